This design comes from an exercise in tuning for small area on the open sky130 flow, not from production work.
The RTL was checked by simulation tests, not by an equivalence proof against the original design.
The runs stand in the order in which they began. Some may have run side by side, so a run need not build on the results above it, and the first need not be the original design.
Some runs may be left out. An edit can pass the tests and still lose a function that they never use.
Power is estimated from default activity; no workload was simulated. No driver is modelled on the clock port, so clocking that relies on it looks cheaper here than on a real chip.

$ cat design.v
package morphPkg;
    localparam int HCNT_W = 12;
    localparam int VCNT_W = 11;
    localparam int DEF_ACT_W = 320;
    localparam int DEF_ACT_H = 240;
    localparam int DEF_H_BLANK = 8;
    localparam int DEF_V_BLANK = 2;
    typedef enum logic [1:0] {
        OP_PASS   = 2'd0,
        OP_ERODE  = 2'd1,
        OP_DILATE = 2'd2
    } morphOp_e;
    typedef enum logic [1:0] {
        MODE_PASS  = 2'd0,
        MODE_OPEN  = 2'd1,
        MODE_CLOSE = 2'd2
    } pipeMode_e;
endpackage
`timescale 1ns/1ps
module videoTiming #(
    parameter int ACT_W   = morphPkg::DEF_ACT_W,
    parameter int ACT_H   = morphPkg::DEF_ACT_H,
    parameter int H_BLANK = morphPkg::DEF_H_BLANK,
    parameter int V_BLANK = morphPkg::DEF_V_BLANK
) (
    input  logic                        PCLK,
    input  logic                        reset_i,
    output logic [morphPkg::HCNT_W-1:0] hCnt_o,
    output logic [morphPkg::VCNT_W-1:0] vCnt_o,
    output logic                        active_o,
    output logic                        frameStart_o
);
    localparam logic [morphPkg::HCNT_W-1:0] H_LAST = morphPkg::HCNT_W'(ACT_W + H_BLANK - 1);
    localparam logic [morphPkg::VCNT_W-1:0] V_LAST = morphPkg::VCNT_W'(ACT_H + V_BLANK - 1);
    localparam logic [morphPkg::HCNT_W-1:0] H_ACT = morphPkg::HCNT_W'(ACT_W);
    localparam logic [morphPkg::VCNT_W-1:0] V_ACT = morphPkg::VCNT_W'(ACT_H);
    always_ff @(posedge PCLK) begin
        if (reset_i) begin
            hCnt_o <= '0;
            vCnt_o <= '0;
        end else if (hCnt_o == H_LAST) begin
            hCnt_o <= '0;
            if (vCnt_o == V_LAST) begin
                vCnt_o <= '0;
            end else begin
                vCnt_o <= vCnt_o + 1'b1;
            end
        end else begin
            hCnt_o <= hCnt_o + 1'b1;
        end
    end
    assign active_o     = (hCnt_o < H_ACT) && (vCnt_o < V_ACT);
    assign frameStart_o = (hCnt_o == '0) && (vCnt_o == '0);
endmodule
`timescale 1ns/1ps
module binarizer (
    input  logic                        PCLK,
    input  logic                        reset_i,
    input  logic [7:0]                  luma_i,
    input  logic [7:0]                  threshold_i,
    input  logic [morphPkg::HCNT_W-1:0] hCnt_i,
    input  logic [morphPkg::VCNT_W-1:0] vCnt_i,
    input  logic                        active_i,
    output logic                        bit_o,
    output logic [morphPkg::HCNT_W-1:0] hCnt_o,
    output logic [morphPkg::VCNT_W-1:0] vCnt_o,
    output logic                        valid_o
);
    always_ff @(posedge PCLK) begin
        if (reset_i) begin
            bit_o   <= 1'b0;
            valid_o <= 1'b0;
        end else begin
            bit_o   <= active_i && (luma_i >= threshold_i);
            valid_o <= active_i;
        end
    end
    always_ff @(posedge PCLK) begin
        hCnt_o <= hCnt_i;
        vCnt_o <= vCnt_i;
    end
endmodule
`timescale 1ns/1ps
module morphWindow #(
    parameter int ACT_W = morphPkg::DEF_ACT_W,
    parameter int ACT_H = morphPkg::DEF_ACT_H
) (
    input  logic                        PCLK,
    input  logic                        reset_i,
    input  logic                        bit_i,
    input  logic [morphPkg::HCNT_W-1:0] hCnt_i,
    input  logic [morphPkg::VCNT_W-1:0] vCnt_i,
    input  logic                        valid_i,
    output logic [8:0]                  win_o
);
    localparam int AW = (ACT_W > 1) ? $clog2(ACT_W) : 1;
    localparam logic [morphPkg::HCNT_W-1:0] H_ACT  = morphPkg::HCNT_W'(ACT_W);
    localparam logic [morphPkg::HCNT_W-1:0] H_END  = morphPkg::HCNT_W'(ACT_W - 1);
    localparam logic [morphPkg::VCNT_W-1:0] V_ONE  = morphPkg::VCNT_W'(1);
    localparam logic [morphPkg::VCNT_W-1:0] V_ACT  = morphPkg::VCNT_W'(ACT_H);
    localparam logic [morphPkg::VCNT_W-1:0] V_ACT1 = morphPkg::VCNT_W'(ACT_H + 1);
    logic lineBuf [3][ACT_W];
    logic [1:0]    rowIdx;
    logic [1:0]    curIdx;
    logic [1:0]    prevIdx;
    logic [1:0]    oldIdx;
    logic [AW-1:0] addr;
    logic          colIn;
    logic          rowOk1;
    logic          rowOk2;
    logic          newBit;
    logic          rdPrev;
    logic          rdOld;
    logic [1:0]    srCur;
    logic [1:0]    srPrev;
    logic [1:0]    srOld;
    assign curIdx = (vCnt_i == '0) ? 2'd0 : rowIdx;
    always_comb begin
        case (curIdx)
            2'd0:    begin prevIdx = 2'd2; oldIdx = 2'd1; end
            2'd1:    begin prevIdx = 2'd0; oldIdx = 2'd2; end
            default: begin prevIdx = 2'd1; oldIdx = 2'd0; end
        endcase
    end
    always_ff @(posedge PCLK) begin
        if (reset_i) begin
            rowIdx <= 2'd0;
        end else if (valid_i && (hCnt_i == H_END)) begin
            rowIdx <= (curIdx == 2'd2) ? 2'd0 : curIdx + 2'd1;
        end
    end
    assign addr = hCnt_i[AW-1:0];
    always_ff @(posedge PCLK) begin
        if (valid_i) begin
            lineBuf[curIdx][addr] <= bit_i;
        end
    end
    assign colIn  = hCnt_i < H_ACT;
    assign rowOk1 = (vCnt_i != '0) && (vCnt_i <= V_ACT);
    assign rowOk2 = (vCnt_i > V_ONE) && (vCnt_i <= V_ACT1);
    assign newBit = bit_i & valid_i;
    assign rdPrev = (colIn && rowOk1) ? lineBuf[prevIdx][addr] : 1'b0;
    assign rdOld  = (colIn && rowOk2) ? lineBuf[oldIdx][addr] : 1'b0;
    always_ff @(posedge PCLK) begin
        srCur  <= {srCur[0], newBit};
        srPrev <= {srPrev[0], rdPrev};
        srOld  <= {srOld[0], rdOld};
    end
    assign win_o = {rdOld,  srOld[0],  srOld[1],
                    rdPrev, srPrev[0], srPrev[1],
                    newBit, srCur[0],  srCur[1]};
endmodule
`timescale 1ns/1ps
module morphStage #(
    parameter int ACT_W = morphPkg::DEF_ACT_W,
    parameter int ACT_H = morphPkg::DEF_ACT_H
) (
    input  logic                        PCLK,
    input  logic                        reset_i,
    input  morphPkg::morphOp_e          op_i,
    input  logic                        bit_i,
    input  logic [morphPkg::HCNT_W-1:0] hCnt_i,
    input  logic [morphPkg::VCNT_W-1:0] vCnt_i,
    input  logic                        valid_i,
    output logic                        bit_o,
    output logic [morphPkg::HCNT_W-1:0] hCnt_o,
    output logic [morphPkg::VCNT_W-1:0] vCnt_o,
    output logic                        valid_o
);
    localparam logic [morphPkg::HCNT_W-1:0] H_ONE = morphPkg::HCNT_W'(1);
    localparam logic [morphPkg::HCNT_W-1:0] H_ACT = morphPkg::HCNT_W'(ACT_W);
    localparam logic [morphPkg::VCNT_W-1:0] V_ONE = morphPkg::VCNT_W'(1);
    localparam logic [morphPkg::VCNT_W-1:0] V_ACT = morphPkg::VCNT_W'(ACT_H);
    logic [8:0] win;
    logic       centreIn;
    logic       border;
    logic       result;
    morphWindow #(
        .ACT_W (ACT_W),
        .ACT_H (ACT_H)
    ) window (
        .PCLK    (PCLK),
        .reset_i (reset_i),
        .bit_i   (bit_i),
        .hCnt_i  (hCnt_i),
        .vCnt_i  (vCnt_i),
        .valid_i (valid_i),
        .win_o   (win)
    );
    assign centreIn = (hCnt_i >= H_ONE) && (hCnt_i <= H_ACT) &&
                      (vCnt_i >= V_ONE) && (vCnt_i <= V_ACT);
    assign border = (hCnt_i == H_ONE) || (hCnt_i == H_ACT) ||
                    (vCnt_i == V_ONE) || (vCnt_i == V_ACT);
    always_comb begin
        case (op_i)
            morphPkg::OP_ERODE:  result = (&win) & ~border;
            morphPkg::OP_DILATE: result = (|win) & ~border;
            default:   result = win[4];
        endcase
    end
    always_ff @(posedge PCLK) begin
        if (reset_i) begin
            bit_o   <= 1'b0;
            valid_o <= 1'b0;
        end else begin
            bit_o   <= centreIn & result;
            valid_o <= centreIn;
        end
    end
    always_ff @(posedge PCLK) begin
        hCnt_o <= hCnt_i - 1'b1;
        vCnt_o <= vCnt_i - 1'b1;
    end
endmodule
`timescale 1ns/1ps
module morphPipeline #(
    parameter int ACT_W   = morphPkg::DEF_ACT_W,
    parameter int ACT_H   = morphPkg::DEF_ACT_H,
    parameter int H_BLANK = morphPkg::DEF_H_BLANK,
    parameter int V_BLANK = morphPkg::DEF_V_BLANK
) (
    input  logic                        PCLK,
    input  logic                        reset_i,
    input  logic [7:0]                  luma_i,
    input  logic [7:0]                  threshold_i,
    input  morphPkg::pipeMode_e         mode_i,
    output logic [morphPkg::HCNT_W-1:0] hCnt_o,
    output logic [morphPkg::VCNT_W-1:0] vCnt_o,
    output logic                        pixel_o,
    output logic [morphPkg::HCNT_W-1:0] outHCnt_o,
    output logic [morphPkg::VCNT_W-1:0] outVCnt_o,
    output logic                        outValid_o
);
    logic              active;
    logic              frameStart;
    logic [7:0]        thrLatch;
    logic [7:0]        thrUse;
    morphPkg::pipeMode_e         modeLatch;
    morphPkg::morphOp_e          op1;
    morphPkg::morphOp_e          op2;
    logic              binBit;
    logic [morphPkg::HCNT_W-1:0] binHCnt;
    logic [morphPkg::VCNT_W-1:0] binVCnt;
    logic              binValid;
    logic              s1Bit;
    logic [morphPkg::HCNT_W-1:0] s1HCnt;
    logic [morphPkg::VCNT_W-1:0] s1VCnt;
    logic              s1Valid;
    videoTiming #(
        .ACT_W   (ACT_W),
        .ACT_H   (ACT_H),
        .H_BLANK (H_BLANK),
        .V_BLANK (V_BLANK)
    ) timing (
        .PCLK         (PCLK),
        .reset_i      (reset_i),
        .hCnt_o       (hCnt_o),
        .vCnt_o       (vCnt_o),
        .active_o     (active),
        .frameStart_o (frameStart)
    );
    always_ff @(posedge PCLK) begin
        if (reset_i) begin
            modeLatch <= morphPkg::MODE_PASS;
        end else if (frameStart) begin
            modeLatch <= mode_i;
        end
    end
    always_ff @(posedge PCLK) begin
        if (frameStart) begin
            thrLatch <= threshold_i;
        end
    end
    assign thrUse = frameStart ? threshold_i : thrLatch;
    always_comb begin
        case (modeLatch)
            morphPkg::MODE_OPEN: begin
                op1 = morphPkg::OP_ERODE;
                op2 = morphPkg::OP_DILATE;
            end
            morphPkg::MODE_CLOSE: begin
                op1 = morphPkg::OP_DILATE;
                op2 = morphPkg::OP_ERODE;
            end
            default: begin
                op1 = morphPkg::OP_PASS;
                op2 = morphPkg::OP_PASS;
            end
        endcase
    end
    binarizer binarize (
        .PCLK        (PCLK),
        .reset_i     (reset_i),
        .luma_i      (luma_i),
        .threshold_i (thrUse),
        .hCnt_i      (hCnt_o),
        .vCnt_i      (vCnt_o),
        .active_i    (active),
        .bit_o       (binBit),
        .hCnt_o      (binHCnt),
        .vCnt_o      (binVCnt),
        .valid_o     (binValid)
    );
    morphStage #(
        .ACT_W (ACT_W),
        .ACT_H (ACT_H)
    ) stage1 (
        .PCLK    (PCLK),
        .reset_i (reset_i),
        .op_i    (op1),
        .bit_i   (binBit),
        .hCnt_i  (binHCnt),
        .vCnt_i  (binVCnt),
        .valid_i (binValid),
        .bit_o   (s1Bit),
        .hCnt_o  (s1HCnt),
        .vCnt_o  (s1VCnt),
        .valid_o (s1Valid)
    );
    morphStage #(
        .ACT_W (ACT_W),
        .ACT_H (ACT_H)
    ) stage2 (
        .PCLK    (PCLK),
        .reset_i (reset_i),
        .op_i    (op2),
        .bit_i   (s1Bit),
        .hCnt_i  (s1HCnt),
        .vCnt_i  (s1VCnt),
        .valid_i (s1Valid),
        .bit_o   (pixel_o),
        .hCnt_o  (outHCnt_o),
        .vCnt_o  (outVCnt_o),
        .valid_o (outValid_o)
    );
endmodule
$ cat run.sh
#!/bin/bash
# synth_recipe.tcl (not shown) runs the flow's synth.tcl, then flattens the netlist and writes it again
# the make line also repeats each setting of config.mk as NAME=value (left out here)
make -C /OpenROAD-flow-scripts/flow DESIGN_CONFIG=/design/flow/config.mk WORK_HOME=/design/flow/orfs CLKGATE_MAP_FILE= SYNTH_SCRIPT=/design/flow/synth_recipe.tcl finish
$ cat config.mk
export PLATFORM = sky130hd
export DESIGN_NAME = morphPipeline
export DESIGN_NICKNAME = morphPipeline
export VERILOG_FILES = /design/flow/design.v
export SDC_FILE = /design/flow/constraint.sdc
export NUM_CORES = 4
export LEC_CHECK = 0
export CAP_MARGIN = 20
export CORE_MARGIN = 2
export CORE_UTILIZATION = 45
export SLEW_MARGIN = 20
$ cat constraint.sdc
create_clock -name core_clock -period 10.0 [get_ports {PCLK}]
set_input_delay 2.0000 -clock core_clock [delete_from_list [all_inputs] [get_ports {PCLK}]]
set_output_delay 2.0000 -clock core_clock [all_outputs]
set_load 0.01 [all_outputs]
==> impl_metrics.ini, run 1 <==
[critical_path]
r2r_end = stage1.bit_o
worstSetupPathType = reg -> reg
crit_family = compound AO/OA/AOI/OAI gates
cp-end-kind = flop
r2r-start = binarize.hCnt_o[0]
crit_buf_inv = 2
critPathMaxFanout = 37
startpoint = binarize.hCnt_o[0]
critPathRequiredTime_ps = 10750
max_stage_delay_ps = 960
arrival_ps = 5990
worstSetupStartpointType = flop
crit_cells = 13
crit_end = stage1.bit_o
r2r_slack_ps = 4770
rr_worst_depth = 13
path_cells = buf_4, buf_4, mux4_1, o22ai_1, a2111oi_1, a32oi_1, nor2_1, nor4_1, o21ai_2, nand4_2, nor4_1, a211o_1, o311a_1
cpMaxStageDelayCell = a2111oi_1

[grt]
grt_max_degree = 277
antenna_found_initial = 4
grt.total_usage = 0.251
grt_pass1_vias = 54500
grt_pass1_wl_microns = 375000
overflow = 0

[detailed_routing]
wl_microns = 259000
drc = 0
drtIter0Drc = 7181
wl_per_cell_microns = 27.8
vias = 55600
dr.pass1.iters = 5
viasPerCell = 5.98
ant_nets = 0

[placement]
io_buffers = 67
place_congestion = 0.824
dp_cells = 8914
placed_cell_area_sq_um = 92300
post-dp-hpwl_microns = 141000

[die]
coreArea_sq_um = 199000
die_area_sq_um = 203000
die_width_microns = 451
pin_count = 68
die_h_microns = 451
start_util = 0.451
rows = 164

[synth]
synth_edf_count = 1920
synth_area_leaders = edfxtp_1 (64%), nor2_1 (8.7%), mux4_2 (6.8%)
ys_seq_elements = 2044
syn-instance-count = 6643
synth_warnings = 5
synth_area_sq_um = 89900
synth_top_area_frac = 0.642
synth_seq_area_share = 0.669
async_flop_share = 0
synth_cell_type_count = 101
syn_area_per_cell_sq_um = 13.5
synth_top_cell_by_area = edfxtp_1
synth-main-ff-cell = edfxtp_1

[clock_network]
post_cts_buffers = 0
cts-hold-fix-buffers = 0
cts_tree = built
root_buffer = clkbuf_16
clock_path_buffers = 3
htree_levels = 4
ctsResizeCount = 0
cts_sinks = 2044
cts_buffers = 206
insertion_delay_ps = 850
clk_pin_slew_ps = 60

[power_and_ir_drop]
ir_drop_mv = 0.132
power_leakage_nw = 33.2
powerDensity_nw_per_um2 = 188

[layout]
drive_above_1_share = 0.137
layout_commonest_cell = nor2_1
nFillCells = 17200
nNetsFinal = 6539
area_delta_synth_final_pct = 10.2
layout_common_cells = nor2_1 (2,071), edfxtp_1 (1,920), mux2i_1 (365)
layout.cells.non_filler = 9300
final_cell_area_sq_um = 99000

[sta]
slew_violations = 0
finalCriticalPeriod_ps = 5230
tightestPinTransition_ps = 1180
rsz0062_at_grt = false
skew_ps = 38.2
setup_violations = 0
slew_headroom = 0.212
hold_viol = 0
max_freq_ghz = 0.191
finalSetupTns_ps = 0
post-route-period-util = 0.523

[job]
cap_violations = 0

[outcome]
status = timing/DRC/antenna clean

[worst_hold_path]
hold_path.class = reg -> reg
-- report_power, final --
group | total [mW] | internal, mW | switching (mW)
clock | 7.52 | 4.20 | 3.32
sequential | 9.55 | 9.48 | 0.0759
combinational | 1.51 | 0.467 | 1.04
-- worst min-delay path by stage --
stage	from	end	slack [ps]	cells past startpoint
floorplan	stage2.window.srOld[0]	stage2.window.srOld[1]	340	0
global placement	stage2.window.srOld[0]	stage2.window.srOld[1]	350	0
detailed placement	stage2.window.srOld[0]	stage2.window.srOld[1]	360	0
CTS	stage2.window.srOld[0]	stage2.window.srOld[1]	370	0
global route	stage2.window.srOld[0]	stage2.window.srOld[1]	380	0
finish	stage2.window.srOld[0]	stage2.window.srOld[1]	360	0
-- cells by family after synthesis --
| group | Yosys count | share of synthesized area |
|---|---|---|
| DFF | 2044 | 0.669 |
| buffers and inverters | 648 | 0.0374 |
| and+or+nand+nor | 2676 | 0.123 |
| xor gates and xnor gates | 72 | 0.00710 |
| muxes | 687 | 0.120 |
| AOI/OAI and AO/OA | 471 | 0.0375 |
| adders and majority gates | 45 | 0.00660 |
-- layout make-up --
type,instances,area [sq um],share of cell area
Clock inverter,112,966,0.00976
Sequential cell,2044,60200,0.608
Inverter,47,176,0.00178
Tap cell,2656,3320,0.0336
Timing Repair Buffer,224,2050,0.0207
Clock buffer,264,5490,0.0554
Antenna cell,2,5.00,0.0000505
Multi-Input combinational cell,3951,26800,0.271
-- cells in the mapped netlist, types with 24 or more instances --
master,number
nor3_1,46
ha_1,41
mux2_2,24
mux2i_1,365
nor2b_1,27
a21oi_1,75
inv_1,45
nor4_1,33
nor2_1,2072
nand3_1,47
xor2_1,37
o21ai_0,34
nand4_1,42
mux4_2,270
edfxtp_1,1920
buf_2,64
buf_1,57
a22oi_1,97
mux4_1,28
o22ai_1,75
dfxtp_1,124
clkbuf_1,386
buf_6,40
xnor2_1,34
nand2_1,257
-- through the flow --
step	setup slack [ps]	power [mW]	hold WS [ps]	util
3_3_place_gp	4470	11.2	350	0.463
5_1_grt	4550	19.1	379	0.497
2_1_floorplan	2020	10.7	340	-
4_1_cts	4810	18.6	368	0.496
6_report	4770	18.6	358	0.497
3_5_place_dp	4850	11.2	358	0.464
-- per-layer routing --
layer / wire (microns) / vias up / GRT usage
met5: 16 / - / 0
met4: 11100 / 2 / 0.101
met3: 18900 / 520 / 0.0365
met2: 127000 / 2435 / 0.418
met1: 102000 / 28800 / 0.331
li1: - / 23800 / -
-- registers in the layout (all words and copies together), names as in the netlist, 2 cells and up --
signal                 count
stage2.vCnt_o             11
modeLatch                  2
stage2.window.rowIdx       2
stage1.window.srPrev       2
binarize.hCnt_o           12
timing.vCnt_o             11
stage2.hCnt_o             12
stage1.window.srCur        2
stage1.vCnt_o             11
stage2.window.lineBuf    960
binarize.vCnt_o           11
stage1.window.lineBuf    960
stage1.window.srOld        2
stage2.window.srOld        2
stage1.hCnt_o             12
stage1.window.rowIdx       2
stage2.window.srCur        2
stage2.window.srPrev       2
timing.hCnt_o             12
thrLatch                   8
==> run 2, diff against run 1 <==
==> design.v (replaced) <==
package morphPkg;
    localparam int HCNT_W = 12;
    localparam int VCNT_W = 11;
    localparam int H_W = 9;
    localparam int V_W = 8;
    localparam int LINE = 328;
endpackage
`timescale 1ns/1ps
module videoTiming (
    input  logic                     PCLK,
    input  logic                     reset_i,
    output logic [morphPkg::H_W-1:0] h_o,
    output logic [morphPkg::V_W-1:0] v_o
);
    logic hLast;
    logic vLast;
    assign hLast = h_o[8] & h_o[6] & h_o[2] & h_o[1] & h_o[0];
    assign vLast = v_o[7] & v_o[6] & v_o[5] & v_o[4] & v_o[0];
    always_ff @(posedge PCLK) begin
        if (reset_i) begin
            h_o <= '0;
            v_o <= '0;
        end else if (hLast) begin
            h_o <= '0;
            v_o <= (vLast) ? '0 : v_o + 1'b1;
        end else begin
            h_o <= h_o + 1'b1;
        end
    end
endmodule
`timescale 1ns/1ps
module binarizer (
    input  logic       PCLK,
    input  logic       reset_i,
    input  logic       frameStart_i,
    input  logic       active_i,
    input  logic [7:0] luma_i,
    input  logic [7:0] threshold_i,
    output logic       bit_o
);
    logic [7:0] thrLatch;
    logic [7:0] thrUse;
    assign thrUse = frameStart_i ? threshold_i : thrLatch;
    always_ff @(posedge PCLK) begin
        thrLatch <= thrUse;
    end
    assign bit_o = active_i & ~reset_i & (luma_i >= thrUse);
endmodule
`timescale 1ns/1ps
module morphWindow #(
    parameter int LEN = 328
) (
    input  logic           PCLK,
    input  logic           d_i,
    output logic [LEN-1:0] sr_o
);
    always_ff @(posedge PCLK) begin
        sr_o <= {sr_o[LEN-2:0], d_i};
    end
endmodule
`timescale 1ns/1ps
module morphStage (
    input  logic PCLK,
    input  logic isOpen_i,
    input  logic isClose_i,
    input  logic row0_i,       
    input  logic keepOpen_i,   
    input  logic keepClose_i,  
    input  logic bit_i,
    output logic s2_o
);
    localparam int L = morphPkg::LINE;
    logic [L:0]   laneA;
    logic [L-1:0] laneP;
    logic [L-1:0] laneQ;
    logic aO, p1, q1;    
    logic aH, p2, q2;    
    logic bH;            
    logic v1, v1a, v1b;
    logic s1;
    logic v2, v2a, v2b;
    logic pN, qN;
    morphWindow #(.LEN(L + 1)) lineA (.PCLK(PCLK), .d_i(bit_i), .sr_o(laneA));
    morphWindow #(.LEN(L))     lineP (.PCLK(PCLK), .d_i(pN),    .sr_o(laneP));
    morphWindow #(.LEN(L))     lineQ (.PCLK(PCLK), .d_i(qN),    .sr_o(laneQ));
    assign aO = laneA[L-1] & ~row0_i;
    assign p1 = laneP[L-2] & ~row0_i;
    assign q1 = laneQ[L-2] & ~row0_i;
    assign aH = laneA[L]   & ~row0_i;
    assign p2 = laneP[L-1] & ~row0_i;
    assign q2 = laneQ[L-1] & ~row0_i;
    assign bH = laneA[0];
    always_comb begin
        if (isOpen_i)       v1 = aO & (p1 | q1) & bit_i;
        else if (isClose_i) v1 = aO | (p1 & q1) | bit_i;
        else                v1 = aO;
    end
    always_ff @(posedge PCLK) begin
        v1a <= v1;
        v1b <= v1a;
    end
    always_comb begin
        if (isOpen_i)       s1 = v1b & v1a & v1;
        else if (isClose_i) s1 = v1b | v1a | v1;
        else                s1 = v1a;
    end
    always_comb begin
        if (isOpen_i) begin
            v2 = p2 | s1;
            pN = s1 | (p2 & q2);
            qN = pN ? s1 : (aH & bH);
        end else if (isClose_i) begin
            v2 = p2 & s1;
            pN = s1 & (p2 | q2);
            qN = pN ? (aH | bH) : s1;
        end else begin
            v2 = p2;
            pN = s1;
            qN = 1'b0;
        end
    end
    always_ff @(posedge PCLK) begin
        v2a <= v2;
        v2b <= v2a;
    end
    always_comb begin
        if (isOpen_i)       s2_o = (v2b | v2a | v2) & keepOpen_i;
        else if (isClose_i) s2_o = (v2b & v2a & v2) & keepClose_i;
        else                s2_o = v2a;
    end
endmodule
`timescale 1ns/1ps
module morphPipeline (
    input  logic        PCLK,
    input  logic        reset_i,
    input  logic [7:0]  luma_i,
    input  logic [7:0]  threshold_i,
    input  logic [1:0]  mode_i,
    output logic [11:0] hCnt_o,
    output logic [10:0] vCnt_o,
    output logic        pixel_o,
    output logic [11:0] outHCnt_o,
    output logic [10:0] outVCnt_o,
    output logic        outValid_o
);
    logic [morphPkg::H_W-1:0] h;
    logic [morphPkg::V_W-1:0] v;
    logic       frameStart;
    logic       active;
    logic       bin;
    logic [1:0] modeLatch;
    logic [1:0] modeUse;
    logic       hEdge1, vEdge1, hEdge2, vEdge2;
    logic       s2;
    logic [2:0] outPipe;
    videoTiming timing (
        .PCLK    (PCLK),
        .reset_i (reset_i),
        .h_o     (h),
        .v_o     (v)
    );
    assign hCnt_o = {3'b000, h};
    assign vCnt_o = {3'b000, v};
    assign active     = ~(h[8] & h[6]) & ~(&v[7:4]);
    assign frameStart = (h == '0) && (v == '0);
    assign modeUse = frameStart ? mode_i : modeLatch;
    always_ff @(posedge PCLK) begin
        modeLatch <= modeUse;
    end
    binarizer binarize (
        .PCLK         (PCLK),
        .reset_i      (reset_i),
        .frameStart_i (frameStart),
        .active_i     (active),
        .luma_i       (luma_i),
        .threshold_i  (threshold_i),
        .bit_o        (bin)
    );
    assign hEdge1 = (h == 9'd2) || (h == 9'd321);
    assign vEdge1 = (v == 8'd2) || (v == 8'd241);
    assign hEdge2 = hEdge1 || (h == 9'd3) || (h == 9'd320);
    assign vEdge2 = vEdge1 || (v == 8'd3) || (v == 8'd240);
    morphStage engine (
        .PCLK        (PCLK),
        .isOpen_i    (modeLatch == 2'd1),
        .isClose_i   (modeLatch == 2'd2),
        .row0_i      (v == '0),
        .keepOpen_i  (~hEdge1 & ~vEdge1),
        .keepClose_i (~hEdge2 & ~vEdge2),
        .bit_i       (bin),
        .s2_o        (s2)
    );
    always_ff @(posedge PCLK) begin
        outPipe <= {outPipe[1:0], s2};
    end
    assign outValid_o = (h >= 9'd5) && (h <= 9'd324) && (v >= 8'd2);
    assign pixel_o    = outPipe[2] & outValid_o;
    assign outHCnt_o  = {3'b000, h - 9'd5};
    assign outVCnt_o  = {3'b000, v - 8'd2};
endmodule
==> impl_metrics.ini, run 2 <==
[synth]
syn_area_per_cell_sq_um = 17.7
ys_seq_elements = 1019
async_flop_share = 0
syn-instance-count = 1244
synth_top_cell_by_area = dfxtp_1
synth_top_area_frac = 0.927
netlist_top_cells_count = dfxtp_1 (1,017), nor2_1 (26), ha_1 (19)
synth_warnings = 6
synth_cell_type_count = 57
synth_seq_area_share = 0.929
synth-main-ff-cell = dfxtp_1
synth_edf_count = 2
synth.most_common_cell = dfxtp_1
synth_area_leaders = dfxtp_1 (93%), ha_1 (1.1%), xor2_1 (0.56%)
synth_area_sq_um = 22000

[clock_network]
cts-hold-fix-buffers = 0
htree_levels = 3
ctsResizeCount = 0
cts_buffers = 89
post_cts_buffers = 0
cts_sinks = 1019
cts_tree = built
root_buffer = clkbuf_16
clk_pin_slew_ps = 60
insertion_delay_ps = 610
clock_path_buffers = 3

[layout]
final_cell_area_sq_um = 26200
layout_commonest_cell = dfxtp_1
layout_common_cells = dfxtp_1 (1,017), clkbuf_16 (89), clkdlybuf4s50_1 (55)
largest_reg_flops = 329
reg.largest.list = engine.lineA.sr_o (329), engine.lineP.sr_o (328), engine.lineQ.sr_o (328)
layout.cells.non_filler = 2069
nFillCells = 3725
antenna_cells = 0
post-route-util = 0.547
regMostFlops = engine.lineA.sr_o
nNetsFinal = 1417
area_delta_synth_final_pct = 19.3
drive_above_1_share = 0.114

[detailed_routing]
wl_met2_microns = 8970
dr.pass1.iters = 4
viasPerCell = 3.98
wl_met1_microns = 13000
wl_per_cell_microns = 11.6
drc = 0
ant_nets = 0
top_layer = met4
vias = 8244
route.met3.wl_microns = 1240
wl_microns = 24000
drtIter0Drc = 359

[critical_path]
critPathMaxFanout = 10
worstSetupStartpointType = flop
worstSetupPathType = reg -> out
rr_worst_depth = 11
critPathRequiredTime_ps = 8000
cp-end-kind = primary output
arrival_ps = 2650

[die]
die_area_sq_um = 50600
die_width_microns = 225
rows = 80
die_h_microns = 225
pin_count = 68
start_util = 0.458
coreArea_sq_um = 47900

[sta]
slew_violations = 0
fin_ws_ps = 5350
finalCriticalPeriod_ps = 4650
post-route-period-util = 0.465
slew_headroom = 0.597
rsz0062_at_grt = false
tightestPinTransition_ps = 600
hold_viol = 0
max_freq_ghz = 0.215
skew_ps = 13.6
finalSetupTns_ps = 0
setup_violations = 0
hold_ws_ps = 314

[grt]
grt_pass1_vias = 8296
grt_pass1_wl_microns = 41000
grt_max_degree = 17
antenna_found_initial = 0
overflow = 0
grt.total_usage = 0.100

[power_and_ir_drop]
p_total_mw = 7.67
power_leakage_nw = 10.6
powerDensity_nw_per_um2 = 292
ir_drop_mv = 0.155

[placement]
place_congestion = 0.782
io_buffers = 55
pre_cts_ws_ps = 5560
placed_cell_area_sq_um = 23200
post-dp-hpwl_microns = 11500
dp_cells = 1902

[worst_hold_path]
hold_path.class = reg -> reg
whs_path_depth = 0

[outcome]
status = timing/DRC/antenna clean

[job]
cap_violations = 0
run 2: cell count changes after synthesis, sizes merged, moves of 37 or more:
cell    change
nor2     -2046
edfxtp   -1918
dfxtp     +893
clkbuf    -381
mux2i     -360
mux4      -298
nand2     -241
buf       -197
a22oi      -96
o22ai      -74
a21oi      -63
nor3       -42
nand4      -39
nand3      -37
run 2: per-layer routing:
layer / GRT usage / up-vias
li1: - / 4194
met1: 0.145 / 3842
met2: 0.130 / 131
met3: 0.0369 / 77
met4: 0.0519 / 0
met5: 0 / -
run 2: power by group:
part,internal (mW),switching [mW]
combinational,0.0372,0.0372
sequential,4.16,0.0269
clock,1.99,1.42
run 2: worst max-delay path, stage by stage, from the launching register on:
cell,delay [ps]
dfxtp_1,420
nor4_2,540
nand2_1,160
o22ai_1,180
a21oi_1,80
and2_1,180
clkdlybuf4s50_1,480
run 2: layout make-up:
class                   count  area [sq um]  share of cell area
well taps                 615           769              0.0294
inverters                  17          63.8             0.00243
clock buffers             127          2590              0.0988
flip-flops and latches   1019         20400               0.779
repair buffers             55           551              0.0210
multi-input cells         196          1360              0.0520
clock inverters            40           460              0.0176
run 2: path summary, 6_finish.rpt:
kind                           endpoint  slack [ps]                   from
setup / recovery                pixel_o        5350          timing.v_o[4]
hold / removal    engine.lineQ.sr_o[82]         310  engine.lineQ.sr_o[81]
setup reg to reg   engine.lineP.sr_o[0]        6080          timing.v_o[4]
hold reg to reg   engine.lineQ.sr_o[82]         310  engine.lineQ.sr_o[81]
run 2: logic make-up (layout without fill, tap and decap cells):
kind of cell / count (synthesis) / after routing / share of synthesized area
flip-flops: 1019 / 1019 / 0.929
AND/OR/NAND/NOR: 89 / 89 / 0.0215
AO/OA/AOI/OAI: 46 / 46 / 0.0151
buffers and inverters: 40 / 239 / 0.0104
XOR/XNOR: 22 / 22 / 0.00877
adder cells (fa/ha/maj): 19 / 19 / 0.0108
multiplexers: 8 / 8 / 0.00382
other: 1 / 12 / 0.000171
==> run 3, diff against run 2 <==
--- a/design.v
+++ b/design.v
@@ -59,4 +59,18 @@
     end
 endmodule
+module morphSlowWindow #(
+    parameter int LEN = 164
+) (
+    input  logic           PCLK,
+    input  logic           en_i,
+    input  logic           d_i,
+    output logic [LEN-1:0] sr_o
+);
+    always_ff @(posedge PCLK) begin
+        if (en_i) begin
+            sr_o <= {sr_o[LEN-2:0], d_i};
+        end
+    end
+endmodule
 `timescale 1ns/1ps
 module morphStage (
@@ -64,4 +78,5 @@
     input  logic isOpen_i,
     input  logic isClose_i,
+    input  logic odd_i,        
     input  logic row0_i,       
     input  logic keepOpen_i,   
@@ -70,33 +85,53 @@
     output logic s2_o
 );
-    localparam int L = morphPkg::LINE;
-    logic [L:0]   laneA;
-    logic [L-1:0] laneP;
-    logic [L-1:0] laneQ;
-    logic aO, p1, q1;    
-    logic aH, p2, q2;    
-    logic bH;            
-    logic v1, v1a, v1b;
-    logic s1;
-    logic v2, v2a, v2b;
-    logic pN, qN;
-    morphWindow #(.LEN(L + 1)) lineA (.PCLK(PCLK), .d_i(bit_i), .sr_o(laneA));
-    morphWindow #(.LEN(L))     lineP (.PCLK(PCLK), .d_i(pN),    .sr_o(laneP));
-    morphWindow #(.LEN(L))     lineQ (.PCLK(PCLK), .d_i(qN),    .sr_o(laneQ));
-    assign aO = laneA[L-1] & ~row0_i;
-    assign p1 = laneP[L-2] & ~row0_i;
-    assign q1 = laneQ[L-2] & ~row0_i;
-    assign aH = laneA[L]   & ~row0_i;
-    assign p2 = laneP[L-1] & ~row0_i;
-    assign q2 = laneQ[L-1] & ~row0_i;
-    assign bH = laneA[0];
-    always_comb begin
-        if (isOpen_i)       v1 = aO & (p1 | q1) & bit_i;
-        else if (isClose_i) v1 = aO | (p1 & q1) | bit_i;
-        else                v1 = aO;
+    localparam int L  = morphPkg::LINE;
+    localparam int LS = morphPkg::LINE / 2;
+    logic [L:0]    lane1;
+    logic [L:0]    lane0;
+    logic [LS-1:0] laneS;
+    logic isPass;
+    logic inv;
+    logic [1:0] cA, pA;    
+    logic [1:0] cB, pB;    
+    logic       gA, gB;
+    logic [3:0] dA, dB;    
+    logic       a1, c1;
+    logic       a2, e2, m2, p2;
+    logic       bH;
+    logic       v1, v1a, v1b;
+    logic       s1;
+    logic       v2, v2a, v2b;
+    logic       cN, mN;
+    logic [3:0] nN;
+    logic [1:0] code;
+    logic       tN, tH;
+    assign isPass = ~isOpen_i & ~isClose_i;
+    assign inv    = isClose_i;
+    morphWindow #(.LEN(L + 1)) line1 (.PCLK(PCLK), .d_i(code[1]), .sr_o(lane1));
+    morphWindow #(.LEN(L + 1)) line0 (.PCLK(PCLK), .d_i(code[0]), .sr_o(lane0));
+    morphSlowWindow #(.LEN(LS)) lineS (.PCLK(PCLK), .en_i(~odd_i), .d_i(tH & tN), .sr_o(laneS));
+    function automatic logic [3:0] decode(input logic [1:0] c, input logic [1:0] p, input logic g);
+        logic hi;
+        hi = g | (c == 2'd1 && p == 2'd0);
+        decode[3] = ~(c[1] & c[0]) & (c[1] | c[0] | hi);
+        decode[2] = (c[1] & ~c[0]) | (~c[1] & hi);
+        decode[1] = ~c[1] & ~c[0] & hi;
+        decode[0] = ~c[1] & (~c[0] | hi);
+    endfunction
+    assign cA = {lane1[L-2], lane0[L-2]};
+    assign pA = odd_i ? {lane1[L-1], lane0[L-1]} : {lane1[L-3], lane0[L-3]};
+    assign gA = odd_i ? laneS[LS-1] : laneS[LS-2];
+    assign dA = decode(cA, pA, gA);
+    assign a1 = (isPass ? cA[1] : dA[3] ^ inv) & ~row0_i;
+    assign c1 = (dA[2] ^ inv) & ~row0_i;
+    always_comb begin
+        if (isOpen_i)       v1 = c1 & bit_i;
+        else if (isClose_i) v1 = c1 | bit_i;
+        else                v1 = a1;
     end
     always_ff @(posedge PCLK) begin
         v1a <= v1;
         v1b <= v1a;
+        bH  <= bit_i;
     end
     always_comb begin
@@ -105,20 +140,40 @@
         else                s1 = v1a;
     end
+    assign cB = {lane1[L-1], lane0[L-1]};
+    assign pB = odd_i ? {lane1[L-2], lane0[L-2]} : {lane1[L], lane0[L]};
+    assign gB = laneS[LS-1];
+    assign dB = decode(cB, pB, gB);
+    assign a2 = (dB[3] ^ inv) & ~row0_i;
+    assign e2 = (dB[1] ^ inv) & ~row0_i;
+    assign m2 = (dB[0] ^ inv) & ~row0_i;
+    assign p2 = cB[0] & ~row0_i;
     always_comb begin
         if (isOpen_i) begin
-            v2 = p2 | s1;
-            pN = s1 | (p2 & q2);
-            qN = pN ? s1 : (aH & bH);
+            v2 = m2 | s1;
+            cN = a2 & bH;
+            mN = s1 | e2;
         end else if (isClose_i) begin
-            v2 = p2 & s1;
-            pN = s1 & (p2 | q2);
-            qN = pN ? (aH | bH) : s1;
+            v2 = m2 & s1;
+            cN = a2 | bH;
+            mN = s1 & e2;
         end else begin
             v2 = p2;
-            pN = s1;
-            qN = 1'b0;
-        end
-    end
-    always_ff @(posedge PCLK) begin
+            cN = 1'b0;
+            mN = 1'b0;
+        end
+    end
+    assign nN = {bH, cN, s1, mN} ^ {4{inv}};
+    always_comb begin
+        if (isPass) begin
+            code = {bH, s1};
+            tN   = 1'b1;
+        end else begin
+            code[1] = ~nN[0] & (~nN[3] | nN[2]);
+            code[0] = (~nN[3] & ~nN[0]) | (nN[3] & ~nN[2]) | (nN[2] & nN[0] & ~nN[1]);
+            tN      = code[1] | (nN[2] & nN[0]);
+        end
+    end
+    always_ff @(posedge PCLK) begin
+        tH  <= tN;
         v2a <= v2;
         v2b <= v2a;
@@ -183,6 +238,7 @@
     morphStage engine (
         .PCLK        (PCLK),
-        .isOpen_i    (modeLatch == 2'd1),
-        .isClose_i   (modeLatch == 2'd2),
+        .isOpen_i    (modeUse == 2'd1),
+        .isClose_i   (modeUse == 2'd2),
+        .odd_i       (h[0]),
         .row0_i      (v == '0),
         .keepOpen_i  (~hEdge1 & ~vEdge1),
==> impl_metrics.ini, run 3 <==
[outcome]
status = timing/DRC/antenna clean

[power_and_ir_drop]
p_seq_frac = 0.567
intPower_mw = 5.54
p_switching_mw = 1.34
pwr-share-clk = 0.413
p_sw_frac = 0.195
ir_drop_mv = 0.166
power_leakage_nw = 9.52
pwr-share-comb = 0.020
powerDensity_nw_per_um2 = 282

[synth]
synth_area_sq_um = 20700
synth.most_common_cell = dfxtp_1
syn_area_per_cell_sq_um = 18.2
syn-instance-count = 1136
synth_warnings = 6
synth-main-ff-cell = dfxtp_1
synth_edf_count = 164
async_flop_share = 0
synth_cell_type_count = 59
synth_top_area_frac = 0.672
ys_seq_elements = 858
synth_seq_area_share = 0.910
synth_area_leaders = dfxtp_1 (67%), edfxtp_1 (24%), ha_1 (1.3%)
synth_top_cell_by_area = dfxtp_1
netlist_top_cells_count = dfxtp_1 (694), edfxtp_1 (164), nor2_1 (30)

[die]
die_h_microns = 218
start_util = 0.456
die_width_microns = 218
pin_count = 68
rows = 78
coreArea_sq_um = 45400
die_area_sq_um = 47700

[placement]
io_buffers = 55
dp_cells = 1775
post-dp-hpwl_microns = 11700
place_congestion = 0.764

[clock_network]
cts_tree = built
cts_buffers = 75
cts_sinks = 858
post_cts_buffers = 0
root_buffer = clkbuf_16
clk_pin_slew_ps = 60
insertion_delay_ps = 590
clock_path_buffers = 3
cts-hold-fix-buffers = 0
htree_levels = 3
ctsResizeCount = 0

[grt]
grt.total_usage = 0.106
grt_max_degree = 97
grt_pass1_wl_microns = 40700
grt_pass1_vias = 8020
antenna_found_initial = 0
overflow = 0

[sta]
rsz0062_at_grt = false
max_freq_ghz = 0.185
tightestPinTransition_ps = 834
slew_violations = 0
finalSetupTns_ps = 0
slew_headroom = 0.444
finalCriticalPeriod_ps = 5390
post-route-period-util = 0.539
setup_violations = 0
hold_viol = 0
skew_ps = 20.6

[job]
cap_violations = 0

[detailed_routing]
ant_nets = 0
vias = 8028
viasPerCell = 4.21
drtIter0Drc = 463
wl_microns = 23800
drc = 0
dr.pass1.iters = 4
wl_per_cell_microns = 12.4

[critical_path]
arrival_ps = 3390
cp-end-kind = primary output
worstSetupPathType = reg -> out
critPathMaxFanout = 73
critPathRequiredTime_ps = 8000
worstSetupStartpointType = flop

[layout]
layout_common_cells = dfxtp_1 (694), edfxtp_1 (164), clkbuf_16 (76)
ff_latch_area_sq_um = 18800
layout.cells.non_filler = 1909
multiInputGateArea_sq_um = 1630
reg.largest.list = engine.line0.sr_o (329), engine.line1.sr_o (329), engine.lineS.sr_o (164)
antenna_cells = 0
drive_above_1_share = 0.104
nFillCells = 3560
layout_commonest_cell = dfxtp_1
nNetsFinal = 1293
area_delta_synth_final_pct = 17.9

[worst_hold_path]
hold_path.class = reg -> reg
-- run 3: changes by cell type after synthesis, sizes merged, moves of 4 or more --
cell / change
dfxtp: -323
edfxtp: +162
a21oi: +4
nor3: +8
a31oi: +6
inv: +9
nor2: +4
buf: +5
mux2i: +5
-- run 3: power groups by stage --
stage,Sequential (mW),Combinational [mW],Clock (mW)
global placement,3.98,0.136,0
floorplan,3.94,0.108,0
CTS,3.91,0.142,2.93
detailed placement,3.97,0.141,0
global route,3.93,0.159,3.07
finish,3.90,0.140,2.84
-- run 3: cell families after synthesis --
family / synth area share
flops: 0.910
simple gates: 0.0251
compound gates: 0.0215
buf+inv: 0.0132
xor+xnor: 0.0102
fa+ha+maj: 0.0127
mux: 0.00702
other cells: 0.000181
-- run 3: worst max-delay path, cell delays in order (launching register included) --
cell and delay [ps]:
dfxtp_1 480, inv_6 540, ha_1 320, inv_1 60, a21oi_1 140, nand2_1 70, a21o_1 180, a211oi_1 330
and2_1 170, clkdlybuf4s50_1 540
-- run 3: final timing paths --
path | from | end | slack (ps) | depth (start not counted)
setup reg to reg | timing.h_o[0] | engine.lineS.sr_o[0] | 5090 | 16
setup / recovery | timing.h_o[0] | pixel_o | 4610 | 9
hold reg to reg | engine.line0.sr_o[289] | engine.line0.sr_o[290] | 310 | 0
hold / removal | engine.line0.sr_o[289] | engine.line0.sr_o[290] | 310 | 0
-- run 3: cell type report --
cell class | instances | area share
clock inverters | 28 | 0.0143
inverters | 26 | 0.00421
repair buffers | 57 | 0.0233
flip-flops and latches | 858 | 0.772
well taps | 600 | 0.0308
multi-input cells | 234 | 0.0669
clock buffers | 106 | 0.0888
-- run 3: metrics by stage --
step                      area, sq um  hold WS [ps]   util  setup WS, ps  total power, mW
after CTS                       24400           317  0.537          4500             6.98
after global placement          21900           311  0.482          4660             4.11
after global routing            24400           318  0.537          4240             7.16
after floorplan                 20700           310      -          2440             4.05
final                           24400           311  0.537          4610             6.88
after detailed placement        21900           312  0.482          4570             4.12
-- run 3: metal layers --
layer,vias up,GRT usage,routed length (microns)
met5,-,0,0
met4,0,0.0483,607
met3,54,0.0359,1070
met2,112,0.135,9250
met1,3866,0.160,12800
li1,3996,-,-
==> run 4, diff against run 3 <==
==> design.v: back to that of run 2 <==
--- a/config.mk
+++ b/config.mk
@@ -9,3 +9,6 @@
 export CORE_MARGIN = 2
 export CORE_UTILIZATION = 45
+export CTS_BUF_LIST = sky130_fd_sc_hd__clkbuf_8
+export CTS_CLUSTER_DIAMETER = 60
+export CTS_CLUSTER_SIZE = 20
 export SLEW_MARGIN = 20
==> impl_metrics.ini, run 4 <==
[clock_network]
cts_buffers = 59
cts-hold-fix-buffers = 0
cts_tree = built
htree_levels = 2
ctsResizeCount = 0
cts_sinks = 1019
post_cts_buffers = 0
clock_path_buffers = 3
clk_pin_slew_ps = 110
root_buffer = clkbuf_8
insertion_delay_ps = 700

[synth]
synth_mux_area_frac = 0.00382
syn-instance-count = 1244
synth-compound-area-share = 0.0151
ys_seq_elements = 1019
synth_area_leaders = dfxtp_1 (93%), ha_1 (1.1%), xor2_1 (0.56%)
synth-main-ff-cell = dfxtp_1
synth_top_cell_by_area = dfxtp_1
synthSimpleGateAreaFrac = 0.0215
synth_edf_count = 2
synth_fa_ha_area_frac = 0.0108
synth_area_sq_um = 22000
synth_top_area_frac = 0.927
synth_cell_type_count = 57
synth.most_common_cell = dfxtp_1
async_flop_share = 0
synth_comb_area_leader = simple AND/OR/NAND/NOR gates
synthXorXnorAreaFrac = 0.00877
synth_seq_area_share = 0.929
syn_area_per_cell_sq_um = 17.7
synth_warnings = 6
netlist_top_cells_count = dfxtp_1 (1,017), nor2_1 (26), ha_1 (19)

[detailed_routing]
drtIter0Drc = 324
wl_microns = 22700
viasPerCell = 4.01
vias = 7906
ant_nets = 0
wl_per_cell_microns = 11.5
drc = 0
dr.pass1.iters = 4

[layout]
antenna_cells = 0
regMostFlops = engine.lineA.sr_o
drive_above_1_share = 0.0612
largest_reg_flops = 329
layout_commonest_cell = dfxtp_1
layout_common_cells = dfxtp_1 (1,017), clkbuf_8 (59), clkdlybuf4s50_1 (55)
area_delta_synth_final_pct = 9.74
nNetsFinal = 1387
reg.largest.list = engine.lineA.sr_o (329), engine.lineP.sr_o (328), engine.lineQ.sr_o (328)

[sta]
post-route-period-util = 0.473
finalSetupTns_ps = 0
skew_ps = 33.0
finalCriticalPeriod_ps = 4730
max_freq_ghz = 0.211
slew_violations = 0
setup_violations = 0
rsz0062_at_grt = false
slew_headroom = 0.595
tightestPinTransition_ps = 603
hold_viol = 0
hold_ws_ps = 310

[grt]
grt_use_met1 = 0.143
grt_max_degree = 22
grt_pass1_vias = 7793
globalRouteMet2Util = 0.117
grt_use_met3 = 0.0266
antenna_found_initial = 0
overflow = 0
grt_pass1_wl_microns = 38500
busiest_layer = met1
grt.total_usage = 0.0931

[critical_path]
arrival_ps = 2730
critPathMaxFanout = 7
worstSetupPathType = reg -> out
cp-end-kind = primary output
critPathRequiredTime_ps = 8000
path_cells = inv_1, ha_1, inv_1, a21oi_1, nand2_1, a21o_1, a21oi_1, and2_1, clkdlybuf4s50_1
max_stage_delay_ps = 540
cpMaxStageDelayCell = clkdlybuf4s50_1
crit_family = buffers and inverters
crit_buf_inv = 3
worstSetupStartpointType = flop

[die]
coreArea_sq_um = 47900
die_width_microns = 225
pin_count = 68
die_h_microns = 225
die_area_sq_um = 50600
rows = 80
start_util = 0.458

[power_and_ir_drop]
p_switching_mw = 1.18
intPower_mw = 4.75
pwr-share-clk = 0.283
p_seq_frac = 0.704
pwr-share-comb = 0.012
ir_drop_mv = 0.134
power_leakage_nw = 9.58
powerDensity_nw_per_um2 = 246
p_sw_frac = 0.199
p_total_mw = 5.94

[placement]
post-dp-hpwl_microns = 11500
place_congestion = 0.782
io_buffers = 55

[outcome]
status = timing/DRC/antenna clean

[worst_hold_path]
hold_path.class = reg -> reg

[job]
cap_violations = 0
run 4: changes by cell type in the layout (fill, tap and decap cells not counted), moves of 7 or more:
cell and change:
clkbuf_16 -76, dfxtp_1 +323, nor3_1 -7, edfxtp_1 -162, clkbuf_8 +44, clkbuf_1 -15
clkinv_2 -12
run 4: per-layer routing:
metal	vias up	part of all wire
met5	-	0
met4	0	0.037
met3	68	0.045
met2	103	0.36
met1	3680	0.56
li1	4055	-
run 4: path summary, 6_finish.rpt:
path / cells after the start / end / slack, ps / start
max: 9 / pixel_o / 5270 / timing.h_o[0]
min: 0 / engine.lineA.sr_o[251] / 310 / engine.lineA.sr_o[250]
max reg2reg: 12 / outPipe[0] / 6100 / timing.v_o[4]
min reg2reg: 0 / engine.lineA.sr_o[251] / 310 / engine.lineA.sr_o[250]
run 4: cells by family (layout without fill, tap and decap cells):
kind of cell,after synthesis,in the layout
other,1,12
muxes,8,8
DFF,1019,1019
buffers and inverters,40,142
and+or+nand+nor,89,89
adders and majority gates,19,19
AOI/OAI and AO/OA,46,46
xor gates and xnor gates,22,22
run 4: power by group through the flow:
stage / registers, mW / clock network, mW / logic, mW
finish: 4.18 / 1.68 / 0.0741
global route: 4.20 / 1.92 / 0.0825
CTS: 4.18 / 1.77 / 0.0750
detailed placement: 4.27 / 0 / 0.0747
global placement: 4.28 / 0 / 0.0726
floorplan: 4.26 / 0 / 0.0538
run 4: area by class of cell:
type                       instances  area [sq um]
inverter                          17          63.8
sequential                      1019         20400
multi-input combinational        196          1360
timing repair buffer              55           551
tap                              615           769
clock inverter                    11           133
clock buffer                      59           812
fill                            3938         23800
run 4: stage by stage:
stage / utilization / instance area, sq um / cells / setup WS [ps]
after floorplan: - / 22000 / 1255 / 6100
after global placement: 0.483 / 23200 / 1902 / 5510
after detailed placement: 0.483 / 23200 / 1902 / 5560
after CTS: 0.503 / 24100 / 1972 / 5180
after global routing: 0.503 / 24100 / 1972 / 5010
final: 0.503 / 24100 / 1972 / 5270
==> run 5, diff against run 4 <==
--- a/config.mk
+++ b/config.mk
@@ -9,6 +9,6 @@
 export CORE_MARGIN = 2
 export CORE_UTILIZATION = 45
-export CTS_BUF_LIST = sky130_fd_sc_hd__clkbuf_8
-export CTS_CLUSTER_DIAMETER = 60
-export CTS_CLUSTER_SIZE = 20
+export CTS_BUF_LIST = sky130_fd_sc_hd__clkbuf_4
+export CTS_CLUSTER_DIAMETER = 40
+export CTS_CLUSTER_SIZE = 10
 export SLEW_MARGIN = 20
==> impl_metrics.ini, run 5 <==
[outcome]
status = timing/DRC/antenna clean

[sta]
post-route-period-util = 0.487
max_freq_ghz = 0.205
finalSetupTns_ps = 0
tightestPinTransition_ps = 601
skew_ps = 40.3
finalCriticalPeriod_ps = 4870
slew_violations = 0
hold_ws_ps = 293
slew_headroom = 0.597
setup_violations = 0
hold_viol = 0
fin_ws_ps = 5130
rsz0062_at_grt = false

[critical_path]
crit_buf_inv = 3
max_stage_delay_ps = 540
worstSetupPathType = reg -> out
critPathRequiredTime_ps = 8000
cp-end-kind = primary output
arrival_ps = 2870
crit_family = buffers and inverters
path_cells = inv_1, ha_1, inv_1, a21oi_1, nand2_1, a21o_1, a21oi_1, and2_1, clkdlybuf4s50_1
worstSetupStartpointType = flop
critPathMaxFanout = 7
cpMaxStageDelayCell = clkdlybuf4s50_1

[detailed_routing]
vias = 8291
wl_microns = 23400
wl_per_cell_microns = 11.4
viasPerCell = 4.06
ant_nets = 0
drtIter0Drc = 243
drc = 0
dr.pass1.iters = 4

[layout]
area_delta_synth_final_pct = 10.5
drive_above_1_share = 0.105
ff_latch_area_sq_um = 20400
nFillCells = 3962
largest_reg_flops = 329
multiInputGateArea_sq_um = 1360
final_cell_area_sq_um = 24300
layout_common_cells = dfxtp_1 (1,017), clkbuf_4 (119), clkdlybuf4s50_1 (55)
reg.largest.list = engine.lineA.sr_o (329), engine.lineP.sr_o (328), engine.lineQ.sr_o (328)
nNetsFinal = 1444
post-route-util = 0.506
regMostFlops = engine.lineA.sr_o
layout_commonest_cell = dfxtp_1
layout.cells.non_filler = 2042

[power_and_ir_drop]
power_leakage_nw = 9.73
powerDensity_nw_per_um2 = 250
p_total_mw = 6.06
ir_drop_mv = 0.122

[grt]
grt_max_degree = 17
grt.total_usage = 0.0980
overflow = 0
grt_pass1_vias = 8368
antenna_found_initial = 2
grt_use_met3 = 0.0389
busiest_layer = met1
grt_pass1_wl_microns = 40300
globalRouteMet2Util = 0.123
grt_use_met1 = 0.142

[placement]
pre_cts_ws_ps = 5560
placed_cell_area_sq_um = 23200
place_congestion = 0.782
dp_cells = 1902
io_buffers = 55
post-dp-hpwl_microns = 11500

[clock_network]
htree_levels = 3
cts-hold-fix-buffers = 0
ctsResizeCount = 0
cts_sinks = 1019
root_buffer = clkbuf_4
clock_path_buffers = 3
insertion_delay_ps = 830
clk_pin_slew_ps = 100
cts_tree = built
cts_buffers = 116
post_cts_buffers = 0

[worst_hold_path]
hold_path.class = reg -> reg

[synth]
synth_area_sq_um = 22000
ys_seq_elements = 1019
synth-main-ff-cell = dfxtp_1
synth_warnings = 6
synth_edf_count = 2
synth.most_common_cell = dfxtp_1
synth_top_area_frac = 0.927
syn_area_per_cell_sq_um = 17.7
synth_cell_type_count = 57
netlist_top_cells_count = dfxtp_1 (1,017), nor2_1 (26), ha_1 (19)
async_flop_share = 0
synth_area_leaders = dfxtp_1 (93%), ha_1 (1.1%), xor2_1 (0.56%)
synth_seq_area_share = 0.929
syn-instance-count = 1244
synth_top_cell_by_area = dfxtp_1

[die]
die_width_microns = 225
coreArea_sq_um = 47900
pin_count = 68
die_h_microns = 225
rows = 80
die_area_sq_um = 50600
start_util = 0.458

[job]
cap_violations = 0
[run 5: cell families (layout without fill, tap and decap cells)]
kind of cell,count (synthesis),count (layout),synth area share
multiplexers,8,8,0.00382
adder cells (fa/ha/maj),19,19,0.0108
other,1,16,0.000171
XOR/XNOR,22,22,0.00877
AO/OA/AOI/OAI,46,46,0.0151
flip-flops,1019,1019,0.929
AND/OR/NAND/NOR,89,89,0.0215
buffers and inverters,40,208,0.0104
[run 5: metal layers]
metal  vias to the layer above  share of wire
li1                       4226              -
met1                      3860           0.54
met2                       141           0.37
met3                        64          0.052
met4                         0          0.031
met5                         -              0
[run 5: final timing paths]
path	startpoint	end	slack, ps	depth (start not counted)
setup / recovery	timing.h_o[0]	pixel_o	5130	9
hold reg to reg	engine.lineP.sr_o[34]	engine.lineP.sr_o[35]	290	0
hold / removal	engine.lineP.sr_o[34]	engine.lineP.sr_o[35]	290	0
setup reg to reg	timing.v_o[4]	engine.lineP.sr_o[0]	6010	11
[run 5: area by class of cell]
type                    instances  area share
repair buffers                 55      0.0227
flip-flops and latches       1019       0.841
multi-input cells             196      0.0562
clock buffers                 119      0.0368
well taps                     615      0.0317
diodes                          4    0.000412
clock inverters                17     0.00845
inverters                      17     0.00263
[run 5: power breakdown]
group	switching (mW)	internal [mW]
sequential	0.0264	4.15
clock	1.14	0.666
combinational	0.0377	0.0374
==> run 6, diff against run 5 <==
--- a/design.v
+++ b/design.v
@@ -64,4 +64,5 @@
     input  logic isOpen_i,
     input  logic isClose_i,
+    input  logic odd_i,        
     input  logic row0_i,       
     input  logic keepOpen_i,   
@@ -70,33 +71,55 @@
     output logic s2_o
 );
-    localparam int L = morphPkg::LINE;
-    logic [L:0]   laneA;
-    logic [L-1:0] laneP;
-    logic [L-1:0] laneQ;
-    logic aO, p1, q1;    
-    logic aH, p2, q2;    
-    logic bH;            
-    logic v1, v1a, v1b;
-    logic s1;
-    logic v2, v2a, v2b;
-    logic pN, qN;
-    morphWindow #(.LEN(L + 1)) lineA (.PCLK(PCLK), .d_i(bit_i), .sr_o(laneA));
-    morphWindow #(.LEN(L))     lineP (.PCLK(PCLK), .d_i(pN),    .sr_o(laneP));
-    morphWindow #(.LEN(L))     lineQ (.PCLK(PCLK), .d_i(qN),    .sr_o(laneQ));
-    assign aO = laneA[L-1] & ~row0_i;
-    assign p1 = laneP[L-2] & ~row0_i;
-    assign q1 = laneQ[L-2] & ~row0_i;
-    assign aH = laneA[L]   & ~row0_i;
-    assign p2 = laneP[L-1] & ~row0_i;
-    assign q2 = laneQ[L-1] & ~row0_i;
-    assign bH = laneA[0];
-    always_comb begin
-        if (isOpen_i)       v1 = aO & (p1 | q1) & bit_i;
-        else if (isClose_i) v1 = aO | (p1 & q1) | bit_i;
-        else                v1 = aO;
+    localparam int L  = morphPkg::LINE;
+    localparam int LS = morphPkg::LINE / 2;
+    logic [L:0]    lane1;
+    logic [L:0]    lane0;
+    logic [LS:0]   laneS;
+    logic isPass;
+    logic inv;
+    logic [1:0] cA, pA;    
+    logic [1:0] cB, pB;    
+    logic       gA, gB;
+    logic [3:0] dA, dB;    
+    logic       a1, c1;
+    logic       a2, e2, m2, p2;
+    logic       bH;
+    logic       v1, v1a, v1b;
+    logic       s1;
+    logic       v2, v2a, v2b;
+    logic       cN, mN;
+    logic [3:0] nN;
+    logic [1:0] code;
+    logic       tN, tH;
+    assign isPass = ~isOpen_i & ~isClose_i;
+    assign inv    = isClose_i;
+    morphWindow #(.LEN(L + 1)) line1 (.PCLK(PCLK), .d_i(code[1]), .sr_o(lane1));
+    morphWindow #(.LEN(L + 1)) line0 (.PCLK(PCLK), .d_i(code[0]), .sr_o(lane0));
+    always_ff @(posedge PCLK) begin
+        laneS <= {laneS[LS-1:0], odd_i ? laneS[LS] : (tH & tN)};
+    end
+    function automatic logic [3:0] decode(input logic [1:0] c, input logic [1:0] p, input logic g);
+        logic hi;
+        hi = g | (c == 2'd1 && p == 2'd0);
+        decode[3] = ~(c[1] & c[0]) & (c[1] | c[0] | hi);
+        decode[2] = (c[1] & ~c[0]) | (~c[1] & hi);
+        decode[1] = ~c[1] & ~c[0] & hi;
+        decode[0] = ~c[1] & (~c[0] | hi);
+    endfunction
+    assign cA = {lane1[L-2], lane0[L-2]};
+    assign pA = odd_i ? {lane1[L-1], lane0[L-1]} : {lane1[L-3], lane0[L-3]};
+    assign gA = odd_i ? laneS[LS-3] : laneS[LS-4];
+    assign dA = decode(cA, pA, gA);
+    assign a1 = (isPass ? cA[1] : dA[3] ^ inv) & ~row0_i;
+    assign c1 = (dA[2] ^ inv) & ~row0_i;
+    always_comb begin
+        if (isOpen_i)       v1 = c1 & bit_i;
+        else if (isClose_i) v1 = c1 | bit_i;
+        else                v1 = a1;
     end
     always_ff @(posedge PCLK) begin
         v1a <= v1;
         v1b <= v1a;
+        bH  <= bit_i;
     end
     always_comb begin
@@ -105,20 +128,40 @@
         else                s1 = v1a;
     end
+    assign cB = {lane1[L-1], lane0[L-1]};
+    assign pB = odd_i ? {lane1[L-2], lane0[L-2]} : {lane1[L], lane0[L]};
+    assign gB = odd_i ? laneS[LS-3] : laneS[LS-2];
+    assign dB = decode(cB, pB, gB);
+    assign a2 = (dB[3] ^ inv) & ~row0_i;
+    assign e2 = (dB[1] ^ inv) & ~row0_i;
+    assign m2 = (dB[0] ^ inv) & ~row0_i;
+    assign p2 = cB[0] & ~row0_i;
     always_comb begin
         if (isOpen_i) begin
-            v2 = p2 | s1;
-            pN = s1 | (p2 & q2);
-            qN = pN ? s1 : (aH & bH);
+            v2 = m2 | s1;
+            cN = a2 & bH;
+            mN = s1 | e2;
         end else if (isClose_i) begin
-            v2 = p2 & s1;
-            pN = s1 & (p2 | q2);
-            qN = pN ? (aH | bH) : s1;
+            v2 = m2 & s1;
+            cN = a2 | bH;
+            mN = s1 & e2;
         end else begin
             v2 = p2;
-            pN = s1;
-            qN = 1'b0;
+            cN = 1'b0;
+            mN = 1'b0;
         end
     end
-    always_ff @(posedge PCLK) begin
+    assign nN = {bH, cN, s1, mN} ^ {4{inv}};
+    always_comb begin
+        if (isPass) begin
+            code = {bH, s1};
+            tN   = 1'b1;
+        end else begin
+            code[1] = ~nN[0] & (~nN[3] | nN[2]);
+            code[0] = (~nN[3] & ~nN[0]) | (nN[3] & ~nN[2]) | (nN[2] & nN[0] & ~nN[1]);
+            tN      = code[1] | (nN[2] & nN[0]);
+        end
+    end
+    always_ff @(posedge PCLK) begin
+        tH  <= tN;
         v2a <= v2;
         v2b <= v2a;
@@ -183,6 +226,7 @@
     morphStage engine (
         .PCLK        (PCLK),
-        .isOpen_i    (modeLatch == 2'd1),
-        .isClose_i   (modeLatch == 2'd2),
+        .isOpen_i    (modeUse == 2'd1),
+        .isClose_i   (modeUse == 2'd2),
+        .odd_i       (h[0]),
         .row0_i      (v == '0),
         .keepOpen_i  (~hEdge1 & ~vEdge1),
--- a/config.mk
+++ b/config.mk
@@ -9,6 +9,6 @@
 export CORE_MARGIN = 2
 export CORE_UTILIZATION = 45
-export CTS_BUF_LIST = sky130_fd_sc_hd__clkbuf_4
-export CTS_CLUSTER_DIAMETER = 40
-export CTS_CLUSTER_SIZE = 10
+export CTS_BUF_LIST = sky130_fd_sc_hd__clkbuf_8
+export CTS_CLUSTER_DIAMETER = 60
+export CTS_CLUSTER_SIZE = 20
 export SLEW_MARGIN = 20
==> impl_metrics.ini, run 6 <==
[outcome]
status = timing/DRC/antenna clean

[sta]
finalCriticalPeriod_ps = 4970
slew_violations = 0
slew_headroom = 0.535
hold_viol = 0
rsz0062_at_grt = false
setup_violations = 0
tightestPinTransition_ps = 698
finalSetupTns_ps = 0
skew_ps = 32.1
post-route-period-util = 0.497
hold_ws_ps = 307
max_freq_ghz = 0.201

[clock_network]
cts-hold-fix-buffers = 0
ctsResizeCount = 0
insertion_delay_ps = 660
clk_pin_slew_ps = 110
clock_path_buffers = 3
htree_levels = 2
cts_buffers = 51
root_buffer = clkbuf_8
post_cts_buffers = 0
cts_tree = built
cts_sinks = 859

[synth]
ys_seq_elements = 859
async_flop_share = 0
syn_area_per_cell_sq_um = 16.6
synth.most_common_cell = dfxtp_1
syn-instance-count = 1157
synth_top_cell_by_area = dfxtp_1
synth_area_sq_um = 19200
synth_area_leaders = dfxtp_1 (89%), ha_1 (1.4%), xor2_1 (0.64%)
synth_edf_count = 0
synth_seq_area_share = 0.895
synth_warnings = 5
synth_top_area_frac = 0.895
synth_cell_type_count = 69
synth-main-ff-cell = dfxtp_1
netlist_top_cells_count = dfxtp_1 (859), nor2_1 (30), inv_1 (28)

[placement]
post-dp-hpwl_microns = 11400
place_congestion = 0.759
io_buffers = 55

[power_and_ir_drop]
powerDensity_nw_per_um2 = 255
power_leakage_nw = 8.45
ir_drop_mv = 0.134

[critical_path]
max_stage_delay_ps = 580
crit_path_frequent_cell = inv_1
r2r-start = timing.v_o[4]
critPathRequiredTime_ps = 8000
worstSetupPathType = reg -> out
crit_buf_inv = 3
critPathMaxFanout = 14
crit_family = buffers and inverters
cp-end-kind = primary output
rr_worst_depth = 14
r2r_slack_ps = 5420
worstSetupStartpointType = flop
arrival_ps = 2970
cpMaxStageDelayCell = clkdlybuf4s50_1
path_cells = inv_1, ha_1, inv_1, a21oi_1, nor3b_1, xor2_1, clkdlybuf4s50_1
r2r_end = engine.line0.sr_o[0]
startpoint = timing.h_o[0]

[worst_hold_path]
whs_path_depth = 0
hold_path.class = reg -> reg
hold_path_end = engine.line1.sr_o[289]
worstHoldStart = engine.line1.sr_o[288]

[detailed_routing]
wl_microns = 21400
vias = 7388
ant_nets = 0
dr.pass1.iters = 4
drtIter0Drc = 303
drc = 0
wl_per_cell_microns = 11.9
viasPerCell = 4.12

[layout]
reg.largest.list = engine.line0.sr_o (329), engine.line1.sr_o (329), engine.laneS (165)
antenna_cells = 0
layout_commonest_cell = dfxtp_1
layout_common_cells = dfxtp_1 (859), clkdlybuf4s50_1 (55), clkbuf_8 (51)
ff_latch_area_sq_um = 17200
multiInputGateArea_sq_um = 1760
area_delta_synth_final_pct = 9.93
post-route-util = 0.503
nNetsFinal = 1288
drive_above_1_share = 0.0661
nFillCells = 3501

[die]
start_util = 0.457
pin_count = 68
coreArea_sq_um = 42000
die_area_sq_um = 44400
die_width_microns = 211
die_h_microns = 211
rows = 75

[grt]
grt.total_usage = 0.101
antenna_found_initial = 0
grt_pass1_wl_microns = 36400
overflow = 0
grt_pass1_vias = 7249
grt_max_degree = 21

[job]
cap_violations = 0
[run 6: cell types whose count changed after synthesis, moves of 3 or more]
cell / change
a31oi_1: +5
buf_2: +4
clkbuf_1: +3
dfxtp_1: -158
inv_1: +11
mux2i_1: +6
nand2_1: +6
nor2_1: +4
nor2b_1: +4
nor3_1: +4
o21ai_0: +3
[run 6: power by group]
part	leakage [nW]	internal [mW]	switching (mW)
Sequential	6.98	3.71	0.0691
Clock	0.436	0.511	0.951
Combinational	1.03	0.0626	0.0738
Total	8.45	4.28	1.09
[run 6: metrics by stage]
step	std cells	total power [mW]	cell area, sq um	setup slack (ps)
final	1795	5.38	21100	5030
after global routing	1795	5.63	21100	4820
after CTS	1795	5.47	21100	4930
after detailed placement	1733	3.99	20300	5030
after global placement	1733	4.00	20300	5070
after floorplan	1168	3.93	19300	5660
[run 6: layer usage]
metal	vias up	GRT usage	part of all wire
li1	3807	-	-
met1	3424	0.154	0.55
met2	104	0.130	0.38
met3	53	0.0268	0.043
met4	0	0.0510	0.032
met5	-	0	0
[run 6: worst max-delay path by stage]
stage | to | slack (ps) | cells past startpoint
finish | outHCnt_o[8] | 5030 | 7
global route | outHCnt_o[8] | 4820 | 7
CTS | outHCnt_o[8] | 4930 | 7
detailed placement | engine.line0.sr_o[0] | 5030 | 11
global placement | engine.laneS[0] | 5070 | 11
floorplan | engine.line0.sr_o[0] | 5660 | 11
[run 6: logic make-up after synthesis]
| logic type | Yosys count | synth area share |
|---|---|---|
| flip-flops | 859 | 0.895 |
| AND/OR/NAND/NOR | 109 | 0.0301 |
| AO/OA/AOI/OAI | 70 | 0.0262 |
| buffers and inverters | 58 | 0.0159 |
| XOR/XNOR | 23 | 0.0105 |
| adder cells (fa/ha/maj) | 22 | 0.0142 |
| multiplexers | 15 | 0.00807 |
| other | 1 | 0.000195 |
[run 6: worst register-to-register path: cells and delay by family (launching register included)]
| kind | cells | cell delay, ps |
|---|---|---|
| compound gates | 5 | 1400 |
| fa+ha+maj | 1 | 270 |
| buf+inv | 1 | 240 |
| flops | 1 | 460 |
| mux | 1 | 370 |
| simple gates | 6 | 1730 |
[run 6: final cells by class]
class / count / share of cell area
well taps: 539 / 0.0319
flip-flops and latches: 859 / 0.814
multi-input cells: 251 / 0.0834
clock inverters: 11 / 0.00604
clock buffers: 51 / 0.0332
repair buffers: 56 / 0.0264
inverters: 28 / 0.00498
==> run 7, diff against run 6 <==
--- a/config.mk
+++ b/config.mk
@@ -10,5 +10,5 @@
 export CORE_UTILIZATION = 45
 export CTS_BUF_LIST = sky130_fd_sc_hd__clkbuf_8
-export CTS_CLUSTER_DIAMETER = 60
-export CTS_CLUSTER_SIZE = 20
+export CTS_CLUSTER_DIAMETER = 50
+export CTS_CLUSTER_SIZE = 22
 export SLEW_MARGIN = 20
==> impl_metrics.ini, run 7 <==
[detailed_routing]
wl_microns = 21400
vias = 7360
drtIter0Drc = 302
wl_per_cell_microns = 11.8
top_layer = met4
wl_met1_microns = 11800
wl_met2_microns = 7890
viasPerCell = 4.07
drc = 0
route.met3.wl_microns = 980
ant_nets = 0
dr.pass1.iters = 4

[job]
cap_violations = 0

[synth]
async_flop_share = 0
synth_cell_type_count = 69
synth_warnings = 5
ys_seq_elements = 859
syn_area_per_cell_sq_um = 16.6
synth_area_leaders = dfxtp_1 (89%), ha_1 (1.4%), xor2_1 (0.64%)
synth_edf_count = 0
synth-main-ff-cell = dfxtp_1
synth_top_cell_by_area = dfxtp_1
synth_area_sq_um = 19200
synth.most_common_cell = dfxtp_1
netlist_top_cells_count = dfxtp_1 (859), nor2_1 (30), inv_1 (28)
synth_top_area_frac = 0.895
synth_seq_area_share = 0.895
syn-instance-count = 1157

[placement]
placed_cell_area_sq_um = 20300
place_congestion = 0.759
io_buffers = 55
post-dp-hpwl_microns = 11400

[sta]
slew_headroom = 0.539
slew_violations = 0
tightestPinTransition_ps = 692
post-route-period-util = 0.494
max_freq_ghz = 0.202
hold_viol = 0
setup_violations = 0
finalCriticalPeriod_ps = 4940
finalSetupTns_ps = 0
rsz0062_at_grt = false
skew_ps = 24.5

[layout]
antenna_cells = 0
layout_common_cells = dfxtp_1 (859), clkdlybuf4s50_1 (55), clkbuf_8 (54)
drive_above_1_share = 0.0741
final_cell_area_sq_um = 21200
area_delta_synth_final_pct = 10.5
nFillCells = 3497
nNetsFinal = 1288
layout_commonest_cell = dfxtp_1
reg.largest.list = engine.line0.sr_o (329), engine.line1.sr_o (329), engine.laneS (165)

[critical_path]
critPathRequiredTime_ps = 8000
crit_family = buffers and inverters
r2r-start = timing.v_o[4]
startpoint = timing.h_o[0]
crit_path_frequent_cell = inv_1
cpMaxStageDelayCell = clkdlybuf4s50_1
arrival_ps = 2940
path_cells = inv_1, ha_1, inv_1, a21oi_1, nor3b_1, xor2_1, clkdlybuf4s50_1
max_stage_delay_ps = 580
crit_buf_inv = 3
cp-end-kind = primary output
worstSetupStartpointType = flop
critPathMaxFanout = 14
worstSetupPathType = reg -> out

[power_and_ir_drop]
ir_drop_mv = 0.143
powerDensity_nw_per_um2 = 256
power_leakage_nw = 8.49
p_total_mw = 5.45

[die]
die_area_sq_um = 44400
die_h_microns = 211
coreArea_sq_um = 42000
die_width_microns = 211
start_util = 0.457
rows = 75
pin_count = 68

[worst_hold_path]
worstHoldStart = engine.laneS[136]
hold_path.class = reg -> reg

[outcome]
status = timing/DRC/antenna clean

[grt]
antenna_found_initial = 0
grt_pass1_wl_microns = 36200
grt_pass1_vias = 7199
overflow = 0
grt.total_usage = 0.101
grt_max_degree = 23

[clock_network]
htree_levels = 2
cts_tree = built
clock_path_buffers = 3
cts_buffers = 51
cts_sinks = 859
ctsResizeCount = 0
clk_pin_slew_ps = 110
cts-hold-fix-buffers = 0
insertion_delay_ps = 640
root_buffer = clkbuf_8
post_cts_buffers = 0
run 7: cell count changes in the layout (fill, tap and decap cells not counted), moves of 2 or more:
cell / before / now
inv_6: 4 / 1
clkinvlp_4: 0 / 5
clkbuf_8: 51 / 54
clkinv_4: 0 / 2
clkinv_8: 0 / 2
inv_12: 0 / 4
run 7: worst reg2reg max path: stages (launching register included):
cell and delay (ps):
dfxtp_1 460, nor4_4 410, nand3_1 480, nor3_2 310, buf_4 250, mux2_1 370, ha_1 270, nand2b_1 150
a2111oi_0 490, o311a_1 320, or3b_4 170, a31oi_2 160, a221oi_1 340, and3b_1 210, o21ai_1 80
run 7: metrics by stage:
stage / worst slack (ps) / hold slack (ps) / util / std cells
6_report: 5060 / 314 / 0.505 / 1807
5_1_grt: 4840 / 324 / 0.505 / 1807
3_5_place_dp: 5030 / 312 / 0.483 / 1733
3_3_place_gp: 5070 / 310 / 0.483 / 1733
2_1_floorplan: 5660 / 310 / - / 1168
4_1_cts: 4950 / 322 / 0.505 / 1807
run 7: area by class of cell:
| type | count | area, sq um | area share |
|---|---|---|---|
| clock buffer | 54 | 743 | 0.0350 |
| clock inverter | 20 | 201 | 0.00948 |
| inverter | 28 | 105 | 0.00495 |
| multi-input combinational | 251 | 1760 | 0.0829 |
| sequential | 859 | 17200 | 0.810 |
| tap | 539 | 674 | 0.0318 |
| timing repair buffer | 56 | 558 | 0.0263 |
run 7: path summary, 6_finish.rpt:
check / end / slack, ps / cells past startpoint
max: outHCnt_o[8] / 5060 / 7
min: engine.laneS[137] / 310 / 0
max reg2reg: engine.line0.sr_o[0] / 5410 / 14
min reg2reg: engine.laneS[137] / 310 / 0
run 7: logic make-up after synthesis:
logic type	share of synthesized area
DFF	0.895
and+or+nand+nor	0.0301
AOI/OAI and AO/OA	0.0262
buffers and inverters	0.0159
xor gates and xnor gates	0.0105
adders and majority gates	0.0142
muxes	0.00807
other	0.000195
run 7: power by group:
part | total, mW | switching (mW) | internal (mW)
Combinational | 0.137 | 0.0743 | 0.0627
Clock | 1.53 | 0.997 | 0.531
Sequential | 3.78 | 0.0690 | 3.71
run 7: per-layer routing:
| layer | GRT usage | vias up |
|---|---|---|
| met5 | 0 | - |
| met2 | 0.129 | 103 |
| met3 | 0.0265 | 55 |
| met4 | 0.0517 | 0 |
| met1 | 0.154 | 3386 |
| li1 | - | 3816 |
==> run 8, diff against run 7 <==
--- a/design.v
+++ b/design.v
@@ -13,18 +13,15 @@
     output logic [morphPkg::V_W-1:0] v_o
 );
-    logic hLast;
-    logic vLast;
+    logic                     hLast;
+    logic                     vLast;
+    logic [morphPkg::H_W-1:0] hNext;
+    logic [morphPkg::V_W-1:0] vNext;
     assign hLast = h_o[8] & h_o[6] & h_o[2] & h_o[1] & h_o[0];
     assign vLast = v_o[7] & v_o[6] & v_o[5] & v_o[4] & v_o[0];
-    always_ff @(posedge PCLK) begin
-        if (reset_i) begin
-            h_o <= '0;
-            v_o <= '0;
-        end else if (hLast) begin
-            h_o <= '0;
-            v_o <= (vLast) ? '0 : v_o + 1'b1;
-        end else begin
-            h_o <= h_o + 1'b1;
-        end
+    assign hNext = (h_o + 1'b1) & {morphPkg::H_W{~(reset_i | hLast)}};
+    assign vNext = hLast ? ((v_o + 1'b1) & {morphPkg::V_W{~vLast}}) : v_o;
+    always_ff @(posedge PCLK) begin
+        h_o <= hNext;
+        v_o <= vNext & {morphPkg::V_W{~reset_i}};
     end
 endmodule
@@ -220,8 +217,8 @@
         .bit_o        (bin)
     );
-    assign hEdge1 = (h == 9'd2) || (h == 9'd321);
-    assign vEdge1 = (v == 8'd2) || (v == 8'd241);
-    assign hEdge2 = hEdge1 || (h == 9'd3) || (h == 9'd320);
-    assign vEdge2 = vEdge1 || (v == 8'd3) || (v == 8'd240);
+    assign hEdge1 = (~|h[8:2] & ~h[0]) | (h[8] & h[6] & h[0]);       
+    assign vEdge1 = (~|v[7:2] & ~v[0]) | (&v[7:4] & v[0]);           
+    assign hEdge2 = ~|h[8:2] | (h[8] & h[6]);                        
+    assign vEdge2 = ~|v[7:2] | (&v[7:4]);                            
     morphStage engine (
         .PCLK        (PCLK),
@@ -238,5 +235,5 @@
         outPipe <= {outPipe[1:0], s2};
     end
-    assign outValid_o = (h >= 9'd5) && (h <= 9'd324) && (v >= 8'd2);
+    assign outValid_o = (h >= 9'd5) && ~(h[8] & h[6] & h[2] & (h[1] | h[0])) && (|v[7:1]);
     assign pixel_o    = outPipe[2] & outValid_o;
     assign outHCnt_o  = {3'b000, h - 9'd5};
==> flow/run.sh (new file) <==
#!/bin/bash
# The standard layout (standard.sh, unchanged synthesis), with the
# port buffers that placement inserts made of the smallest buffer cell.
set -euo pipefail
export BUFFER_PORTS_ARGS="-buffer_cell sky130_fd_sc_hd__buf_1"
bash standard.sh > standard_flow.log 2>&1
==> standard.sh (new file) <==
#!/bin/bash
# synth_recipe.tcl (not shown) runs the flow's synth.tcl, then flattens the netlist and writes it again
# the make line also repeats each setting of config.mk as NAME=value (left out here)
make -C /OpenROAD-flow-scripts/flow DESIGN_CONFIG=/design/flow/config.mk WORK_HOME=/design/flow/orfs CLKGATE_MAP_FILE= SYNTH_SCRIPT=/design/flow/synth_recipe.tcl "${@:-finish}"
--- a/config.mk
+++ b/config.mk
@@ -6,9 +6,10 @@
 export NUM_CORES = 4
 export LEC_CHECK = 0
+export ABC_AREA = 1
 export CAP_MARGIN = 20
 export CORE_MARGIN = 2
 export CORE_UTILIZATION = 45
 export CTS_BUF_LIST = sky130_fd_sc_hd__clkbuf_8
-export CTS_CLUSTER_DIAMETER = 50
-export CTS_CLUSTER_SIZE = 22
+export CTS_CLUSTER_DIAMETER = 60
+export CTS_CLUSTER_SIZE = 20
 export SLEW_MARGIN = 20
removed: run.sh
==> impl_metrics.ini, run 8 <==
[sta]
hold_ws_ps = 325
skew_ps = 15.0
slew_headroom = 0.600
rsz0062_at_grt = false
post-route-period-util = 0.449
max_freq_ghz = 0.223
finalCriticalPeriod_ps = 4490
tightestPinTransition_ps = 595
finalSetupTns_ps = 0
hold_viol = 0
slew_violations = 0
setup_violations = 0

[clock_network]
cts-hold-fix-buffers = 0
cts_sinks = 859
ctsResizeCount = 0
clock_path_buffers = 3
insertion_delay_ps = 640
cts_tree = built
clk_pin_slew_ps = 110
post_cts_buffers = 0
htree_levels = 2
root_buffer = clkbuf_8
cts_buffers = 50

[synth]
synth_area_sq_um = 19000
synth-main-ff-cell = dfxtp_1
synth_edf_count = 0
synth.most_common_cell = dfxtp_1
synth_top_cell_by_area = dfxtp_1
synth_area_leaders = dfxtp_1 (90%), nand2_1 (1.7%), ha_1 (1.2%)
syn_area_per_cell_sq_um = 15.8
netlist_top_cells_count = dfxtp_1 (859), nand2_1 (88), inv_1 (55)
ys_seq_elements = 859
synth_seq_area_share = 0.904
async_flop_share = 0
syn-instance-count = 1206
synth_top_area_frac = 0.904
synth_warnings = 5
synth_cell_type_count = 38

[die]
die_width_microns = 210
rows = 75
die_h_microns = 210
start_util = 0.455
die_area_sq_um = 43900
pin_count = 68
coreArea_sq_um = 41900

[critical_path]
arrival_ps = 2490
critPathRequiredTime_ps = 8000
cp-end-kind = primary output
worstSetupPathType = reg -> out
worstSetupStartpointType = flop
critPathMaxFanout = 12

[placement]
io_buffers = 55
post-dp-hpwl_microns = 10900
placed_cell_area_sq_um = 19800
place_congestion = 0.796

[grt]
overflow = 0
grt_pass1_wl_microns = 36000
antenna_found_initial = 0
grt_max_degree = 21
grt_pass1_vias = 7333
grt.total_usage = 0.100

[layout]
ff_latch_area_sq_um = 17200
nNetsFinal = 1346
final_cell_area_sq_um = 20600
layout_commonest_cell = dfxtp_1
antenna_cells = 0
layout_common_cells = dfxtp_1 (859), nand2_1 (88), inv_1 (55), buf_1 (55), clkbuf_8 (51)
nFillCells = 3584
area_delta_synth_final_pct = 8.42
multiInputGateArea_sq_um = 1510
reg.largest.list = engine.line0.sr_o (329), engine.line1.sr_o (329), engine.laneS (165)
drive_above_1_share = 0.0647

[detailed_routing]
viasPerCell = 4.08
ant_nets = 0
drc = 0
dr.pass1.iters = 4
drtIter0Drc = 361
wl_per_cell_microns = 11.2
wl_microns = 20700
vias = 7564

[power_and_ir_drop]
ir_drop_mv = 0.146
power_leakage_nw = 8.40
powerDensity_nw_per_um2 = 258
p_total_mw = 5.33

[worst_hold_path]
hold_path.class = reg -> reg

[outcome]
status = timing/DRC/antenna clean

[job]
cap_violations = 0
[run 8: cell types whose count changed after synthesis, moves of 6 or more]
cell | previous run | this run
nand2_2 | 1 | 11
nor2_1 | 30 | 46
inv_2 | 0 | 6
mux2i_1 | 11 | 0
nand2_1 | 22 | 88
clkbuf_1 | 8 | 1
nand3_1 | 8 | 20
xnor2_1 | 9 | 1
inv_1 | 28 | 55
[run 8: report_power, final]
part           internal, mW  switching [mW]
Combinational        0.0396          0.0743
Clock                 0.501           0.931
Sequential             3.71          0.0711
[run 8: worst max-delay path: stages, from the launching register on]
cell and delay [ps]:
dfxtp_1 560, inv_2 210, ha_1 250, o21ai_0 400, nor2_1 120, xor2_1 140
buf_1 160
[run 8: kinds of logic (layout without fill, tap and decap cells)]
kind of cell / Yosys count / count (layout) / share of synthesized area
AOI/OAI and AO/OA: 37 / 37 / 0.0116
xor gates and xnor gates: 13 / 13 / 0.00599
other: 1 / 12 / 0.000197
and+or+nand+nor: 197 / 197 / 0.0468
adders and majority gates: 19 / 19 / 0.0125
DFF: 859 / 859 / 0.904
buffers and inverters: 80 / 176 / 0.0189
[run 8: final cells by class]
class | count | area share
repair buffers | 56 | 0.0104
clock inverters | 7 | 0.00455
multi-input cells | 278 | 0.0732
flip-flops and latches | 859 | 0.834
inverters | 62 | 0.0114
well taps | 539 | 0.0327
clock buffers | 51 | 0.0340
[run 8: path summary, 6_finish.rpt]
check,startpoint,end,slack (ps),cells past startpoint
setup reg to reg,timing.h_o[6],engine.line0.sr_o[0],6060,25
hold reg to reg,engine.line0.sr_o[167],engine.line0.sr_o[168],330,0
hold / removal,engine.line0.sr_o[167],engine.line0.sr_o[168],330,0
setup / recovery,timing.h_o[0],outHCnt_o[8],5510,6
[run 8: routing by layer]
| layer | vias to the layer above | global-route usage | share of wire |
|---|---|---|---|
| met5 | - | 0 | 0 |
| met4 | 0 | 0.0543 | 0.038 |
| met3 | 59 | 0.0256 | 0.043 |
| met2 | 116 | 0.129 | 0.37 |
| met1 | 3517 | 0.152 | 0.55 |
| li1 | 3872 | - | - |
[run 8: metrics by stage]
step                 util  setup WS (ps)  instances
floorplan               -           6290       1217
global placement    0.474           5830       1794
detailed placement  0.474           5740       1794
CTS                 0.493           5370       1852
global route        0.493           5250       1852
finish              0.493           5510       1852
==> run 9, diff against run 8 <==
==> run.sh (new file) <==
#!/bin/bash
# synth_recipe.tcl (not shown) runs the flow's synth.tcl, then flattens the netlist and writes it again
# the make line also repeats each setting of config.mk as NAME=value (left out here)
make -C /OpenROAD-flow-scripts/flow DESIGN_CONFIG=/design/flow/config.mk WORK_HOME=/design/flow/orfs CLKGATE_MAP_FILE= SYNTH_SCRIPT=/design/flow/synth_recipe.tcl finish
--- a/config.mk
+++ b/config.mk
@@ -11,5 +11,5 @@
 export CORE_UTILIZATION = 45
 export CTS_BUF_LIST = sky130_fd_sc_hd__clkbuf_8
-export CTS_CLUSTER_DIAMETER = 60
-export CTS_CLUSTER_SIZE = 20
+export CTS_CLUSTER_DIAMETER = 80
+export CTS_CLUSTER_SIZE = 22
 export SLEW_MARGIN = 20
removed: flow/run.sh
removed: standard.sh
==> impl_metrics.ini, run 9 <==
[outcome]
status = timing/DRC/antenna clean

[worst_hold_path]
hold_path.class = reg -> reg

[power_and_ir_drop]
pwr-share-clk = 0.253
intPower_mw = 4.18
p_sw_frac = 0.200
ir_drop_mv = 0.137
p_switching_mw = 1.05
p_seq_frac = 0.724
powerDensity_nw_per_um2 = 251
power_leakage_nw = 8.48
pwr-share-comb = 0.023

[critical_path]
arrival_ps = 2920
r2r_slack_ps = 6030
cp-end-kind = primary output
critPathRequiredTime_ps = 8000
worstSetupStartpointType = flop
critPathMaxFanout = 12
worstSetupPathType = reg -> out

[synth]
synth_cell_type_count = 38
synth-main-ff-cell = dfxtp_1
synth.most_common_cell = dfxtp_1
syn-instance-count = 1206
synth_area_leaders = dfxtp_1 (90%), nand2_1 (1.7%), ha_1 (1.2%)
netlist_top_cells_count = dfxtp_1 (859), nand2_1 (88), inv_1 (55)
syn_area_per_cell_sq_um = 15.8
synth_top_cell_by_area = dfxtp_1
synth_warnings = 5
synth_edf_count = 0
synth_top_area_frac = 0.904
synth_area_sq_um = 19000
async_flop_share = 0
ys_seq_elements = 859
synth_seq_area_share = 0.904

[detailed_routing]
dr.pass1.iters = 4
wl_per_cell_microns = 11.2
viasPerCell = 4.04
wl_microns = 20600
vias = 7450
drc = 0
drtIter0Drc = 344
ant_nets = 0

[die]
die_width_microns = 210
pin_count = 68
coreArea_sq_um = 41900
start_util = 0.455
die_area_sq_um = 43900
die_h_microns = 210
rows = 75

[layout]
area_delta_synth_final_pct = 9.57
layout_common_cells = dfxtp_1 (859), nand2_1 (88), inv_1 (55), clkdlybuf4s50_1 (55), nor2_1 (46)
antenna_cells = 0
drive_above_1_share = 0.0597
layout_commonest_cell = dfxtp_1
nFillCells = 3558
layout.cells.non_filler = 1845
final_cell_area_sq_um = 20800
reg.largest.list = engine.line0.sr_o (329), engine.line1.sr_o (329), engine.laneS (165)
nNetsFinal = 1341

[job]
cap_violations = 0

[clock_network]
cts_tree = built
clock_path_buffers = 3
root_buffer = clkbuf_8
cts-hold-fix-buffers = 0
cts_sinks = 859
cts_buffers = 45
post_cts_buffers = 0
htree_levels = 2
ctsResizeCount = 0
clk_pin_slew_ps = 120
insertion_delay_ps = 610

[placement]
placed_cell_area_sq_um = 20200
place_congestion = 0.773
io_buffers = 55
post-dp-hpwl_microns = 11100
dp_cells = 1794
pre_cts_ws_ps = 5350

[grt]
overflow = 0
grt_pass1_wl_microns = 35400
grt_max_degree = 23
antenna_found_initial = 0
grt.total_usage = 0.0973
grt_pass1_vias = 7228

[sta]
tightestPinTransition_ps = 606
max_freq_ghz = 0.203
skew_ps = 9.58
finalCriticalPeriod_ps = 4920
rsz0062_at_grt = false
hold_viol = 0
fin_ws_ps = 5080
slew_headroom = 0.594
hold_ws_ps = 328
finalSetupTns_ps = 0
setup_violations = 0
slew_violations = 0
post-route-period-util = 0.492
-- run 9: cell counts after synthesis --
Identical to the previous run, type by type.
-- run 9: power groups by stage --
stage / Sequential, mW / Combinational (mW) / Clock, mW
floorplan: 3.83 / 0.0912 / 0
global placement: 3.87 / 0.119 / 0
detailed placement: 3.86 / 0.122 / 0
CTS: 3.80 / 0.123 / 1.39
global route: 3.82 / 0.141 / 1.51
finish: 3.79 / 0.123 / 1.32
-- run 9: worst max-delay path: stages, from the launching register on --
cell and delay (ps):
dfxtp_1 570, inv_2 210, ha_1 270, o21ai_0 440, nor2_1 120, xor2_1 160, clkdlybuf4s50_1 550
-- run 9: worst paths after layout --
check	startpoint	endpoint	cells past startpoint
setup reg to reg	timing.h_o[6]	engine.line0.sr_o[0]	25
setup / recovery	timing.h_o[0]	outHCnt_o[8]	6
hold reg to reg	engine.line1.sr_o[151]	engine.line1.sr_o[152]	0
hold / removal	engine.line1.sr_o[151]	engine.line1.sr_o[152]	0
-- run 9: metal layers --
layer / up-vias / global-route usage / share of wire
met3: 47 / 0.0238 / 0.043
met5: - / 0 / 0
li1: 3854 / - / -
met1: 3448 / 0.154 / 0.57
met2: 101 / 0.125 / 0.36
met4: 0 / 0.0411 / 0.028
-- run 9: area by class of cell --
type,count,area (sq um),share of cell area
inverters,62,235,0.0113
well taps,539,674,0.0324
multi-input cells,278,1510,0.0724
repair buffers,56,558,0.0268
flip-flops and latches,859,17200,0.825
clock inverters,6,51.3,0.00246
clock buffers,45,619,0.0297
-- run 9: logic make-up after synthesis --
logic type                 synth area share
AOI/OAI and AO/OA                    0.0116
other                              0.000197
and+or+nand+nor                      0.0468
buffers and inverters                0.0189
adders and majority gates            0.0125
DFF                                   0.904
xor gates and xnor gates            0.00599
-- run 9: metrics by stage --
| step | power (mW) | utilization |
|---|---|---|
| detailed placement | 3.99 | 0.482 |
| global route | 5.48 | 0.498 |
| CTS | 5.31 | 0.498 |
| global placement | 3.99 | 0.482 |
| floorplan | 3.92 | - |
| finish | 5.23 | 0.498 |
==> run 10, diff against run 9 <==
--- a/design.v
+++ b/design.v
@@ -19,6 +19,16 @@
     assign hLast = h_o[8] & h_o[6] & h_o[2] & h_o[1] & h_o[0];
     assign vLast = v_o[7] & v_o[6] & v_o[5] & v_o[4] & v_o[0];
-    assign hNext = (h_o + 1'b1) & {morphPkg::H_W{~(reset_i | hLast)}};
-    assign vNext = hLast ? ((v_o + 1'b1) & {morphPkg::V_W{~vLast}}) : v_o;
+    logic [morphPkg::H_W:0] hCarry;
+    logic [morphPkg::V_W:0] vCarry;
+    assign hCarry[0] = 1'b1;
+    assign vCarry[0] = hLast;
+    for (genvar i = 0; i < morphPkg::H_W; i++) begin : g_hInc
+        assign hCarry[i+1] = hCarry[i] & h_o[i];
+        assign hNext[i]    = (h_o[i] ^ hCarry[i]) & ~(reset_i | hLast);
+    end
+    for (genvar i = 0; i < morphPkg::V_W; i++) begin : g_vInc
+        assign vCarry[i+1] = vCarry[i] & v_o[i];
+        assign vNext[i]    = (v_o[i] ^ vCarry[i]) & ~(hLast & vLast);
+    end
     always_ff @(posedge PCLK) begin
         h_o <= hNext;
@@ -42,5 +52,10 @@
         thrLatch <= thrUse;
     end
-    assign bit_o = active_i & ~reset_i & (luma_i >= thrUse);
+    logic [8:0] ge;
+    assign ge[0] = 1'b1;
+    for (genvar i = 0; i < 8; i++) begin : g_cmp
+        assign ge[i+1] = (luma_i[i] & ~thrUse[i]) | (~(luma_i[i] ^ thrUse[i]) & ge[i]);
+    end
+    assign bit_o = active_i & ~reset_i & ge[8];
 endmodule
 `timescale 1ns/1ps
@@ -235,7 +250,27 @@
         outPipe <= {outPipe[1:0], s2};
     end
-    assign outValid_o = (h >= 9'd5) && ~(h[8] & h[6] & h[2] & (h[1] | h[0])) && (|v[7:1]);
+    assign outValid_o = ((|h[8:3]) | (h[2] & (h[1] | h[0]))) &
+                        ~(h[8] & h[6] & h[2] & (h[1] | h[0])) & (|v[7:1]);
     assign pixel_o    = outPipe[2] & outValid_o;
-    assign outHCnt_o  = {3'b000, h - 9'd5};
-    assign outVCnt_o  = {3'b000, v - 8'd2};
-endmodule
+    logic [9:0] hBorrow;
+    logic [8:0] outH;
+    logic [7:0] vBorrow;
+    logic [7:0] outV;
+    localparam logic [8:0] H_OFF = 9'd5;
+    assign hBorrow[0] = 1'b0;
+    for (genvar i = 0; i < 9; i++) begin : g_hSub
+        assign outH[i]      = h[i] ^ H_OFF[i] ^ hBorrow[i];
+        assign hBorrow[i+1] = (~h[i] & (H_OFF[i] | hBorrow[i])) | (H_OFF[i] & hBorrow[i]);
+    end
+    assign outV[0]    = v[0];
+    assign vBorrow[1] = 1'b1;
+    for (genvar i = 1; i < 8; i++) begin : g_vSub
+        assign outV[i] = v[i] ^ vBorrow[i];
+        if (i < 7) begin : g_b
+            assign vBorrow[i+1] = vBorrow[i] & ~v[i];
+        end
+    end
+    assign vBorrow[0] = 1'b0;
+    assign outHCnt_o  = {3'b000, outH};
+    assign outVCnt_o  = {3'b000, outV};
+endmodule
==> flow/run.sh (new file) <==
#!/bin/bash
# The standard layout (standard.sh, unchanged synthesis), with the
# port buffers that placement inserts made of the smallest buffer cell.
set -euo pipefail
export BUFFER_PORTS_ARGS="-buffer_cell sky130_fd_sc_hd__buf_1"
bash standard.sh > standard_flow.log 2>&1
==> standard.sh (new file) <==
#!/bin/bash
# synth_recipe.tcl (not shown) runs the flow's synth.tcl, then flattens the netlist and writes it again
# the make line also repeats each setting of config.mk as NAME=value (left out here)
make -C /OpenROAD-flow-scripts/flow DESIGN_CONFIG=/design/flow/config.mk WORK_HOME=/design/flow/orfs CLKGATE_MAP_FILE= SYNTH_SCRIPT=/design/flow/synth_recipe.tcl "${@:-finish}"
--- a/config.mk
+++ b/config.mk
@@ -9,7 +9,8 @@
 export CAP_MARGIN = 20
 export CORE_MARGIN = 2
-export CORE_UTILIZATION = 45
+export CORE_UTILIZATION = 65
 export CTS_BUF_LIST = sky130_fd_sc_hd__clkbuf_8
-export CTS_CLUSTER_DIAMETER = 80
-export CTS_CLUSTER_SIZE = 22
+export CTS_CLUSTER_DIAMETER = 60
+export CTS_CLUSTER_SIZE = 20
+export PLACE_DENSITY = 0.75
 export SLEW_MARGIN = 20
removed: run.sh
==> impl_metrics.ini, run 10 <==
[sta]
hold_ws_ps = 322
post-route-period-util = 0.498
fin_ws_ps = 5020
finalCriticalPeriod_ps = 4980
skew_ps = 14.8
max_freq_ghz = 0.201
slew_violations = 0
rsz0062_at_grt = false
finalSetupTns_ps = 0
hold_viol = 0
setup_violations = 0

[critical_path]
cpMaxStageDelayCell = dfxtp_1
arrival_ps = 2980
worstSetupPathType = reg -> out
worstSetupStartpointType = flop
crit_path_frequent_cell = ha_1
path_cells = inv_2, ha_1, inv_1, ha_1, inv_1, ha_1, ha_1, ha_1, ha_1, ha_1, xor2_1, buf_1
critPathMaxFanout = 10
max_stage_delay_ps = 530
cp-end-kind = primary output
critPathRequiredTime_ps = 8000

[detailed_routing]
drc = 0
drtIter0Drc = 403
dr.pass1.iters = 4
vias = 7180
wl_microns = 19600
wl_per_cell_microns = 11.7
viasPerCell = 4.30
ant_nets = 0

[grt]
grt_use_met3 = 0.0318
grt_pass1_wl_microns = 33400
grt_pass1_vias = 6898
globalRouteMet2Util = 0.179
overflow = 0
grt_use_met1 = 0.212
grt.total_usage = 0.134
antenna_found_initial = 0
grt_max_degree = 21
busiest_layer = met1

[clock_network]
root_buffer = clkbuf_8
cts_buffers = 50
htree_levels = 2
post_cts_buffers = 0
clk_pin_slew_ps = 110
cts-hold-fix-buffers = 0
cts_sinks = 859
insertion_delay_ps = 590
ctsResizeCount = 0
cts_tree = built
clock_path_buffers = 3

[synth]
netlist_top_cells_count = dfxtp_1 (859), inv_1 (86), nand2_1 (68)
synth_top_cell_by_area = dfxtp_1
syn-instance-count = 1181
synth_top_area_frac = 0.906
synth_edf_count = 0
syn_area_per_cell_sq_um = 16.1
synth_seq_area_share = 0.906
async_flop_share = 0
synth_cell_type_count = 38
synth_warnings = 5
synth_area_sq_um = 19000
ys_seq_elements = 859
synth-main-ff-cell = dfxtp_1
synth_area_leaders = dfxtp_1 (91%), ha_1 (2.3%), inv_1 (1.7%)
synth.most_common_cell = dfxtp_1

[die]
die_h_microns = 175
rows = 62
die_area_sq_um = 30600
coreArea_sq_um = 28700
start_util = 0.661
die_width_microns = 175
pin_count = 68

[job]
cap_violations = 0

[power_and_ir_drop]
pwr-share-comb = 0.023
ir_drop_mv = 0.178
p_sw_frac = 0.201
intPower_mw = 4.22
p_total_mw = 5.29
power_leakage_nw = 8.46
p_seq_frac = 0.716
p_switching_mw = 1.06
powerDensity_nw_per_um2 = 260
pwr-share-clk = 0.261

[layout]
multiInputGateArea_sq_um = 1370
post-route-util = 0.709
drive_above_1_share = 0.0560
antenna_cells = 0
layout.cells.non_filler = 1670
final_cell_area_sq_um = 20300
area_delta_synth_final_pct = 7.21
nFillCells = 1896
layout_commonest_cell = dfxtp_1
layout_common_cells = dfxtp_1 (859), inv_1 (86), nand2_1 (68)
ff_latch_area_sq_um = 17200
nNetsFinal = 1336
reg.largest.list = engine.line0.sr_o (329), engine.line1.sr_o (329), engine.laneS (165)

[placement]
io_buffers = 55
post-dp-hpwl_microns = 10400
pre_cts_ws_ps = 5610
dp_cells = 1613
placed_cell_area_sq_um = 19600
place_congestion = 0.787

[outcome]
status = timing/DRC/antenna clean

[worst_hold_path]
hold_path.class = reg -> reg
[run 10: kinds of logic (layout without fill, tap and decap cells)]
logic type	count (synthesis)	count (layout)	share of synthesized area
DFF	859	859	0.906
and+or+nand+nor	140	140	0.0338
buffers and inverters	107	201	0.0240
adders and majority gates	35	35	0.0231
AOI/OAI and AO/OA	34	34	0.0106
xor gates and xnor gates	5	5	0.00231
other	1	12	0.000198
[run 10: worst paths after layout]
kind	start	endpoint	slack [ps]	cells after the start
worst max-delay path	timing.h_o[0]	outHCnt_o[8]	5020	12
worst min-delay path	engine.line1.sr_o[178]	engine.line1.sr_o[179]	320	0
worst min register to register	engine.line1.sr_o[178]	engine.line1.sr_o[179]	320	0
worst max register to register	timing.h_o[0]	engine.laneS[0]	6450	19
[run 10: cell type report]
cell class	instances	area share
Clock buffer	50	0.0338
Tap cell	384	0.0236
Sequential cell	859	0.845
Inverter	89	0.0164
Clock inverter	7	0.00363
Timing Repair Buffer	55	0.0101
Multi-Input combinational cell	226	0.0673
[run 10: metal layers]
layer / routed length (microns) / vias up
li1: - / 3745
met1: 10700 / 3283
met2: 7570 / 117
met3: 844 / 35
met4: 413 / 0
met5: 0 / -
[run 10: power by group through the flow]
stage / registers, mW / logic, mW / clock network (mW)
after floorplan: 3.83 / 0.0963 / 0
after global placement: 3.86 / 0.114 / 0
after detailed placement: 3.86 / 0.119 / 0
after CTS: 3.79 / 0.120 / 1.44
after global routing: 3.82 / 0.139 / 1.56
final: 3.79 / 0.120 / 1.38
[run 10: critical path: cells and delay by family (launching register included)]
kind,cells,cell delay [ps]
flip-flops,1,530
XOR/XNOR,1,130
adder cells (fa/ha/maj),7,1310
buffers and inverters,4,420
==> run 11, diff against run 10 <==
==> flow/run.sh (replaced) <==
#!/bin/bash
# Own layout flow:
#  1. the standard synthesis, unchanged (bash standard.sh synth);
#  3. the rest of the standard layout (bash standard.sh), with the
#     port buffers that placement inserts made of the smallest buffer.
# Each tool writes its full output to a log file in this folder.
set -euo pipefail
HERE=$(pwd)
R=$HERE/orfs/results/$FLOW_PLATFORM/morphPipeline/base
LIB=$FLOW_HOME/platforms/$FLOW_PLATFORM/lib/sky130_fd_sc_hd__tt_025C_1v80.lib
YOSYS=$FLOW_HOME/../tools/install/yosys/bin/yosys
[[ -x $YOSYS ]] || YOSYS=$(command -v yosys)
export BUFFER_PORTS_ARGS="-buffer_cell sky130_fd_sc_hd__buf_1"

bash standard.sh synth > flow_1_standard_synth.log 2>&1
cp "$R/1_2_yosys.v" std_1_2_yosys.v

sed -e "s#@LIB@#$LIB#g" -e "s#@IN@#$HERE/std_1_2_yosys.v#g" -e "s#@OUT@#$HERE/remap_1_2_yosys.v#g" \
    -e "s#@TMP@#$HERE/remap_flat.v#g" -e "s#@DONTUSE@#$(cat flow/dont_use.txt)#g" flow/remap.ys > remap.ys
sed -e "s#@LIB@#$LIB#g" -e "s#@A@#$HERE/std_1_2_yosys.v#g" -e "s#@B@#$HERE/remap_1_2_yosys.v#g" \
    flow/equiv.ys > equiv.ys

if "$YOSYS" -l flow_2_remap.log -q -s remap.ys > /dev/null 2>&1 &&
   "$YOSYS" -l flow_3_equiv.log -q -s equiv.ys > /dev/null 2>&1; then
  echo "remapped netlist proved equivalent; using it" > flow_remap_decision.log
  cp remap_1_2_yosys.v "$R/1_2_yosys.v"
  touch "$R/1_2_yosys.v"
else
  echo "remap failed or not proved equivalent; keeping the standard netlist" > flow_remap_decision.log
fi

bash standard.sh > flow_4_standard_layout.log 2>&1
==> flow/dont_use.txt (new file) <==
-dont_use sky130_fd_sc_hd__probe_p_8 -dont_use sky130_fd_sc_hd__probec_p_8 -dont_use sky130_fd_sc_hd__lpflow_bleeder_1 -dont_use sky130_fd_sc_hd__lpflow_clkbufkapwr_1 -dont_use sky130_fd_sc_hd__lpflow_clkbufkapwr_16 -dont_use sky130_fd_sc_hd__lpflow_clkbufkapwr_2 -dont_use sky130_fd_sc_hd__lpflow_clkbufkapwr_4 -dont_use sky130_fd_sc_hd__lpflow_clkbufkapwr_8 -dont_use sky130_fd_sc_hd__lpflow_clkinvkapwr_1 -dont_use sky130_fd_sc_hd__lpflow_clkinvkapwr_16 -dont_use sky130_fd_sc_hd__lpflow_clkinvkapwr_2 -dont_use sky130_fd_sc_hd__lpflow_clkinvkapwr_4 -dont_use sky130_fd_sc_hd__lpflow_clkinvkapwr_8 -dont_use sky130_fd_sc_hd__lpflow_decapkapwr_12 -dont_use sky130_fd_sc_hd__lpflow_decapkapwr_3 -dont_use sky130_fd_sc_hd__lpflow_decapkapwr_4 -dont_use sky130_fd_sc_hd__lpflow_decapkapwr_6 -dont_use sky130_fd_sc_hd__lpflow_decapkapwr_8 -dont_use sky130_fd_sc_hd__lpflow_inputiso0n_1 -dont_use sky130_fd_sc_hd__lpflow_inputiso0p_1 -dont_use sky130_fd_sc_hd__lpflow_inputiso1n_1 -dont_use sky130_fd_sc_hd__lpflow_inputiso1p_1 -dont_use sky130_fd_sc_hd__lpflow_inputisolatch_1 -dont_use sky130_fd_sc_hd__lpflow_isobufsrc_1 -dont_use sky130_fd_sc_hd__lpflow_isobufsrc_16 -dont_use sky130_fd_sc_hd__lpflow_isobufsrc_2 -dont_use sky130_fd_sc_hd__lpflow_isobufsrc_4 -dont_use sky130_fd_sc_hd__lpflow_isobufsrc_8 -dont_use sky130_fd_sc_hd__lpflow_isobufsrckapwr_16 -dont_use sky130_fd_sc_hd__lpflow_lsbuf_lh_hl_isowell_tap_1 -dont_use sky130_fd_sc_hd__lpflow_lsbuf_lh_hl_isowell_tap_2 -dont_use sky130_fd_sc_hd__lpflow_lsbuf_lh_hl_isowell_tap_4 -dont_use sky130_fd_sc_hd__lpflow_lsbuf_lh_isowell_4 -dont_use sky130_fd_sc_hd__lpflow_lsbuf_lh_isowell_tap_1 -dont_use sky130_fd_sc_hd__lpflow_lsbuf_lh_isowell_tap_2 -dont_use sky130_fd_sc_hd__lpflow_lsbuf_lh_isowell_tap_4 
==> flow/equiv.ys (new file) <==
# Sequential equivalence of the standard and the re-mapped netlist, with
# every cell read as its function in the library.
read_liberty -ignore_miss_func @LIB@
read_verilog @A@
rename morphPipeline gold
read_verilog @B@
rename morphPipeline gate
flatten gold gate
opt_clean
equiv_make gold gate eq
hierarchy -top eq
equiv_simple -undef
equiv_induct -undef
equiv_status -assert
==> flow/remap.ys (new file) <==
# Re-map the combinational cells of the standard synthesis for area.
# Flip-flops and tie cells stay black boxes, so they keep their instances.
read_liberty -ignore_miss_func @LIB@
blackbox sky130_fd_sc_hd__dfxtp_1
blackbox sky130_fd_sc_hd__edfxtp_1
blackbox sky130_fd_sc_hd__conb_1
read_verilog @IN@
hierarchy -top morphPipeline
flatten
opt -purge
rename -hide w:* x:* %d
opt_clean -purge
write_verilog -noattr @TMP@
design -reset
read_liberty -lib @LIB@
read_verilog @TMP@
hierarchy -top morphPipeline
proc
opt
techmap
opt -purge
abc -liberty @LIB@ @DONTUSE@
opt_clean -purge
splitnets
opt_clean -purge
hilomap -singleton -hicell sky130_fd_sc_hd__conb_1 HI -locell sky130_fd_sc_hd__conb_1 LO
insbuf -buf sky130_fd_sc_hd__buf_4 A X
check -assert -mapped
write_verilog -noattr -nohex -nodec @OUT@
==> impl_metrics.ini, run 11 <==
[clock_network]
cts-hold-fix-buffers = 0
root_buffer = clkbuf_8
cts_buffers = 49
cts_sinks = 859
clk_pin_slew_ps = 110
htree_levels = 2
insertion_delay_ps = 600
ctsResizeCount = 0
cts_tree = built
post_cts_buffers = 0
clock_path_buffers = 3

[detailed_routing]
dr.pass1.iters = 6
drtIter0Drc = 372
ant_nets = 0
wl_microns = 20500
wl_per_cell_microns = 13.2
vias = 6951
viasPerCell = 4.47
drc = 0

[die]
die_h_microns = 172
start_util = 0.662
rows = 61
pin_count = 68
coreArea_sq_um = 27900
die_width_microns = 172
die_area_sq_um = 29700

[layout]
layout_common_cells = dfxtp_1 (859), buf_1 (55), clkbuf_8 (53)
area_delta_synth_final_pct = 7.52
post-route-util = 0.711
layout_commonest_cell = dfxtp_1
antenna_cells = 0
nNetsFinal = 1193
layout.cells.non_filler = 1555
drive_above_1_share = 0.0467
reg.largest.list = engine.line0.sr_o (329), engine.line1.sr_o (329), engine.laneS (165)
final_cell_area_sq_um = 19800

[sta]
finalCriticalPeriod_ps = 5620
skew_ps = 17.8
slew_violations = 0
setup_violations = 0
hold_viol = 0
rsz0062_at_grt = false
fin_ws_ps = 4380
slew_headroom = 0.373
max_freq_ghz = 0.178
tightestPinTransition_ps = 937
post-route-period-util = 0.562
finalSetupTns_ps = 0
hold_ws_ps = 317

[placement]
post-dp-hpwl_microns = 10700
dp_cells = 1500
pre_cts_ws_ps = 4400
place_congestion = 0.806
placed_cell_area_sq_um = 19100
io_buffers = 55

[power_and_ir_drop]
p_sw_frac = 0.198
p_total_mw = 5.26
pwr-share-clk = 0.264
powerDensity_nw_per_um2 = 265
pwr-share-comb = 0.016
p_seq_frac = 0.719
intPower_mw = 4.22
power_leakage_nw = 7.87
ir_drop_mv = 0.110
p_switching_mw = 1.04

[critical_path]
crit_family = simple AND/OR/NAND/NOR gates
cp-end-kind = flop
startpoint = timing.v_o[6]
r2r_end = engine.laneS[0]
worstSetupStartpointType = flop
crit_buf_inv = 0
critPathRequiredTime_ps = 10550
r2r-start = timing.v_o[6]
cpMaxStageDelayCell = nor2_1
crit_path_frequent_cell = nor2_1
r2r_slack_ps = 4380
arrival_ps = 6170
worstSetupPathType = reg -> reg
critPathMaxFanout = 11
rr_worst_depth = 14
max_stage_delay_ps = 820
path_cells = nor4_1, nand4_1, nor2_1, mux2i_1, nor2b_1, nor2_1, a211oi_1, a21oi_1, o41ai_1, a31oi_1, a311oi_1, o22ai_1, o21ai_0, a31o_1

[worst_hold_path]
whs_path_depth = 0
hold_path_end = engine.line1.sr_o[165]
hold_path.class = reg -> reg
worstHoldStart = engine.line1.sr_o[164]

[synth]
syn_area_per_cell_sq_um = 17.3
synth_warnings = 5
syn-instance-count = 1068
synth_area_sq_um = 18400

[grt]
antenna_found_initial = 0
grt_pass1_wl_microns = 34000
grt.total_usage = 0.145
grt_max_degree = 21
grt_pass1_vias = 6769
overflow = 0

[outcome]
status = timing/DRC/antenna clean

[job]
cap_violations = 0
[run 11: how the worst max path moves through the flow]
| stage | to | slack [ps] | depth (start not counted) |
|---|---|---|---|
| finish | engine.laneS[0] | 4380 | 14 |
| global route | engine.laneS[0] | 3810 | 14 |
| CTS | engine.laneS[0] | 4380 | 14 |
| detailed placement | engine.laneS[0] | 4400 | 14 |
| global placement | engine.laneS[0] | 4820 | 14 |
| floorplan | engine.laneS[0] | 5200 | 11 |
[run 11: cell type report]
cell class | instances | area [sq um]
Tap cell | 378 | 473
Clock buffer | 53 | 729
Multi-Input combinational cell | 193 | 1130
Timing Repair Buffer | 55 | 206
Inverter | 15 | 56.3
Clock inverter | 2 | 25.0
Sequential cell | 859 | 17200
Fill cell | 1727 | 8040
[run 11: per-layer routing]
metal | part of all wire | vias up | global-route usage
li1 | - | 3546 | -
met1 | 0.53 | 3194 | 0.220
met2 | 0.40 | 154 | 0.208
met3 | 0.046 | 57 | 0.0318
met4 | 0.028 | 0 | 0.0526
met5 | 0 | - | 0
[run 11: power groups by stage]
| stage | combinational [mW] | sequential (mW) | clock (mW) |
|---|---|---|---|
| 4_1_cts | 0.0857 | 3.79 | 1.44 |
| 6_report | 0.0866 | 3.78 | 1.39 |
| 5_1_grt | 0.0967 | 3.81 | 1.56 |
| 2_1_floorplan | 0.0664 | 3.82 | 0 |
| 3_3_place_gp | 0.0821 | 3.85 | 0 |
| 3_5_place_dp | 0.0848 | 3.85 | 0 |
==> run 12, diff against run 11 <==
--- a/config.mk
+++ b/config.mk
@@ -10,7 +10,7 @@
 export CORE_MARGIN = 2
 export CORE_UTILIZATION = 65
-export CTS_BUF_LIST = sky130_fd_sc_hd__clkbuf_8
-export CTS_CLUSTER_DIAMETER = 60
-export CTS_CLUSTER_SIZE = 20
+export CTS_BUF_LIST = sky130_fd_sc_hd__clkbuf_16
+export CTS_CLUSTER_DIAMETER = 80
+export CTS_CLUSTER_SIZE = 34
 export PLACE_DENSITY = 0.75
 export SLEW_MARGIN = 20
==> impl_metrics.ini, run 12 <==
[sta]
setup_violations = 0
finalCriticalPeriod_ps = 5770
post-route-period-util = 0.577
finalSetupTns_ps = 0
slew_headroom = 0.365
rsz0062_at_grt = false
skew_ps = 23.6
hold_viol = 0
fin_ws_ps = 4230
max_freq_ghz = 0.173
tightestPinTransition_ps = 949
hold_ws_ps = 307
slew_violations = 0

[power_and_ir_drop]
power_leakage_nw = 7.85
p_total_mw = 5.30
ir_drop_mv = 0.147
powerDensity_nw_per_um2 = 267

[layout]
drive_above_1_share = 0.0260
multiInputGateArea_sq_um = 1130
layout_common_cells = dfxtp_1 (859), buf_1 (55), clkbuf_16 (29)
area_delta_synth_final_pct = 7.52
layout.cells.non_filler = 1530
nNetsFinal = 1173
ff_latch_area_sq_um = 17200
reg.largest.list = engine.line0.sr_o (329), engine.line1.sr_o (329), engine.laneS (165)
nFillCells = 1725
layout_commonest_cell = dfxtp_1
post-route-util = 0.711
final_cell_area_sq_um = 19800
antenna_cells = 0

[critical_path]
worstSetupStartpointType = flop
arrival_ps = 6300
critPathRequiredTime_ps = 10530
cp-end-kind = flop
worstSetupPathType = reg -> reg
critPathMaxFanout = 11

[clock_network]
clk_pin_slew_ps = 120
cts-hold-fix-buffers = 0
clock_path_buffers = 3
root_buffer = clkbuf_16
cts_tree = built
htree_levels = 1
insertion_delay_ps = 580
ctsResizeCount = 0
post_cts_buffers = 0
cts_buffers = 29
cts_sinks = 859

[detailed_routing]
vias = 6857
ant_nets = 0
drc = 0
wl_microns = 20800
dr.pass1.iters = 5
wl_per_cell_microns = 13.6
drtIter0Drc = 424
viasPerCell = 4.48

[grt]
grt.total_usage = 0.143
grt_pass1_vias = 6568
grt_pass1_wl_microns = 33700
overflow = 0
antenna_found_initial = 0
grt_max_degree = 35

[die]
coreArea_sq_um = 27900
pin_count = 68
start_util = 0.662
die_area_sq_um = 29700
die_width_microns = 172
rows = 61
die_h_microns = 172

[placement]
place_congestion = 0.806
placed_cell_area_sq_um = 19100
io_buffers = 55
pre_cts_ws_ps = 4400
post-dp-hpwl_microns = 10700
dp_cells = 1500

[synth]
syn-instance-count = 1068
synth_area_sq_um = 18400
synth_warnings = 5
syn_area_per_cell_sq_um = 17.3

[outcome]
status = timing/DRC/antenna clean

[worst_hold_path]
hold_path.class = reg -> reg

[job]
cap_violations = 0
run 12: cell count changes in the layout (fill, tap and decap cells not counted):
cell       previous run  this run
clkbuf_16             0        29
clkbuf_8             53         0
clkinv_16             0         1
inv_12                1         0
inv_6                 1         0
run 12: area by class of cell:
class                      count  share of cell area
multi-input combinational    193              0.0570
timing repair buffer          55              0.0104
inverter                      15             0.00284
clock buffer                  29              0.0366
clock inverter                 1             0.00152
tap                          378              0.0239
sequential                   859               0.868
run 12: worst max-delay path, cell delays in order, from the launching register on:
cell and delay [ps]:
dfxtp_1 400, nor4_1 440, nand4_1 350, nor2_1 830
mux2i_1 410, nor2b_1 680, nor2_1 110, a211oi_1 320
a21oi_1 110, o41ai_1 840, a31oi_1 300, a311oi_1 330
o22ai_1 160, o21ai_0 260, a31o_1 180
run 12: worst paths after layout:
| check | slack [ps] | endpoint | depth (start not counted) | start |
|---|---|---|---|---|
| max | 4230 | engine.laneS[0] | 14 | timing.v_o[6] |
| min | 310 | engine.line1.sr_o[194] | 0 | engine.line1.sr_o[193] |
| max reg2reg | 4230 | engine.laneS[0] | 14 | timing.v_o[6] |
| min reg2reg | 310 | engine.line1.sr_o[194] | 0 | engine.line1.sr_o[193] |
run 12: where the power goes:
part / leakage, nW / internal (mW) / switching (mW)
clock: 0.369 / 0.531 / 0.898
sequential: 6.98 / 3.70 / 0.0798
combinational: 0.505 / 0.0324 / 0.0546
run 12: routing by layer:
metal / vias to the layer above / GRT usage / wire length, microns
li1: 3506 / - / -
met1: 3185 / 0.225 / 11200
met2: 126 / 0.209 / 8310
met3: 40 / 0.0240 / 859
met4: 0 / 0.0380 / 444
met5: - / 0 / 0
==> run 13, diff against run 12 <==
--- a/config.mk
+++ b/config.mk
@@ -10,7 +10,7 @@
 export CORE_MARGIN = 2
 export CORE_UTILIZATION = 65
-export CTS_BUF_LIST = sky130_fd_sc_hd__clkbuf_16
-export CTS_CLUSTER_DIAMETER = 80
-export CTS_CLUSTER_SIZE = 34
+export CTS_BUF_LIST = sky130_fd_sc_hd__clkbuf_8 sky130_fd_sc_hd__clkbuf_16
+export CTS_CLUSTER_DIAMETER = 70
+export CTS_CLUSTER_SIZE = 28
 export PLACE_DENSITY = 0.75
 export SLEW_MARGIN = 20
==> impl_metrics.ini, run 13 <==
[sta]
rsz0062_at_grt = false
tightestPinTransition_ps = 933
skew_ps = 21.2
slew_violations = 0
setup_violations = 0
max_freq_ghz = 0.171
post-route-period-util = 0.584
hold_ws_ps = 316
finalSetupTns_ps = 0
hold_viol = 0
finalCriticalPeriod_ps = 5840
slew_headroom = 0.376

[detailed_routing]
vias = 6918
ant_nets = 0
drc = 0
wl_per_cell_microns = 14.6
dr.pass1.iters = 5
viasPerCell = 4.50
drtIter0Drc = 360
wl_microns = 22400

[outcome]
status = timing/DRC/antenna clean

[grt]
grt.total_usage = 0.155
overflow = 0
grt_pass1_wl_microns = 35600
grt_max_degree = 29
grt_pass1_vias = 6824
antenna_found_initial = 0

[die]
pin_count = 68
die_area_sq_um = 29700
die_h_microns = 172
rows = 61
coreArea_sq_um = 27900
die_width_microns = 172
start_util = 0.662

[critical_path]
cp-end-kind = flop
worstSetupPathType = reg -> reg
critPathRequiredTime_ps = 10480
critPathMaxFanout = 11
arrival_ps = 6320
worstSetupStartpointType = flop

[layout]
reg.largest.list = engine.line0.sr_o (329), engine.line1.sr_o (329), engine.laneS (165)
drive_above_1_share = 0.0327
final_cell_area_sq_um = 20000
nFillCells = 1707
area_delta_synth_final_pct = 8.51
layout_common_cells = dfxtp_1 (859), buf_1 (55), clkbuf_16 (37)
antenna_cells = 0
layout_commonest_cell = dfxtp_1
nNetsFinal = 1180

[placement]
io_buffers = 55
post-dp-hpwl_microns = 10700
place_congestion = 0.806
placed_cell_area_sq_um = 19100

[clock_network]
insertion_delay_ps = 540
post_cts_buffers = 0
cts_buffers = 36
cts-hold-fix-buffers = 0
ctsResizeCount = 0
clk_pin_slew_ps = 110
cts_sinks = 859
cts_tree = built
root_buffer = clkbuf_16
clock_path_buffers = 3
htree_levels = 2

[power_and_ir_drop]
ir_drop_mv = 0.124
powerDensity_nw_per_um2 = 274
power_leakage_nw = 7.95

[synth]
synth_warnings = 5
synth_area_sq_um = 18400
syn-instance-count = 1068
syn_area_per_cell_sq_um = 17.3

[job]
cap_violations = 0

[worst_hold_path]
hold_path.class = reg -> reg
-- run 13: final timing paths --
kind / start / endpoint / slack, ps / depth (start not counted)
worst max-delay path: timing.v_o[6] / engine.laneS[0] / 4160 / 14
worst min-delay path: engine.laneS[72] / engine.laneS[73] / 320 / 0
worst max register to register: timing.v_o[6] / engine.laneS[0] / 4160 / 14
worst min register to register: engine.laneS[72] / engine.laneS[73] / 320 / 0
-- run 13: area by class of cell --
| class | count | area, sq um | share of cell area |
|---|---|---|---|
| inverters | 15 | 56.3 | 0.00282 |
| well taps | 378 | 473 | 0.0236 |
| clock inverters | 2 | 12.5 | 0.000626 |
| repair buffers | 55 | 206 | 0.0103 |
| flip-flops and latches | 859 | 17200 | 0.860 |
| multi-input cells | 193 | 1130 | 0.0564 |
| clock buffers | 37 | 926 | 0.0463 |
-- run 13: critical path: stages (launching register included) --
cell	delay, ps
dfxtp_1	400
nor4_1	450
nand4_1	340
nor2_1	810
mux2i_1	400
nor2b_1	740
nor2_1	110
a211oi_1	300
a21oi_1	110
o41ai_1	790
a31oi_1	290
a311oi_1	350
o22ai_1	200
o21ai_0	300
a31o_1	200
-- run 13: stage by stage --
| stage | std cells | total power, mW | utilization | setup WS, ps |
|---|---|---|---|---|
| floorplan | 1079 | 3.89 | - | 5200 |
| global placement | 1500 | 3.93 | 0.684 | 4820 |
| detailed placement | 1500 | 3.94 | 0.684 | 4400 |
| CTS | 1539 | 5.54 | 0.718 | 4190 |
| global route | 1539 | 5.68 | 0.718 | 3780 |
| finish | 1539 | 5.49 | 0.718 | 4160 |
-- run 13: metal layers --
| layer | track usage | part of all wire |
|---|---|---|
| met1 | 0.228 | 0.51 |
| met2 | 0.237 | 0.42 |
| met3 | 0.0309 | 0.042 |
| met4 | 0.0464 | 0.022 |
| met5 | 0 | 0 |
-- run 13: power breakdown --
part | switching [mW] | internal [mW]
Sequential | 0.0877 | 3.70
Clock | 0.934 | 0.671
Combinational | 0.0592 | 0.0325
Total | 1.08 | 4.40
==> run 14, diff against run 13 <==
--- a/config.mk
+++ b/config.mk
@@ -10,7 +10,7 @@
 export CORE_MARGIN = 2
 export CORE_UTILIZATION = 65
-export CTS_BUF_LIST = sky130_fd_sc_hd__clkbuf_8 sky130_fd_sc_hd__clkbuf_16
-export CTS_CLUSTER_DIAMETER = 70
-export CTS_CLUSTER_SIZE = 28
+export CTS_BUF_LIST = sky130_fd_sc_hd__clkbuf_8
+export CTS_CLUSTER_DIAMETER = 80
+export CTS_CLUSTER_SIZE = 22
 export PLACE_DENSITY = 0.75
 export SLEW_MARGIN = 20
==> impl_metrics.ini, run 14 <==
[clock_network]
root_buffer = clkbuf_8
cts_sinks = 859
clock_path_buffers = 3
cts_buffers = 45
cts-hold-fix-buffers = 0
cts_tree = built
post_cts_buffers = 0
htree_levels = 2
ctsResizeCount = 0
clk_pin_slew_ps = 120
insertion_delay_ps = 590

[power_and_ir_drop]
pwr-share-comb = 0.017
p_sw_frac = 0.199
intPower_mw = 4.17
p_total_mw = 5.21
pwr-share-clk = 0.257
p_switching_mw = 1.04
powerDensity_nw_per_um2 = 264
power_leakage_nw = 7.84
p_seq_frac = 0.726
ir_drop_mv = 0.141

[sta]
post-route-period-util = 0.570
hold_viol = 0
rsz0062_at_grt = false
skew_ps = 23.1
setup_violations = 0
finalCriticalPeriod_ps = 5700
slew_violations = 0
tightestPinTransition_ps = 935
slew_headroom = 0.374
max_freq_ghz = 0.175
finalSetupTns_ps = 0

[layout]
multiInputGateArea_sq_um = 1130
nNetsFinal = 1189
reg.largest.list = engine.line0.sr_o (329), engine.line1.sr_o (329), engine.laneS (165)
ff_latch_area_sq_um = 17200
area_delta_synth_final_pct = 7.10
layout.cells.non_filler = 1550
final_cell_area_sq_um = 19700
layout_common_cells = dfxtp_1 (859), buf_1 (55), clkbuf_8 (47)
post-route-util = 0.709
antenna_cells = 0
layout_commonest_cell = dfxtp_1
nFillCells = 1739
drive_above_1_share = 0.0418

[detailed_routing]
ant_nets = 0
drtIter0Drc = 342
vias = 6888
wl_per_cell_microns = 13.2
drc = 0
dr.pass1.iters = 4
wl_microns = 20500
viasPerCell = 4.44

[grt]
grt_max_degree = 23
overflow = 0
antenna_found_initial = 0
grt.total_usage = 0.144
grt_pass1_wl_microns = 33600
grt_pass1_vias = 6672

[synth]
syn-instance-count = 1068
syn_area_per_cell_sq_um = 17.3
synth_area_sq_um = 18400
synth_warnings = 5

[die]
rows = 61
die_area_sq_um = 29700
die_h_microns = 172
start_util = 0.662
coreArea_sq_um = 27900
die_width_microns = 172
pin_count = 68

[critical_path]
crit_family = compound AO/OA/AOI/OAI gates
cp-end-kind = flop
critPathRequiredTime_ps = 10540
cpMaxStageDelayCell = nor2_1
r2r_slack_ps = 4300
critPathMaxFanout = 11
crit_buf_inv = 0
worstSetupPathType = reg -> reg
path_cells = nor4_1, nand4_1, nor2_1, mux2i_1, nor2b_1, nor2_1, a211oi_1, a21oi_1, o41ai_1, o21ai_0, a311oi_1, o22ai_1, o21ai_0, a31o_1
worstSetupStartpointType = flop
max_stage_delay_ps = 820
arrival_ps = 6240

[placement]
io_buffers = 55
place_congestion = 0.806
post-dp-hpwl_microns = 10700
dp_cells = 1500
placed_cell_area_sq_um = 19100

[worst_hold_path]
hold_path.class = reg -> reg

[job]
cap_violations = 0

[outcome]
status = timing/DRC/antenna clean
==> run 14: area by class of cell <==
type                       instances  share of cell area
clock buffer                      47              0.0328
multi-input combinational        193              0.0572
inverter                          15             0.00285
sequential                       859               0.871
timing repair buffer              55              0.0105
tap                              378              0.0240
clock inverter                     3             0.00158
==> run 14: metal layers <==
metal  vias up  share of wire  track usage
met5         -              0            0
met4         0          0.026       0.0479
met3        53          0.044       0.0307
met2       144           0.40        0.206
met1      3157           0.53        0.220
li1       3534              -            -
==> run 14: worst paths after layout <==
| check | start | end | cells after the start |
|---|---|---|---|
| worst max-delay path | timing.v_o[6] | engine.laneS[0] | 14 |
| worst min-delay path | engine.line1.sr_o[169] | engine.line1.sr_o[170] | 0 |
| worst max register to register | timing.v_o[6] | engine.laneS[0] | 14 |
| worst min register to register | engine.line1.sr_o[169] | engine.line1.sr_o[170] | 0 |
==> run 14: through the flow <==
step | hold slack (ps) | setup slack, ps
floorplan | 310 | 5200
global placement | 310 | 4820
detailed placement | 312 | 4400
CTS | 308 | 4350
global route | 302 | 3800
finish | 310 | 4300
==> run 14: power groups by stage <==
stage,Sequential [mW],Clock (mW),Combinational [mW]
floorplan,3.82,0,0.0664
global placement,3.85,0,0.0821
detailed placement,3.85,0,0.0848
CTS,3.79,1.38,0.0854
global route,3.81,1.50,0.0963
finish,3.78,1.34,0.0862
==> run 15, diff against run 14 <==
--- a/config.mk
+++ b/config.mk
@@ -9,8 +9,8 @@
 export CAP_MARGIN = 20
 export CORE_MARGIN = 2
-export CORE_UTILIZATION = 65
+export CORE_UTILIZATION = 75
 export CTS_BUF_LIST = sky130_fd_sc_hd__clkbuf_8
-export CTS_CLUSTER_DIAMETER = 80
-export CTS_CLUSTER_SIZE = 22
-export PLACE_DENSITY = 0.75
+export CTS_CLUSTER_DIAMETER = 60
+export CTS_CLUSTER_SIZE = 20
+export PLACE_DENSITY = 0.85
 export SLEW_MARGIN = 20
==> impl_metrics.ini, run 15 <==
[die]
pin_count = 68
start_util = 0.760
die_h_microns = 161
die_width_microns = 161
coreArea_sq_um = 24200
rows = 57
die_area_sq_um = 25800

[layout]
area_delta_synth_final_pct = 6.86
nNetsFinal = 1193
ff_latch_area_sq_um = 17200
layout_commonest_cell = dfxtp_1
reg.largest.list = engine.line0.sr_o (329), engine.line1.sr_o (329), engine.laneS (165)
post-route-util = 0.812
layout_common_cells = dfxtp_1 (859), buf_1 (55), clkbuf_8 (49)
drive_above_1_share = 0.0443
multiInputGateArea_sq_um = 1130
antenna_cells = 0
nFillCells = 1128

[critical_path]
critPathMaxFanout = 11
arrival_ps = 6330
critPathRequiredTime_ps = 10560
r2r_slack_ps = 4230
cpMaxStageDelayCell = o41ai_1
worstSetupStartpointType = flop
cp-end-kind = flop
worstSetupPathType = reg -> reg
path_cells = nor4_1, nand4_1, nor2_1, buf_4, mux2i_1, nor2b_1, nor2_1, a211oi_1, a21oi_1, o41ai_1, o21ai_0, a311oi_1, o22ai_1, o21ai_0, a31o_1
max_stage_delay_ps = 870

[clock_network]
cts_buffers = 48
cts_sinks = 859
clk_pin_slew_ps = 120
ctsResizeCount = 0
post_cts_buffers = 0
cts_tree = built
root_buffer = clkbuf_8
clock_path_buffers = 3
htree_levels = 2
cts-hold-fix-buffers = 0
insertion_delay_ps = 610

[detailed_routing]
viasPerCell = 4.81
wl_per_cell_microns = 17.1
drtIter0Drc = 498
vias = 7215
ant_nets = 0
dr.pass1.iters = 5
drc = 0
wl_microns = 25700

[grt]
grt_max_degree = 21
overflow = 0
grt.total_usage = 0.207
grt_pass1_vias = 7642
grt_pass1_wl_microns = 41300
antenna_found_initial = 0

[sta]
tightestPinTransition_ps = 921
max_freq_ghz = 0.173
slew_violations = 0
slew_headroom = 0.378
rsz0062_at_grt = false
hold_viol = 0
finalSetupTns_ps = 0
finalCriticalPeriod_ps = 5770
post-route-period-util = 0.577
setup_violations = 0
skew_ps = 27.7

[synth]
synth_warnings = 5
syn_area_per_cell_sq_um = 17.3
syn-instance-count = 1068
synth_area_sq_um = 18400

[placement]
io_buffers = 55
place_congestion = 0.881
post-dp-hpwl_microns = 14500

[job]
cap_violations = 0

[power_and_ir_drop]
ir_drop_mv = 0.172
powerDensity_nw_per_um2 = 267
power_leakage_nw = 7.84

[outcome]
status = timing/DRC/antenna clean

[worst_hold_path]
hold_path.class = reg -> reg
run 15: power breakdown:
| group | total [mW] | internal [mW] | switching (mW) |
|---|---|---|---|
| sequential | 3.80 | 3.70 | 0.0928 |
| clock | 1.36 | 0.447 | 0.915 |
| combinational | 0.0932 | 0.0330 | 0.0601 |
| total | 5.25 | 4.18 | 1.07 |
run 15: worst paths after layout:
path,startpoint,endpoint,cells after the start
min,engine.line1.sr_o[311],engine.line1.sr_o[312],0
max,timing.v_o[6],engine.laneS[0],15
min reg2reg,engine.line1.sr_o[311],engine.line1.sr_o[312],0
max reg2reg,timing.v_o[6],engine.laneS[0],15
run 15: layer usage:
metal	routed length [microns]	up-vias	global-route usage
li1	-	3547	-
met1	11600	3417	0.278
met2	12400	197	0.350
met3	1070	54	0.0364
met4	589	0	0.0629
met5	0	-	0
run 15: area by class of cell:
cell class | instances | area share
clock buffer | 49 | 0.0342
multi-input combinational | 193 | 0.0573
timing repair buffer | 56 | 0.0109
clock inverter | 3 | 0.000953
tap | 324 | 0.0206
sequential | 859 | 0.873
inverter | 15 | 0.00286
run 15: critical path, delay by kind of cell, from the launching register on:
kind / cells / cell delay (ps)
flip-flops: 1 / 410
multiplexers: 1 / 420
AO/OA/AOI/OAI: 8 / 2730
AND/OR/NAND/NOR: 5 / 1950
buffers and inverters: 1 / 220
run 15: metrics by stage:
stage | worst slack, ps | instances | hold WS (ps) | power (mW) | instance area [sq um]
finish | 4230 | 1499 | 323 | 5.25 | 19700
global route | 3830 | 1499 | 332 | 5.42 | 19700
CTS | 4490 | 1499 | 327 | 5.28 | 19700
detailed placement | 4230 | 1447 | 312 | 3.95 | 19000
global placement | 4790 | 1447 | 311 | 3.93 | 19000
floorplan | 5200 | 1079 | 310 | 3.89 | 18500
==> run 16, diff against run 15 <==
--- a/config.mk
+++ b/config.mk
@@ -9,8 +9,8 @@
 export CAP_MARGIN = 20
 export CORE_MARGIN = 2
-export CORE_UTILIZATION = 75
-export CTS_BUF_LIST = sky130_fd_sc_hd__clkbuf_8
+export CORE_UTILIZATION = 65
+export CTS_BUF_LIST = sky130_fd_sc_hd__clkbuf_16
 export CTS_CLUSTER_DIAMETER = 60
-export CTS_CLUSTER_SIZE = 20
-export PLACE_DENSITY = 0.85
+export CTS_CLUSTER_SIZE = 32
+export PLACE_DENSITY = 0.75
 export SLEW_MARGIN = 20
==> impl_metrics.ini, run 16 <==
[clock_network]
cts_tree = built
insertion_delay_ps = 540
cts_buffers = 36
htree_levels = 2
post_cts_buffers = 0
clock_path_buffers = 3
clk_pin_slew_ps = 110
ctsResizeCount = 0
cts_sinks = 859
cts-hold-fix-buffers = 0
root_buffer = clkbuf_16

[layout]
drive_above_1_share = 0.0426
ff_latch_area_sq_um = 17200
final_cell_area_sq_um = 20100
nFillCells = 1709
reg.largest.list = engine.line0.sr_o (329), engine.line1.sr_o (329), engine.laneS (165)
layout_common_cells = dfxtp_1 (859), buf_1 (55), clkbuf_16 (37)
layout_commonest_cell = dfxtp_1
nNetsFinal = 1180
area_delta_synth_final_pct = 9.31
antenna_cells = 0
multiInputGateArea_sq_um = 1130

[sta]
skew_ps = 22.3
max_freq_ghz = 0.176
post-route-period-util = 0.567
tightestPinTransition_ps = 952
hold_viol = 0
slew_violations = 0
setup_violations = 0
hold_ws_ps = 311
rsz0062_at_grt = false
slew_headroom = 0.363
finalSetupTns_ps = 0
finalCriticalPeriod_ps = 5670

[critical_path]
cp-end-kind = flop
worstSetupStartpointType = flop
worstSetupPathType = reg -> reg
critPathMaxFanout = 11
path_cells = nor4_1, nand4_1, nor2_1, mux2i_1, nor2b_1, nor2_1, a211oi_1, a21oi_1, o41ai_1, a31oi_1, a311oi_1, o22ai_1, o21ai_0, a31o_1
max_stage_delay_ps = 840
r2r-start = timing.v_o[6]
arrival_ps = 6150
critPathRequiredTime_ps = 10480
crit_path_frequent_cell = nor2_1
crit_buf_inv = 0
crit_family = simple AND/OR/NAND/NOR gates
startpoint = timing.v_o[6]
cpMaxStageDelayCell = nor2_1

[synth]
synth_area_sq_um = 18400
syn-instance-count = 1068
synth_warnings = 5
syn_area_per_cell_sq_um = 17.3

[detailed_routing]
drc = 0
dr.pass1.iters = 5
ant_nets = 0
wl_met1_microns = 11400
wl_met2_microns = 9100
top_layer = met4
vias = 6926
wl_microns = 21900
drtIter0Drc = 426
route.met3.wl_microns = 955
wl_per_cell_microns = 14.1
viasPerCell = 4.47

[power_and_ir_drop]
p_total_mw = 5.58
p_switching_mw = 1.14
powerDensity_nw_per_um2 = 277
power_leakage_nw = 8.01
intPower_mw = 4.44
p_seq_frac = 0.679
ir_drop_mv = 0.131
pwr-share-clk = 0.305
pwr-share-comb = 0.016
p_sw_frac = 0.204

[grt]
grt_max_degree = 33
grt_pass1_vias = 6678
grt_pass1_wl_microns = 35200
antenna_found_initial = 0
grt.total_usage = 0.153
overflow = 0

[placement]
placed_cell_area_sq_um = 19100
post-dp-hpwl_microns = 10700
place_congestion = 0.806
io_buffers = 55

[worst_hold_path]
worstHoldStart = engine.line1.sr_o[175]
hold_path.class = reg -> reg

[outcome]
status = timing/DRC/antenna clean

[die]
pin_count = 68
rows = 61
die_area_sq_um = 29700
start_util = 0.662
die_h_microns = 172
die_width_microns = 172
coreArea_sq_um = 27900

[job]
cap_violations = 0
-- run 16: cell types whose count changed in the layout (fill, tap and decap cells not counted), sizes merged --
cell      previous run  this run
clkinv              15        19
buf                 56        55
clkbuf              49        37
clkinvlp             2         1
inv                  1         9
-- run 16: final cells by class --
class                      instances  area share
clock buffer                      37      0.0460
sequential                       859       0.854
tap                              378      0.0235
inverter                          15     0.00279
timing repair buffer              55      0.0102
multi-input combinational        193      0.0560
clock inverter                    14     0.00789
-- run 16: power by group through the flow --
stage               Combinational, mW  Clock (mW)  Sequential [mW]
finish                         0.0879        1.70             3.79
global route                   0.0986        1.87             3.82
floorplan                      0.0664           0             3.82
global placement               0.0821           0             3.85
detailed placement             0.0848           0             3.85
CTS                            0.0876        1.75             3.80
-- run 16: per-stage QoR --
stage	setup WS, ps	util	instances
after floorplan	5200	-	1079
after global placement	4820	0.684	1500
after detailed placement	4400	0.684	1500
after CTS	4310	0.723	1551
after global routing	3820	0.723	1551
final	4330	0.723	1551
-- run 16: path summary, 6_finish.rpt --
kind                             to  slack, ps  cells after the start
min reg2reg  engine.line1.sr_o[176]        310                      0
max                 engine.laneS[0]       4330                     14
min          engine.line1.sr_o[176]        310                      0
max reg2reg         engine.laneS[0]       4330                     14
-- run 16: metal layers --
metal  vias to the layer above  GRT usage
li1                       3544          -
met1                      3211      0.232
met2                       137      0.228
met3                        34     0.0275
met4                         0     0.0475
met5                         -          0
==> run 17, diff against run 16 <==
--- a/flow/run.sh
+++ b/flow/run.sh
@@ -16,6 +16,12 @@
 cp "$R/1_2_yosys.v" std_1_2_yosys.v
 
+# The platform's don't-use cells, as its config.mk lists them
+printf 'include %s\nprint:\n\t@echo $(DONT_USE_CELLS)\n' "$FLOW_HOME/platforms/$FLOW_PLATFORM/config.mk" > dont_use.mk
+DONTUSE=$(make -s -f dont_use.mk print 2> flow_0_dont_use.log | tr ' ' '\n' | grep . | sed 's/^/-dont_use /' | tr '\n' ' ')
+echo "$DONTUSE" > dont_use.txt
+[[ -n $DONTUSE ]]
+
 sed -e "s#@LIB@#$LIB#g" -e "s#@IN@#$HERE/std_1_2_yosys.v#g" -e "s#@OUT@#$HERE/remap_1_2_yosys.v#g" \
-    -e "s#@TMP@#$HERE/remap_flat.v#g" -e "s#@DONTUSE@#$(cat flow/dont_use.txt)#g" flow/remap.ys > remap.ys
+    -e "s#@TMP@#$HERE/remap_flat.v#g" -e "s#@DONTUSE@#$DONTUSE#g" flow/remap.ys > remap.ys
 sed -e "s#@LIB@#$LIB#g" -e "s#@A@#$HERE/std_1_2_yosys.v#g" -e "s#@B@#$HERE/remap_1_2_yosys.v#g" \
     flow/equiv.ys > equiv.ys
--- a/config.mk
+++ b/config.mk
@@ -10,7 +10,7 @@
 export CORE_MARGIN = 2
 export CORE_UTILIZATION = 65
-export CTS_BUF_LIST = sky130_fd_sc_hd__clkbuf_16
+export CTS_BUF_LIST = sky130_fd_sc_hd__clkbuf_8
 export CTS_CLUSTER_DIAMETER = 60
-export CTS_CLUSTER_SIZE = 32
+export CTS_CLUSTER_SIZE = 20
 export PLACE_DENSITY = 0.75
 export SLEW_MARGIN = 20
removed: flow/dont_use.txt
==> impl_metrics.ini, run 17 <==
[outcome]
status = timing/DRC/antenna clean

[power_and_ir_drop]
pwr-share-comb = 0.016
p_sw_frac = 0.198
pwr-share-clk = 0.264
p_seq_frac = 0.719
powerDensity_nw_per_um2 = 265
ir_drop_mv = 0.110
p_switching_mw = 1.04
power_leakage_nw = 7.87
intPower_mw = 4.22

[die]
rows = 61
die_area_sq_um = 29700
die_h_microns = 172
pin_count = 68
start_util = 0.662
coreArea_sq_um = 27900
die_width_microns = 172

[layout]
area_delta_synth_final_pct = 7.52
layout_common_cells = dfxtp_1 (859), buf_1 (55), clkbuf_8 (53)
layout_commonest_cell = dfxtp_1
nFillCells = 1727
multiInputGateArea_sq_um = 1130
post-route-util = 0.711
layout.cells.non_filler = 1555
ff_latch_area_sq_um = 17200
reg.largest.list = engine.line0.sr_o (329), engine.line1.sr_o (329), engine.laneS (165)
nNetsFinal = 1193
drive_above_1_share = 0.0467
antenna_cells = 0

[sta]
rsz0062_at_grt = false
slew_headroom = 0.373
setup_violations = 0
post-route-period-util = 0.562
finalSetupTns_ps = 0
tightestPinTransition_ps = 937
slew_violations = 0
finalCriticalPeriod_ps = 5620
max_freq_ghz = 0.178
skew_ps = 17.8
hold_viol = 0

[detailed_routing]
dr.pass1.iters = 6
wl_per_cell_microns = 13.2
vias = 6951
viasPerCell = 4.47
ant_nets = 0
drc = 0
drtIter0Drc = 372
wl_microns = 20500

[synth]
syn-instance-count = 1068
synth_area_sq_um = 18400
synth_warnings = 5
syn_area_per_cell_sq_um = 17.3

[placement]
post-dp-hpwl_microns = 10700
place_congestion = 0.806
dp_cells = 1500
io_buffers = 55

[clock_network]
root_buffer = clkbuf_8
clk_pin_slew_ps = 110
cts_sinks = 859
cts_tree = built
post_cts_buffers = 0
htree_levels = 2
insertion_delay_ps = 600
cts_buffers = 49
ctsResizeCount = 0
cts-hold-fix-buffers = 0
clock_path_buffers = 3

[worst_hold_path]
whs_path_depth = 0
hold_path.class = reg -> reg

[critical_path]
worstSetupPathType = reg -> reg
arrival_ps = 6170
rr_worst_depth = 14
cp-end-kind = flop
worstSetupStartpointType = flop
critPathMaxFanout = 11
critPathRequiredTime_ps = 10550

[grt]
grt_pass1_vias = 6769
grt_pass1_wl_microns = 34000
grt_max_degree = 21
overflow = 0
grt.total_usage = 0.145
antenna_found_initial = 0

[job]
cap_violations = 0
## run 17: cell count changes in the layout (fill, tap and decap cells not counted), sizes merged
cell	change
clkinv	-4
inv	-7
clkbuf	+16
clkinvlp	-1
## run 17: final cells by class
type                       count  area share
inverter                      15     0.00284
clock buffer                  53      0.0368
tap                          378      0.0239
multi-input combinational    193      0.0570
timing repair buffer          55      0.0104
clock inverter                 2     0.00126
sequential                   859       0.868
## run 17: final timing paths
path / slack [ps] / start / to
setup / recovery: 4380 / timing.v_o[6] / engine.laneS[0]
hold / removal: 320 / engine.line1.sr_o[164] / engine.line1.sr_o[165]
setup reg to reg: 4380 / timing.v_o[6] / engine.laneS[0]
hold reg to reg: 320 / engine.line1.sr_o[164] / engine.line1.sr_o[165]
## run 17: power by group through the flow
stage	sequential (mW)	combinational, mW	clock [mW]
floorplan	3.82	0.0664	0
global placement	3.85	0.0821	0
detailed placement	3.85	0.0848	0
CTS	3.79	0.0857	1.44
global route	3.81	0.0967	1.56
finish	3.78	0.0866	1.39
## run 17: worst max-delay path, stage by stage (launching register included)
cell,delay [ps]
dfxtp_1,400
nor4_1,430
nand4_1,350
nor2_1,820
mux2i_1,410
nor2b_1,680
nor2_1,110
a211oi_1,300
a21oi_1,110
o41ai_1,750
a31oi_1,280
a311oi_1,330
o22ai_1,160
o21ai_0,250
a31o_1,180
## run 17: layer usage
metal  global-route usage  wire length [microns]  vias up
li1                     -                      -     3546
met1                0.220                  10800     3194
met2                0.208                   8180      154
met3               0.0318                    941       57
met4               0.0526                    578        0
met5                    0                      0        -
## run 17: stage by stage
step / setup WS (ps) / power, mW / hold WS [ps] / cell area, sq um
final: 4380 / 5.26 / 317 / 19800
after global placement: 4820 / 3.93 / 310 / 19100
after detailed placement: 4400 / 3.94 / 312 / 19100
after floorplan: 5200 / 3.89 / 310 / 18500
after global routing: 3810 / 5.47 / 317 / 19800
after CTS: 4380 / 5.32 / 317 / 19800
==> run 18, diff against run 17 <==
--- a/config.mk
+++ b/config.mk
@@ -9,8 +9,8 @@
 export CAP_MARGIN = 20
 export CORE_MARGIN = 2
-export CORE_UTILIZATION = 65
-export CTS_BUF_LIST = sky130_fd_sc_hd__clkbuf_8
-export CTS_CLUSTER_DIAMETER = 60
-export CTS_CLUSTER_SIZE = 20
-export PLACE_DENSITY = 0.75
+export CORE_UTILIZATION = 75
+export CTS_BUF_LIST = sky130_fd_sc_hd__clkbuf_16
+export CTS_CLUSTER_DIAMETER = 45
+export CTS_CLUSTER_SIZE = 40
+export PLACE_DENSITY = 0.85
 export SLEW_MARGIN = 20
==> impl_metrics.ini, run 18 <==
[synth]
syn-instance-count = 1068
syn_area_per_cell_sq_um = 17.3
synth_warnings = 5
synth_area_sq_um = 18400

[clock_network]
post_cts_buffers = 0
ctsResizeCount = 0
cts_buffers = 43
root_buffer = clkbuf_16
clock_path_buffers = 3
htree_levels = 2
cts-hold-fix-buffers = 0

[placement]
io_buffers = 55
pre_cts_ws_ps = 4230
post-dp-hpwl_microns = 14500
placed_cell_area_sq_um = 19000
place_congestion = 0.881

[outcome]
status = did not finish
error = [ERROR DPL-0033] detailed placement checks failed during check placement.
lastStage = clock tree synthesis

[die]
rows = 57
die_width_microns = 161
pin_count = 68
die_h_microns = 161
start_util = 0.760
run 18: stage by stage:
stage | utilization | std cells
after global placement | 0.784 | 1447
after detailed placement | 0.784 | 1447
after floorplan | - | 1079
run 18: worst max path at each step:
stage / from / end / slack (ps) / cells past startpoint
3_5_place_dp: mode_i[0] / engine.laneS[0] / 4230 / 12
3_3_place_gp: mode_i[0] / engine.laneS[0] / 4790 / 12
2_1_floorplan: mode_i[0] / engine.laneS[0] / 5200 / 11
run 18: power groups by stage:
stage | Sequential (mW) | Combinational [mW] | Clock (mW)
floorplan | 3.82 | 0.0664 | 0
global placement | 3.85 | 0.0803 | 0
detailed placement | 3.86 | 0.0880 | 0

[static timing again, ports no longer ideal]
The flow's constraints put no driver on any port. The routed layouts listed below were extracted and timed again, unchanged, in two steps.
Step 1 assumes that a clkbuf_16 drives the clock port and a buf_2 every other input.
Step 2 moves the port delays by t, midway between the first and last clock arrival at a register: inputs arrive t later, outputs are due t later. That takes back most of the time a late clock gives input paths.
a / b / c = no drivers / after step 1 / after step 2; a / b = the first two.
run	t (ns)	setup WS [ns]	hold slack, ns	worst slew at a driven data input, ns
run 1	0.917	4.766 / 4.766 / 4.766	0.358 / 0.358 / 0.358	0.04
run 2	0.665	5.354 / 5.300 / 5.540	0.314 / 0.314 / 0.314	0.06
run 3	0.639	4.605 / 4.554 / 4.567	0.311 / 0.311 / 0.311	0.06
run 4	0.724	5.271 / 5.224 / 5.563	0.310 / 0.310 / 0.310	0.06
run 5	0.856	5.133 / 5.087 / 5.486	0.293 / 0.293 / 0.293	0.06
run 6	0.682	5.029 / 4.981 / 4.964	0.307 / 0.307 / 0.307	0.04
run 7	0.674	5.059 / 5.014 / 4.950	0.314 / 0.314 / 0.314	0.04
run 8	0.678	5.508 / 5.462 / 5.712	0.325 / 0.325 / 0.325	0.05
run 9	0.646	5.078 / 5.033 / 5.324	0.328 / 0.328 / 0.328	0.04
run 10	0.631	5.023 / 4.980 / 5.516	0.322 / 0.322 / 0.322	0.04
run 11	0.633	4.379 / 4.379 / 4.379	0.317 / 0.317 / 0.317	0.03
run 12	0.617	4.227 / 4.227 / 4.227	0.307 / 0.307 / 0.307	0.03
run 13	0.580	4.161 / 4.161 / 4.161	0.316 / 0.316 / 0.316	0.04
run 14	0.619	4.300 / 4.300 / 4.300	0.310 / 0.310 / 0.310	0.03
run 15	0.637	4.231 / 4.231 / 3.889	0.323 / 0.323 / 0.323	0.05
run 16	0.577	4.333 / 4.333 / 4.333	0.311 / 0.311 / 0.311	0.03
run 17	0.633	4.379 / 4.379 / 4.379	0.317 / 0.317 / 0.317	0.03
After both steps every run listed still meets setup and hold. For run 15, which loses most, drivers alone change the setup slack by 0.000 ns; drivers and shift together by -0.342 ns.
